Source: an optimization exercise on an open RTL-to-GDS flow (aim: small area, a short achievable clock period and few clock cycles per item). Production flows keep margins and buffers that such runs may drop.
Where RTL was checked, it was by simulation tests only, not by an equivalence proof against the original.
The runs stand in the order in which they began. Some may have run side by side, so a run need not build on the results above it, and the first need not be the original design.
Some runs may be left out. An edit can pass the tests and still lose a function that they never use.
The RTL of runs 4 to 6 was laid out without a check of its function.
Power is estimated from default activity; no workload was simulated.

==> flow/design.v <==
`timescale 1ns/10ps
`default_nettype none
package mac_pkg;
	localparam int LANE_W    = 32;              
	localparam int LANES     = 4;               
	localparam int ROW_W     = LANES * LANE_W;  
	localparam int DEPTH     = 16;              
	localparam int FRAC_BITS = 16;              
	localparam int PROD_W    = 2 * LANE_W;      
	localparam logic [2:0] IDLE     = 3'd0;  
	localparam logic [2:0] OP_START = 3'd1;  
	localparam logic [2:0] OP       = 3'd2;  
	localparam logic [2:0] OP_DONE  = 3'd3;  
	localparam logic [2:0] ALL_DONE = 3'd4;  
endpackage
`default_nettype wire
`timescale 1ns/10ps
`default_nettype none
module mac_ctrl (
	input  wire                 clk,
	input  wire                 reset,
	input  wire                 i_start,
	input  wire                 i_empty,
	input  wire                 i_read_done,
	input  logic [31:0]         i_din,
	input  logic [127:0]        i_weights,
	output logic                cmd_start,
	output logic [31:0]         cmd_din,
	output logic [127:0]        cmd_weights,
	output logic [3:0]          cmd_addr,
	input  wire                 cmd_done,
	output logic                o_ready,
	output logic                o_next_in,
	output logic                o_all_done,
	output logic [2:0]          o_state
);
	logic [2:0]          state_q;
	logic [2:0]          state_d;
	logic [3:0]          addr_q;
	logic       accept;       
	logic       start_q;
	logic [31:0]         din_q;
	logic [127:0]        weights_q;
	assign accept = (state_q == mac_pkg::OP_START) && !i_empty;
	always_comb begin
		state_d = state_q;
		case (state_q)
			mac_pkg::IDLE:     if (i_start) state_d = mac_pkg::OP_START;
			mac_pkg::OP_START: if (!i_empty) state_d = mac_pkg::OP;  
			mac_pkg::OP:       state_d = mac_pkg::OP_DONE;  
			mac_pkg::OP_DONE: begin
				if (i_read_done && i_empty) state_d = mac_pkg::ALL_DONE;
				else state_d = mac_pkg::OP_START;
			end
			mac_pkg::ALL_DONE: state_d = mac_pkg::ALL_DONE;
			default:  state_d = mac_pkg::IDLE;
		endcase
	end
	always_ff @(posedge clk) begin
		if (reset) begin
			state_q <= mac_pkg::IDLE;
			addr_q  <= '0;
			start_q <= 1'b0;
		end else begin
			state_q <= state_d;
			start_q <= accept;  
			if (state_q == mac_pkg::IDLE) addr_q <= '0;
			else if (state_q == mac_pkg::OP_DONE) addr_q <= addr_q + 1'b1;  
		end
	end
	always_ff @(posedge clk) begin
		if (accept) begin
			din_q     <= i_din;
			weights_q <= i_weights;
		end
	end
	assign cmd_start   = start_q;
	assign cmd_din     = din_q;
	assign cmd_weights = weights_q;
	assign cmd_addr    = addr_q;  
	assign o_ready    = (state_q == mac_pkg::OP_START);
	assign o_next_in  = (state_q == mac_pkg::OP_DONE) && (addr_q == 4'(mac_pkg::DEPTH - 1));  
	assign o_all_done = (state_q == mac_pkg::ALL_DONE);
	assign o_state    = state_q;
endmodule
`default_nettype wire
`timescale 1ns/10ps
`default_nettype none
module mac_lanes (
	input  wire            clk,
	input  wire            reset,
	input  wire            cmd_start,
	input  logic [31:0]    cmd_din,
	input  logic [127:0]   cmd_weights,
	input  logic [3:0]     cmd_addr,
	output logic           cmd_done,
	output logic [3:0]     ram_rd_addr,
	input  logic [127:0]   ram_rd_data,
	output logic           ram_wr_en,
	output logic [3:0]     ram_wr_addr,
	output logic [127:0]   ram_wr_data
);
	localparam int LW = mac_pkg::LANE_W;
	localparam int PW = mac_pkg::PROD_W;
	logic [mac_pkg::LANES*LW-1:0] prod_d;
	logic [mac_pkg::LANES*LW-1:0] prod_q;   
	logic [mac_pkg::LANES*LW-1:0] sum_row;
	logic                         prod_valid;  
	logic                         done_q;
	genvar l;
	generate
		for (l = 0; l < mac_pkg::LANES; l = l + 1) begin : g_lane
			wire signed [PW-1:0] full_prod;  
			wire signed [PW-1:0] scaled;     
			assign full_prod = $signed(cmd_din) * $signed(cmd_weights[l*LW +: LW]);  
			assign scaled    = full_prod >>> mac_pkg::FRAC_BITS;
			assign prod_d[l*LW +: LW] = scaled[LW-1:0];  
			assign sum_row[l*LW +: LW] = ram_rd_data[l*LW +: LW] + prod_q[l*LW +: LW];
		end
	endgenerate
	always_ff @(posedge clk) begin
		if (cmd_start) prod_q <= prod_d;
	end
	always_ff @(posedge clk) begin
		if (reset) begin
			prod_valid <= 1'b0;
			done_q     <= 1'b0;
		end else begin
			prod_valid <= cmd_start;
			done_q     <= prod_valid;  
		end
	end
	assign ram_rd_addr = cmd_addr;
	assign ram_wr_addr = cmd_addr;  
	assign ram_wr_en   = prod_valid;
	assign ram_wr_data = sum_row;
	assign cmd_done    = done_q;
endmodule
`default_nettype wire
`timescale 1ns/10ps
`default_nettype none
module hidden_ram (
	input  wire            clk,
	input  wire            reset,
	input  logic [3:0]     rd_addr,
	output logic [127:0]   rd_data,
	input  wire            wr_en,
	input  logic [3:0]     wr_addr,
	input  logic [127:0]   wr_data,
	input  logic [3:0]     i_rd_addr,
	output logic [127:0]   o_rd_data
);
	logic [mac_pkg::ROW_W-1:0] mem [mac_pkg::DEPTH];  
	always_ff @(posedge clk) begin
		if (reset) begin
			for (int r = 0; r < mac_pkg::DEPTH; r++) begin
				mem[r] <= '0;
			end
		end else if (wr_en) begin
			mem[wr_addr] <= wr_data;
		end
	end
	assign rd_data = mem[rd_addr];
	assign o_rd_data = mem[i_rd_addr];  
endmodule
`default_nettype wire
`timescale 1ns/10ps
`default_nettype none
module hidden_mac_top (
	input  wire                 clk,
	input  wire                 reset,
	input  wire                 i_start,
	input  wire                 i_empty,      
	input  wire                 i_read_done,  
	input  logic [31:0]         i_din,
	input  logic [127:0]        i_weights,
	input  logic [3:0]          i_rd_addr,
	output logic                o_ready,
	output logic                o_next_in,    
	output logic                o_all_done,
	output logic [2:0]          o_state,
	output logic [127:0]        o_rd_data
);
	logic           cmd_start;    
	logic [31:0]    cmd_din;      
	logic [127:0]   cmd_weights;  
	logic [3:0]     cmd_addr;     
	logic           cmd_done;     
	logic [3:0]     ram_rd_addr;  
	logic [127:0]   ram_rd_data;  
	logic           ram_wr_en;    
	logic [3:0]     ram_wr_addr;
	logic [127:0]   ram_wr_data;
	mac_ctrl u_ctrl (
		.clk         (clk),
		.reset       (reset),
		.i_start     (i_start),
		.i_empty     (i_empty),
		.i_read_done (i_read_done),
		.i_din       (i_din),
		.i_weights   (i_weights),
		.cmd_start   (cmd_start),
		.cmd_din     (cmd_din),
		.cmd_weights (cmd_weights),
		.cmd_addr    (cmd_addr),
		.cmd_done    (cmd_done),
		.o_ready     (o_ready),
		.o_next_in   (o_next_in),
		.o_all_done  (o_all_done),
		.o_state     (o_state)
	);
	mac_lanes u_lanes (
		.clk         (clk),
		.reset       (reset),
		.cmd_start   (cmd_start),
		.cmd_din     (cmd_din),
		.cmd_weights (cmd_weights),
		.cmd_addr    (cmd_addr),
		.cmd_done    (cmd_done),
		.ram_rd_addr (ram_rd_addr),
		.ram_rd_data (ram_rd_data),
		.ram_wr_en   (ram_wr_en),
		.ram_wr_addr (ram_wr_addr),
		.ram_wr_data (ram_wr_data)
	);
	hidden_ram u_ram (
		.clk         (clk),
		.reset       (reset),
		.rd_addr     (ram_rd_addr),
		.rd_data     (ram_rd_data),
		.wr_en       (ram_wr_en),
		.wr_addr     (ram_wr_addr),
		.wr_data     (ram_wr_data),
		.i_rd_addr   (i_rd_addr),
		.o_rd_data   (o_rd_data)
	);
endmodule
`default_nettype wire
==> flow/run.sh <==
#!/bin/bash
# synth_recipe.tcl (not shown) runs the flow's synth.tcl, then flattens the netlist and writes it again
# the make line also repeats each setting of config.mk as NAME=value (left out here)
make -C /OpenROAD-flow-scripts/flow DESIGN_CONFIG=/design/flow/config.mk WORK_HOME=/design/flow/orfs CLKGATE_MAP_FILE= SYNTH_SCRIPT=/design/flow/synth_recipe.tcl finish
==> flow/config.mk <==
export PLATFORM = sky130hd
export DESIGN_NAME = hidden_mac_top
export DESIGN_NICKNAME = hidden_mac_top
export VERILOG_FILES = /design/flow/design.v
export SDC_FILE = /design/flow/constraint.sdc
export NUM_CORES = 4
export LEC_CHECK = 0
export CAP_MARGIN = 20
export CORE_MARGIN = 2
export CORE_UTILIZATION = 30
export PLACE_DENSITY = 0.38
export SLEW_MARGIN = 20
==> flow/constraint.sdc <==
create_clock -name core_clock -period 9.0 [get_ports {clk}]
set_input_delay 1.8000 -clock core_clock [delete_from_list [all_inputs] [get_ports {clk}]]
set_output_delay 1.8000 -clock core_clock [all_outputs]
set_load 0.01 [all_outputs]
==> results.toml, run 1 <==
[global_routing]
track_usage_pct = 22.6
grt_pass1_wl_mm = 1260
busiest_layer = "met2"
use_met2_pct = 38.0
grt_pass1_vias = 162907
antenna_found_initial = 74
use_met3_pct = 2.45
grt_start_max_net_pins = 116
grt-ovfl-total = 0
met1_usage_pct = 32.1

[run]
maxCapViolations = 0

[sta]
rsz0062_at_grt = "no"
setup_viol = 0
tightest_slew_ns = 1.17
report.final.hold_viol_count = 0
tns_ns = 0
max_slew_margin_pct = 21.9
min_period_over_period_pct = 95.7
finClkSkew_ns = 0.0937
period_needed_ns = 8.61
fmax_ghz = 0.116
drv_slew = 0

[yosys]
synth_area_leaders = "edfxtp_1 30%, fa_1 29%, mux4_2 12%, inv_1 5.2%, and2_1 4.7%"
ys_warn_count = 3
syn_inst = 19816
yosysTopAreaCell = "edfxtp_1"
ys_types = 90
synth_top_area_share_pct = 30.4
ys_dominant_reg_cell = "edfxtp_1"
async_flop_share_pct = 0
synth_seq_cells = 2349
synth_edf_count = 2336
syn-cell-area_mm2 = 0.231
syn_area_per_cell_um2 = 11.6
ys_seq_area_share_pct = 30.5

[clocking]
clock_latency_ns = 1.03
numCtsBuffers = 311
cts-htree-levels = 5
clock-sinks = 2349
postCtsSetupRepairBufs = 0
clock-root-buffer = "clkbuf_16"
clk_pin_slew_ns = 0.06
clk_path_buf_depth = 4
cts_tree = "done"

[die]
core_mm2 = 0.768
initial_core_util_pct = 30.1
rows = 322
fp.dieW_um = 881
die_area_mm2 = 0.776
io_pins = 303
fp.dieH_um = 881

[finish]
area_growth_syn_to_layout_pct = 12.5
fin_nets = 24120
fin_cells = 30278
layout_common_cells = "3356 x fa_1, 3181 x inv_1, 2336 x edfxtp_1, 2117 x nor2_1, 1958 x nand2_1"
drive_gt1_share_pct = 12.8
utilization_pct = 33.8
fill_cells = 76654
layout_commonest_cell = "fa_1"

[critical_path]
crit_type = "register to register"
cp_max_fo = 49
cp.required_ns = 9.73
cp.arrival_ns = 9.33
start_kind = "register"
end_kind = "register"

[worst_hold_path]
hold_class = "register to register"

[route]
wirelength_mm = 880
dr.pass1.iters = 8
drt-vias-per-instance = 4.96
ant_nets = 0
drc_errors = 0
vias = 150200
wl_per_cell_um = 29.1
drt_iter0_markers = 11060

[place]
dp_cells = 29708
gp_congestion = 0.815
dpl.hpwl_mm = 609
numPortBuffers = 302

[run_status]
status = "finished clean"
[path summary, 6_finish.rpt]
check / startpoint / to / slack (ns) / depth (start not counted)
worst max register to register: u_ctrl.din_q[17] / u_lanes.prod_q[25] / 0.39 / 25
worst min-delay path: u_ctrl.addr_q[1] / register / 0.63 / 2
worst min register to register: u_ctrl.addr_q[1] / register / 0.63 / 2
worst max-delay path: u_ctrl.din_q[17] / u_lanes.prod_q[25] / 0.39 / 25
[per-stage QoR]
| stage | hold WS, ns | cell area [um2] | worst slack [ns] |
|---|---|---|---|
| after floorplan | 0.564 | 231000 | 0.559 |
| after global placement | 0.632 | 250000 | 0.0598 |
| after detailed placement | 0.630 | 250000 | 0.248 |
| after CTS | 0.641 | 260000 | 0.184 |
| after global routing | 0.661 | 260000 | 0.0183 |
| final | 0.628 | 260000 | 0.391 |
[Yosys cell counts (all sizes together), types with 27 or more instances]
master	count
o21ai	108
clkbuf	1230
xnor2	268
edfxtp	2336
nand4	44
o21a	48
and3	66
and2	1739
fa	3356
a21oi	227
o311ai	34
nand2b	81
mux4	1252
nand2	1968
nand3	81
o21bai	27
mux2i	31
nor2	2118
nor2b	108
a211oi	44
ha	780
a21o	112
xor2	111
inv	3181
nor3	46
buf	187
[state kept, by name (all words and copies together) (netlist names), named ones only]
register,count
u_ctrl.addr_q,4
u_ctrl.din_q,32
u_ctrl.start_q,1
u_ctrl.state_q,3
u_ctrl.weights_q,128
u_lanes.prod_q,128
u_lanes.prod_valid,1
u_ram.mem,2048
[per-layer routing]
layer / vias to the layer above / share of wire (%)
met1: 82063 / 45
met2: 3634 / 48
met3: 720 / 4.7
li1: 63765 / -
met4: 18 / 2.0
met5: - / 0.013
[worst max-delay path, cell delays in order (launching register included)]
cell	delay [ns]
edfxtp_1	0.41
buf_4	0.67
and2_1	0.25
fa_1	0.43
fa_1	0.50
fa_1	0.51
inv_1	0.05
fa_1	0.47
inv_1	0.05
fa_1	0.48
fa_1	0.57
fa_1	0.43
fa_1	0.44
ha_1	0.34
a21o_1	0.19
a21o_1	0.17
a21oi_1	0.51
o21ai_0	0.15
and2_1	0.20
a2111oi_0	0.43
buf_4	0.19
o21bai_1	0.08
a21o_1	0.24
a21o_1	0.21
a21oi_1	0.19
xnor2_1	0.08
[timing repair]
item | CTS | global route
resized for setup | 0 | 3
hold buffers | 0 | 0
endpoints found under the setup margin | 0 | 10
[area by class of cell]
class	count	area (um2)	area share, %
Multi-Input combinational cell	12868	144000	55.3
Sequential cell	2349	70400	27.1
Tap cell	10206	12800	4.92
Inverter	3182	11900	4.60
Timing Repair Buffer	1103	11200	4.31
Clock buffer	383	8180	3.15
Clock inverter	165	1590	0.613
Antenna cell	22	55.1	0.0212
[kinds of logic (layout without fill, tap and decap cells)]
kind of cell	Yosys count	in the layout	synth area share [%]
compound gates	755	755	2.20
flops	2349	2349	30.5
simple gates	6313	6313	12.6
other cells	0	22	0
fa+ha+maj	4136	4136	33.3
mux	1285	1285	12.4
xor+xnor	379	379	1.45
buf+inv	4599	4833	7.52
Testbench counts, summed over its fixed seeds: cycles 8,287, samples 2,741.
Power of run 1 is not shown: default switching activity piles up to over one toggle a cycle in this logic, so the estimate is an artifact.
--- run 2: outline of the changes from run 1 ---
flow/design.v: 238 -> 1760 lines; modules unchanged: 0
  mac_ctrl: edited, 67 -> 76 lines
  mac_lane: new, 1549 lines, shown in part
  mac_lanes: edited, 50 -> 28 lines
  hidden_ram: edited, 24 -> 27 lines
  hidden_mac_top: edited, 69 -> 54 lines
  code outside the modules changed too, not shown
==> module mac_ctrl as of run 2 <==
module mac_ctrl (
	input  wire                 clk,
	input  wire                 reset,
	input  wire                 i_start,
	input  wire                 i_empty,
	input  wire                 i_read_done,
	input  logic [31:0]         i_din,
	input  logic [127:0]        i_weights,
	output logic [31:0]         smp_din,      
	output logic [127:0]        smp_weights,
	output logic [3:0]          nx,           
	output logic                clr,          
	output logic                o_ready,
	output logic                o_next_in,
	output logic                o_all_done,
	output logic [2:0]          o_state
);
	localparam logic [1:0] IDLE = 2'd0, RUN = 2'd1, DRAIN = 2'd2, DONE = 2'd3;
	logic [1:0]  state_q;
	logic [3:0]  cnt_q;       
	logic [3:0]  nx_q;
	logic [3:0]  clr_cnt_q;
	logic        clr_q;
	logic        next_q;
	logic        ready;
	logic        accept;
	logic [31:0] din_q;
	logic [127:0] w_q;
	assign ready  = (state_q == RUN) && (nx_q == cnt_q);
	assign accept = ready && !i_empty;
	always_ff @(posedge clk) begin
		if (reset) begin
			state_q   <= IDLE;
			cnt_q     <= '0;
			nx_q      <= '0;
			clr_cnt_q <= '0;
			clr_q     <= 1'b1;
			next_q    <= 1'b0;
		end else begin
			nx_q   <= nx_q + 4'd1;
			next_q <= accept && (cnt_q == 4'd15);
			if (accept) cnt_q <= cnt_q + 4'd1;
			if (clr_q) begin
				clr_cnt_q <= clr_cnt_q + 4'd1;
				if (clr_cnt_q == 4'd15) clr_q <= 1'b0;
			end
			case (state_q)
				IDLE: if (i_start) begin
					state_q <= RUN;
					cnt_q   <= '0;
					nx_q    <= '0;
				end
				RUN: begin
					if (accept && i_read_done) state_q <= DRAIN;
					else if (!accept && i_read_done && i_empty) state_q <= clr_q ? DRAIN : DONE;
				end
				DRAIN: if (!clr_q) state_q <= DONE;  
				default: state_q <= DONE;
			endcase
		end
	end
	always_ff @(posedge clk) begin
		din_q <= accept ? i_din : '0;
		w_q   <= i_weights;
	end
	assign smp_din     = din_q;
	assign smp_weights = w_q;
	assign nx          = nx_q;
	assign clr         = clr_q;
	assign o_ready    = ready;
	assign o_next_in  = next_q;
	assign o_all_done = (state_q == DONE);
	assign o_state    = (state_q == IDLE) ? mac_pkg::ST_IDLE :
	                    (state_q == DONE) ? mac_pkg::ST_DONE :
	                    ready             ? mac_pkg::ST_READY : mac_pkg::ST_BUSY;
endmodule
==> module mac_lane as of run 2, first 31 of 1549 lines <==
module mac_lane (
	input  logic [15:0] one,   
	input  logic [15:0] two,   
	input  logic [15:0] neg,   
	input  logic [31:0] w,     
	input  logic [31:0] acc,   
	output logic [31:0] sum    
);
	logic pp0_0, pp0_1, pp0_2, pp0_3, pp0_4, pp0_5, pp0_6, pp0_7;
	logic pp0_8, pp0_9, pp0_10, pp0_11, pp0_12, pp0_13, pp0_14, pp0_15;
	logic pp0_16, pp0_17, pp0_18, pp0_19, pp0_20, pp0_21, pp0_22, pp0_23;
	logic pp0_24, pp0_25, pp0_26, pp0_27, pp0_28, pp0_29, pp0_30, pp0_31;
	logic pp0_32, pp1_0, pp1_1, pp1_2, pp1_3, pp1_4, pp1_5, pp1_6;
	logic pp1_7, pp1_8, pp1_9, pp1_10, pp1_11, pp1_12, pp1_13, pp1_14;
	logic pp1_15, pp1_16, pp1_17, pp1_18, pp1_19, pp1_20, pp1_21, pp1_22;
	logic pp1_23, pp1_24, pp1_25, pp1_26, pp1_27, pp1_28, pp1_29, pp1_30;
	logic pp1_31, pp1_32, pp2_0, pp2_1, pp2_2, pp2_3, pp2_4, pp2_5;
	logic pp2_6, pp2_7, pp2_8, pp2_9, pp2_10, pp2_11, pp2_12, pp2_13;
	logic pp2_14, pp2_15, pp2_16, pp2_17, pp2_18, pp2_19, pp2_20, pp2_21;
	logic pp2_22, pp2_23, pp2_24, pp2_25, pp2_26, pp2_27, pp2_28, pp2_29;
	logic pp2_30, pp2_31, pp2_32, pp3_0, pp3_1, pp3_2, pp3_3, pp3_4;
	logic pp3_5, pp3_6, pp3_7, pp3_8, pp3_9, pp3_10, pp3_11, pp3_12;
	logic pp3_13, pp3_14, pp3_15, pp3_16, pp3_17, pp3_18, pp3_19, pp3_20;
	logic pp3_21, pp3_22, pp3_23, pp3_24, pp3_25, pp3_26, pp3_27, pp3_28;
	logic pp3_29, pp3_30, pp3_31, pp3_32, pp4_0, pp4_1, pp4_2, pp4_3;
	logic pp4_4, pp4_5, pp4_6, pp4_7, pp4_8, pp4_9, pp4_10, pp4_11;
	logic pp4_12, pp4_13, pp4_14, pp4_15, pp4_16, pp4_17, pp4_18, pp4_19;
	logic pp4_20, pp4_21, pp4_22, pp4_23, pp4_24, pp4_25, pp4_26, pp4_27;
	logic pp4_28, pp4_29, pp4_30, pp4_31, pp4_32, pp5_0, pp5_1, pp5_2;
	logic pp5_3, pp5_4, pp5_5, pp5_6, pp5_7, pp5_8, pp5_9, pp5_10;
	logic pp5_11, pp5_12, pp5_13, pp5_14, pp5_15, pp5_16, pp5_17, pp5_18;
==> module mac_lanes as of run 2 <==
module mac_lanes (
	input  logic [31:0]  d,     
	input  logic [127:0] w,     
	input  logic [127:0] acc,   
	output logic [127:0] sum    
);
	logic [15:0] one, two, neg;
	logic [32:0] dx;
	assign dx = {d, 1'b0};
	genvar i, l;
	generate
		for (i = 0; i < 16; i = i + 1) begin : g_enc
			assign one[i] = dx[2*i+1] ^ dx[2*i];
			assign two[i] = (dx[2*i+2] & ~dx[2*i+1] & ~dx[2*i]) | (~dx[2*i+2] & dx[2*i+1] & dx[2*i]);
			assign neg[i] = dx[2*i+2];
		end
		for (l = 0; l < 4; l = l + 1) begin : g_lane
			mac_lane u_lane (
				.one (one),
				.two (two),
				.neg (neg),
				.w   (w[l*32 +: 32]),
				.acc (acc[l*32 +: 32]),
				.sum (sum[l*32 +: 32])
			);
		end
	endgenerate
endmodule
==> module hidden_ram as of run 2 <==
module hidden_ram (
	input  wire            clk,
	input  logic [3:0]     nx,         
	input  wire            clr,        
	output logic [127:0]   head,       
	input  logic [127:0]   tail,       
	input  logic [3:0]     i_rd_addr,
	output logic [127:0]   o_rd_data
);
	localparam int RW = mac_pkg::ROW_W;
	localparam int D  = mac_pkg::DEPTH;
	logic [D*RW-1:0] ring;  
	always_ff @(posedge clk) begin
		ring[0 +: RW]        <= clr ? '0 : ring[RW +: RW];
		ring[RW +: (D-2)*RW] <= ring[2*RW +: (D-2)*RW];
		ring[(D-1)*RW +: RW] <= tail;
	end
	assign head = ring[0 +: RW];
	logic [D-1:0] sel;
	always_comb begin
		o_rd_data = '0;
		for (int s = 0; s < D; s++) begin
			sel[s] = (i_rd_addr == 4'(nx + 4'(s) - 4'd1));
			o_rd_data = o_rd_data | ({RW{sel[s]}} & ring[s*RW +: RW]);
		end
	end
endmodule
==> module hidden_mac_top as of run 2 <==
module hidden_mac_top (
	input  wire                 clk,
	input  wire                 reset,
	input  wire                 i_start,
	input  wire                 i_empty,      
	input  wire                 i_read_done,  
	input  logic [31:0]         i_din,
	input  logic [127:0]        i_weights,
	input  logic [3:0]          i_rd_addr,
	output logic                o_ready,
	output logic                o_next_in,    
	output logic                o_all_done,
	output logic [2:0]          o_state,
	output logic [127:0]        o_rd_data
);
	logic [31:0]  smp_din;
	logic [127:0] smp_weights;
	logic [3:0]   nx;
	logic         clr;
	logic [127:0] head;
	logic [127:0] tail;
	mac_ctrl u_ctrl (
		.clk         (clk),
		.reset       (reset),
		.i_start     (i_start),
		.i_empty     (i_empty),
		.i_read_done (i_read_done),
		.i_din       (i_din),
		.i_weights   (i_weights),
		.smp_din     (smp_din),
		.smp_weights (smp_weights),
		.nx          (nx),
		.clr         (clr),
		.o_ready     (o_ready),
		.o_next_in   (o_next_in),
		.o_all_done  (o_all_done),
		.o_state     (o_state)
	);
	mac_lanes u_lanes (
		.d   (smp_din),
		.w   (smp_weights),
		.acc (head),
		.sum (tail)
	);
	hidden_ram u_ram (
		.clk       (clk),
		.nx        (nx),
		.clr       (clr),
		.head      (head),
		.tail      (tail),
		.i_rd_addr (i_rd_addr),
		.o_rd_data (o_rd_data)
	);
endmodule
==> run 2 against run 1 <==
- via count is 13% higher
- first-iteration DRC count up 96%
- hold slack lost 0.40 ns
- final cell count down 6.7%
- count of clock-buffer cells in the layout down 20
- global-route usage rose by 11 points
- critical path depth decreased by 1
- core utilization barely moved
- die area decreased by 25%
- wire length increased by 15%
- synthesized cell count grew 8.3%
- fmax rose by 6.3%
- largest cell class unchanged
==> results.toml, run 2 <==
[route]
wl_per_cell_um = 35.8
vias = 169662
wirelength_mm = 1010
ant_nets = 0
drt-vias-per-instance = 6.01
drc_errors = 0
drt_iter0_markers = 21724
dr.pass1.iters = 12

[die]
rows = 278
initial_core_util_pct = 30.1
io_pins = 303
fp.dieH_um = 763
fp.dieW_um = 763
core_mm2 = 0.574
die_area_mm2 = 0.583

[place]
numPortBuffers = 302
place_area_mm2 = 0.185
gp_congestion = 0.965
dpl.hpwl_mm = 732
dp_cells = 27602

[global_routing]
grt_start_max_net_pins = 123
grt-ovfl-total = 0
antenna_found_initial = 124
grt_pass1_wl_mm = 1380
grt_pass1_vias = 159094
track_usage_pct = 33.4

[critical_path]
cp_max_fo = 20
crit_top_cell = "fa_1"
cp.arrival_ns = 8.89
path_buf_inv = 3
cp.required_ns = 9.79
cp.depth = 24
start_kind = "register"
reg2regPathDepth = 24
critical_path.slowest_cell = "fa_1"
crit_family = "adder cells"
end_kind = "register"
slowest_delay_ns = 0.67
crit_type = "register to register"
path_cells = "inv_2, nor2_1, buf_4, nor2_1, a211oi_1, o21ai_0, fa_1, fa_1, fa_1, inv_1, fa_1, fa_1, ha_1, a21o_1, a21o_1, a21oi_1, o21ai_0, a31o_2, a211o_1, a21oi_1, a21boi_1, o21ai_1, a21oi_1, xnor2_1"

[yosys]
yosysTopAreaCell = "dfxtp_1"
ys_seq_area_share_pct = 25.7
ys_types = 94
ys_warn_count = 2
async_flop_share_pct = 0
syn_inst = 21468
synth_edf_count = 0
synth_common_cells = "2614 x a21oi_1, 2243 x clkbuf_1, 2224 x dfxtp_1"
syn_area_per_cell_um2 = 8.06
synth_seq_cells = 2224
syn-cell-area_mm2 = 0.173
synth_most_common_cell = "a21oi_1"
synth_area_leaders = "dfxtp_1 26%, fa_1 19%, a21oi_1 7.6%, clkbuf_1 4.9%, nand2_1 4.7%"
ys_dominant_reg_cell = "dfxtp_1"
synth_top_area_share_pct = 25.7

[worst_hold_path]
hold_path_depth = 0
hold_class = "register to register"

[clocking]
clock-sinks = 2224
postCtsSetupRepairBufs = 0
numCtsBuffers = 245
clock_latency_ns = 1.07
clk_path_buf_depth = 4
cts_tree = "done"
clock-root-buffer = "clkbuf_16"
cts_resized = 0
cts-htree-levels = 4
clk_pin_slew_ns = 0.06
cts_hold_buf = 0

[finish]
design_area_mm2 = 0.194
layout_common_cells = "2612 x a21oi_1, 2173 x nand2_1, 2068 x dfxtp_1, 1608 x fa_1, 1564 x inv_1"
fin_nets = 22408
layout_commonest_cell = "a21oi_1"
drive_gt1_share_pct = 8.07
fill_cells = 60199
largest_registers = "u_ram.ring: 2048 flops, u_ctrl.w_q: 128 flops, u_ctrl.din_q: 32 flops"
seq_area_mm2 = 0.0448
largest_reg_flops = 2048
multi_input_area_mm2 = 0.113
fin_cells = 28252
area_growth_syn_to_layout_pct = 12.2
top_register = "u_ram.ring"

[pwr]
p_leak_nw = 73.7
vdd_drop_max_mv = 0.300
power.density_mw_per_mm2 = 244
total_power_mw = 47.4

[sta]
finClkSkew_ns = 0.164
tightest_slew_ns = 1.39
rsz0062_at_grt = "no"
tns_ns = 0
fmax_ghz = 0.124
report.final.hold_viol_count = 0
min_period_over_period_pct = 89.9
period_needed_ns = 8.09
setup_viol = 0
drv_slew = 0
max_slew_margin_pct = 6.36

[run_status]
status = "finished clean"

[run]
maxCapViolations = 0
[run 2: cells by family (layout without fill, tap and decap cells)]
group           Yosys count  after routing  share of synthesized area, %
buf+inv                4240           3267                          9.22
flops                  2224           2224                          25.7
compound gates         7737           7737                          28.5
xor+xnor                416            416                          2.11
other cells               0            197                             0
simple gates           4465           4465                          10.8
mux                      92             92                         0.537
fa+ha+maj              2294           2294                          23.1
[run 2: area by class of cell]
cell class                      count  area share (%)
Inverter                         1601            3.11
Timing Repair Buffer             1214            5.90
Multi-Input combinational cell  15004            58.4
Antenna cell                      197           0.254
Clock inverter                     89           0.636
Clock buffer                      363            3.77
Tap cell                         7560            4.87
Sequential cell                  2224            23.1
[run 2: per-layer routing]
| metal | vias up | GRT usage (%) | routed length, um |
|---|---|---|---|
| met5 | - | 0 | 462 |
| met4 | 70 | 14.9 | 53300 |
| met1 | 86421 | 44.7 | 429000 |
| li1 | 72843 | - | - |
| met3 | 1615 | 8.42 | 95100 |
| met2 | 8713 | 50.5 | 433000 |
[run 2: where the power goes]
group / internal (mW) / leakage, nW / switching, mW
clock: 6.19 / 4.22 / 4.61
combinational: 6.60 / 50.7 / 12.3
sequential: 14.5 / 18.7 / 3.20
[run 2: through the flow]
step	hold WS [ns]	setup WS [ns]	util (%)
2_1_floorplan	0.327	1.91	-
3_3_place_gp	0.332	1.08	32.2
3_5_place_dp	0.333	1.09	32.2
4_1_cts	0.207	1.07	33.7
5_1_grt	0.207	0.642	33.8
6_report	0.224	0.905	33.8
[run 2: worst paths after layout]
path,from,endpoint,slack [ns]
max,u_ctrl.din_q[25],u_ram.ring[2015],0.91
min,u_ram.ring[1049],u_ram.ring[921],0.22
max reg2reg,u_ctrl.din_q[25],u_ram.ring[2015],0.91
min reg2reg,u_ram.ring[1049],u_ram.ring[921],0.22
Testbench counts for the RTL of run 2, summed over its fixed seeds: cycles 2,837, samples 2,741.
==> run 3: changes to the inputs <==
--- a/flow/design.v
+++ b/flow/design.v
@@ -22,7 +22,12 @@
 	input  wire                 i_read_done,
 	input  logic [31:0]         i_din,
 	input  logic [127:0]        i_weights,
-	output logic [31:0]         smp_din,      
+	output logic [15:0]         smp_one,      
+	output logic [15:0]         smp_two,      
+	output logic [15:0]         smp_neg,
+	output logic [15:0]         smp_one_n,    
+	output logic [15:0]         smp_two_n,    
+	output logic [15:0]         smp_neg_n,
 	output logic [127:0]        smp_weights,
 	output logic [3:0]          nx,           
 	output logic                clr,          
@@ -40,7 +45,10 @@
 	logic        next_q;
 	logic        ready;
 	logic        accept;
-	logic [31:0] din_q;
+	logic [15:0] one_q, two_q, neg_q;
+	logic [15:0] one_nq, two_nq, neg_nq;
+	logic [15:0] one_d, two_d, neg_d;
+	logic [32:0] dx;
 	logic [127:0] w_q;
 	assign ready  = (state_q == RUN) && (nx_q == cnt_q);
 	assign accept = ready && !i_empty;
@@ -75,11 +83,29 @@
 			endcase
 		end
 	end
+	assign dx = {i_din, 1'b0};
+	always_comb begin
+		for (int i = 0; i < 16; i++) begin
+			one_d[i] = accept && (dx[2*i+1] ^ dx[2*i]);
+			two_d[i] = accept && ((dx[2*i+2] && !dx[2*i+1] && !dx[2*i]) || (!dx[2*i+2] && dx[2*i+1] && dx[2*i]));
+			neg_d[i] = accept && dx[2*i+2];
+		end
+	end
 	always_ff @(posedge clk) begin
-		din_q <= accept ? i_din : '0;
+		one_q <= one_d;
+		two_q <= two_d;
+		neg_q <= neg_d;
+		one_nq <= ~one_d;
+		two_nq <= ~two_d;
+		neg_nq <= ~neg_d;
 		w_q   <= i_weights;
 	end
-	assign smp_din     = din_q;
+	assign smp_one     = one_q;
+	assign smp_two     = two_q;
+	assign smp_neg     = neg_q;
+	assign smp_one_n   = one_nq;
+	assign smp_two_n   = two_nq;
+	assign smp_neg_n   = neg_nq;
 	assign smp_weights = w_q;
 	assign nx          = nx_q;
 	assign clr         = clr_q;
@@ -1643,26 +1669,23 @@
 	assign sum = vs[47:16];
 endmodule
 module mac_lanes (
-	input  logic [31:0]  d,     
+	input  logic [15:0]  one,   
+	input  logic [15:0]  two,   
+	input  logic [15:0]  neg,   
+	input  logic [15:0]  one_n,   
+	input  logic [15:0]  two_n,
+	input  logic [15:0]  neg_n,
 	input  logic [127:0] w,     
 	input  logic [127:0] acc,   
 	output logic [127:0] sum    
 );
-	logic [15:0] one, two, neg;
-	logic [32:0] dx;
-	assign dx = {d, 1'b0};
-	genvar i, l;
+	genvar l;
 	generate
-		for (i = 0; i < 16; i = i + 1) begin : g_enc
-			assign one[i] = dx[2*i+1] ^ dx[2*i];
-			assign two[i] = (dx[2*i+2] & ~dx[2*i+1] & ~dx[2*i]) | (~dx[2*i+2] & dx[2*i+1] & dx[2*i]);
-			assign neg[i] = dx[2*i+2];
-		end
 		for (l = 0; l < 4; l = l + 1) begin : g_lane
 			mac_lane u_lane (
-				.one (one),
-				.two (two),
-				.neg (neg),
+				.one (l < 2 ? one : ~one_n),
+				.two (l < 2 ? two : ~two_n),
+				.neg (l < 2 ? neg : ~neg_n),
 				.w   (w[l*32 +: 32]),
 				.acc (acc[l*32 +: 32]),
 				.sum (sum[l*32 +: 32])
@@ -1691,12 +1714,33 @@
 		ring[(D-1)*RW +: RW] <= tail;
 	end
 	assign head = ring[0 +: RW];
-	logic [D-1:0] sel;
+	logic [3:0] base;
+	logic [1:0] tlo [4];   
+	logic [1:0] thi0 [4];  
+	logic [1:0] thi1 [4];  
+	logic [3:0] wrap;      
+	logic [3:0] lo_sel, hi_sel;
+	logic       carry;
+	logic [RW-1:0] grp [4];
+	assign base = 4'd1 - nx;
 	always_comb begin
+		for (int k = 0; k < 4; k++) begin
+			tlo[k]  = 2'(k) - base[1:0];
+			thi0[k] = 2'(k) - base[3:2];
+			thi1[k] = 2'(k) - base[3:2] - 2'd1;
+			wrap[k] = (3'(k) + 3'(base[1:0])) > 3'd3;
+		end
+		carry = wrap[i_rd_addr[1:0]];
+		for (int k = 0; k < 4; k++) begin
+			lo_sel[k] = (i_rd_addr[1:0] == tlo[k]);
+			hi_sel[k] = carry ? (i_rd_addr[3:2] == thi1[k]) : (i_rd_addr[3:2] == thi0[k]);
+		end
 		o_rd_data = '0;
-		for (int s = 0; s < D; s++) begin
-			sel[s] = (i_rd_addr == 4'(nx + 4'(s) - 4'd1));
-			o_rd_data = o_rd_data | ({RW{sel[s]}} & ring[s*RW +: RW]);
+		for (int g = 0; g < 4; g++) begin
+			grp[g] = '0;
+			for (int k = 0; k < 4; k++)
+				grp[g] = grp[g] | ({RW{lo_sel[k]}} & ring[(4*g+k)*RW +: RW]);
+			o_rd_data = o_rd_data | ({RW{hi_sel[g]}} & grp[g]);
 		end
 	end
 endmodule
@@ -1718,7 +1762,8 @@
 	output logic [2:0]          o_state,
 	output logic [127:0]        o_rd_data
 );
-	logic [31:0]  smp_din;
+	logic [15:0]  smp_one, smp_two, smp_neg;
+	logic [15:0]  smp_one_n, smp_two_n, smp_neg_n;
 	logic [127:0] smp_weights;
 	logic [3:0]   nx;
 	logic         clr;
@@ -1732,7 +1777,12 @@
 		.i_read_done (i_read_done),
 		.i_din       (i_din),
 		.i_weights   (i_weights),
-		.smp_din     (smp_din),
+		.smp_one     (smp_one),
+		.smp_two     (smp_two),
+		.smp_neg     (smp_neg),
+		.smp_one_n   (smp_one_n),
+		.smp_two_n   (smp_two_n),
+		.smp_neg_n   (smp_neg_n),
 		.smp_weights (smp_weights),
 		.nx          (nx),
 		.clr         (clr),
@@ -1742,7 +1792,12 @@
 		.o_state     (o_state)
 	);
 	mac_lanes u_lanes (
-		.d   (smp_din),
+		.one (smp_one),
+		.two (smp_two),
+		.neg (smp_neg),
+		.one_n (smp_one_n),
+		.two_n (smp_two_n),
+		.neg_n (smp_neg_n),
 		.w   (smp_weights),
 		.acc (head),
 		.sum (tail)
==> flow/flow/run.sh (new file) <==
#!/bin/bash
# The standard layout (standard.sh: ORFS from synthesis to the final
# layout) with these changes:
#  - synthesis uses flow/synth_noabc.tcl (see there);
#  - every port still gets a buffer, but a sky130_fd_sc_hd__buf_4 instead of
#    the delay cell that buffer_ports picks by itself;
#  - timing repair may replace a cell by one of another footprint.
# make's output goes to flow_make.log; ORFS writes each step's own log under
# orfs/logs/.
set -euo pipefail
here=$(pwd)
bash standard.sh \
  "SYNTH_SCRIPT=$here/flow/synth_noabc.tcl" \
  MATCH_CELL_FOOTPRINT=0 \
  "BUFFER_PORTS_ARGS=-buffer_cell sky130_fd_sc_hd__buf_4" \
  finish > flow_make.log 2>&1
==> flow/flow/synth_noabc.tcl (new file) <==
# The standard synthesis script (synth_recipe.tcl) with one change: Yosys's
# synth runs without its early "abc -fast" pass, so the full adders written in
# the RTL reach extract_fa as written and map to whole sky130 fa/ha cells
# without inverters between them. Everything else, including the final ABC
# mapping, the -nofsm -noshare flags, flattening and renaming, is unchanged.
proc synth {args} { yosys synth -nofsm -noshare -noabc {*}$args }
source $::env(SCRIPTS_DIR)/synth.tcl
# left out here: clear keep_hierarchy, flatten, clean up, hide names made inside functions, write 1_2_yosys.v
==> flow/standard.sh (new file) <==
#!/bin/bash
# synth_recipe.tcl (not shown) runs the flow's synth.tcl, then flattens the netlist and writes it again
# the make line also repeats each setting of config.mk as NAME=value (left out here)
make -C /OpenROAD-flow-scripts/flow DESIGN_CONFIG=/design/flow/config.mk WORK_HOME=/design/flow/orfs CLKGATE_MAP_FILE= SYNTH_SCRIPT=/design/flow/synth_recipe.tcl "${@:-finish}"
--- a/flow/config.mk
+++ b/flow/config.mk
@@ -7,6 +7,8 @@
 export LEC_CHECK = 0
 export CAP_MARGIN = 20
 export CORE_MARGIN = 2
-export CORE_UTILIZATION = 30
-export PLACE_DENSITY = 0.38
+export CORE_UTILIZATION = 50
+export CTS_CLUSTER_SIZE = 24
+export PLACE_DENSITY = 0.6
+export SETUP_SLACK_MARGIN = 2.5
 export SLEW_MARGIN = 20
removed: flow/run.sh
==> run 3 against run 2 <==
- synthesized area is 21% lower
- non-clock buffer count is 219 lower
- core utilization is 23 points higher
- combinational power is 21% higher
- register-to-register slack better by 1.6 ns
- design area is 20% lower
- critical path depth is 3 lower
- setup slack better by 1.6 ns
- synthesized cell count is 41% lower
- sequential cell count is 64 higher
==> results.toml, run 3 <==
[run_status]
status = "finished clean"

[die]
fp.dieH_um = 526
die_area_mm2 = 0.276
rows = 191
initial_core_util_pct = 50.3
io_pins = 303
fp.dieW_um = 526
core_mm2 = 0.271

[pwr]
total_power_mw = 50.4
p_leak_nw = 64.0
power.density_mw_per_mm2 = 327
vdd_drop_max_mv = 0.350

[global_routing]
grt-ovfl-total = 0
antenna_found_initial = 42
grt_start_max_net_pins = 117
grt_pass1_wl_mm = 761
grt_pass1_vias = 106808
track_usage_pct = 37.4

[place]
place_ws_ns = 1.69
dpl.hpwl_mm = 355
gp_congestion = 0.993
numPortBuffers = 302

[finish]
fill_cells = 22711
area_growth_syn_to_layout_pct = 13.3
largest_registers = "u_ram.ring: 2048 flops, u_ctrl.w_q: 128 flops"
layout_commonest_cell = "dfxtp_1"
top_register = "u_ram.ring"
largest_reg_flops = 2048
layout_common_cells = "2137 x dfxtp_1, 1912 x xnor2_1, 1902 x a22oi_1, 1598 x fa_1, 878 x o22ai_1"
drive_gt1_share_pct = 12.9
fin_nets = 14739

[clocking]
clock_latency_ns = 0.92
cts_hold_buf = 0
cts-htree-levels = 4
numCtsBuffers = 227
cts_tree = "done"
clock-root-buffer = "clkbuf_16"
clk_path_buf_depth = 4
clk_pin_slew_ns = 0.06
clock-sinks = 2288

[critical_path]
slowest_delay_ns = 0.52
crit_top_cell = "fa_1"
reg2regPathDepth = 21
end_kind = "register"
reg2reg_slack_ns = 2.46
r2r_start = "u_ctrl.w_q[114]"
critical_path.slowest_cell = "fa_1"
crit_family = "adder cells"
path_buf_inv = 3
cp.arrival_ns = 7.32
start_kind = "register"
cp_max_fo = 6
path_cells = "clkinvlp_4, buf_4, buf_4, o22ai_1, xnor2_1, fa_1, fa_1, fa_1, fa_1, fa_1, fa_1, ha_2, a21o_1, a21o_1, a21o_1, nand3b_1, o211a_1, o211a_1, o21a_1, nor2_1, xnor2_1"
cp.required_ns = 9.78
r2r-end = "u_ram.ring[2047]"
crit_type = "register to register"

[sta]
setup_ws_ns = 2.46
finClkSkew_ns = 0.0590
drv_slew = 0
max_slew_margin_pct = 9.41
tns_ns = 0
period_needed_ns = 6.54
rsz0062_at_grt = "yes"
tightest_slew_ns = 1.35
setup_viol = 0
min_period_over_period_pct = 72.7
fmax_ghz = 0.153
timing.hold.ws_ns = 0.319
report.final.hold_viol_count = 0

[worst_hold_path]
hold_path_depth = 0
whs_endpoint = "u_ram.ring[774]"
hold_class = "register to register"
hold_start = "u_ram.ring[902]"

[yosys]
synth_area_leaders = "dfxtp_1 34%, fa_1 24%, xnor2_1 12%, a22oi_1 10%, o22ai_1 4.0%"
synth_seq_cells = 2288
synth_top_area_share_pct = 33.6
synth_edf_count = 0
ys_types = 71
syn-cell-area_mm2 = 0.136
async_flop_share_pct = 0
ys_dominant_reg_cell = "dfxtp_1"
ys_seq_area_share_pct = 33.6
syn_inst = 12636
syn_area_per_cell_um2 = 10.8
synth_most_common_cell = "dfxtp_1"
synth_common_cells = "2288 x dfxtp_1, 1925 x xnor2_1, 1904 x a22oi_1"
yosysTopAreaCell = "dfxtp_1"
ys_warn_count = 6

[route]
drt_iter0_markers = 15641
wirelength_mm = 551
dr.pass1.iters = 9
wl_per_cell_um = 33.6
ant_nets = 0
drc_errors = 0
vias = 108057
drt-vias-per-instance = 6.60

[run]
maxCapViolations = 0
## run 3: cell types whose count changed after synthesis, moves of 274 or more
cell	delta
a21oi_1	-1974
xnor2_1	+1665
nand2_1	-1639
nor2_1	-1410
clkbuf_1	-1269
inv_1	-1220
o21ai_0	-1010
a22oi_1	+920
a221oi_1	-512
a211oi_1	-390
maj3_1	-345
o311a_1	-289
o22ai_1	-274
## run 3: stage by stage
step / utilization [%] / instances / instance area, um2
finish: 57.0 / 16370 / 154000
global route: 57.0 / 16360 / 154000
CTS: 55.8 / 16126 / 151000
detailed placement: 52.3 / 15618 / 142000
global placement: 52.3 / 15616 / 142000
floorplan: - / 12636 / 136000
## run 3: final cells by class
class	instances	area, um2	share of cell area (%)
Timing Repair inverter	10	70.1	0.0454
Tap cell	3570	4470	2.89
Timing Repair Buffer	995	9670	6.27
Inverter	370	1530	0.992
Antenna cell	13	32.5	0.0211
Multi-Input combinational cell	8721	84700	54.9
Sequential cell	2288	46300	30.0
Clock inverter	91	1030	0.667
Clock buffer	312	6550	4.24
## run 3: timing repair
| action | in CTS | in global routing |
|---|---|---|
| setup buffers | 95 | 223 |
| gates resized for setup | 140 | 207 |
| endpoints found under the hold margin | 0 | 0 |
| pin swaps | 3 | 25 |
| cloned | 10 | 8 |
| setup endpoints to repair | 179 | 67 |
## run 3: power breakdown
part,total [mW],switching [mW],internal [mW],leakage (nW)
Sequential,17.9,2.86,15.1,19.3
Clock,9.68,4.16,5.52,3.73
Combinational,22.8,13.7,9.13,41.0
## run 3: logic make-up after synthesis
group	share of synthesized area (%)
compound gates	18.4
flops	33.6
xor+xnor	13.2
fa+ha+maj	26.9
buf+inv	4.50
simple gates	3.34
mux	0.0377
## run 3: metal layers
| layer | vias up | routed length, um | GRT usage, % |
|---|---|---|---|
| li1 | 43867 | - | - |
| met1 | 54362 | 221000 | 52.1 |
| met2 | 8162 | 215000 | 50.6 |
| met3 | 1628 | 85100 | 16.0 |
| met4 | 38 | 28700 | 14.5 |
| met5 | - | 400 | 0.329 |
## run 3: worst max-delay path by stage
stage | slack [ns] | from | cells after the start | endpoint
floorplan | 2.67 | u_ctrl.neg_q[9] | 20 | u_ram.ring[1951]
global placement | 1.63 | u_ctrl.one_nq[0] | 20 | u_ram.ring[2008]
detailed placement | 1.69 | u_ctrl.one_nq[0] | 20 | u_ram.ring[2008]
CTS | 2.44 | u_ctrl.w_q[85] | 20 | u_ram.ring[2008]
global route | 2.40 | u_ctrl.w_q[114] | 24 | u_ram.ring[2047]
finish | 2.46 | u_ctrl.w_q[114] | 21 | u_ram.ring[2047]
Testbench counts for the RTL of run 3, summed over its fixed seeds: cycles 2,837, samples 2,741.
==> run 4: changes to the inputs <==
--- a/flow/design.v
+++ b/flow/design.v
@@ -30,6 +30,10 @@
 	output logic [15:0]         smp_neg_n,
 	output logic [127:0]        smp_weights,
 	output logic [3:0]          nx,           
+	output logic [7:0]          rd_tlo,       
+	output logic [7:0]          rd_thi0,      
+	output logic [7:0]          rd_thi1,
+	output logic [3:0]          rd_wrap,
 	output logic                clr,          
 	output logic                o_ready,
 	output logic                o_next_in,
@@ -43,6 +47,11 @@
 	logic [3:0]  clr_cnt_q;
 	logic        clr_q;
 	logic        next_q;
+	logic [3:0]  nx_d;
+	logic [3:0]  base_d;
+	logic [7:0]  tlo_q, thi0_q, thi1_q;
+	logic [3:0]  wrap_q;
+	logic        drain_q;     
 	logic        ready;
 	logic        accept;
 	logic [15:0] one_q, two_q, neg_q;
@@ -52,16 +61,32 @@
 	logic [127:0] w_q;
 	assign ready  = (state_q == RUN) && (nx_q == cnt_q);
 	assign accept = ready && !i_empty;
+	always_comb begin
+		nx_d = nx_q + 4'd1;
+		if (reset || (state_q == IDLE && i_start)) nx_d = '0;
+	end
+	assign base_d = 4'd2 - nx_d;
+	always_ff @(posedge clk) begin
+		for (int k = 0; k < 4; k++) begin
+			tlo_q[2*k +: 2]  <= 2'(k) - base_d[1:0];
+			thi0_q[2*k +: 2] <= 2'(k) - base_d[3:2];
+			thi1_q[2*k +: 2] <= 2'(k) - base_d[3:2] - 2'd1;
+			wrap_q[k]        <= (3'(k) + 3'(base_d[1:0])) > 3'd3;
+		end
+	end
+	assign rd_tlo  = tlo_q;
+	assign rd_thi0 = thi0_q;
+	assign rd_thi1 = thi1_q;
+	assign rd_wrap = wrap_q;
 	always_ff @(posedge clk) begin
 		if (reset) begin
 			state_q   <= IDLE;
 			cnt_q     <= '0;
-			nx_q      <= '0;
 			clr_cnt_q <= '0;
 			clr_q     <= 1'b1;
 			next_q    <= 1'b0;
+			drain_q   <= 1'b0;
 		end else begin
-			nx_q   <= nx_q + 4'd1;
 			next_q <= accept && (cnt_q == 4'd15);
 			if (accept) cnt_q <= cnt_q + 4'd1;
 			if (clr_q) begin
@@ -72,13 +97,20 @@
 				IDLE: if (i_start) begin
 					state_q <= RUN;
 					cnt_q   <= '0;
-					nx_q    <= '0;
 				end
 				RUN: begin
-					if (accept && i_read_done) state_q <= DRAIN;
-					else if (!accept && i_read_done && i_empty) state_q <= clr_q ? DRAIN : DONE;
+					if (accept && i_read_done) begin
+						state_q <= DRAIN;
+						drain_q <= 1'b1;
+					end else if (!accept && i_read_done && i_empty) begin
+						state_q <= DRAIN;
+						drain_q <= 1'b0;
+					end
+				end
+				DRAIN: begin
+					drain_q <= 1'b0;
+					if (!drain_q && !clr_q) state_q <= DONE;  
 				end
-				DRAIN: if (!clr_q) state_q <= DONE;  
 				default: state_q <= DONE;
 			endcase
 		end
@@ -91,6 +123,7 @@
 			neg_d[i] = accept && dx[2*i+2];
 		end
 	end
+	always_ff @(posedge clk) nx_q <= nx_d;
 	always_ff @(posedge clk) begin
 		one_q <= one_d;
 		two_q <= two_d;
@@ -119,7 +152,25 @@
 `default_nettype wire
 `timescale 1ns/10ps
 `default_nettype none
+module mac_pgn (input logic gh, ph, gl, pl, output logic gn, pn);
+	assign gn = ~(gh | (ph & gl));
+	assign pn = ~(ph & pl);
+endmodule
+module mac_gn (input logic gh, ph, gl, output logic gn);
+	assign gn = ~(gh | (ph & gl));
+endmodule
+module mac_pgp (input logic ghn, phn, gln, pln, output logic g, p);
+	assign g = ~(ghn & (phn | gln));
+	assign p = ~(phn | pln);
+endmodule
+module mac_gp (input logic ghn, phn, gln, output logic g);
+	assign g = ~(ghn & (phn | gln));
+endmodule
+module mac_sx (input logic p, c, output logic s);
+	assign s = p ^ c;
+endmodule
 module mac_lane (
+	input  wire         clk,
 	input  logic [15:0] one,   
 	input  logic [15:0] two,   
 	input  logic [15:0] neg,   
@@ -297,8 +348,15 @@
 	logic fs436, fc436, fs437, fc437, fs438, fc438, fs439, fc439;
 	logic fs440, fc440, fs441, fc441, fs442, fc442, fs443, fc443;
 	logic fs444, fc444, fs445, fc445, fs446, fc446, fs447, fc447;
-	logic fs448, fc448, fs449, fc449;
-	logic [47:0] va, vb, vs;
+	logic fs448, fc448, fs449, fc449, lg0, lg2, lp2, lg4;
+	logic lp4, lg6, lp6, lg8, lp8, lg10, lp10, lg12;
+	logic lp12, lg14, lp14, lg17, lg21, lp21, lg25, lp25;
+	logic lg29, lp29, lg34, lg42, lp42, lg53;
+	logic [47:0] va, vb;
+	logic [15:0] gl, pl;
+	logic [31:0] va_q, vb_q;  
+	logic        c16;
+	logic        c16_q;      
 	assign pp0_0 = (one[0] & w[0]) ^ neg[0];
 	assign pp0_1 = ((one[0] & w[1]) | (two[0] & w[0])) ^ neg[0];
 	assign pp0_2 = ((one[0] & w[2]) | (two[0] & w[1])) ^ neg[0];
@@ -1665,10 +1723,33 @@
 	assign fc449 = (fs359 & fc402) | (fs359 & fs403) | (fc402 & fs403);
 	assign va = {fc448, fc447, fc446, fc445, fc444, fc443, fc442, fc441, fc440, fc439, fc438, fc437, fc436, fc435, fc434, fc433, fc432, fc431, fc430, fc429, fc428, fc427, fc426, fc425, fc424, fc423, fc422, fc421, fc420, fc419, fc418, fc417, fc416, fc415, fc414, fc413, fc412, fc411, fc410, fc409, fc408, fc407, fc406, hc405, hc404, hs404, pp0_1, neg[0]};
 	assign vb = {fs449, fs448, fs447, fs446, fs445, fs444, fs443, fs442, fs441, fs440, fs439, fs438, fs437, fs436, fs435, fs434, fs433, fs432, fs431, fs430, fs429, fs428, fs427, fs426, fs425, fs424, fs423, fs422, fs421, fs420, fs419, fs418, fs417, fs416, fs415, fs414, fs413, fs412, fs411, fs410, fs409, fs408, fs407, fs406, hs405, pp1_0, 1'b0, pp0_0};
-	assign vs = va + vb;
-	assign sum = vs[47:16];
+	assign gl = va[15:0] & vb[15:0];
+	assign pl = va[15:0] ^ vb[15:0];
+	mac_gn u_l0 (.gh(gl[1]), .ph(pl[1]), .gl(gl[0]), .gn(lg0));
+	mac_pgn u_l2 (.gh(gl[3]), .ph(pl[3]), .gl(gl[2]), .pl(pl[2]), .gn(lg2), .pn(lp2));
+	mac_pgn u_l4 (.gh(gl[5]), .ph(pl[5]), .gl(gl[4]), .pl(pl[4]), .gn(lg4), .pn(lp4));
+	mac_pgn u_l6 (.gh(gl[7]), .ph(pl[7]), .gl(gl[6]), .pl(pl[6]), .gn(lg6), .pn(lp6));
+	mac_pgn u_l8 (.gh(gl[9]), .ph(pl[9]), .gl(gl[8]), .pl(pl[8]), .gn(lg8), .pn(lp8));
+	mac_pgn u_l10 (.gh(gl[11]), .ph(pl[11]), .gl(gl[10]), .pl(pl[10]), .gn(lg10), .pn(lp10));
+	mac_pgn u_l12 (.gh(gl[13]), .ph(pl[13]), .gl(gl[12]), .pl(pl[12]), .gn(lg12), .pn(lp12));
+	mac_pgn u_l14 (.gh(gl[15]), .ph(pl[15]), .gl(gl[14]), .pl(pl[14]), .gn(lg14), .pn(lp14));
+	mac_gp u_l17 (.ghn(lg2), .phn(lp2), .gln(lg0), .g(lg17));
+	mac_pgp u_l21 (.ghn(lg6), .phn(lp6), .gln(lg4), .pln(lp4), .g(lg21), .p(lp21));
+	mac_pgp u_l25 (.ghn(lg10), .phn(lp10), .gln(lg8), .pln(lp8), .g(lg25), .p(lp25));
+	mac_pgp u_l29 (.ghn(lg14), .phn(lp14), .gln(lg12), .pln(lp12), .g(lg29), .p(lp29));
+	mac_gn u_l34 (.gh(lg21), .ph(lp21), .gl(lg17), .gn(lg34));
+	mac_pgn u_l42 (.gh(lg29), .ph(lp29), .gl(lg25), .pl(lp25), .gn(lg42), .pn(lp42));
+	mac_gp u_l53 (.ghn(lg42), .phn(lp42), .gln(lg34), .g(lg53));
+	assign c16 = lg53;
+	always_ff @(posedge clk) begin
+		va_q  <= va[47:16];
+		vb_q  <= vb[47:16];
+		c16_q <= c16;
+	end
+	assign sum = va_q + vb_q + {31'b0, c16_q};
 endmodule
 module mac_lanes (
+	input  wire          clk,
 	input  logic [15:0]  one,   
 	input  logic [15:0]  two,   
 	input  logic [15:0]  neg,   
@@ -1683,6 +1764,7 @@
 	generate
 		for (l = 0; l < 4; l = l + 1) begin : g_lane
 			mac_lane u_lane (
+				.clk (clk),
 				.one (l < 2 ? one : ~one_n),
 				.two (l < 2 ? two : ~two_n),
 				.neg (l < 2 ? neg : ~neg_n),
@@ -1698,7 +1780,10 @@
 `default_nettype none
 module hidden_ram (
 	input  wire            clk,
-	input  logic [3:0]     nx,         
+	input  logic [7:0]     rd_tlo,     
+	input  logic [7:0]     rd_thi0,
+	input  logic [7:0]     rd_thi1,
+	input  logic [3:0]     rd_wrap,
 	input  wire            clr,        
 	output logic [127:0]   head,       
 	input  logic [127:0]   tail,       
@@ -1709,38 +1794,55 @@
 	localparam int D  = mac_pkg::DEPTH;
 	logic [D*RW-1:0] ring;  
 	always_ff @(posedge clk) begin
-		ring[0 +: RW]        <= clr ? '0 : ring[RW +: RW];
-		ring[RW +: (D-2)*RW] <= ring[2*RW +: (D-2)*RW];
+		ring[0 +: RW]        <= ring[RW +: RW];
+		ring[RW +: RW]       <= clr ? '0 : ring[2*RW +: RW];
+		ring[2*RW +: (D-3)*RW] <= ring[3*RW +: (D-3)*RW];
 		ring[(D-1)*RW +: RW] <= tail;
 	end
-	assign head = ring[0 +: RW];
-	logic [3:0] base;
-	logic [1:0] tlo [4];   
-	logic [1:0] thi0 [4];  
-	logic [1:0] thi1 [4];  
-	logic [3:0] wrap;      
+	assign head = ring[RW +: RW];
+	genvar q, t;
+	generate
+		for (q = 0; q < 4; q = q + 1) begin : g_rd
+			logic [16*32-1:0] d;
+			for (t = 0; t < 16; t = t + 1) begin : g_slot
+				assign d[t*32 +: 32] = ring[t*RW + q*32 +: 32];
+			end
+			mac_rdslice u_rd (
+				.r  (i_rd_addr),
+				.tlo  (rd_tlo),
+				.thi0 (rd_thi0),
+				.thi1 (rd_thi1),
+				.wrap (rd_wrap),
+				.d  (d),
+				.o  (o_rd_data[q*32 +: 32])
+			);
+		end
+	endgenerate
+endmodule
+module mac_rdslice (
+	input  logic [3:0]   r,
+	input  logic [7:0]   tlo,   
+	input  logic [7:0]   thi0,  
+	input  logic [7:0]   thi1,  
+	input  logic [3:0]   wrap,  
+	input  logic [511:0] d,     
+	output logic [31:0]  o
+);
 	logic [3:0] lo_sel, hi_sel;
 	logic       carry;
-	logic [RW-1:0] grp [4];
-	assign base = 4'd1 - nx;
+	logic [31:0] grp [4];
 	always_comb begin
+		carry = wrap[r[1:0]];
 		for (int k = 0; k < 4; k++) begin
-			tlo[k]  = 2'(k) - base[1:0];
-			thi0[k] = 2'(k) - base[3:2];
-			thi1[k] = 2'(k) - base[3:2] - 2'd1;
-			wrap[k] = (3'(k) + 3'(base[1:0])) > 3'd3;
-		end
-		carry = wrap[i_rd_addr[1:0]];
-		for (int k = 0; k < 4; k++) begin
-			lo_sel[k] = (i_rd_addr[1:0] == tlo[k]);
-			hi_sel[k] = carry ? (i_rd_addr[3:2] == thi1[k]) : (i_rd_addr[3:2] == thi0[k]);
+			lo_sel[k] = (r[1:0] == tlo[2*k +: 2]);
+			hi_sel[k] = carry ? (r[3:2] == thi1[2*k +: 2]) : (r[3:2] == thi0[2*k +: 2]);
 		end
-		o_rd_data = '0;
+		o = '0;
 		for (int g = 0; g < 4; g++) begin
 			grp[g] = '0;
 			for (int k = 0; k < 4; k++)
-				grp[g] = grp[g] | ({RW{lo_sel[k]}} & ring[(4*g+k)*RW +: RW]);
-			o_rd_data = o_rd_data | ({RW{hi_sel[g]}} & grp[g]);
+				grp[g] = grp[g] | ({32{lo_sel[k]}} & d[(4*g+k)*32 +: 32]);
+			o = o | ({32{hi_sel[g]}} & grp[g]);
 		end
 	end
 endmodule
@@ -1766,6 +1868,8 @@
 	logic [15:0]  smp_one_n, smp_two_n, smp_neg_n;
 	logic [127:0] smp_weights;
 	logic [3:0]   nx;
+	logic [7:0]   rd_tlo, rd_thi0, rd_thi1;
+	logic [3:0]   rd_wrap;
 	logic         clr;
 	logic [127:0] head;
 	logic [127:0] tail;
@@ -1785,6 +1889,10 @@
 		.smp_neg_n   (smp_neg_n),
 		.smp_weights (smp_weights),
 		.nx          (nx),
+		.rd_tlo      (rd_tlo),
+		.rd_thi0     (rd_thi0),
+		.rd_thi1     (rd_thi1),
+		.rd_wrap     (rd_wrap),
 		.clr         (clr),
 		.o_ready     (o_ready),
 		.o_next_in   (o_next_in),
@@ -1792,6 +1900,7 @@
 		.o_state     (o_state)
 	);
 	mac_lanes u_lanes (
+		.clk (clk),
 		.one (smp_one),
 		.two (smp_two),
 		.neg (smp_neg),
@@ -1804,7 +1913,10 @@
 	);
 	hidden_ram u_ram (
 		.clk       (clk),
-		.nx        (nx),
+		.rd_tlo    (rd_tlo),
+		.rd_thi0   (rd_thi0),
+		.rd_thi1   (rd_thi1),
+		.rd_wrap   (rd_wrap),
 		.clr       (clr),
 		.head      (head),
 		.tail      (tail),
==> flow/flow/run.sh (replaced) <==
#!/bin/bash
# The standard layout (standard.sh: ORFS from synthesis to the final
# layout) with these changes:
#  - synthesis uses flow/synth_noabc.tcl (see there), and keeps a few small
#    modules apart until after ABC (flow/synth_noabc.tcl flattens them
#    afterwards): the prefix nodes of the lanes' carry into bit 16, so each
#    maps to its own gate and the Kogge-Stone structure stays, and the four
#    readback slices, so each keeps its own slot decode;
#  - every port still gets a buffer, but a sky130_fd_sc_hd__buf_4 instead of
#    the delay cell that buffer_ports picks by itself;
#  - timing repair may replace a cell by one of another footprint;
#  - sky130_fd_sc_hd__a222oi_1, which comes in one weak size only, is added to
#    the platform's don't-use list, so slow selection gates can be upsized.
# make's output goes to flow_make.log; ORFS writes each step's own log under
# orfs/logs/.
set -euo pipefail
here=$(pwd)
# the platform's don't-use list (platforms/sky130hd/config.mk) and a222oi_1
dont_use="sky130_fd_sc_hd__probe_p_8 sky130_fd_sc_hd__probec_p_8 sky130_fd_sc_hd__lpflow_bleeder_1 sky130_fd_sc_hd__lpflow_clkbufkapwr_1 sky130_fd_sc_hd__lpflow_clkbufkapwr_16 sky130_fd_sc_hd__lpflow_clkbufkapwr_2 sky130_fd_sc_hd__lpflow_clkbufkapwr_4 sky130_fd_sc_hd__lpflow_clkbufkapwr_8 sky130_fd_sc_hd__lpflow_clkinvkapwr_1 sky130_fd_sc_hd__lpflow_clkinvkapwr_16 sky130_fd_sc_hd__lpflow_clkinvkapwr_2 sky130_fd_sc_hd__lpflow_clkinvkapwr_4 sky130_fd_sc_hd__lpflow_clkinvkapwr_8 sky130_fd_sc_hd__lpflow_decapkapwr_12 sky130_fd_sc_hd__lpflow_decapkapwr_3 sky130_fd_sc_hd__lpflow_decapkapwr_4 sky130_fd_sc_hd__lpflow_decapkapwr_6 sky130_fd_sc_hd__lpflow_decapkapwr_8 sky130_fd_sc_hd__lpflow_inputiso0n_1 sky130_fd_sc_hd__lpflow_inputiso0p_1 sky130_fd_sc_hd__lpflow_inputiso1n_1 sky130_fd_sc_hd__lpflow_inputiso1p_1 sky130_fd_sc_hd__lpflow_inputisolatch_1 sky130_fd_sc_hd__lpflow_isobufsrc_1 sky130_fd_sc_hd__lpflow_isobufsrc_16 sky130_fd_sc_hd__lpflow_isobufsrc_2 sky130_fd_sc_hd__lpflow_isobufsrc_4 sky130_fd_sc_hd__lpflow_isobufsrc_8 sky130_fd_sc_hd__lpflow_isobufsrckapwr_16 sky130_fd_sc_hd__lpflow_lsbuf_lh_hl_isowell_tap_1 sky130_fd_sc_hd__lpflow_lsbuf_lh_hl_isowell_tap_2 sky130_fd_sc_hd__lpflow_lsbuf_lh_hl_isowell_tap_4 sky130_fd_sc_hd__lpflow_lsbuf_lh_isowell_4 sky130_fd_sc_hd__lpflow_lsbuf_lh_isowell_tap_1 sky130_fd_sc_hd__lpflow_lsbuf_lh_isowell_tap_2 sky130_fd_sc_hd__lpflow_lsbuf_lh_isowell_tap_4 sky130_fd_sc_hd__a222oi_1"
bash standard.sh \
  "SYNTH_SCRIPT=$here/flow/synth_noabc.tcl" \
  "SYNTH_KEEP_MODULES=mac_pgn mac_gn mac_pgp mac_gp mac_rdslice" \
  MATCH_CELL_FOOTPRINT=0 \
  "DONT_USE_CELLS=$dont_use" \
  "BUFFER_PORTS_ARGS=-buffer_cell sky130_fd_sc_hd__buf_4" \
  finish > flow_make.log 2>&1
--- a/flow/config.mk
+++ b/flow/config.mk
@@ -7,8 +7,8 @@
 export LEC_CHECK = 0
 export CAP_MARGIN = 20
 export CORE_MARGIN = 2
-export CORE_UTILIZATION = 50
+export CORE_UTILIZATION = 60
 export CTS_CLUSTER_SIZE = 24
-export PLACE_DENSITY = 0.6
-export SETUP_SLACK_MARGIN = 2.5
+export PLACE_DENSITY = 0.68
+export SETUP_SLACK_MARGIN = 3.5
 export SLEW_MARGIN = 20
==> run 4 against run 3 <==
- count of clock-buffer cells in the layout is 70 higher
- still clean
- setup slack better by 0.75 ns
- combinational power is 75% higher
- critical path type is now input pin to primary output
- via count is 3.2% higher
- final cell count is 3.0% lower
- synthesized cell count is 1.6% higher
- largest cell class unchanged
- critical path depth is 11 lower
==> results.toml, run 4 <==
[run_status]
status = "finished clean"

[clocking]
clock_latency_ns = 0.98
clock-sinks = 2565
cts_tree = "done"
clk_pin_slew_ns = 0.06
clock-root-buffer = "clkbuf_16"
numCtsBuffers = 279
clk_path_buf_depth = 4
cts-htree-levels = 5
cts_hold_buf = 0

[finish]
largest_reg_flops = 2048
utilization_pct = 67.0
fill_cells = 17805
multi_input_area_mm2 = 0.0890
fin_cells = 15879
fin_nets = 14613
top_register = "u_ram.ring"
drive_gt1_share_pct = 11.3
area_growth_syn_to_layout_pct = 11.0
seq_area_mm2 = 0.0515
layout_commonest_cell = "dfxtp_1"
layout_common_cells = "2470 x dfxtp_1, 1932 x xnor2_1, 1616 x fa_1, 1024 x a22o_1, 884 x o22ai_1"

[critical_path]
r2r-end = "u_lanes.g_lane[0].u_lane.vb_q[21]"
crit_type = "input pin to primary output"
crit_family = "multiplexers"
crit_top_cell = "buf_6"
start_kind = "input pin"
reg2regPathDepth = 9
end_kind = "primary output"
r2r_start = "u_ctrl.two_q[7]"
cp.arrival_ns = 4.00
reg2reg_slack_ns = 3.47
cp.required_ns = 7.20
cp_max_fo = 8
path_buf_inv = 5
path_cells = "buf_16, mux4_2, buf_12, mux2i_4, xor2_4, buf_6, nand2_8, buf_6, o2111ai_4, buf_6"
slowest_delay_ns = 0.54
critical_path.slowest_cell = "mux4_2"

[sta]
setup_viol = 0
period_needed_ns = 5.80
report.final.hold_viol_count = 0
fmax_ghz = 0.173
tightest_slew_ns = 1.25
tns_ns = 0
min_period_over_period_pct = 64.4
setup_ws_ns = 3.20
finClkSkew_ns = 0.104
max_slew_margin_pct = 16.7
drv_slew = 0
rsz0062_at_grt = "yes"

[place]
dpl.hpwl_mm = 315
dp_cells = 15297
place_ws_ns = 2.18
gp_congestion = 0.965
numPortBuffers = 302

[global_routing]
track_usage_pct = 40.8
grt_pass1_wl_mm = 746
grt_pass1_vias = 114191
grt-ovfl-total = 0
grt_start_max_net_pins = 129
antenna_found_initial = 33

[die]
rows = 180
fp.dieW_um = 496
fp.dieH_um = 496
initial_core_util_pct = 60.4
io_pins = 303
core_mm2 = 0.241
die_area_mm2 = 0.246

[worst_hold_path]
hold_start = "u_ram.ring[927]"
hold_class = "register to register"
whs_endpoint = "u_ram.ring[799]"
hold_path_depth = 0

[yosys]
yosysTopAreaCell = "dfxtp_1"
synth_common_cells = "2565 x dfxtp_1, 1932 x xnor2_1, 1616 x fa_1"
synth_top_area_share_pct = 35.4
synth_area_leaders = "dfxtp_1 35%, fa_1 22%, xnor2_1 12%, a22o_1 6.2%, a22oi_1 4.6%"
ys_types = 73
synth_most_common_cell = "dfxtp_1"
syn_inst = 12835
ys_warn_count = 5
async_flop_share_pct = 0
synth_edf_count = 0
ys_dominant_reg_cell = "dfxtp_1"
synth_seq_cells = 2565
syn-cell-area_mm2 = 0.145
ys_seq_area_share_pct = 35.4
syn_area_per_cell_um2 = 11.3

[pwr]
vdd_drop_max_mv = 0.337
p_leak_nw = 66.3
power.density_mw_per_mm2 = 444
total_power_mw = 71.6

[route]
vias = 111509
drt_iter0_markers = 15453
dr.pass1.iters = 8
ant_nets = 0
drc_errors = 0
wl_per_cell_um = 32.5
drt-vias-per-instance = 7.02
wirelength_mm = 517

[run]
maxCapViolations = 0
## run 4: changes by cell type in the layout (fill, tap and decap cells not counted), moves of 83 or more
cell      previous run  this run
a22o_1               0      1024
a21oi_1            634       119
buf_4              783       533
o211ai_1             8       388
nor2_1             108       240
a22oi_1           1902       881
dfxtp_4            108        25
nand2_1            547       212
dfxtp_1           2137      2470
## run 4: what timing repair did
action                                  in CTS  in global routing
pin swaps                                   59                 18
gates resized for setup                    317                 32
gates cloned                                22                  6
setup buffers                               53                  6
endpoints found under the setup margin     128                128
## run 4: cell families after synthesis
| logic type | share of synthesized area [%] |
|---|---|
| compound gates | 19.3 |
| flops | 35.4 |
| xor+xnor | 12.9 |
| fa+ha+maj | 25.3 |
| buf+inv | 4.61 |
| simple gates | 2.27 |
| mux | 0.338 |
| other cells | 0.00258 |
## run 4: per-module statistics from Yosys, one instance, submodules excluded
module | cells | copies in the design | area (um2) | flops+latches
mac_rdslice | 526 | 4 | 4060 | 0
mac_pgn | 2 | 32 | 12.5 | 0
mac_pgp | 2 | 12 | 8.76 | 0
mac_gp | 1 | 8 | 5.00 | 0
mac_gn | 1 | 8 | 8.76 | 0
hidden_mac_top | 10627 | 1 | 128000 | 2565
## run 4: stage by stage
step,hold slack [ns],area [um2]
after global routing,0.287,161000
after global placement,0.332,149000
after floorplan,0.331,145000
after CTS,0.279,161000
after detailed placement,0.335,149000
final,0.279,161000
## run 4: cell type report
cell class,instances,share of cell area [%]
multi-input cells,8604,55.2
flip-flops and latches,2565,32.0
clock buffers,382,4.95
repair buffers,651,3.75
well taps,3185,2.47
inverters,379,0.882
clock inverters,98,0.734
diodes,15,0.0233
## run 4: how the worst max path moves through the flow
| stage | from | to | slack, ns | depth (start not counted) |
|---|---|---|---|---|
| 2_1_floorplan | i_rd_addr[0] | o_rd_data[0] | 3.76 | 8 |
| 3_3_place_gp | i_rd_addr[0] | o_rd_data[79] | 2.12 | 8 |
| 3_5_place_dp | i_rd_addr[0] | o_rd_data[118] | 2.18 | 8 |
| 4_1_cts | i_rd_addr[0] | o_rd_data[69] | 3.24 | 11 |
| 5_1_grt | i_rd_addr[0] | o_rd_data[105] | 3.15 | 10 |
| 6_report | i_rd_addr[0] | o_rd_data[120] | 3.20 | 10 |
## run 4: report_power, final
part           total, mW  internal, mW  switching (mW)
Clock               11.5          6.84            4.66
Sequential          20.1          16.9            3.24
Combinational       40.0          17.0            23.0
## run 4: routing by layer
layer  global-route usage, %  share of wire, %  vias up
met3                    19.4                16     2346
met5                   0.811             0.091        -
met2                    56.3                40     9240
met4                    18.6               5.3       30
met1                    53.9                38    55528
li1                        -                 -    44365
==> run 5: changes to the inputs <==
--- a/flow/config.mk
+++ b/flow/config.mk
@@ -8,7 +8,8 @@
 export CAP_MARGIN = 20
 export CORE_MARGIN = 2
 export CORE_UTILIZATION = 60
-export CTS_CLUSTER_SIZE = 24
+export CTS_CLUSTER_DIAMETER = 150
+export CTS_CLUSTER_SIZE = 18
 export PLACE_DENSITY = 0.68
 export SETUP_SLACK_MARGIN = 3.5
 export SLEW_MARGIN = 20
==> run 5 against run 4 <==
- still clean
- global-route usage decreased by 0.29 points
- sequential power about the same
- die area is the same
- fmax fell by 2.5%
- design area down 2.6%
- register-to-register slack improved by 0.04 ns
- final cell count decreased by 1.6%
- setup slack worse by 0.15 ns
- critical endpoint is now o_rd_data[111]
- highest routed layer unchanged
==> results.toml, run 5 <==
[run_status]
status = "finished clean"

[route]
drc_errors = 0
drt-vias-per-instance = 7.06
dr_wl_met2_mm = 208
wl_met3_mm = 81.3
drt_iter0_markers = 15556
top_layer = "met5"
dr.pass1.iters = 8
ant_nets = 0
wl_per_cell_um = 33.0
wirelength_mm = 515
vias = 110338
wl_met1_mm = 200

[global_routing]
antenna_found_initial = 32
grt_start_max_net_pins = 129
grt_pass1_wl_mm = 741
grt-ovfl-total = 0
grt_pass1_vias = 112748
track_usage_pct = 40.5

[pwr]
swShare_pct = 44.8
p_sw_mw = 30.2
vdd_drop_max_mv = 0.327
p_leak_nw = 64.3
p_int_mw = 37.3
power.density_mw_per_mm2 = 430
seq_power_share_pct = 29.7
total_power_mw = 67.5
p_comb_share_pct = 59.4
pwr-share-clk_pct = 10.8

[die]
die_area_mm2 = 0.246
io_pins = 303
rows = 180
fp.dieW_um = 496
core_mm2 = 0.241
fp.dieH_um = 496
initial_core_util_pct = 60.4

[critical_path]
end_kind = "primary output"
critical_path.slowest_cell = "mux4_2"
crit_top_cell = "buf_4"
startpoint = "i_rd_addr[0]"
r2r_start = "u_ctrl.one_q[6]"
reg2reg_slack_ns = 3.51
cp.required_ns = 7.20
cp.arrival_ns = 4.14
start_kind = "input pin"
slowest_delay_ns = 0.54
cp_max_fo = 8
r2r-end = "u_lanes.g_lane[0].u_lane.vb_q[21]"
reg2regPathDepth = 9
crit_type = "input pin to primary output"
path_cells = "buf_16, mux4_2, buf_6, mux2i_2, xor2_2, buf_4, nand2_8, buf_4, o2111ai_2, buf_4"

[place]
gp_congestion = 0.965
place_ws_ns = 2.18
numPortBuffers = 302
dp_cells = 15297
dpl.hpwl_mm = 315

[yosys]
synth_common_cells = "2565 x dfxtp_1, 1932 x xnor2_1, 1616 x fa_1"
ys_dominant_reg_cell = "dfxtp_1"
synth_top_area_share_pct = 35.4
ys_seq_area_share_pct = 35.4
synth_seq_cells = 2565
yosysTopAreaCell = "dfxtp_1"
synth_edf_count = 0
syn_area_per_cell_um2 = 11.3
synth_area_leaders = "dfxtp_1 35%, fa_1 22%, xnor2_1 12%, a22o_1 6.2%, a22oi_1 4.6%"
ys_warn_count = 5
ys_types = 73
synth_most_common_cell = "dfxtp_1"
async_flop_share_pct = 0
syn-cell-area_mm2 = 0.145
syn_inst = 12835

[sta]
fmax_ghz = 0.168
setup_viol = 0
drv_slew = 0
tns_ns = 0
report.final.hold_viol_count = 0
max_slew_margin_pct = 17.3
finClkSkew_ns = 0.121
setup_ws_ns = 3.06
period_needed_ns = 5.94
tightest_slew_ns = 1.24
min_period_over_period_pct = 66.0
rsz0062_at_grt = "yes"

[finish]
largest_reg_flops = 2048
fill_cells = 18310
top_register = "u_ram.ring"
fin_nets = 14528
drive_gt1_share_pct = 9.74
layout_commonest_cell = "dfxtp_1"
area_growth_syn_to_layout_pct = 8.07
layout_common_cells = "2470 x dfxtp_1, 1932 x xnor2_1, 1616 x fa_1, 1024 x a22o_1, 884 x o22ai_1"
fin_cells = 15620
utilization_pct = 65.2

[worst_hold_path]
hold_path_depth = 0
whs_endpoint = "u_ram.ring[1658]"
hold_start = "u_ram.ring[1786]"
hold_class = "register to register"

[clocking]
clk_path_buf_depth = 3
cts-htree-levels = 4
clk_pin_slew_ns = 0.08
clock-root-buffer = "clkbuf_16"
clock_latency_ns = 0.94
clock-sinks = 2565
cts_tree = "done"
numCtsBuffers = 162

[run]
maxCapViolations = 0
## run 5: cell count changes in the layout (fill, tap and decap cells not counted), sizes merged
cell and change:
inv -16, buf +25, nand2 -2, diode -2, clkbuf -202, clkinv -32
bufinv -20, clkinvlp -10
## run 5: Yosys stat by module, one instance, submodules excluded
module	times used	flip-flops and latches
hidden_mac_top	1	2565
mac_gn	8	0
mac_rdslice	4	0
mac_pgp	12	0
mac_pgn	32	0
mac_gp	8	0
## run 5: cell type report
| cell class | count | area [um2] | area share, % |
|---|---|---|---|
| clock inverters | 20 | 552 | 0.352 |
| diodes | 13 | 32.5 | 0.0207 |
| flip-flops and latches | 2565 | 51500 | 32.8 |
| clock buffers | 171 | 4090 | 2.60 |
| repair buffers | 685 | 6580 | 4.19 |
| well taps | 3185 | 3990 | 2.54 |
| multi-input cells | 8602 | 88800 | 56.5 |
| inverters | 379 | 1420 | 0.906 |
## run 5: worst max-delay path by stage
stage | endpoint | slack, ns | cells after the start
CTS | o_rd_data[126] | 3.15 | 10
detailed placement | o_rd_data[118] | 2.18 | 8
global route | o_rd_data[111] | 3.03 | 10
finish | o_rd_data[111] | 3.06 | 10
floorplan | o_rd_data[0] | 3.76 | 8
global placement | o_rd_data[79] | 2.12 | 8
## run 5: timing repair
action | CTS | global route
gates resized for setup | 250 | 75
endpoints found under the setup margin | 128 | 129
setup buffers | 55 | 19
cloned | 28 | 16
hold buffers | 0 | 0
pin swaps | 46 | 94
## run 5: through the flow
stage                     hold WS [ns]  instance area, um2
final                            0.280              157000
after global routing             0.302              157000
after CTS                        0.298              156000
after detailed placement         0.335              149000
after global placement           0.332              149000
after floorplan                  0.331              145000
## run 5: cell families after synthesis
logic type      after synthesis  synth area share, %
compound gates             3747                 19.3
xor+xnor                   2119                 12.9
fa+ha+maj                  1964                 25.3
buf+inv                    1686                 4.61
flops                      2565                 35.4
mux                          38                0.338
other cells                   1              0.00258
simple gates                715                 2.27
## run 5: critical path: cells and delay by family
family / cells / cell delay (ns)
XOR/XNOR: 1 / 0.19
multiplexers: 2 / 0.82
AO/OA/AOI/OAI: 1 / 0.36
buffers and inverters: 5 / 0.84
AND/OR/NAND/NOR: 1 / 0.12
## run 5: power by group through the flow
stage	combinational, mW	clock (mW)	sequential, mW
after detailed placement	36.4	0	20.1
after global routing	42.4	7.82	20.5
after global placement	35.6	0	19.9
after CTS	37.9	7.40	19.9
final	40.1	7.32	20.1
after floorplan	23.6	0	18.6
## run 5: routing by layer
metal	track usage [%]	vias up
met5	0.425	-
met4	17.6	26
met3	18.5	2088
met2	55.9	8949
met1	54.4	55300
li1	-	43975
==> run 6: changes to the inputs <==
--- a/flow/design.v
+++ b/flow/design.v
@@ -25,11 +25,7 @@
 	output logic [15:0]         smp_one,      
 	output logic [15:0]         smp_two,      
 	output logic [15:0]         smp_neg,
-	output logic [15:0]         smp_one_n,    
-	output logic [15:0]         smp_two_n,    
-	output logic [15:0]         smp_neg_n,
 	output logic [127:0]        smp_weights,
-	output logic [3:0]          nx,           
 	output logic [7:0]          rd_tlo,       
 	output logic [7:0]          rd_thi0,      
 	output logic [7:0]          rd_thi1,
@@ -55,7 +51,6 @@
 	logic        ready;
 	logic        accept;
 	logic [15:0] one_q, two_q, neg_q;
-	logic [15:0] one_nq, two_nq, neg_nq;
 	logic [15:0] one_d, two_d, neg_d;
 	logic [32:0] dx;
 	logic [127:0] w_q;
@@ -128,19 +123,12 @@
 		one_q <= one_d;
 		two_q <= two_d;
 		neg_q <= neg_d;
-		one_nq <= ~one_d;
-		two_nq <= ~two_d;
-		neg_nq <= ~neg_d;
 		w_q   <= i_weights;
 	end
 	assign smp_one     = one_q;
 	assign smp_two     = two_q;
 	assign smp_neg     = neg_q;
-	assign smp_one_n   = one_nq;
-	assign smp_two_n   = two_nq;
-	assign smp_neg_n   = neg_nq;
 	assign smp_weights = w_q;
-	assign nx          = nx_q;
 	assign clr         = clr_q;
 	assign o_ready    = ready;
 	assign o_next_in  = next_q;
@@ -166,9 +154,6 @@
 module mac_gp (input logic ghn, phn, gln, output logic g);
 	assign g = ~(ghn & (phn | gln));
 endmodule
-module mac_sx (input logic p, c, output logic s);
-	assign s = p ^ c;
-endmodule
 module mac_lane (
 	input  wire         clk,
 	input  logic [15:0] one,   
@@ -1753,9 +1738,6 @@
 	input  logic [15:0]  one,   
 	input  logic [15:0]  two,   
 	input  logic [15:0]  neg,   
-	input  logic [15:0]  one_n,   
-	input  logic [15:0]  two_n,
-	input  logic [15:0]  neg_n,
 	input  logic [127:0] w,     
 	input  logic [127:0] acc,   
 	output logic [127:0] sum    
@@ -1765,9 +1747,9 @@
 		for (l = 0; l < 4; l = l + 1) begin : g_lane
 			mac_lane u_lane (
 				.clk (clk),
-				.one (l < 2 ? one : ~one_n),
-				.two (l < 2 ? two : ~two_n),
-				.neg (l < 2 ? neg : ~neg_n),
+				.one (one),
+				.two (two),
+				.neg (neg),
 				.w   (w[l*32 +: 32]),
 				.acc (acc[l*32 +: 32]),
 				.sum (sum[l*32 +: 32])
@@ -1800,24 +1782,15 @@
 		ring[(D-1)*RW +: RW] <= tail;
 	end
 	assign head = ring[RW +: RW];
-	genvar q, t;
-	generate
-		for (q = 0; q < 4; q = q + 1) begin : g_rd
-			logic [16*32-1:0] d;
-			for (t = 0; t < 16; t = t + 1) begin : g_slot
-				assign d[t*32 +: 32] = ring[t*RW + q*32 +: 32];
-			end
-			mac_rdslice u_rd (
-				.r  (i_rd_addr),
-				.tlo  (rd_tlo),
-				.thi0 (rd_thi0),
-				.thi1 (rd_thi1),
-				.wrap (rd_wrap),
-				.d  (d),
-				.o  (o_rd_data[q*32 +: 32])
-			);
-		end
-	endgenerate
+	mac_rdslice u_rd (
+		.r    (i_rd_addr),
+		.tlo  (rd_tlo),
+		.thi0 (rd_thi0),
+		.thi1 (rd_thi1),
+		.wrap (rd_wrap),
+		.d    (ring),
+		.o    (o_rd_data)
+	);
 endmodule
 module mac_rdslice (
 	input  logic [3:0]   r,
@@ -1825,12 +1798,12 @@
 	input  logic [7:0]   thi0,  
 	input  logic [7:0]   thi1,  
 	input  logic [3:0]   wrap,  
-	input  logic [511:0] d,     
-	output logic [31:0]  o
+	input  logic [2047:0] d,    
+	output logic [127:0]  o
 );
 	logic [3:0] lo_sel, hi_sel;
 	logic       carry;
-	logic [31:0] grp [4];
+	logic [127:0] grp [4];
 	always_comb begin
 		carry = wrap[r[1:0]];
 		for (int k = 0; k < 4; k++) begin
@@ -1841,8 +1814,8 @@
 		for (int g = 0; g < 4; g++) begin
 			grp[g] = '0;
 			for (int k = 0; k < 4; k++)
-				grp[g] = grp[g] | ({32{lo_sel[k]}} & d[(4*g+k)*32 +: 32]);
-			o = o | ({32{hi_sel[g]}} & grp[g]);
+				grp[g] = grp[g] | ({128{lo_sel[k]}} & d[(4*g+k)*128 +: 128]);
+			o = o | ({128{hi_sel[g]}} & grp[g]);
 		end
 	end
 endmodule
@@ -1865,9 +1838,7 @@
 	output logic [127:0]        o_rd_data
 );
 	logic [15:0]  smp_one, smp_two, smp_neg;
-	logic [15:0]  smp_one_n, smp_two_n, smp_neg_n;
 	logic [127:0] smp_weights;
-	logic [3:0]   nx;
 	logic [7:0]   rd_tlo, rd_thi0, rd_thi1;
 	logic [3:0]   rd_wrap;
 	logic         clr;
@@ -1884,11 +1855,7 @@
 		.smp_one     (smp_one),
 		.smp_two     (smp_two),
 		.smp_neg     (smp_neg),
-		.smp_one_n   (smp_one_n),
-		.smp_two_n   (smp_two_n),
-		.smp_neg_n   (smp_neg_n),
 		.smp_weights (smp_weights),
-		.nx          (nx),
 		.rd_tlo      (rd_tlo),
 		.rd_thi0     (rd_thi0),
 		.rd_thi1     (rd_thi1),
@@ -1904,9 +1871,6 @@
 		.one (smp_one),
 		.two (smp_two),
 		.neg (smp_neg),
-		.one_n (smp_one_n),
-		.two_n (smp_two_n),
-		.neg_n (smp_neg_n),
 		.w   (smp_weights),
 		.acc (head),
 		.sum (tail)
--- a/flow/flow/run.sh
+++ b/flow/flow/run.sh
@@ -4,8 +4,7 @@
 #  - synthesis uses flow/synth_noabc.tcl (see there), and keeps a few small
 #    modules apart until after ABC (flow/synth_noabc.tcl flattens them
 #    afterwards): the prefix nodes of the lanes' carry into bit 16, so each
-#    maps to its own gate and the Kogge-Stone structure stays, and the four
-#    readback slices, so each keeps its own slot decode;
+#    maps to its own gate and the Kogge-Stone structure stays;
 #  - every port still gets a buffer, but a sky130_fd_sc_hd__buf_4 instead of
 #    the delay cell that buffer_ports picks by itself;
 #  - timing repair may replace a cell by one of another footprint;
@@ -19,7 +18,7 @@
 dont_use="sky130_fd_sc_hd__probe_p_8 sky130_fd_sc_hd__probec_p_8 sky130_fd_sc_hd__lpflow_bleeder_1 sky130_fd_sc_hd__lpflow_clkbufkapwr_1 sky130_fd_sc_hd__lpflow_clkbufkapwr_16 sky130_fd_sc_hd__lpflow_clkbufkapwr_2 sky130_fd_sc_hd__lpflow_clkbufkapwr_4 sky130_fd_sc_hd__lpflow_clkbufkapwr_8 sky130_fd_sc_hd__lpflow_clkinvkapwr_1 sky130_fd_sc_hd__lpflow_clkinvkapwr_16 sky130_fd_sc_hd__lpflow_clkinvkapwr_2 sky130_fd_sc_hd__lpflow_clkinvkapwr_4 sky130_fd_sc_hd__lpflow_clkinvkapwr_8 sky130_fd_sc_hd__lpflow_decapkapwr_12 sky130_fd_sc_hd__lpflow_decapkapwr_3 sky130_fd_sc_hd__lpflow_decapkapwr_4 sky130_fd_sc_hd__lpflow_decapkapwr_6 sky130_fd_sc_hd__lpflow_decapkapwr_8 sky130_fd_sc_hd__lpflow_inputiso0n_1 sky130_fd_sc_hd__lpflow_inputiso0p_1 sky130_fd_sc_hd__lpflow_inputiso1n_1 sky130_fd_sc_hd__lpflow_inputiso1p_1 sky130_fd_sc_hd__lpflow_inputisolatch_1 sky130_fd_sc_hd__lpflow_isobufsrc_1 sky130_fd_sc_hd__lpflow_isobufsrc_16 sky130_fd_sc_hd__lpflow_isobufsrc_2 sky130_fd_sc_hd__lpflow_isobufsrc_4 sky130_fd_sc_hd__lpflow_isobufsrc_8 sky130_fd_sc_hd__lpflow_isobufsrckapwr_16 sky130_fd_sc_hd__lpflow_lsbuf_lh_hl_isowell_tap_1 sky130_fd_sc_hd__lpflow_lsbuf_lh_hl_isowell_tap_2 sky130_fd_sc_hd__lpflow_lsbuf_lh_hl_isowell_tap_4 sky130_fd_sc_hd__lpflow_lsbuf_lh_isowell_4 sky130_fd_sc_hd__lpflow_lsbuf_lh_isowell_tap_1 sky130_fd_sc_hd__lpflow_lsbuf_lh_isowell_tap_2 sky130_fd_sc_hd__lpflow_lsbuf_lh_isowell_tap_4 sky130_fd_sc_hd__a222oi_1"
 bash standard.sh \
   "SYNTH_SCRIPT=$here/flow/synth_noabc.tcl" \
-  "SYNTH_KEEP_MODULES=mac_pgn mac_gn mac_pgp mac_gp mac_rdslice" \
+  "SYNTH_KEEP_MODULES=mac_pgn mac_gn mac_pgp mac_gp" \
   MATCH_CELL_FOOTPRINT=0 \
   "DONT_USE_CELLS=$dont_use" \
   "BUFFER_PORTS_ARGS=-buffer_cell sky130_fd_sc_hd__buf_4" \
==> run 6 against run 5 <==
- fmax decreased by 0.75%
- design area down 1.4%
- combinational power is 5.7% lower
- sequential share of layout area fell by 0.13 points
- die area fell by 3.1%
- clock power shrank 0.7%
- sequential cell count down 48
- total power down 3.8%
- wire length increased by 2.2%
==> results.toml, run 6 <==
[global_routing]
grt_pass1_vias = 110979
grt_start_max_net_pins = 158
grt-ovfl-total = 0
grt_pass1_wl_mm = 751
antenna_found_initial = 37
track_usage_pct = 42.8

[worst_hold_path]
hold_start = "u_ram.ring[1626]"
whs_endpoint = "u_ram.ring[1498]"
hold_class = "register to register"
hold_path_depth = 0

[die]
fp.dieW_um = 488
io_pins = 303
rows = 177
core_mm2 = 0.233
fp.dieH_um = 488
initial_core_util_pct = 60.4
die_area_mm2 = 0.238

[yosys]
synth_area_leaders = "dfxtp_1 36%, fa_1 23%, a22oi_1 12%, xnor2_1 12%, ha_1 3.1%"
synth_common_cells = "2517 x dfxtp_1, 2272 x a22oi_1, 1926 x xnor2_1"
ys_types = 79
async_flop_share_pct = 0
synth_top_area_share_pct = 35.8
syn_inst = 12307
synth_seq_cells = 2517
synth_most_common_cell = "dfxtp_1"
synth_edf_count = 0
ys_dominant_reg_cell = "dfxtp_1"
yosysTopAreaCell = "dfxtp_1"
ys_warn_count = 5
syn_area_per_cell_um2 = 11.4
ys_seq_area_share_pct = 35.8
syn-cell-area_mm2 = 0.141

[clocking]
clock-root-buffer = "clkbuf_16"
cts_tree = "done"
clock_latency_ns = 0.91
cts-htree-levels = 4
numCtsBuffers = 162
clk_pin_slew_ns = 0.07
clock-sinks = 2517
clk_path_buf_depth = 3
cts_hold_buf = 0

[route]
drt-vias-per-instance = 7.17
wirelength_mm = 526
wl_per_cell_um = 34.9
ant_nets = 0
drt_iter0_markers = 15503
dr.pass1.iters = 10
dr_wl_met2_mm = 215
top_layer = "met5"
wl_met3_mm = 85.9
drc_errors = 0
vias = 108233
wl_met1_mm = 191

[sta]
setup_viol = 0
setup_ws_ns = 3.01
finClkSkew_ns = 0.0822
period_needed_ns = 5.99
tns_ns = 0
fmax_ghz = 0.167
rsz0062_at_grt = "yes"
max_slew_margin_pct = 11.4
report.final.hold_viol_count = 0
drv_slew = 0
min_period_over_period_pct = 66.5
tightest_slew_ns = 1.32

[finish]
layout_commonest_cell = "dfxtp_1"
area_growth_syn_to_layout_pct = 10.0
layout_common_cells = "2425 x dfxtp_1, 2271 x a22oi_1, 1921 x xnor2_1, 1616 x fa_1, 494 x buf_4"
top_register = "u_ram.ring"
design_area_mm2 = 0.155
fill_cells = 16988
drive_gt1_share_pct = 11.3
largest_reg_flops = 2048
fin_nets = 14047

[place]
place_area_mm2 = 0.145
dpl.hpwl_mm = 304
numPortBuffers = 302
place_ws_ns = 2.00
gp_congestion = 0.962

[critical_path]
crit_type = "input pin to primary output"
r2r_start = "u_ctrl.two_q[4]"
r2r-end = "u_lanes.g_lane[2].u_lane.vb_q[20]"
reg2reg_slack_ns = 3.44
start_kind = "input pin"
cp_max_fo = 39
cp.required_ns = 7.20
reg2regPathDepth = 9
cp.arrival_ns = 4.19
end_kind = "primary output"

[pwr]
vdd_drop_max_mv = 0.499
p_leak_nw = 60.8
power.density_mw_per_mm2 = 420

[run]
maxCapViolations = 0

[run_status]
status = "finished clean"
## run 6: changes by cell type in the layout (fill, tap and decap cells not counted), sizes merged, moves of 60 or more
| cell | change |
|---|---|
| a22oi | +1391 |
| o22ai | -882 |
| a22o | -768 |
| o211ai | -384 |
| a21oi | +268 |
| a221oi | +255 |
| inv | -142 |
| o221ai | +130 |
| o2111ai | -127 |
| nor2 | -117 |
| nand2 | +88 |
| xor2 | -60 |
## run 6: metrics by stage
step	util, %	hold slack, ns	total power [mW]	instances
2_1_floorplan	-	0.331	39.3	12310
3_3_place_gp	62.2	0.332	51.1	14697
3_5_place_dp	62.2	0.335	52.1	14698
4_1_cts	65.9	0.302	62.1	15035
5_1_grt	66.5	0.311	67.9	15077
6_report	66.5	0.303	65.0	15091
## run 6: worst max path at each step
| stage | start | endpoint | slack, ns |
|---|---|---|---|
| floorplan | i_rd_addr[1] | o_rd_data[100] | 3.44 |
| global placement | i_rd_addr[1] | o_rd_data[115] | 2.04 |
| detailed placement | i_rd_addr[1] | o_rd_data[115] | 2.00 |
| CTS | i_rd_addr[1] | o_rd_data[115] | 3.12 |
| global route | i_rd_addr[1] | o_rd_data[79] | 3.02 |
| finish | i_rd_addr[1] | o_rd_data[74] | 3.01 |
## run 6: per-module statistics from Yosys, one instance, submodules excluded
module,area [um2],copies in the design,cells,flip-flops and latches
mac_gn,8.76,8,1,0
hidden_mac_top,140000,1,12203,2517
mac_gp,5.00,8,1,0
mac_pgp,8.76,12,2,0
mac_pgn,12.5,32,2,0
## run 6: power breakdown
part	switching [mW]	total (mW)	internal, mW
Sequential	3.36	19.9	16.5
Clock	3.96	7.27	3.31
Combinational	21.8	37.8	15.9
## run 6: logic make-up (layout without fill, tap and decap cells)
logic type / count (synthesis) / after routing / share of synthesized area (%)
DFF: 2517 / 2517 / 35.8
and+or+nand+nor: 693 / 705 / 2.27
buffers and inverters: 1481 / 1102 / 3.98
other: 1 / 20 / 0.00267
adders and majority gates: 1964 / 1964 / 26.1
xor gates and xnor gates: 2053 / 2053 / 12.8
AOI/OAI and AO/OA: 3590 / 3590 / 19.0
muxes: 8 / 8 / 0.0578
## run 6: repair_timing
action | 4_1_cts | 5_1_grt
setup buffers | 94 | 29
gates resized for setup | 389 | 169
pin swaps | 20 | 26
endpoints found under the setup margin | 128 | 128
gates cloned | 50 | 11
## run 6: final cells by class
type | count | area (um2) | share of cell area (%)
timing repair buffer | 698 | 7500 | 4.85
multi-input combinational | 8324 | 87300 | 56.4
antenna | 16 | 40.0 | 0.0259
inverter | 211 | 792 | 0.512
clock buffer | 169 | 4080 | 2.64
sequential | 2517 | 50600 | 32.7
tap | 3132 | 3920 | 2.53
clock inverter | 24 | 517 | 0.334
## run 6: routing by layer
layer	GRT usage [%]	vias up
met1	54.1	54213
li1	-	42375
met3	20.7	2334
met5	2.04	-
met2	60.5	9251
met4	21.7	60
## run 6: worst max-delay path, stage by stage
cell and delay [ns]:
buf_12 0.12, buf_4 0.15, xor2_4 0.19, nor2_4 0.47
buf_4 0.33, buf_16 0.25, a22o_1 0.18, a221oi_1 0.06
o221ai_2 0.38, buf_4 0.20
==> run 7: changes to the inputs <==
--- a/flow/design.v
+++ b/flow/design.v
@@ -26,10 +26,7 @@
 	output logic [15:0]         smp_two,      
 	output logic [15:0]         smp_neg,
 	output logic [127:0]        smp_weights,
-	output logic [7:0]          rd_tlo,       
-	output logic [7:0]          rd_thi0,      
-	output logic [7:0]          rd_thi1,
-	output logic [3:0]          rd_wrap,
+	output logic [3:0]          nx,           
 	output logic                clr,          
 	output logic                o_ready,
 	output logic                o_next_in,
@@ -44,9 +41,6 @@
 	logic        clr_q;
 	logic        next_q;
 	logic [3:0]  nx_d;
-	logic [3:0]  base_d;
-	logic [7:0]  tlo_q, thi0_q, thi1_q;
-	logic [3:0]  wrap_q;
 	logic        drain_q;     
 	logic        ready;
 	logic        accept;
@@ -60,19 +54,7 @@
 		nx_d = nx_q + 4'd1;
 		if (reset || (state_q == IDLE && i_start)) nx_d = '0;
 	end
-	assign base_d = 4'd2 - nx_d;
-	always_ff @(posedge clk) begin
-		for (int k = 0; k < 4; k++) begin
-			tlo_q[2*k +: 2]  <= 2'(k) - base_d[1:0];
-			thi0_q[2*k +: 2] <= 2'(k) - base_d[3:2];
-			thi1_q[2*k +: 2] <= 2'(k) - base_d[3:2] - 2'd1;
-			wrap_q[k]        <= (3'(k) + 3'(base_d[1:0])) > 3'd3;
-		end
-	end
-	assign rd_tlo  = tlo_q;
-	assign rd_thi0 = thi0_q;
-	assign rd_thi1 = thi1_q;
-	assign rd_wrap = wrap_q;
+	assign nx = nx_q;
 	always_ff @(posedge clk) begin
 		if (reset) begin
 			state_q   <= IDLE;
@@ -1762,10 +1744,7 @@
 `default_nettype none
 module hidden_ram (
 	input  wire            clk,
-	input  logic [7:0]     rd_tlo,     
-	input  logic [7:0]     rd_thi0,
-	input  logic [7:0]     rd_thi1,
-	input  logic [3:0]     rd_wrap,
+	input  logic [3:0]     nx,         
 	input  wire            clr,        
 	output logic [127:0]   head,       
 	input  logic [127:0]   tail,       
@@ -1784,31 +1763,36 @@
 	assign head = ring[RW +: RW];
 	mac_rdslice u_rd (
 		.r    (i_rd_addr),
-		.tlo  (rd_tlo),
-		.thi0 (rd_thi0),
-		.thi1 (rd_thi1),
-		.wrap (rd_wrap),
+		.nx   (nx),
 		.d    (ring),
 		.o    (o_rd_data)
 	);
 endmodule
 module mac_rdslice (
 	input  logic [3:0]   r,
-	input  logic [7:0]   tlo,   
-	input  logic [7:0]   thi0,  
-	input  logic [7:0]   thi1,  
-	input  logic [3:0]   wrap,  
+	input  logic [3:0]   nx,
 	input  logic [2047:0] d,    
 	output logic [127:0]  o
 );
+	logic [3:0] base;
+	logic [1:0] tlo [4];   
+	logic [1:0] thi [4][4];  
+	logic [3:0] rlo;         
 	logic [3:0] lo_sel, hi_sel;
-	logic       carry;
 	logic [127:0] grp [4];
+	assign base = 4'd2 - nx;
 	always_comb begin
-		carry = wrap[r[1:0]];
 		for (int k = 0; k < 4; k++) begin
-			lo_sel[k] = (r[1:0] == tlo[2*k +: 2]);
-			hi_sel[k] = carry ? (r[3:2] == thi1[2*k +: 2]) : (r[3:2] == thi0[2*k +: 2]);
+			tlo[k] = 2'(k) - base[1:0];
+			for (int j = 0; j < 4; j++)
+				thi[k][j] = 2'(k) - base[3:2] - 2'(((3'(j) + 3'(base[1:0])) > 3'd3) ? 1 : 0);
+		end
+		for (int j = 0; j < 4; j++) rlo[j] = (r[1:0] == 2'(j));
+		for (int k = 0; k < 4; k++) begin
+			lo_sel[k] = (r[1:0] == tlo[k]);
+			hi_sel[k] = 1'b0;
+			for (int j = 0; j < 4; j++)
+				hi_sel[k] = hi_sel[k] | (rlo[j] && (r[3:2] == thi[k][j]));
 		end
 		o = '0;
 		for (int g = 0; g < 4; g++) begin
@@ -1839,8 +1823,7 @@
 );
 	logic [15:0]  smp_one, smp_two, smp_neg;
 	logic [127:0] smp_weights;
-	logic [7:0]   rd_tlo, rd_thi0, rd_thi1;
-	logic [3:0]   rd_wrap;
+	logic [3:0]   nx;
 	logic         clr;
 	logic [127:0] head;
 	logic [127:0] tail;
@@ -1856,10 +1839,7 @@
 		.smp_two     (smp_two),
 		.smp_neg     (smp_neg),
 		.smp_weights (smp_weights),
-		.rd_tlo      (rd_tlo),
-		.rd_thi0     (rd_thi0),
-		.rd_thi1     (rd_thi1),
-		.rd_wrap     (rd_wrap),
+		.nx          (nx),
 		.clr         (clr),
 		.o_ready     (o_ready),
 		.o_next_in   (o_next_in),
@@ -1877,10 +1857,7 @@
 	);
 	hidden_ram u_ram (
 		.clk       (clk),
-		.rd_tlo    (rd_tlo),
-		.rd_thi0   (rd_thi0),
-		.rd_thi1   (rd_thi1),
-		.rd_wrap   (rd_wrap),
+		.nx        (nx),
 		.clr       (clr),
 		.head      (head),
 		.tail      (tail),
==> run 7 against run 6 <==
- final cell count is 0.83% higher
- wire length up 8.7%
- count of clock-buffer cells in the layout fell by 2
- setup slack better by 0.043 ns
- die area about the same
- first-iteration DRC count grew 8.8%
- clock skew increased by 0.0056 ns
- design area rose by 2.6%
- via count increased by 2.7%
- critical path depth unchanged
==> results.toml, run 7 <==
[sta]
period_needed_ns = 5.94
finClkSkew_ns = 0.0877
max_slew_margin_pct = 13.0
drv_slew = 0
min_period_over_period_pct = 66.0
setup_viol = 0
tightest_slew_ns = 1.31
fmax_ghz = 0.168
rsz0062_at_grt = "yes"
report.final.hold_viol_count = 0
tns_ns = 0

[finish]
layout_common_cells = "2406 x dfxtp_1, 2257 x a22oi_1, 1918 x xnor2_1, 1616 x fa_1, 460 x buf_4"
fin_nets = 14151
largest_reg_flops = 2048
fill_cells = 16651
seq_area_mm2 = 0.0503
multi_input_area_mm2 = 0.0904
top_register = "u_ram.ring"
area_growth_syn_to_layout_pct = 13.0
layout_commonest_cell = "dfxtp_1"
drive_gt1_share_pct = 13.9

[global_routing]
grt_start_max_net_pins = 133
grt-ovfl-total = 0
track_usage_pct = 45.7
grt_pass1_wl_mm = 790
antenna_found_initial = 53
grt_pass1_vias = 112580

[route]
ant_nets = 0
wl_per_cell_um = 37.6
drc_errors = 0
wirelength_mm = 572
dr.pass1.iters = 10
drt-vias-per-instance = 7.31
drt_iter0_markers = 16874
vias = 111163

[die]
fp.dieH_um = 488
initial_core_util_pct = 60.4
die_area_mm2 = 0.238
fp.dieW_um = 488
rows = 177
core_mm2 = 0.233
io_pins = 303

[yosys]
synth_edf_count = 0
yosysTopAreaCell = "dfxtp_1"
async_flop_share_pct = 0
syn_inst = 12336
synth_seq_cells = 2501
syn-cell-area_mm2 = 0.141
ys_dominant_reg_cell = "dfxtp_1"
synth_common_cells = "2501 x dfxtp_1, 2274 x a22oi_1, 1924 x xnor2_1"
ys_types = 74
synth_top_area_share_pct = 35.6
ys_warn_count = 7
syn_area_per_cell_um2 = 11.4
synth_most_common_cell = "dfxtp_1"
synth_area_leaders = "dfxtp_1 36%, fa_1 23%, a22oi_1 12%, xnor2_1 12%, ha_1 3.2%"
ys_seq_area_share_pct = 35.6

[clocking]
cts_hold_buf = 0
clk_path_buf_depth = 3
cts_tree = "done"
clock-sinks = 2501
clk_pin_slew_ns = 0.07
clock_latency_ns = 0.90
cts-htree-levels = 4
clock-root-buffer = "clkbuf_16"
numCtsBuffers = 160

[critical_path]
path_cells = "buf_8, xor2_4, buf_12, and2_4, buf_16, clkbuf_16, a22o_1, a221oi_1, o221ai_1, buf_4"
cp.required_ns = 7.20
slowest_delay_ns = 0.44
end_kind = "primary output"
crit_type = "input pin to primary output"
cp.arrival_ns = 4.14
critical_path.slowest_cell = "a221oi_1"
cp_max_fo = 23
start_kind = "input pin"

[place]
dpl.hpwl_mm = 325
numPortBuffers = 302
gp_congestion = 0.981

[run_status]
status = "finished clean"

[run]
maxCapViolations = 0

[worst_hold_path]
hold_class = "register to register"
## run 7: cell count changes after synthesis, sizes merged, moves of 8 or more
cell | previous run | this run
clkbuf | 1091 | 1123
buf | 179 | 156
a21oi | 427 | 406
nor2 | 143 | 161
dfxtp | 2517 | 2501
nand2 | 306 | 291
o21a | 7 | 20
o21bai | 23 | 13
or3 | 2 | 12
xor2 | 127 | 117
inv | 211 | 203
## run 7: per-module statistics from Yosys (local to each module, per instance)
module / flops+latches / cells inside
mac_gp: 0 / 1
hidden_mac_top: 2501 / 12232
mac_pgp: 0 / 2
mac_gn: 0 / 1
mac_pgn: 0 / 2
## run 7: area by class of cell
cell class | instances | area share [%]
Antenna cell | 45 | 0.0709
Clock buffer | 167 | 2.54
Clock inverter | 22 | 0.339
Inverter | 203 | 0.485
Multi-Input combinational cell | 8390 | 56.9
Sequential cell | 2501 | 31.7
Tap cell | 3132 | 2.47
Timing Repair Buffer | 756 | 5.54
## run 7: per-layer routing
layer / vias to the layer above / share of wire (%) / track usage, %
met4: 58 / 6.8 / 23.4
met2: 10042 / 41 / 64.7
met3: 2447 / 17 / 22.3
met1: 55863 / 36 / 57.4
met5: - / 0.12 / 1.37
li1: 42753 / - / -
## run 7: final timing paths
kind	from	end	slack, ns	depth (start not counted)
max	i_rd_addr[0]	o_rd_data[104]	3.06	10
min	u_ram.ring[1677]	u_ram.ring[1549]	0.33	0
max reg2reg	u_ctrl.two_q[4]	u_lanes.g_lane[2].u_lane.vb_q[19]	3.35	9
min reg2reg	u_ram.ring[1677]	u_ram.ring[1549]	0.33	0
## run 7: cell families (layout without fill, tap and decap cells)
kind of cell / Yosys count / in the layout / synth area share, %
muxes: 7 / 35 / 0.0525
adders and majority gates: 1970 / 1970 / 26.2
other: 1 / 49 / 0.00267
buffers and inverters: 1482 / 1148 / 3.96
xor gates and xnor gates: 2041 / 2041 / 12.7
DFF: 2501 / 2501 / 35.6
AOI/OAI and AO/OA: 3603 / 3603 / 19.1
and+or+nand+nor: 731 / 737 / 2.43
## run 7: timing repair
action,CTS,global route
pin swaps,49,19
hold endpoints to repair,0,0
gates resized for setup,645,358
setup endpoints to repair,128,130
gates cloned,67,40
setup buffers,103,24
## run 7: worst max-delay path: cells and delay by family
family	cells	cell delay, ns
AO/OA/AOI/OAI	3	0.95
buffers and inverters	5	0.93
AND/OR/NAND/NOR	1	0.25
XOR/XNOR	1	0.16
## run 7: stage by stage
| stage | instances | setup slack [ns] | utilization, % | cell area [um2] | hold WS (ns) |
|---|---|---|---|---|---|
| detailed placement | 14748 | 2.16 | 62.2 | 145000 | 0.336 |
| finish | 15216 | 3.06 | 68.2 | 159000 | 0.332 |
| floorplan | 12339 | 3.41 | - | 141000 | 0.331 |
| global route | 15186 | 3.10 | 68.2 | 159000 | 0.325 |
| CTS | 15107 | 3.29 | 66.8 | 156000 | 0.325 |
| global placement | 14747 | 2.18 | 62.2 | 145000 | 0.332 |
Testbench counts for the RTL of run 7, summed over its fixed seeds: cycles 2,869, samples 2,741.
Power of run 7 is not shown: the default activity estimate is doubtful for this run.
==> run 8: changes to the inputs <==
--- a/flow/design.v
+++ b/flow/design.v
@@ -22,11 +22,12 @@
 	input  wire                 i_read_done,
 	input  logic [31:0]         i_din,
 	input  logic [127:0]        i_weights,
-	output logic [15:0]         smp_one,      
-	output logic [15:0]         smp_two,      
-	output logic [15:0]         smp_neg,
-	output logic [127:0]        smp_weights,
+	output logic [15:0]         smp_one_n,    
+	output logic [15:0]         smp_two_n,    
+	output logic [15:0]         smp_neg_n,
+	output logic [127:0]        smp_weights_n,  
 	output logic [3:0]          nx,           
+	output logic [7:0]          rd_u,         
 	output logic                clr,          
 	output logic                o_ready,
 	output logic                o_next_in,
@@ -41,13 +42,15 @@
 	logic        clr_q;
 	logic        next_q;
 	logic [3:0]  nx_d;
+	logic [3:0]  base_d;
+	logic [7:0]  u_q;         
 	logic        drain_q;     
 	logic        ready;
 	logic        accept;
-	logic [15:0] one_q, two_q, neg_q;
+	logic [15:0] one_nq, two_nq, neg_nq;
 	logic [15:0] one_d, two_d, neg_d;
 	logic [32:0] dx;
-	logic [127:0] w_q;
+	logic [127:0] w_nq;
 	assign ready  = (state_q == RUN) && (nx_q == cnt_q);
 	assign accept = ready && !i_empty;
 	always_comb begin
@@ -55,6 +58,13 @@
 		if (reset || (state_q == IDLE && i_start)) nx_d = '0;
 	end
 	assign nx = nx_q;
+	assign base_d = 4'd2 - nx_d;
+	always_ff @(posedge clk) begin
+		for (int j = 0; j < 4; j++)
+			if (j != 1)
+				u_q[2*j +: 2] <= 2'd0 - base_d[3:2] - 2'(((3'(j) + 3'(base_d[1:0])) > 3'd3) ? 1 : 0);
+	end
+	assign rd_u = {u_q[7:4], nx_q[3:2], u_q[1:0]};
 	always_ff @(posedge clk) begin
 		if (reset) begin
 			state_q   <= IDLE;
@@ -102,15 +112,15 @@
 	end
 	always_ff @(posedge clk) nx_q <= nx_d;
 	always_ff @(posedge clk) begin
-		one_q <= one_d;
-		two_q <= two_d;
-		neg_q <= neg_d;
-		w_q   <= i_weights;
+		one_nq <= ~one_d;
+		two_nq <= ~two_d;
+		neg_nq <= ~neg_d;
+		w_nq   <= ~i_weights;
 	end
-	assign smp_one     = one_q;
-	assign smp_two     = two_q;
-	assign smp_neg     = neg_q;
-	assign smp_weights = w_q;
+	assign smp_one_n   = one_nq;
+	assign smp_two_n   = two_nq;
+	assign smp_neg_n   = neg_nq;
+	assign smp_weights_n = w_nq;
 	assign clr         = clr_q;
 	assign o_ready    = ready;
 	assign o_next_in  = next_q;
@@ -1717,10 +1727,10 @@
 endmodule
 module mac_lanes (
 	input  wire          clk,
-	input  logic [15:0]  one,   
-	input  logic [15:0]  two,   
-	input  logic [15:0]  neg,   
-	input  logic [127:0] w,     
+	input  logic [15:0]  one_n,   
+	input  logic [15:0]  two_n,   
+	input  logic [15:0]  neg_n,   
+	input  logic [127:0] w_n,   
 	input  logic [127:0] acc,   
 	output logic [127:0] sum    
 );
@@ -1729,10 +1739,10 @@
 		for (l = 0; l < 4; l = l + 1) begin : g_lane
 			mac_lane u_lane (
 				.clk (clk),
-				.one (one),
-				.two (two),
-				.neg (neg),
-				.w   (w[l*32 +: 32]),
+				.one (~one_n),
+				.two (~two_n),
+				.neg (~neg_n),
+				.w   (~w_n[l*32 +: 32]),
 				.acc (acc[l*32 +: 32]),
 				.sum (sum[l*32 +: 32])
 			);
@@ -1745,6 +1755,7 @@
 module hidden_ram (
 	input  wire            clk,
 	input  logic [3:0]     nx,         
+	input  logic [7:0]     rd_u,       
 	input  wire            clr,        
 	output logic [127:0]   head,       
 	input  logic [127:0]   tail,       
@@ -1764,6 +1775,7 @@
 	mac_rdslice u_rd (
 		.r    (i_rd_addr),
 		.nx   (nx),
+		.u    (rd_u),
 		.d    (ring),
 		.o    (o_rd_data)
 	);
@@ -1771,6 +1783,7 @@
 module mac_rdslice (
 	input  logic [3:0]   r,
 	input  logic [3:0]   nx,
+	input  logic [7:0]   u,     
 	input  logic [2047:0] d,    
 	output logic [127:0]  o
 );
@@ -1785,7 +1798,7 @@
 		for (int k = 0; k < 4; k++) begin
 			tlo[k] = 2'(k) - base[1:0];
 			for (int j = 0; j < 4; j++)
-				thi[k][j] = 2'(k) - base[3:2] - 2'(((3'(j) + 3'(base[1:0])) > 3'd3) ? 1 : 0);
+				thi[k][j] = 2'(k) + u[2*j +: 2];
 		end
 		for (int j = 0; j < 4; j++) rlo[j] = (r[1:0] == 2'(j));
 		for (int k = 0; k < 4; k++) begin
@@ -1821,9 +1834,10 @@
 	output logic [2:0]          o_state,
 	output logic [127:0]        o_rd_data
 );
-	logic [15:0]  smp_one, smp_two, smp_neg;
-	logic [127:0] smp_weights;
+	logic [15:0]  smp_one_n, smp_two_n, smp_neg_n;
+	logic [127:0] smp_weights_n;
 	logic [3:0]   nx;
+	logic [7:0]   rd_u;
 	logic         clr;
 	logic [127:0] head;
 	logic [127:0] tail;
@@ -1835,11 +1849,12 @@
 		.i_read_done (i_read_done),
 		.i_din       (i_din),
 		.i_weights   (i_weights),
-		.smp_one     (smp_one),
-		.smp_two     (smp_two),
-		.smp_neg     (smp_neg),
-		.smp_weights (smp_weights),
+		.smp_one_n   (smp_one_n),
+		.smp_two_n   (smp_two_n),
+		.smp_neg_n   (smp_neg_n),
+		.smp_weights_n (smp_weights_n),
 		.nx          (nx),
+		.rd_u        (rd_u),
 		.clr         (clr),
 		.o_ready     (o_ready),
 		.o_next_in   (o_next_in),
@@ -1848,16 +1863,17 @@
 	);
 	mac_lanes u_lanes (
 		.clk (clk),
-		.one (smp_one),
-		.two (smp_two),
-		.neg (smp_neg),
-		.w   (smp_weights),
+		.one_n (smp_one_n),
+		.two_n (smp_two_n),
+		.neg_n (smp_neg_n),
+		.w_n (smp_weights_n),
 		.acc (head),
 		.sum (tail)
 	);
 	hidden_ram u_ram (
 		.clk       (clk),
 		.nx        (nx),
+		.rd_u      (rd_u),
 		.clr       (clr),
 		.head      (head),
 		.tail      (tail),
==> run 8 against run 7 <==
- first-iteration DRC count up 6.7%
- global-route usage down 1.6 points
- register-to-register slack gained 0.14 ns
- hold slack lost 0.012 ns
- final cell count grew 6.5%
- setup slack better by 0.12 ns
- non-clock buffer count down 57
- highest routed layer unchanged
- synthesized cell count increased by 9.1%
- count of clock-buffer cells in the layout is 1 higher
- sequential cell count up 6
- synthesized area up 0.83%
- still clean
- wire length fell by 1.8%
- critical path type unchanged
==> results.toml, run 8 <==
[pwr]
vdd_drop_max_mv = 0.380
p_comb_share_pct = 58.0
p_leak_nw = 64.5
p_int_mw = 34.9
swShare_pct = 45.4
pwr-share-clk_pct = 11.2
seq_power_share_pct = 30.8
power.density_mw_per_mm2 = 408
p_sw_mw = 29.0

[place]
dpl.hpwl_mm = 312
place_ws_ns = 2.13
numPortBuffers = 302
place_area_mm2 = 0.146
dp_cells = 15829
gp_congestion = 0.969

[route]
drt_iter0_markers = 18008
ant_nets = 0
vias = 116835
wl_per_cell_um = 34.7
drt-vias-per-instance = 7.21
wirelength_mm = 562
dr.pass1.iters = 14
drc_errors = 0

[sta]
drv_slew = 0
timing.hold.ws_ns = 0.319
tns_ns = 0
max_slew_margin_pct = 12.7
setup_ws_ns = 3.18
report.final.hold_viol_count = 0
period_needed_ns = 5.82
finClkSkew_ns = 0.0703
min_period_over_period_pct = 64.7
tightest_slew_ns = 1.30
rsz0062_at_grt = "yes"
setup_viol = 0
fmax_ghz = 0.172

[critical_path]
crit_top_cell = "clkbuf_16"
crit_type = "input pin to primary output"
crit_end = "o_rd_data[22]"
path_buf_inv = 6
critical_path.slowest_cell = "a221oi_1"
reg2reg_slack_ns = 3.49
r2r_start = "u_ctrl.neg_nq[0]"
r2r-end = "u_lanes.g_lane[1].u_lane.vb_q[14]"
startpoint = "i_rd_addr[1]"
end_kind = "primary output"
cp.depth = 11
slowest_delay_ns = 0.44
reg2regPathDepth = 10
start_kind = "input pin"
cp.required_ns = 7.20
cp_max_fo = 15
crit_family = "buffers and inverters"
cp.arrival_ns = 4.02
path_cells = "buf_16, xnor2_4, clkbuf_16, o21ai_4, buf_12, clkbuf_16, clkbuf_16, a221oi_1, o22a_1, o221ai_2, buf_4"

[run]
maxCapViolations = 0

[yosys]
syn-cell-area_mm2 = 0.142
synthAdderAreaFrac_pct = 25.9
ys_warn_count = 7
syn_inst = 13455
syn_area_per_cell_um2 = 10.5
yosysTopAreaCell = "dfxtp_1"
synth_common_cells = "2507 x dfxtp_1, 1940 x xnor2_1, 1766 x o22ai_1"
synth_most_common_cell = "dfxtp_1"
ys_dominant_reg_cell = "dfxtp_1"
synth-compound-area-share_pct = 16.4
async_flop_share_pct = 0
synthXorXnorAreaFrac_pct = 12.7
ys_seq_area_share_pct = 35.4
synth_area_leaders = "dfxtp_1 35%, fa_1 23%, xnor2_1 12%, o22ai_1 7.8%, nand2_1 3.2%"
synth_edf_count = 0
muxShareOfSynthArea_pct = 0.0521
synth_top_area_share_pct = 35.4
ys_types = 80
synth_seq_cells = 2507
synth_comb_area_leader = "adder cells"
synthSimpleGateAreaFrac_pct = 4.86

[global_routing]
antenna_found_initial = 50
track_usage_pct = 44.1
grt-ovfl-total = 0
grt_pass1_wl_mm = 787
grt_start_max_net_pins = 139
grt_pass1_vias = 117509

[clocking]
clock-sinks = 2507
clk_path_buf_depth = 3
clock_latency_ns = 0.91
clk_pin_slew_ns = 0.08
clock-root-buffer = "clkbuf_16"
numCtsBuffers = 159
cts_tree = "done"
cts-htree-levels = 4
cts_hold_buf = 0

[run_status]
status = "finished clean"

[die]
die_area_mm2 = 0.240
fp.dieW_um = 490
fp.dieH_um = 490
io_pins = 303
initial_core_util_pct = 60.3
rows = 178
core_mm2 = 0.235

[finish]
drive_gt1_share_pct = 10.6
area_growth_syn_to_layout_pct = 10.5
layout_common_cells = "2426 x dfxtp_1, 1934 x xnor2_1, 1766 x o22ai_1, 1616 x fa_1, 1207 x nand2_1"
design_area_mm2 = 0.157
fin_nets = 15136
fill_cells = 17690
layout_commonest_cell = "dfxtp_1"
fin_cells = 16211
top_register = "u_ram.ring"
largest_reg_flops = 2048

[worst_hold_path]
hold_class = "register to register"
[run 8: metal layers]
metal  up-vias  global-route usage, %  wire [um]
met4        64                   24.5      43200
met3      3176                   21.7      93600
met1     57430                   54.2     195000
met5         -                   1.13        925
li1      45448                      -          -
met2     10717                   62.8     229000
[run 8: worst reg2reg max path: stages, from the launching register on]
cell and delay (ns):
dfxtp_4 0.88, inv_2 0.59, buf_4 0.51, xnor2_1 0.29, fa_1 0.51, inv_1 0.06, fa_1 0.45, fa_1 0.52
fa_1 0.41, fa_1 0.64, fa_1 0.50
[run 8: repair_timing]
| item | CTS | global route |
|---|---|---|
| pin swaps | 82 | 74 |
| endpoints found under the setup margin | 128 | 128 |
| setup buffers | 43 | 18 |
| resized for setup | 386 | 216 |
| gates cloned | 71 | 32 |
[run 8: worst min path at each step]
stage / start / to / slack (ns) / depth (start not counted)
final: u_ram.ring[1807] / u_ram.ring[1679] / 0.32 / 0
after global routing: u_ram.ring[1165] / u_ram.ring[1037] / 0.32 / 0
after CTS: u_ram.ring[1551] / u_ram.ring[1423] / 0.31 / 0
after detailed placement: u_ram.ring[939] / u_ram.ring[811] / 0.33 / 0
after global placement: u_ram.ring[653] / u_ram.ring[525] / 0.33 / 0
after floorplan: u_ram.ring[1152] / u_ram.ring[1024] / 0.33 / 0
[run 8: area by class of cell]
type | instances | area, um2 | share of cell area [%]
diodes | 35 | 87.6 | 0.0559
repair buffers | 699 | 8000 | 5.11
clock buffers | 168 | 4040 | 2.58
clock inverters | 15 | 330 | 0.211
flip-flops and latches | 2507 | 50400 | 32.2
well taps | 3150 | 3940 | 2.52
multi-input cells | 9195 | 88200 | 56.3
inverters | 442 | 1660 | 1.06
[run 8: power by group through the flow]
stage	logic, mW	registers (mW)	clock network [mW]
floorplan	20.8	18.1	0
global placement	30.7	19.2	0
detailed placement	31.6	19.4	0
CTS	34.0	19.3	7.15
global route	38.9	20.0	7.54
finish	37.1	19.7	7.13
[run 8: through the flow]
stage | total power, mW | utilization [%]
5_1_grt | 66.5 | 66.6
3_3_place_gp | 49.9 | 62.0
6_report | 63.9 | 66.6
3_5_place_dp | 51.0 | 62.0
4_1_cts | 60.5 | 65.6
2_1_floorplan | 38.9 | -
[run 8: Yosys stat by module (local to each module, per instance)]
module	times used	cells	flops+latches
hidden_mac_top	1	13351	2507
mac_gn	8	1	0
mac_gp	8	1	0
mac_pgn	32	2	0
mac_pgp	12	2	0
[run 8: kinds of logic (layout without fill, tap and decap cells)]
kind of cell | count (synthesis) | count (layout)
adders and majority gates | 1963 | 1963
and+or+nand+nor | 1655 | 1655
buffers and inverters | 1780 | 1324
DFF | 2507 | 2507
xor gates and xnor gates | 2051 | 2051
muxes | 7 | 30
other | 1 | 39
AOI/OAI and AO/OA | 3491 | 3492
Testbench counts for the RTL of run 8, summed over its fixed seeds: cycles 2,869, samples 2,741.
==> run 9: changes to the inputs <==
--- a/flow/flow/run.sh
+++ b/flow/flow/run.sh
@@ -5,8 +5,9 @@
 #    modules apart until after ABC (flow/synth_noabc.tcl flattens them
 #    afterwards): the prefix nodes of the lanes' carry into bit 16, so each
 #    maps to its own gate and the Kogge-Stone structure stays;
-#  - every port still gets a buffer, but a sky130_fd_sc_hd__buf_4 instead of
-#    the delay cell that buffer_ports picks by itself;
+#  - every port still gets a buffer, but a sky130_fd_sc_hd__buf_2 instead of
+#    the delay cell that buffer_ports picks by itself (timing repair upsizes
+#    the ones on critical paths);
 #  - timing repair may replace a cell by one of another footprint;
 #  - sky130_fd_sc_hd__a222oi_1, which comes in one weak size only, is added to
 #    the platform's don't-use list, so slow selection gates can be upsized.
@@ -21,5 +22,5 @@
   "SYNTH_KEEP_MODULES=mac_pgn mac_gn mac_pgp mac_gp" \
   MATCH_CELL_FOOTPRINT=0 \
   "DONT_USE_CELLS=$dont_use" \
-  "BUFFER_PORTS_ARGS=-buffer_cell sky130_fd_sc_hd__buf_4" \
+  "BUFFER_PORTS_ARGS=-buffer_cell sky130_fd_sc_hd__buf_2" \
   finish > flow_make.log 2>&1
--- a/flow/config.mk
+++ b/flow/config.mk
@@ -8,8 +8,8 @@
 export CAP_MARGIN = 20
 export CORE_MARGIN = 2
 export CORE_UTILIZATION = 60
-export CTS_CLUSTER_DIAMETER = 150
-export CTS_CLUSTER_SIZE = 18
+export CTS_CLUSTER_DIAMETER = 160
+export CTS_CLUSTER_SIZE = 20
 export PLACE_DENSITY = 0.68
 export SETUP_SLACK_MARGIN = 3.5
 export SLEW_MARGIN = 20
==> run 9 against run 8 <==
- fmax is 0.69% higher
- synthesized cell count is the same
- final cell count grew 0.25%
- critical endpoint is now o_rd_data[64]
==> results.toml, run 9 <==
[sta]
report.final.hold_viol_count = 0
min_period_over_period_pct = 64.2
drv_slew = 0
finClkSkew_ns = 0.0665
period_needed_ns = 5.78
tns_ns = 0
setup_viol = 0
tightest_slew_ns = 1.29
rsz0062_at_grt = "yes"
fmax_ghz = 0.173
timing.hold.ws_ns = 0.333
max_slew_margin_pct = 13.7

[critical_path]
path_buf_inv = 6
crit_type = "input pin to primary output"
cp.required_ns = 7.20
crit_family = "buffers and inverters"
cp.arrival_ns = 3.98
start_kind = "input pin"
cp_max_fo = 7
startpoint = "i_rd_addr[1]"
cp.depth = 11
reg2regPathDepth = 8
path_cells = "buf_16, xor2_4, buf_6, o21ai_4, buf_12, clkbuf_16, clkbuf_16, a221oi_2, o22a_1, o221ai_4, buf_6"
reg2reg_slack_ns = 3.46
critical_path.slowest_cell = "a221oi_2"
slowest_delay_ns = 0.31
r2r_start = "u_ctrl.neg_nq[7]"
end_kind = "primary output"
crit_end = "o_rd_data[64]"
r2r-end = "u_lanes.g_lane[1].u_lane.vb_q[21]"

[place]
numPortBuffers = 302
dpl.hpwl_mm = 309
place_area_mm2 = 0.145
gp_congestion = 0.959

[global_routing]
grt_start_max_net_pins = 112
grt_pass1_wl_mm = 802
grt-ovfl-total = 0
grt_pass1_vias = 118220
antenna_found_initial = 65
track_usage_pct = 45.0

[yosys]
synth_most_common_cell = "dfxtp_1"
synth-compound-area-share_pct = 16.4
synth_top_area_share_pct = 35.4
async_flop_share_pct = 0
synthSimpleGateAreaFrac_pct = 4.86
syn-cell-area_mm2 = 0.142
synth_edf_count = 0
synth_area_leaders = "dfxtp_1 35%, fa_1 23%, xnor2_1 12%, o22ai_1 7.8%, nand2_1 3.2%"
synth_common_cells = "2507 x dfxtp_1, 1940 x xnor2_1, 1766 x o22ai_1"
muxShareOfSynthArea_pct = 0.0521
yosysTopAreaCell = "dfxtp_1"
ys_types = 80
synthXorXnorAreaFrac_pct = 12.7
ys_warn_count = 7
syn_area_per_cell_um2 = 10.5
synth_seq_cells = 2507
ys_seq_area_share_pct = 35.4
synth_comb_area_leader = "adder cells"
ys_dominant_reg_cell = "dfxtp_1"
syn_inst = 13455
synthAdderAreaFrac_pct = 25.9

[finish]
design_area_mm2 = 0.157
area_growth_syn_to_layout_pct = 10.7
largest_reg_flops = 2048
layout_common_cells = "2429 x dfxtp_1, 1935 x xnor2_1, 1766 x o22ai_1, 1616 x fa_1, 1207 x nand2_1"
drive_gt1_share_pct = 11.2
fin_nets = 15148
top_register = "u_ram.ring"
layout_commonest_cell = "dfxtp_1"

[clocking]
clock-root-buffer = "clkbuf_16"
clock-sinks = 2507
clk_pin_slew_ns = 0.08
cts_tree = "done"
clock_latency_ns = 0.91
cts_hold_buf = 0
clk_path_buf_depth = 3
numCtsBuffers = 144
cts-htree-levels = 4

[worst_hold_path]
hold_start = "u_ram.ring[1555]"
hold_class = "register to register"
hold_path_depth = 0

[pwr]
vdd_drop_max_mv = 0.360
p_leak_nw = 64.5
power.density_mw_per_mm2 = 408
total_power_mw = 64.0

[route]
drc_errors = 0
drt-vias-per-instance = 7.25
wl_per_cell_um = 35.4
vias = 117834
drt_iter0_markers = 17780
wirelength_mm = 575
ant_nets = 0
dr.pass1.iters = 10

[run]
maxCapViolations = 0

[die]
rows = 178
fp.dieH_um = 490
fp.dieW_um = 490
initial_core_util_pct = 60.3
die_area_mm2 = 0.240
core_mm2 = 0.235
io_pins = 303

[run_status]
status = "finished clean"
[run 9: cell types whose count changed in the layout (fill, tap and decap cells not counted), sizes merged]
cell / change
buf: +18
bufinv: -1
clkinv: +3
clkinvlp: +1
diode: +21
inv: +1
mux2: -3
[run 9: kinds of logic after synthesis]
logic type | after synthesis
mux | 7
other cells | 1
buf+inv | 1780
fa+ha+maj | 1963
xor+xnor | 2051
flops | 2507
compound gates | 3491
simple gates | 1655
[run 9: how the worst min path moves through the flow]
stage	to	slack (ns)
3_3_place_gp	u_ram.ring[1548]	0.33
2_1_floorplan	u_ram.ring[1024]	0.33
3_5_place_dp	u_ram.ring[1586]	0.33
6_report	u_ram.ring[1427]	0.33
4_1_cts	u_ram.ring[654]	0.33
5_1_grt	u_ram.ring[1036]	0.34
[run 9: layer usage]
layer  vias up  global-route usage, %  share of wire, %  wire (um)
li1      45521                      -                 -          -
met1     57615                   55.0                34     198000
met2     11298                   63.7                40     232000
met3      3338                   22.8                17      98000
met4        62                   26.2               8.0      46300
met5         -                  0.536              0.12        678
[run 9: final cells by class]
cell class | count | area (um2)
multi-input combinational | 9192 | 88900
fill | 17618 | 78200
sequential | 2507 | 50400
timing repair buffer | 729 | 7910
tap | 3150 | 3940
clock buffer | 156 | 3680
inverter | 442 | 1660
clock inverter | 19 | 352
antenna | 56 | 140
[run 9: worst register-to-register path, stage by stage, from the launching register on]
cell	delay, ns
dfxtp_4	0.84
buf_4	0.81
xnor2_1	0.25
fa_1	0.63
fa_1	0.63
fa_1	0.57
fa_1	0.46
fa_1	0.71
fa_1	0.47
[run 9: repair_timing]
action | 4_1_cts | 5_1_grt
pin swaps | 81 | 73
setup endpoints to repair | 128 | 135
setup buffers | 45 | 16
cloned | 98 | 42
gates resized for setup | 441 | 312
[run 9: per-stage QoR]
| stage | utilization (%) | worst slack, ns | std cells |
|---|---|---|---|
| 6_report | 66.7 | 3.22 | 16251 |
| 5_1_grt | 66.7 | 3.17 | 16198 |
| 4_1_cts | 65.4 | 3.31 | 16137 |
| 3_5_place_dp | 61.6 | 1.95 | 15819 |
| 3_3_place_gp | 61.6 | 1.96 | 15819 |
| 2_1_floorplan | - | 3.70 | 13458 |
[run 9: power breakdown]
part           switching, mW  internal [mW]
registers               3.38           16.4
clock network           3.85           2.97
logic                   22.1           15.3
total                   29.4           34.7
[run 9: per-module statistics from Yosys (local to each module, per instance)]
module | cells inside | times used | area [um2]
hidden_mac_top | 13351 | 1 | 141000
mac_pgn | 2 | 32 | 12.5
mac_gn | 1 | 8 | 8.76
mac_pgp | 2 | 12 | 8.76
mac_gp | 1 | 8 | 5.00
==> run 10: changes to the inputs <==
--- a/flow/flow/run.sh
+++ b/flow/flow/run.sh
@@ -5,9 +5,8 @@
 #    modules apart until after ABC (flow/synth_noabc.tcl flattens them
 #    afterwards): the prefix nodes of the lanes' carry into bit 16, so each
 #    maps to its own gate and the Kogge-Stone structure stays;
-#  - every port still gets a buffer, but a sky130_fd_sc_hd__buf_2 instead of
-#    the delay cell that buffer_ports picks by itself (timing repair upsizes
-#    the ones on critical paths);
+#  - every port still gets a buffer, but a sky130_fd_sc_hd__buf_4 instead of
+#    the delay cell that buffer_ports picks by itself;
 #  - timing repair may replace a cell by one of another footprint;
 #  - sky130_fd_sc_hd__a222oi_1, which comes in one weak size only, is added to
 #    the platform's don't-use list, so slow selection gates can be upsized.
@@ -22,5 +21,5 @@
   "SYNTH_KEEP_MODULES=mac_pgn mac_gn mac_pgp mac_gp" \
   MATCH_CELL_FOOTPRINT=0 \
   "DONT_USE_CELLS=$dont_use" \
-  "BUFFER_PORTS_ARGS=-buffer_cell sky130_fd_sc_hd__buf_2" \
+  "BUFFER_PORTS_ARGS=-buffer_cell sky130_fd_sc_hd__buf_4" \
   finish > flow_make.log 2>&1
--- a/flow/config.mk
+++ b/flow/config.mk
@@ -8,8 +8,8 @@
 export CAP_MARGIN = 20
 export CORE_MARGIN = 2
 export CORE_UTILIZATION = 60
-export CTS_CLUSTER_DIAMETER = 160
-export CTS_CLUSTER_SIZE = 20
+export CTS_CLUSTER_DIAMETER = 150
+export CTS_CLUSTER_SIZE = 18
 export PLACE_DENSITY = 0.68
-export SETUP_SLACK_MARGIN = 3.5
+export SETUP_SLACK_MARGIN = 4.0
 export SLEW_MARGIN = 20
==> run 10 against run 9 <==
- still clean on timing, DRC and antenna
- via count decreased by 2.0%
- wire length decreased by 4.3%
- fmax decreased by 1.1%
- total power decreased by 2.8%
- setup slack got worse by 0.063 ns
- synthesized area unchanged
- final cell count decreased by 0.41%
- sequential power about the same
- core utilization decreased by 0.77 points
- sequential cell count unchanged
==> results.toml, run 10 <==
[finish]
area_growth_syn_to_layout_pct = 9.42
layout_commonest_cell = "dfxtp_1"
fill_cells = 17975
utilization_pct = 66.0
layout_common_cells = "2430 x dfxtp_1, 1934 x xnor2_1, 1766 x o22ai_1, 1616 x fa_1, 1208 x nand2_1"
top_register = "u_ram.ring"
drive_gt1_share_pct = 9.46
seq_area_mm2 = 0.0504
largest_reg_flops = 2048
multi_input_area_mm2 = 0.0872
fin_nets = 15090

[yosys]
yosysTopAreaCell = "dfxtp_1"
synth_seq_cells = 2507
synth_most_common_cell = "dfxtp_1"
syn-cell-area_mm2 = 0.142
synth-compound-area-share_pct = 16.4
synth_edf_count = 0
synth_top_area_share_pct = 35.4
syn_inst = 13455
synth_comb_area_leader = "adder cells"
synthXorXnorAreaFrac_pct = 12.7
ys_types = 80
synthSimpleGateAreaFrac_pct = 4.86
ys_seq_area_share_pct = 35.4
synth_common_cells = "2507 x dfxtp_1, 1940 x xnor2_1, 1766 x o22ai_1"
ys_warn_count = 7
synthAdderAreaFrac_pct = 25.9
syn_area_per_cell_um2 = 10.5
synth_area_leaders = "dfxtp_1 35%, fa_1 23%, xnor2_1 12%, o22ai_1 7.8%, nand2_1 3.2%"
muxShareOfSynthArea_pct = 0.0521
async_flop_share_pct = 0
ys_dominant_reg_cell = "dfxtp_1"

[critical_path]
slowest_delay_ns = 0.41
path_cells = "buf_12, buf_8, xnor2_4, nand4_1, o41ai_4, a211oi_4, mux2_8, buf_6, clkbuf_16, o22a_1, o221ai_4, buf_6"
critical_path.slowest_cell = "mux2_8"
reg2reg_slack_ns = 3.87
cp.required_ns = 7.20
cp_max_fo = 9
crit_family = "compound AO/OA/AOI/OAI gates"
reg2regPathDepth = 8
cp.depth = 12
cp.arrival_ns = 4.04
end_kind = "primary output"
crit_top_cell = "buf_6"
start_kind = "input pin"
path_buf_inv = 5
crit_type = "input pin to primary output"

[clocking]
cts_tree = "done"
numCtsBuffers = 159
cts-htree-levels = 4
clock-sinks = 2507
clock-root-buffer = "clkbuf_16"
clk_pin_slew_ns = 0.08
cts_hold_buf = 0
clk_path_buf_depth = 3
clock_latency_ns = 0.93

[sta]
drv_slew = 0
tightest_slew_ns = 1.25
timing.hold.ws_ns = 0.313
period_needed_ns = 5.84
rsz0062_at_grt = "yes"
setup_viol = 0
min_period_over_period_pct = 64.9
finClkSkew_ns = 0.110
fmax_ghz = 0.171
max_slew_margin_pct = 16.7
report.final.hold_viol_count = 0
tns_ns = 0

[pwr]
vdd_drop_max_mv = 0.306
power.density_mw_per_mm2 = 401
p_leak_nw = 63.8

[die]
fp.dieH_um = 490
die_area_mm2 = 0.240
fp.dieW_um = 490
core_mm2 = 0.235
io_pins = 303
initial_core_util_pct = 60.3
rows = 178

[global_routing]
grt_start_max_net_pins = 141
antenna_found_initial = 52
track_usage_pct = 43.3
grt_pass1_vias = 116804
grt_pass1_wl_mm = 776
grt-ovfl-total = 0

[run_status]
status = "finished clean"

[route]
wirelength_mm = 550
drt-vias-per-instance = 7.13
wl_per_cell_um = 34.0
dr.pass1.iters = 10
ant_nets = 0
drt_iter0_markers = 16949
vias = 115438
drc_errors = 0

[run]
maxCapViolations = 0

[worst_hold_path]
hold_class = "register to register"
hold_path_depth = 0

[place]
dpl.hpwl_mm = 308
numPortBuffers = 302
gp_congestion = 0.943
## run 10: timing repair
action,in CTS,in global routing
gates resized for setup,185,137
endpoints found under the setup margin,178,184
setup buffers,50,22
gates cloned,42,22
hold endpoints to repair,0,0
pin swaps,58,33
## run 10: cells by family after synthesis
kind of cell             count (synthesis)
flip-flops                            2507
multiplexers                             7
other                                    1
AND/OR/NAND/NOR                       1655
buffers and inverters                 1780
adder cells (fa/ha/maj)               1963
XOR/XNOR                              2051
AO/OA/AOI/OAI                         3491
## run 10: layout make-up
| type | instances | share of cell area, % |
|---|---|---|
| inverter | 442 | 1.07 |
| sequential | 2507 | 32.5 |
| clock inverter | 22 | 0.280 |
| multi-input combinational | 9186 | 56.2 |
| timing repair buffer | 662 | 4.76 |
| tap | 3150 | 2.54 |
| clock buffer | 168 | 2.59 |
| antenna | 47 | 0.0758 |
## run 10: report_power, final
group / switching [mW] / internal, mW
Combinational: 20.9 / 14.6
Sequential: 3.15 / 16.4
Clock: 3.88 / 3.24
Total: 27.9 / 34.3
## run 10: final timing paths
kind | to | from
hold reg to reg | u_ram.ring[1861] | u_ram.ring[1989]
setup reg to reg | u_lanes.g_lane[0].u_lane.vb_q[21] | u_ctrl.neg_nq[6]
setup / recovery | o_rd_data[68] | i_rd_addr[2]
hold / removal | u_ram.ring[1861] | u_ram.ring[1989]
## run 10: routing by layer
metal	global-route usage [%]	share of wire, %
met2	60.9	41
met5	0.516	0.098
met3	22.6	17
met1	53.4	35
met4	23.7	7.0
## run 10: metrics by stage
stage          area (um2)  total power, mW  cells  setup WS (ns)
3_3_place_gp       147000             50.4  15810           2.26
6_report           155000             62.2  16184           3.16
3_5_place_dp       147000             51.3  15810           2.21
5_1_grt            155000             65.0  16143           3.12
2_1_floorplan      143000             39.6  13458           3.90
4_1_cts            153000             59.7  16092           3.21
## run 10: per-module statistics from Yosys, one instance, submodules excluded
module,cell area [um2],flops+latches
hidden_mac_top,141000,2507
mac_gn,8.76,0
mac_gp,5.00,0
mac_pgn,12.5,0
mac_pgp,8.76,0
==> run 11: changes to the inputs <==
--- a/flow/design.v
+++ b/flow/design.v
@@ -1772,27 +1772,36 @@
 		ring[(D-1)*RW +: RW] <= tail;
 	end
 	assign head = ring[RW +: RW];
-	mac_rdslice u_rd (
-		.r    (i_rd_addr),
-		.nx   (nx),
-		.u    (rd_u),
-		.d    (ring),
-		.o    (o_rd_data)
-	);
+	genvar q, t;
+	generate
+		for (q = 0; q < 4; q = q + 1) begin : g_rd
+			logic [16*32-1:0] d;
+			for (t = 0; t < 16; t = t + 1) begin : g_slot
+				assign d[t*32 +: 32] = ring[t*RW + q*32 +: 32];
+			end
+			mac_rdslice u_rd (
+				.r  (i_rd_addr),
+				.nx (nx),
+				.u  (rd_u),
+				.d  (d),
+				.o  (o_rd_data[q*32 +: 32])
+			);
+		end
+	endgenerate
 endmodule
 module mac_rdslice (
 	input  logic [3:0]   r,
 	input  logic [3:0]   nx,
 	input  logic [7:0]   u,     
-	input  logic [2047:0] d,    
-	output logic [127:0]  o
+	input  logic [511:0] d,     
+	output logic [31:0]  o
 );
 	logic [3:0] base;
 	logic [1:0] tlo [4];   
 	logic [1:0] thi [4][4];  
 	logic [3:0] rlo;         
 	logic [3:0] lo_sel, hi_sel;
-	logic [127:0] grp [4];
+	logic [31:0] grp [4];
 	assign base = 4'd2 - nx;
 	always_comb begin
 		for (int k = 0; k < 4; k++) begin
@@ -1811,8 +1820,8 @@
 		for (int g = 0; g < 4; g++) begin
 			grp[g] = '0;
 			for (int k = 0; k < 4; k++)
-				grp[g] = grp[g] | ({128{lo_sel[k]}} & d[(4*g+k)*128 +: 128]);
-			o = o | ({128{hi_sel[g]}} & grp[g]);
+				grp[g] = grp[g] | ({32{lo_sel[k]}} & d[(4*g+k)*32 +: 32]);
+			o = o | ({32{hi_sel[g]}} & grp[g]);
 		end
 	end
 endmodule
==> flow/flow/run.sh (replaced) <==
#!/bin/bash
# The standard layout (standard.sh: ORFS from synthesis to the final
# layout) with these changes:
#  - synthesis uses flow/synth_noabc.tcl (see there), and keeps a few small
#    modules apart until after ABC (flow/synth_noabc.tcl flattens them
#    afterwards): the prefix nodes of the lanes' carry into bit 16, so each
#    maps to its own gate and the Kogge-Stone structure stays, and the four
#    readback slices, so each keeps its own slot decode;
#  - every port still gets a buffer, but a sky130_fd_sc_hd__buf_2 instead of
#    the delay cell that buffer_ports picks by itself (timing repair upsizes
#    the ones on critical paths);
#  - timing repair may replace a cell by one of another footprint;
#  - sky130_fd_sc_hd__a222oi_1, which comes in one weak size only, is added to
#    the platform's don't-use list, so slow selection gates can be upsized.
# make's output goes to flow_make.log; ORFS writes each step's own log under
# orfs/logs/.
set -euo pipefail
here=$(pwd)
# the platform's don't-use list (platforms/sky130hd/config.mk) and a222oi_1
dont_use="sky130_fd_sc_hd__probe_p_8 sky130_fd_sc_hd__probec_p_8 sky130_fd_sc_hd__lpflow_bleeder_1 sky130_fd_sc_hd__lpflow_clkbufkapwr_1 sky130_fd_sc_hd__lpflow_clkbufkapwr_16 sky130_fd_sc_hd__lpflow_clkbufkapwr_2 sky130_fd_sc_hd__lpflow_clkbufkapwr_4 sky130_fd_sc_hd__lpflow_clkbufkapwr_8 sky130_fd_sc_hd__lpflow_clkinvkapwr_1 sky130_fd_sc_hd__lpflow_clkinvkapwr_16 sky130_fd_sc_hd__lpflow_clkinvkapwr_2 sky130_fd_sc_hd__lpflow_clkinvkapwr_4 sky130_fd_sc_hd__lpflow_clkinvkapwr_8 sky130_fd_sc_hd__lpflow_decapkapwr_12 sky130_fd_sc_hd__lpflow_decapkapwr_3 sky130_fd_sc_hd__lpflow_decapkapwr_4 sky130_fd_sc_hd__lpflow_decapkapwr_6 sky130_fd_sc_hd__lpflow_decapkapwr_8 sky130_fd_sc_hd__lpflow_inputiso0n_1 sky130_fd_sc_hd__lpflow_inputiso0p_1 sky130_fd_sc_hd__lpflow_inputiso1n_1 sky130_fd_sc_hd__lpflow_inputiso1p_1 sky130_fd_sc_hd__lpflow_inputisolatch_1 sky130_fd_sc_hd__lpflow_isobufsrc_1 sky130_fd_sc_hd__lpflow_isobufsrc_16 sky130_fd_sc_hd__lpflow_isobufsrc_2 sky130_fd_sc_hd__lpflow_isobufsrc_4 sky130_fd_sc_hd__lpflow_isobufsrc_8 sky130_fd_sc_hd__lpflow_isobufsrckapwr_16 sky130_fd_sc_hd__lpflow_lsbuf_lh_hl_isowell_tap_1 sky130_fd_sc_hd__lpflow_lsbuf_lh_hl_isowell_tap_2 sky130_fd_sc_hd__lpflow_lsbuf_lh_hl_isowell_tap_4 sky130_fd_sc_hd__lpflow_lsbuf_lh_isowell_4 sky130_fd_sc_hd__lpflow_lsbuf_lh_isowell_tap_1 sky130_fd_sc_hd__lpflow_lsbuf_lh_isowell_tap_2 sky130_fd_sc_hd__lpflow_lsbuf_lh_isowell_tap_4 sky130_fd_sc_hd__a222oi_1"
bash standard.sh \
  "SYNTH_SCRIPT=$here/flow/synth_noabc.tcl" \
  "SYNTH_KEEP_MODULES=mac_pgn mac_gn mac_pgp mac_gp mac_rdslice" \
  MATCH_CELL_FOOTPRINT=0 \
  "DONT_USE_CELLS=$dont_use" \
  "BUFFER_PORTS_ARGS=-buffer_cell sky130_fd_sc_hd__buf_2" \
  finish > flow_make.log 2>&1
--- a/flow/config.mk
+++ b/flow/config.mk
@@ -8,8 +8,8 @@
 export CAP_MARGIN = 20
 export CORE_MARGIN = 2
 export CORE_UTILIZATION = 60
-export CTS_CLUSTER_DIAMETER = 150
-export CTS_CLUSTER_SIZE = 18
+export CTS_CLUSTER_DIAMETER = 160
+export CTS_CLUSTER_SIZE = 20
 export PLACE_DENSITY = 0.68
-export SETUP_SLACK_MARGIN = 4.0
+export SETUP_SLACK_MARGIN = 3.5
 export SLEW_MARGIN = 20
==> run 11 against run 10 <==
- still clean on timing, DRC and antenna
- critical path depth fell by 2
- non-clock buffer count rose by 211
- global-route usage fell by 1.2 points
- via count barely moved
- wire length fell by 3.0%
- combinational power rose by 1%
- core utilization rose by 0.50 points
- final cell count fell by 0.19%
- total power rose by 0.35%
- sequential share of layout area fell by 0.95 points
- die area rose by 2.3%
- critical endpoint is now o_rd_data[111]
- largest cell class unchanged
- largest power group unchanged
- highest routed layer unchanged
==> results.toml, run 11 <==
[pwr]
p_leak_nw = 66.8
vdd_drop_max_mv = 0.341
power.density_mw_per_mm2 = 391

[yosys]
syn-cell-area_mm2 = 0.145
syn_inst = 13193
ys_types = 83
ys_dominant_reg_cell = "dfxtp_1"
synth_common_cells = "2507 x dfxtp_1, 1945 x xnor2_1, 1821 x o22ai_1"
syn_area_per_cell_um2 = 11.0
ys_seq_area_share_pct = 34.6
synth_edf_count = 0
synth_most_common_cell = "dfxtp_1"
yosysTopAreaCell = "dfxtp_1"
ys_warn_count = 7
synth_area_leaders = "dfxtp_1 35%, fa_1 22%, xnor2_1 12%, o22ai_1 7.9%, ha_1 3.0%"
async_flop_share_pct = 0
synth_top_area_share_pct = 34.6
synth_seq_cells = 2507

[critical_path]
cp.arrival_ns = 3.93
end_kind = "primary output"
cp.required_ns = 7.20
crit_family = "buffers and inverters"
crit_type = "input pin to primary output"
slowest_delay_ns = 0.33
path_cells = "buf_16, buf_16, nor2b_4, mux2i_4, buf_6, buf_12, clkbuf_16, o211ai_1, nand4_1, buf_2"
crit_top_cell = "buf_16"
path_buf_inv = 6
cp_max_fo = 8
critical_path.slowest_cell = "nor2b_4"
start_kind = "input pin"

[sta]
period_needed_ns = 5.73
setup_ws_ns = 3.27
fmax_ghz = 0.175
timing.hold.ws_ns = 0.319
drv_slew = 0
max_slew_margin_pct = 13.4
setup_viol = 0
min_period_over_period_pct = 63.6
tns_ns = 0
report.final.hold_viol_count = 0
rsz0062_at_grt = "yes"
tightest_slew_ns = 1.30
finClkSkew_ns = 0.0496

[clocking]
clock_latency_ns = 0.87
cts-htree-levels = 4
clock-sinks = 2507
cts_tree = "done"
clk_pin_slew_ns = 0.08
cts_hold_buf = 0
clk_path_buf_depth = 3
clock-root-buffer = "clkbuf_16"
numCtsBuffers = 145

[die]
rows = 180
initial_core_util_pct = 60.3
fp.dieW_um = 496
fp.dieH_um = 496
io_pins = 303
core_mm2 = 0.241
die_area_mm2 = 0.246

[finish]
utilization_pct = 66.5
layout_common_cells = "2422 x dfxtp_1, 1939 x xnor2_1, 1814 x o22ai_1, 1616 x fa_1, 469 x nand2_1"
fin_nets = 15064
largest_reg_flops = 2048
top_register = "u_ram.ring"
layout_commonest_cell = "dfxtp_1"
drive_gt1_share_pct = 12.2
area_growth_syn_to_layout_pct = 10.2
fin_cells = 16153

[place]
gp_congestion = 0.944
place_ws_ns = 1.80
numPortBuffers = 302
dpl.hpwl_mm = 292
dp_cells = 15648

[route]
ant_nets = 0
vias = 115450
dr.pass1.iters = 19
wirelength_mm = 534
drt-vias-per-instance = 7.15
drt_iter0_markers = 16205
drc_errors = 0
wl_per_cell_um = 33.1

[global_routing]
antenna_found_initial = 25
grt-ovfl-total = 0
grt_pass1_wl_mm = 773
grt_start_max_net_pins = 129
track_usage_pct = 42.1
grt_pass1_vias = 119486

[run_status]
status = "finished clean"

[worst_hold_path]
hold_class = "register to register"

[run]
maxCapViolations = 0
## run 11: path summary, 6_finish.rpt
| path | startpoint | to | slack, ns | depth (start not counted) |
|---|---|---|---|---|
| worst max register to register | u_ctrl.one_nq[9] | u_lanes.g_lane[0].u_lane.vb_q[21] | 3.46 | 9 |
| worst min register to register | u_ram.ring[1119] | u_ram.ring[991] | 0.32 | 0 |
| worst max-delay path | i_rd_addr[0] | o_rd_data[111] | 3.27 | 10 |
| worst min-delay path | u_ram.ring[1119] | u_ram.ring[991] | 0.32 | 0 |
## run 11: cell type report
type	count	area, um2
well taps	3185	3990
fillers	17995	80700
clock buffers	158	3750
repair buffers	873	9530
flip-flops and latches	2507	50400
diodes	9	22.5
inverters	444	1670
clock inverters	16	210
multi-input cells	8961	90300
## run 11: per-layer routing
metal,wire length (um),track usage (%),up-vias
met2,225000,61.4,9877
met1,189000,52.1,56967
met3,73500,15.1,3210
met4,45400,29.1,47
met5,505,0.328,-
li1,-,-,45349
## run 11: cells by family (layout without fill, tap and decap cells)
group	count (synthesis)	after routing	share of synthesized area, %
compound gates	3302	3302	15.6
flops	2507	2507	34.6
xor+xnor	2076	2076	12.6
fa+ha+maj	1963	1963	25.3
buf+inv	1732	1491	4.62
simple gates	1124	1127	3.78
mux	488	489	3.48
other cells	1	13	0.00258
## run 11: where the power goes
group	switching, mW	internal, mW
Sequential	3.21	16.5
Clock	3.75	3.00
Combinational	20.0	15.9
## run 11: what timing repair did
item,in CTS,in global routing
setup buffers,154,36
pin swaps,107,79
gates resized for setup,485,155
setup endpoints to repair,128,128
cloned,113,19
## run 11: stage by stage
step | area [um2] | total power [mW]
floorplan | 145000 | 40.7
global placement | 148000 | 50.9
detailed placement | 149000 | 51.9
global route | 160000 | 65.7
finish | 160000 | 62.4
CTS | 158000 | 60.6
## run 11: modules after synthesis, one instance, submodules excluded
| module | area (um2) | flip-flops and latches | cells | times used |
|---|---|---|---|---|
| mac_pgn | 12.5 | 0 | 2 | 32 |
| mac_gn | 8.76 | 0 | 1 | 8 |
| mac_pgp | 8.76 | 0 | 2 | 12 |
| mac_gp | 5.00 | 0 | 1 | 8 |
| hidden_mac_top | 126000 | 2507 | 10653 | 1 |
| mac_rdslice | 4500 | 0 | 609 | 4 |
Testbench counts for the RTL of run 11, summed over its fixed seeds: cycles 2,869, samples 2,741.

==> afterwards: timing with drivers on the ports <==
In the flow no input, the clock included, has a driving cell. The finished layouts below were timed again as built, in two steps. Step 1: set_driving_cell puts a clkbuf_16 on clk and a buf_2 on each other input, an assumption about the parent block. Step 2 adds t to the input delays and takes it off the output delays; t is the mean of the earliest and latest rising clock arrival at the registers after step 1. Input paths then give back, and output paths get back, about the clock's delay inside the block. Slacks: ideal / step 1 / step 2; pairs: ideal / step 1.
run	shift t [ns]	slack for setup (ns)	hold WS [ns]	worst setup path after step 2	worst data-port slew with drivers (ns)
run 1	1.126	0.391 / 0.391 / 0.391	0.628 / 0.628 / 0.628	register to register	0.18
run 2	1.119	0.905 / 0.905 / 0.905	0.224 / 0.224 / 0.224	register to register	0.12
run 3	0.990	2.459 / 2.438 / 2.438	0.319 / 0.319 / 0.319	input to output	0.23
run 4	1.016	3.204 / 2.969 / 2.969	0.279 / 0.279 / 0.279	input to output	0.25
run 5	0.969	3.058 / 2.839 / 2.839	0.280 / 0.280 / 0.280	input to output	0.23
run 6	0.958	3.013 / 2.959 / 2.959	0.303 / 0.303 / 0.303	input to output	0.07
run 7	0.962	3.056 / 3.014 / 3.014	0.332 / 0.332 / 0.332	input to output	0.08
run 8	0.983	3.180 / 3.019 / 3.019	0.319 / 0.319 / 0.319	input to output	0.31
run 9	0.978	3.219 / 3.050 / 3.050	0.333 / 0.333 / 0.333	input to output	0.37
run 10	0.977	3.156 / 3.106 / 3.106	0.313 / 0.313 / 0.313	input to output	0.11
run 11	0.947	3.273 / 2.997 / 2.997	0.319 / 0.319 / 0.319	input to output	0.33
After both steps setup and hold are still met in every run listed. For run 11, which loses most, drivers alone change the setup slack by -0.276 ns; drivers and shift together by -0.276 ns.
